This design comes from an exercise in tuning for small area and a short achievable clock period on the open sky130 flow, not from production work. RTL that was checked went through simulation tests only; none was proved equivalent to the original. Order is by start time. A run may have started before the one above it ended, and the first run may already hold edits. Not every run is shown, and edits may drop behaviour that the tests do not exercise. No functional check of the RTL was part of runs 2 to 7, 9 and 14. Power is estimated from default activity; no workload was simulated.

<file path="flow/constraint.sdc">
create_clock -name core_clock -period 7.5 [get_ports {clk}]
set_input_delay 1.5000 -clock core_clock [delete_from_list [all_inputs] [get_ports {clk}]]
set_output_delay 1.5000 -clock core_clock [all_outputs]
set_load 0.01 [all_outputs]
</file>
<file path="flow/design.v">
package accum_bank_pkg;
  localparam int sys_cols   = 4;
  localparam int P_BITWIDTH = 16;
  localparam int ROW_MAX_W = 8;
  typedef struct packed {
    logic                 valid;
    logic                 first;
    logic                 last;
    logic [ROW_MAX_W-1:0] row;
  } acc_ctrl_t;
endpackage
module accum_column
#(
  parameter int IN_W     = accum_bank_pkg::P_BITWIDTH,
  parameter int ACC_W    = 32,
  parameter int DEPTH    = 16,
  parameter bit SATURATE = 1'b1,
  parameter int ROW_W    = $clog2(DEPTH)
) (
  input  logic             clk,
  input  logic             rst,
  input  accum_bank_pkg::acc_ctrl_t ctrl_i,
  input  logic [IN_W-1:0]  data_i,
  output logic             valid_o,
  output logic [ROW_W-1:0] row_o,
  output logic [ACC_W-1:0] data_o,
  output logic             ovf_o
);
  localparam logic [ACC_W-1:0] ACC_MAX = {1'b0, {(ACC_W-1){1'b1}}};
  localparam logic [ACC_W-1:0] ACC_MIN = {1'b1, {(ACC_W-1){1'b0}}};
  logic [ACC_W:0]   buf_q [DEPTH];
  logic [ACC_W:0]   rd_s;
  logic [ACC_W:0]   sum_s;
  logic [ACC_W-1:0] x_ext_s;
  logic [ACC_W-1:0] res_s;
  logic             ovf_s;
  logic             res_ovf_s;
  logic             emit_s;
  logic             valid_q, valid_d;
  logic [ROW_W-1:0] row_q, row_d;
  logic [ACC_W-1:0] data_q, data_d;
  logic             ovf_q, ovf_d;
  assign x_ext_s = ACC_W'($signed(data_i));
  always_comb begin
    rd_s = '0;
    for (int i = 0; i < DEPTH; i++) begin
      rd_s = (ctrl_i.row == accum_bank_pkg::ROW_MAX_W'(i)) ? buf_q[i] : rd_s;
    end
  end
  always_comb begin
    sum_s     = {rd_s[ACC_W-1], rd_s[ACC_W-1:0]} + {x_ext_s[ACC_W-1], x_ext_s};
    ovf_s     = sum_s[ACC_W] ^ sum_s[ACC_W-1];
    res_s     = sum_s[ACC_W-1:0];
    res_ovf_s = rd_s[ACC_W] | ovf_s;
    if (ctrl_i.first) begin
      res_s     = x_ext_s;
      res_ovf_s = 1'b0;
    end else if (ovf_s && SATURATE) begin
      res_s = sum_s[ACC_W] ? ACC_MIN : ACC_MAX;
    end else begin
      res_s = sum_s[ACC_W-1:0];
    end
  end
  always_comb begin
    emit_s  = ctrl_i.valid & ctrl_i.last;
    valid_d = emit_s;
    row_d   = emit_s ? ctrl_i.row[ROW_W-1:0] : row_q;
    data_d  = emit_s ? res_s : data_q;
    ovf_d   = emit_s ? res_ovf_s : ovf_q;
  end
  always_ff @(posedge clk) begin
    for (int i = 0; i < DEPTH; i++) begin
      if (ctrl_i.valid && (ctrl_i.row == accum_bank_pkg::ROW_MAX_W'(i))) begin
        buf_q[i] <= {res_ovf_s, res_s};
      end
    end
  end
  always_ff @(posedge clk or posedge rst) begin
    if (rst) begin
      valid_q <= 1'b0;
      row_q   <= '0;
      data_q  <= '0;
      ovf_q   <= 1'b0;
    end else begin
      valid_q <= valid_d;
      row_q   <= row_d;
      data_q  <= data_d;
      ovf_q   <= ovf_d;
    end
  end
  assign valid_o = valid_q;
  assign row_o   = row_q;
  assign data_o  = data_q;
  assign ovf_o   = ovf_q;
endmodule
module accum_bank
#(
  parameter int COLS     = accum_bank_pkg::sys_cols,
  parameter int IN_W     = accum_bank_pkg::P_BITWIDTH,
  parameter int ACC_W    = 32,
  parameter int DEPTH    = 16,
  parameter bit SATURATE = 1'b1,
  localparam int ROW_W   = $clog2(DEPTH)
) (
  input  logic                  clk,
  input  logic                  rst,
  input  logic                  i_valid,
  input  logic                  i_first,
  input  logic                  i_last,
  input  logic [COLS*IN_W-1:0]  i_data,
  output logic [COLS-1:0]       o_valid,
  output logic [COLS*ROW_W-1:0] o_row,
  output logic [COLS*ACC_W-1:0] o_data,
  output logic [COLS-1:0]       o_ovf,
  output logic                  o_tile_done
);
  logic [accum_bank_pkg::ROW_MAX_W-1:0] row_q, row_d;
  logic                 done_q, done_d;
  accum_bank_pkg::acc_ctrl_t            head_s;
  localparam int CW = accum_bank_pkg::ROW_MAX_W + 3;   
  logic [COLS*CW-1:0]   ctrl_s;
  accum_bank_pkg::acc_ctrl_t tail_s;
  always_comb begin
    if (!i_valid) begin
      row_d = row_q;
    end else if (row_q == accum_bank_pkg::ROW_MAX_W'(DEPTH-1)) begin
      row_d = '0;
    end else begin
      row_d = row_q + accum_bank_pkg::ROW_MAX_W'(1);
    end
  end
  always_comb begin
    head_s.valid = i_valid;
    head_s.first = i_first;
    head_s.last  = i_last;
    head_s.row   = row_q;
    tail_s = ctrl_s[(COLS-1)*CW +: CW];
    done_d = tail_s.valid && tail_s.last &&
             (tail_s.row == accum_bank_pkg::ROW_MAX_W'(DEPTH-1));
  end
  always_ff @(posedge clk or posedge rst) begin
    if (rst) begin
      row_q  <= '0;
      done_q <= 1'b0;
    end else begin
      row_q  <= row_d;
      done_q <= done_d;
    end
  end
  assign o_tile_done = done_q;
  for (genvar c = 0; c < COLS; c++) begin : g_lane
    if (c == 0) begin : g_head
      assign ctrl_s[0 +: CW] = head_s;
    end else begin : g_skew
      accum_bank_pkg::acc_ctrl_t ctrl_q;
      always_ff @(posedge clk or posedge rst) begin
        if (rst) begin
          ctrl_q <= '0;
        end else begin
          ctrl_q <= ctrl_s[(c-1)*CW +: CW];
        end
      end
      assign ctrl_s[c*CW +: CW] = ctrl_q;
    end
    accum_column #(
      .IN_W    (IN_W),
      .ACC_W   (ACC_W),
      .DEPTH   (DEPTH),
      .SATURATE(SATURATE),
      .ROW_W   (ROW_W)
    ) u_col (
      .clk    (clk),
      .rst    (rst),
      .ctrl_i (ctrl_s[c*CW +: CW]),
      .data_i (i_data[c*IN_W +: IN_W]),
      .valid_o(o_valid[c]),
      .row_o  (o_row[c*ROW_W +: ROW_W]),
      .data_o (o_data[c*ACC_W +: ACC_W]),
      .ovf_o  (o_ovf[c])
    );
  end
endmodule
</file>
<file path="flow/run.sh">
#!/bin/bash
# synth_recipe.tcl (not shown) runs the flow's synth.tcl, then flattens the netlist and writes it again
# the make line also repeats each setting of config.mk as NAME=value (left out here)
make -C /OpenROAD-flow-scripts/flow DESIGN_CONFIG=/design/flow/config.mk WORK_HOME=/design/flow/orfs CLKGATE_MAP_FILE= SYNTH_SCRIPT=/design/flow/synth_recipe.tcl finish
</file>
<file path="flow/config.mk">
export PLATFORM = sky130hd
export DESIGN_NAME = accum_bank
export DESIGN_NICKNAME = accum_bank
export VERILOG_FILES = /design/flow/design.v
export SDC_FILE = /design/flow/constraint.sdc
export NUM_CORES = 4
export LEC_CHECK = 0
export CAP_MARGIN = 20
export CORE_MARGIN = 2
export CORE_UTILIZATION = 40
export SLEW_MARGIN = 20
</file>
==> metrics.md, run 1 <==
| Metric | Value |
|---|---|
| Layout cell share with drive strength beyond 1 | 16.19% |
| Fin Hold WS | 0.3859 ns |
| Area of the mapped netlist | 95080 um2 |
| Ports | 222 |
| Most used DFF post-synth | edfxtp_1 |
| DIE HEIGHT | 491.5 um |
| 1st-iter DRT viols | 7098 |
| Commonest cells after routing, fill and taps aside | edfxtp_1, nand2_1, buf_4 |
| Worst Hold Path EP | g_lane[2].g_skew.ctrl_q[4]$_DFF_PP0_ |
| Reg2Reg Setup Slack | 0.45 ns |
| Vias per std cell | 5.995 |
| Final Hold Viols | 0 |
| Hold path cells | 0 |
| Commonest non-fill, non-tap cell in the layout | edfxtp_1 |
| CTS tree | done |
| # Post-CTS Setup Buffers | 0 |
| Synth-to-Final Area Change | 17.50% |
| Die X | 491.5 um |
| NumNets Final | 7133 |
| Cells after Synth | 6391 |
| Crit-path max cell delay | 0.81 ns |
| Vias in the first global route | 60630 |
| Synth warnings | 3 |
| Post-synth EDFFs | 2112 |
| Crit path top cell by count | buf_4 |
| Clock Sink Count | 2306 |
| DIE AREA | 241600 um2 |
| Tightest Pin Transition | 1.148 ns |
| Post-DP HPWL | 183400 um |
| Fill cells | 20230 |
| WS Path Type | reg -> reg |
| Worst Setup End Kind | flip-flop |
| Outcome | no timing/DRC/antenna violations |
| Clk slew on worst S/H paths | 0.06 ns |
| # setup viols final | 0 |
| Sequential cell area | 68300 um2 |
| Root Driver | clkbuf_16 |
| Pin count of the biggest net entering global routing | 80 |
| Final min period | 7.053 ns |
| Num CTS Buffers | 235 |
| Post-synth top area share | 66.70% |
| Tcrit/Tclk final | 94.04% |
| Drt drc | 0 |
| Multi-input gate area | 25610 um2 |
| Beginning of the worst hold path | g_lane[1].g_skew.ctrl_q[4]$_DFF_PP0_ |
| RSZ-0062 raised after global routing | no |
| Pre-CTS setup slack | -0.01782 ns |
| Post-synthesis sequential area ratio | 71.81% |
| Worst Path Required | 8.10 ns |
| FP Rows | 178 |
| Tot GR Track Use | 23.16% |
| Hold WC Path Type | reg -> reg |
| Core ar. | 235900 um2 |
| Max Cap Viol | 0 |
| Post-Synthesis Mean Instance Area | 14.88 um2 |
| Fin. max-slew vios | 0 |
| Hold-fix buffers, CTS | 0 |
| Post-Synthesis Net Count | 6596 |
| First-pass GRT wire length | 418400 um |
| Initial antenna violation count | 3 |
| Synth area leaders | edfxtp_1, dfrtp_1, mux4_2, a21oi_1, o21ai_0 |
| Worst setup SP type | flip-flop |
| FF-to-FF path depth | 22 |
| FF+latch count, synth | 2306 |
| Layout Skew | 0.07310 ns |
| Cell taking the most area after synthesis | edfxtp_1 |
| Post-synth ARST share | 8.413% |
| Via count | 61670 |
| Clk Latency, worst-skew pair | 0.91 ns |
| Post-CTS sizing | 2 |
| CTS max path bufs | 3 |
| Pre-Repair DR Iteration Count | 6 |
| H-tree levels | 4 |
| Initial Util | 40.31% |
| Critical path arrival | 7.65 ns |
| Routed WL | 285900 um |
| Routed length per instance | 27.79 um |
| Total grt overflow | 0 |
| Maximum clock rate | 0.1418 GHz |
| Relative slew slack | 23.23% |
| CP max-delay cell | or4_1 |
| Reg2Reg Launch Point | row_q[4]$_DFFE_PP0P_ |
| Max Fanout on Critical Path | 16 |
| Worst setup margin | 0.4469 ns |
| Post-route ant nets | 0 |
| Netlist cell types | 97 |
| PortBufs | 221 |
| Placer Congestion | 0.9239 |
| Reg2Reg Capture Point | g_lane[0].u_col.buf_q[3][23]$_DFFE_PP_ |
| Crit path cell chain | or4_1 -> nor2_1 -> nand2_1 -> o221ai_1 -> a21oi_1 -> a221oi_1 -> o22ai_1 -> buf_4 -> ha_1 -> a21o_1 -> a221oi_2 -> buf_4 -> o221ai_1 -> a21oi_1 -> a31oi_1 -> a21o_1 -> and3_1 -> buf_4 -> buf_4 -> a21oi_1 -> o21ai_1 -> buf_12 |
-- area by class of cell --
type                            instances  share of cell area (%)
Antenna cell                            2                0.004480
Tap cell                             3150                   3.528
Clock inverter                        142                   1.456
Clock buffer                          302                   5.607
Sequential cell                      2306                   61.14
Multi-Input combinational cell       3666                   22.92
Timing Repair Buffer                  659                   5.138
Inverter                               60                  0.2083
-- metal layers --
| metal | global-route usage, % | part of all wire (%) |
|---|---|---|
| met2 | 36.89 | 47 |
| met5 | 0 | 0 |
| met1 | 33.22 | 43 |
| met3 | 3.193 | 7.5 |
| met4 | 6.589 | 2.8 |
-- registers in the layout (all words and copies together) (netlist names) --
signal                flops
g_lane.g_skew.ctrl_q     33
row_q                     8
g_lane.u_col.ovf_q        4
g_lane.u_col.valid_q      4
g_lane.u_col.buf_q     2112
done_q                    1
g_lane.u_col.row_q       16
g_lane.u_col.data_q     128
-- metrics by stage --
stage	instances	cell area, um2	util, %	setup TNS [ns]
5_1_grt	10290	111700	47.37	0
3_3_place_gp	9837	103700	43.95	0
2_1_floorplan	6391	95080	-	0
3_5_place_dp	9838	103700	43.97	-0.2662
6_report	10290	111700	47.37	0
4_1_cts	10280	111600	47.31	0
-- logic make-up after synthesis --
family          count (synthesis)  share of synthesized area [%]
compound gates               1840                          13.33
flops                        2306                          71.81
xor+xnor                      101                         0.9304
fa+ha+maj                     142                          1.887
mux                           227                          3.787
simple gates                 1356                          6.468
buf+inv                       419                          1.786
-- cells in the mapped netlist, drive strengths merged (12+ instances only) --
library cell	n
o31ai	37
clkbuf	273
and3	64
a221oi	203
o21ai	380
a222oi	23
nand2	454
nand3b	15
o22ai	69
o21a	36
mux2i	56
o21bai	16
o221ai	22
a21o	54
dfrtp	194
inv	58
a22o	87
nand4	32
nor3	71
a22oi	116
buf	86
o2111ai	12
nand2b	19
a221o	96
a211oi	40
mux2	72
ha	132
a21oi	379
a31oi	112
and2	44
nor2	428
edfxtp	2112
o211ai	47
mux4	99
or3	17
nor2b	35
nand3	128
xor2	44
xnor2	57
-- worst max-delay path by stage --
stage | from | end | cells past startpoint | slack (ns)
floorplan | rst | done_q$_DFF_PP0_ | 1 | 0.72
global placement | row_q[4]$_DFFE_PP0P_ | g_lane[0].u_col.buf_q[8][13]$_DFFE_PP_ | 20 | 0.07
detailed placement | row_q[4]$_DFFE_PP0P_ | g_lane[0].u_col.buf_q[5][13]$_DFFE_PP_ | 20 | -0.02
CTS | row_q[4]$_DFFE_PP0P_ | g_lane[0].u_col.buf_q[15][0]$_DFFE_PP_ | 20 | 0.04
global route | row_q[4]$_DFFE_PP0P_ | g_lane[0].u_col.buf_q[10][17]$_DFFE_PP_ | 20 | 0.15
finish | row_q[4]$_DFFE_PP0P_ | g_lane[0].u_col.buf_q[3][23]$_DFFE_PP_ | 22 | 0.45
-- critical path, delay by kind of cell (launching register included) --
| kind | cells | cell delay [ns] |
|---|---|---|
| DFF | 1 | 0.56 |
| buffers and inverters | 5 | 0.96 |
| AOI/OAI and AO/OA | 12 | 2.92 |
| and+or+nand+nor | 4 | 2.01 |
| adders and majority gates | 1 | 0.31 |
Power of run 1 is not shown: the default activity estimate is doubtful for this run.
==> run 2, diff against run 1 <==
==> flow/design.v (replaced) <==
package accum_bank_pkg;
  localparam int sys_cols   = 4;
  localparam int P_BITWIDTH = 16;
endpackage
module accum_column
#(
  parameter int IN_W  = accum_bank_pkg::P_BITWIDTH,
  parameter int ACC_W = 32,
  parameter int DEPTH = 16
) (
  input  logic             clk,
  input  logic             valid_i,
  input  logic             first_i,
  input  logic [IN_W-1:0]  data_i,
  output logic [ACC_W-1:0] data_o,
  output logic             ovf_o
);
  localparam logic [ACC_W-1:0] ACC_MAX = {1'b0, {(ACC_W-1){1'b1}}};
  localparam logic [ACC_W-1:0] ACC_MIN = {1'b1, {(ACC_W-1){1'b0}}};
  logic [ACC_W:0] body_q [DEPTH-1];
  logic [ACC_W:0] tail_q;
  logic [ACC_W:0] head_s;
  logic [ACC_W-1:0] acc_s, x_ext_s, res_s;
  logic [ACC_W:0]   sum_s;
  logic             ovf_s, flag_s;
  assign head_s  = body_q[0];
  assign x_ext_s = ACC_W'($signed(data_i));
  assign acc_s   = first_i ? '0 : head_s[ACC_W-1:0];
  always_comb begin
    sum_s  = {acc_s[ACC_W-1], acc_s} + {x_ext_s[ACC_W-1], x_ext_s};
    ovf_s  = sum_s[ACC_W] ^ sum_s[ACC_W-1];
    flag_s = (~first_i & head_s[ACC_W]) | ovf_s;
    if (ovf_s) res_s = sum_s[ACC_W] ? ACC_MIN : ACC_MAX;
    else       res_s = sum_s[ACC_W-1:0];
  end
  always_ff @(posedge clk) begin
    if (valid_i) begin
      tail_q <= {flag_s, res_s};
      body_q[DEPTH-2] <= tail_q;
      for (int i = 0; i < DEPTH-2; i++) body_q[i] <= body_q[i+1];
    end
  end
  assign data_o = tail_q[ACC_W-1:0];
  assign ovf_o  = tail_q[ACC_W];
endmodule
module accum_bank
#(
  parameter int COLS     = accum_bank_pkg::sys_cols,
  parameter int IN_W     = accum_bank_pkg::P_BITWIDTH,
  parameter int ACC_W    = 32,
  parameter int DEPTH    = 16,
  parameter bit SATURATE = 1'b1,
  localparam int ROW_W   = $clog2(DEPTH)
) (
  input  logic                  clk,
  input  logic                  rst,
  input  logic                  i_valid,
  input  logic                  i_first,
  input  logic                  i_last,
  input  logic [COLS*IN_W-1:0]  i_data,
  output logic [COLS-1:0]       o_valid,
  output logic [COLS*ROW_W-1:0] o_row,
  output logic [COLS*ACC_W-1:0] o_data,
  output logic [COLS-1:0]       o_ovf,
  output logic                  o_tile_done
);
  logic [COLS:0]  v_s, e_s, f_s;
  logic [ROW_W-1:0] r_s [COLS+1];
  logic [ROW_W-1:0] row_q;
  logic             done_q;
  always_ff @(posedge clk or posedge rst) begin
    if (rst) row_q <= '0;
    else if (i_valid) row_q <= row_q + 1'b1;
  end
  assign v_s[0] = i_valid;
  assign e_s[0] = i_valid & i_last;
  assign f_s[0] = i_first;
  assign r_s[0] = row_q;
  for (genvar s = 1; s <= COLS; s++) begin : g_stage
    always_ff @(posedge clk or posedge rst) begin
      if (rst) begin
        v_s[s] <= 1'b0;
        e_s[s] <= 1'b0;
      end else begin
        v_s[s] <= v_s[s-1];
        e_s[s] <= e_s[s-1];
      end
    end
    always_ff @(posedge clk) begin
      f_s[s] <= f_s[s-1];
      r_s[s] <= r_s[s-1];
    end
  end
  always_ff @(posedge clk or posedge rst) begin
    if (rst) done_q <= 1'b0;
    else     done_q <= e_s[COLS-1] & (r_s[COLS-1] == ROW_W'(DEPTH-1));
  end
  assign o_tile_done = done_q;
  for (genvar c = 0; c < COLS; c++) begin : g_lane
    accum_column #(
      .IN_W (IN_W),
      .ACC_W(ACC_W),
      .DEPTH(DEPTH)
    ) u_col (
      .clk    (clk),
      .valid_i(v_s[c]),
      .first_i(f_s[c]),
      .data_i (i_data[c*IN_W +: IN_W]),
      .data_o (o_data[c*ACC_W +: ACC_W]),
      .ovf_o  (o_ovf[c])
    );
    assign o_valid[c]             = e_s[c+1];
    assign o_row[c*ROW_W +: ROW_W] = r_s[c+1];
  end
endmodule
==> metrics.md, run 2 <==
| Metric | Value |
|---|---|
| PortBufs | 221 (unchanged) |
| Post-synthesis sequential area ratio | 88.09% (+16 points) |
| Pre-Repair DR Iteration Count | 7 (+1) |
| Max Fanout on Critical Path | 26 (+10) |
| Largest register FFs | 1980 (-6.3%) |
| Initial Util | 40.26% (-0.050 points) |
| Final min period | 5.461 ns (-1.593 ns) |
| Worst Setup End Kind | flip-flop |
| Most used routing layer | met1 |
| Synth-to-Final Area Change | 17.03% |
| Synth area leaders | edfxtp_1, ha_1, a21oi_1, nor2b_1, xnor2_1 |
| # Post-CTS Setup Buffers | 0 (unchanged) |
| # setup viols final | 0 (unchanged) |
| Tightest Pin Transition | 1.098 ns (-0.04967 ns) |
| Core ar. | 180700 um2 (-23%) |
| Leak | 29.23 nW |
| Outcome | no timing/DRC/antenna violations |
| Via count | 30480 (-51%) |
| Clock Power Share | 39.6% |
| Clk slew on worst S/H paths | 0.06 ns (about the same) |
| Power per cell area | 314.2 nW/um2 |
| Netlist cell types | 86 (-11%) |
| Max Cap Viol | 0 (unchanged) |
| FF+latch count, synth | 2143 (-7.1%) |
| 1st-iter DRT viols | 2844 (-60%) |
| Post-synth top area share | 87.15% (+20 points) |
| Cells after Synth | 3427 (-46%) |
| Worst Path Required | 8.12 ns (+0.02 ns) |
| Hold WC Path Type | reg -> reg |
| Post-synth EDFFs | 2112 (unchanged) |
| Hold-fix buffers, CTS | 0 (unchanged) |
| Synth warnings | 4 (+1) |
| Fin Setup TNS | 0 ns (unchanged) |
| Met2 Track Usage GR | 17.91% (-19 points) |
| Psw | 5.694 mW |
| Cell taking the most area after synthesis | edfxtp_1 |
| Relative slew slack | 26.78% (+3.6 points) |
| CTS tree | done |
| Post-DP HPWL | 68210 um (-63%) |
| Initial antenna violation count | 5 (+2) |
| Sequential power share | 54.6% |
| Area after DPL | 78020 um2 (-25%) |
| NumNets Final | 4026 (-44%) |
| Clock Sink Count | 2143 (-7.1%) |
| Peak supply drop | 0.0002432 V |
| Clk Latency, worst-skew pair | 0.82 ns (-0.09 ns) |
| Sw frac | 21.28% |
| Largest reg by FF count | g_lane.u_col.body_q |
| Fin. max-slew vios | 0 (unchanged) |
| Post-CTS sizing | 0 (-2) |
| Worst setup SP type | input pin |
| Int Power | 21.06 mW |
| DIE AREA | 185400 um2 (-23%) |
| Die X | 430.5 um (-12%) |
| Num CTS Buffers | 207 (-12%) |
| Top post-synthesis cells by count | edfxtp_1, a21oi_1, nor2b_1 |
| Placer Congestion | 0.8145 (-12%) |
| Biggest regs | g_lane.u_col.body_q x1980, g_lane.u_col.tail_q x132, r_s x16 |
| Routed WL | 115100 um (-60%) |
| Total grt overflow | 0 (unchanged) |
| Drt drc | 0 (unchanged) |
| Tot GR Track Use | 12.18% (-11 points) |
| Area of the mapped netlist | 72770 um2 (-23%) |
| Pin count of the biggest net entering global routing | 201 (+150%) |
| Combinational share of power | 5.8% |
| Root Driver | clkbuf_16 |
| RSZ-0062 raised after global routing | no |
| Critical path arrival | 6.08 ns (-1.57 ns) |
| Commonest cells after routing, fill and taps aside | edfxtp_1, clkdlybuf4s50_1, clkbuf_16 |
| Met3 GRT Util | 2.721% (-0.47 points) |
| Post-route ant nets | 0 (unchanged) |
| Post-Synthesis Mean Instance Area | 21.23 um2 (+43%) |
| Ports | 222 (unchanged) |
| Post-synth ARST share | 0.5600% (-7.9 points) |
| Count leader, synth | edfxtp_1 |
| DIE HEIGHT | 430.5 um (-12%) |
| Met1 Track Usage GR | 17.94% (-15 points) |
| Commonest non-fill, non-tap cell in the layout | edfxtp_1 |
| Maximum clock rate | 0.1831 GHz (+29%) |
| H-tree levels | 4 (unchanged) |
| FP Rows | 156 (-12%) |
| Most used DFF post-synth | edfxtp_1 |
| Layout cell share with drive strength beyond 1 | 9.238% (-6.9 points) |
| Vias in the first global route | 29590 (-51%) |
| Routed length per instance | 18.05 um (-35%) |
| Fin area | 85160 um2 (-24%) |
| WS Path Type | in -> reg |
| Vias per std cell | 4.781 (-20%) |
| Layout Skew | 0.04269 ns (-0.03040 ns) |
| Post-Synthesis Net Count | 3629 (-45%) |
| CTS max path bufs | 3 (unchanged) |
| Final Hold Viols | 0 (unchanged) |
| First-pass GRT wire length | 174000 um (-58%) |
| Tcrit/Tclk final | 72.81% (-21 points) |
## run 2: cell count changes after synthesis, moves of 95 or more
cell      before  now
nand3_1      128   28
o21ai_0      367  100
nand2_1      453   80
nor2b_1       35  137
mux4_2        99    0
a31oi_1      112   16
a221o_1       96    1
a21oi_1      378  180
a22oi_1      115    1
a221oi_1     201    2
clkbuf_1     270   32
dfrtp_1      194   12
nor2_1       428   72
## run 2: final cells by class
class | instances | area [um2]
Fill cell | 14900 | 95580
Sequential cell | 2143 | 64110
Multi-Input combinational cell | 1173 | 8220
Clock buffer | 248 | 5365
Tap cell | 2370 | 2965
Timing Repair Buffer | 245 | 2546
Clock inverter | 142 | 1744
Inverter | 54 | 202.7
Antenna cell | 1 | 2.502
## run 2: metal layers
layer | wire length [um] | vias up
met5 | 0 | -
met4 | 2987 | 0
met3 | 4545 | 181
met2 | 51870 | 532
met1 | 55700 | 15430
li1 | - | 14340
## run 2: worst paths after layout
kind	start	end	slack, ns	cells past startpoint
max	i_data[31]	g_lane[1].u_col.tail_q[9]$_DFFE_PP_	2.04	11
min	r_s[2][3]$_DFF_P_	r_s[3][3]$_DFF_P_	0.35	0
max reg2reg	g_lane[3].u_col.first_i$_DFF_P_	g_lane[3].u_col.tail_q[28]$_DFFE_PP_	2.66	12
min reg2reg	r_s[2][3]$_DFF_P_	r_s[3][3]$_DFF_P_	0.35	0
max in group asynchronous	rst	g_lane[3].u_col.valid_i$_DFF_PP0_	5.69	2
min in group asynchronous	rst	row_q[2]$_DFFE_PP0P_	1.15	2
## run 2: worst max-delay path, stage by stage
cell,delay (ns)
clkdlybuf4s50_1,0.88
ha_1,0.65
and4_1,0.25
and3_1,0.21
nand2_1,0.05
o21ai_0,0.41
a41oi_2,0.26
xnor2_1,0.60
and2_1,0.24
nand2_1,0.60
a21oi_1,0.41
## run 2: metrics by stage
stage | util (%) | instances | worst slack (ns) | hold WS, ns | power [mW]
5_1_grt | 47.12 | 6376 | 1.729 | 0.3540 | 27.81
4_1_cts | 47.10 | 6374 | 2.165 | 0.3506 | 27.17
3_3_place_gp | 43.15 | 5984 | 1.402 | 0.3368 | 16.40
2_1_floorplan | - | 3427 | 0.6369 | 0.3548 | 15.57
6_report | 47.12 | 6376 | 2.039 | 0.3508 | 26.76
3_5_place_dp | 43.16 | 5984 | 1.344 | 0.3365 | 16.43
## run 2: cells by family (layout without fill, tap and decap cells)
family | count (synthesis) | in the layout | share of synthesized area [%]
compound gates | 500 | 500 | 4.405
xor+xnor | 112 | 112 | 1.348
fa+ha+maj | 141 | 141 | 2.438
buf+inv | 111 | 689 | 0.6430
flops | 2143 | 2143 | 88.09
mux | 5 | 5 | 0.09112
other cells | 0 | 1 | 0
simple gates | 415 | 415 | 2.988
## run 2: power groups by stage
stage	registers [mW]	clock network, mW	logic (mW)
3_3_place_gp	14.9	0	1.53
4_1_cts	14.7	11.0	1.56
3_5_place_dp	14.9	0	1.54
6_report	14.6	10.6	1.54
2_1_floorplan	14.9	0	0.652
5_1_grt	14.7	11.4	1.69
==> run 3, diff against run 2 <==
--- a/flow/config.mk
+++ b/flow/config.mk
@@ -7,2 +7,3 @@
 export LEC_CHECK = 0
+export ABC_CLOCK_PERIOD_IN_PS = 3000
 export CAP_MARGIN = 20
@@ -10,2 +11,3 @@
 export CORE_UTILIZATION = 40
+export SETUP_SLACK_MARGIN = 4.5
 export SLEW_MARGIN = 20
==> metrics.md, run 3 <==
| Metric | Value |
|---|---|
| Outcome | no timing/DRC/antenna violations |
| Simple-gate share of the synthesized area | 2.988% (unchanged) |
| Worst setup SP type | input pin |
| Power per cell area | 301.6 nW/um2 (-4.0%) |
| WS Path Type | in -> reg |
| Hold path cells | 0 (unchanged) |
| Fin Setup TNS | 0 ns (unchanged) |
| Largest register FFs | 1980 (unchanged) |
| Routed WL | 122900 um (+6.8%) |
| Die X | 430.5 um (unchanged) |
| Drt drc | 0 (unchanged) |
| Reg2Reg Capture Point | g_lane[2].u_col.tail_q[15]$_DFFE_PP_ |
| Largest reg by FF count | g_lane.u_col.body_q |
| Post-synth top area share | 87.15% (unchanged) |
| Critical path arrival | 4.31 ns (-1.77 ns) |
| Main combinational cell family by area after synthesis | compound AO/OA/AOI/OAI gates |
| Max Fanout on Critical Path | 6 (-77%) |
| Final Util | 49.44% (+2.3 points) |
| CTS tree | done |
| FF+latch count, synth | 2143 (unchanged) |
| Root Driver | clkbuf_16 |
| # setup viols final | 0 (unchanged) |
| Routed length per instance | 18.59 um (+3.0%) |
| Post-route ant nets | 0 (unchanged) |
| Leak | 31.00 nW (+6.0%) |
| Peak supply drop | 0.0002055 V (-15%) |
| Worst Hold Path EP | r_s[3][2]$_DFF_P_ |
| Tcrit/Tclk final | 50.05% (-23 points) |
| Post-synthesis adder-cell area fraction | 2.438% (unchanged) |
| 1st-iter DRT viols | 2777 (-2.4%) |
| Post-Synthesis Net Count | 3629 (unchanged) |
| Fin. max-slew vios | 0 (unchanged) |
| Relative slew slack | 19.21% (-7.6 points) |
| Clk slew on worst S/H paths | 0.06 ns (about the same) |
| NumNets Final | 4269 (+6.0%) |
| Layout cell share with drive strength beyond 1 | 27.08% (+18 points) |
| H-tree levels | 4 (unchanged) |
| PortBufs | 221 (unchanged) |
| Post-synth ARST share | 0.5600% (unchanged) |
| DIE HEIGHT | 430.5 um (unchanged) |
| Tot GR Track Use | 12.92% (+0.74 points) |
| Tightest Pin Transition | 1.212 ns (+0.1136 ns) |
| Pin count of the biggest net entering global routing | 207 (+3.0%) |
| Layout Skew | 0.04740 ns (+0.004707 ns) |
| Pre-CTS setup slack | 1.083 ns (-0.2604 ns) |
| Post-synthesis sequential area ratio | 88.09% (unchanged) |
| Commonest cells after routing, fill and taps aside | edfxtp_1, clkbuf_16, buf_4 |
| Vias in the first global route | 31160 (+5.3%) |
| First-pass GRT wire length | 184700 um (+6.1%) |
| Placer Congestion | 0.8399 (+3.1%) |
| Initial Util | 40.26% (unchanged) |
| Worst Path Required | 8.06 ns (-0.06 ns) |
| Num CTS Buffers | 206 (-0.48%) |
| Final Hold Viols | 0 (unchanged) |
| Max Cap Viol | 0 (unchanged) |
| Post-DP HPWL | 68030 um (-0.26%) |
| Mux cell area share after synthesis | 0.09113% (unchanged) |
| Post-synth EDFFs | 2112 (unchanged) |
| Biggest regs | g_lane.u_col.body_q x1980, g_lane.u_col.tail_q x132, r_s x16 |
| RSZ-0062 raised after global routing | yes |
| CTS max path bufs | 3 (unchanged) |
| Worst setup margin | 3.746 ns (+1.707 ns) |
| Final min period | 3.754 ns (-1.707 ns) |
| Compound-gate portion of the synthesized area | 4.405% (unchanged) |
| Hold WC Path Type | reg -> reg |
| Maximum clock rate | 0.2664 GHz (+45%) |
| DIE AREA | 185400 um2 (unchanged) |
| Synth area leaders | edfxtp_1, ha_1, a21oi_1, nor2b_1, xnor2_1 |
| Cells after Synth | 3427 (unchanged) |
| Fin Hold WS | 0.3377 ns (-0.01306 ns) |
| Reg2Reg Launch Point | g_lane[2].u_col.first_i$_DFF_P_ |
| Reg2Reg Setup Slack | 3.88 ns (+1.22 ns) |
| Netlist cell types | 86 (unchanged) |
| Core ar. | 180700 um2 (unchanged) |
| Total grt overflow | 0 (unchanged) |
| Worst Setup End Kind | flip-flop |
| Commonest non-fill, non-tap cell in the layout | edfxtp_1 |
| Initial antenna violation count | 5 (unchanged) |
| Count leader, synth | edfxtp_1 |
| Most used DFF post-synth | edfxtp_1 |
| Clk Latency, worst-skew pair | 0.82 ns (about the same) |
| FP Rows | 156 (unchanged) |
| Xor and xnor fraction of the mapped netlist area | 1.348% (unchanged) |
| Total Power | 26.95 mW (+0.73%) |
| Synth warnings | 4 (unchanged) |
| Top post-synthesis cells by count | edfxtp_1, a21oi_1, nor2b_1 |
| Post-Synthesis Mean Instance Area | 21.23 um2 (unchanged) |
| Ports | 222 (unchanged) |
| FF-to-FF path depth | 17 (+5) |
| Clock Sink Count | 2143 (unchanged) |
| Area of the mapped netlist | 72770 um2 (unchanged) |
| Synth-to-Final Area Change | 22.80% |
| Pre-Repair DR Iteration Count | 5 (-2) |
| Beginning of the worst hold path | r_s[2][2]$_DFF_P_ |
| Via count | 31780 (+4.3%) |
| Vias per std cell | 4.807 (+0.55%) |
| Cell taking the most area after synthesis | edfxtp_1 |
-- run 3: cell counts after synthesis --
No cell type changed its count.
-- run 3: cell families after synthesis --
kind of cell	after synthesis
AO/OA/AOI/OAI	500
buffers and inverters	111
AND/OR/NAND/NOR	415
XOR/XNOR	112
flip-flops	2143
multiplexers	5
adder cells (fa/ha/maj)	141
-- run 3: final cells by class --
class,instances,area (um2)
timing repair buffer,480,4188
inverter,54,210.2
fill,14550,91380
clock inverter,123,1351
multi-input combinational,1182,11030
clock buffer,258,5475
antenna,2,5.005
tap,2370,2965
sequential,2143,64130
-- run 3: critical path, stage by stage --
cell and delay (ns):
buf_6 0.10, ha_4 0.15, inv_2 0.05, fa_2 0.21
nor2b_2 0.05, o31a_2 0.30, o22a_4 0.21, a211o_4 0.35
a211oi_4 0.28, nor3_4 0.08, a221oi_4 0.36, a2bb2oi_4 0.26
buf_12 0.14, buf_12 0.10, buf_16 0.13, a21oi_4 0.06
-- run 3: layer usage --
metal / GRT usage [%] / up-vias / routed length (um)
li1: - / 14800 / -
met1: 18.41 / 16130 / 57440
met2: 19.66 / 615 / 56920
met3: 2.735 / 238 / 4876
met4: 4.722 / 2 / 3674
met5: 0 / - / 8
-- run 3: worst max path at each step --
stage                                                 start                              endpoint  slack [ns]  cells after the start
final                                            i_data[32]  g_lane[2].u_col.tail_q[15]$_DFFE_PP_        3.75                     16
after global routing                                i_first  g_lane[0].u_col.tail_q[10]$_DFFE_PP_        3.73                     17
after CTS                                        i_data[32]   g_lane[2].u_col.tail_q[4]$_DFFE_PP_        3.86                     15
after detailed placement                            i_first  g_lane[0].u_col.tail_q[23]$_DFFE_PP_        1.08                     14
after global placement                              i_first  g_lane[0].u_col.tail_q[23]$_DFFE_PP_        1.25                     14
after floorplan           g_lane[2].u_col.valid_i$_DFF_PP0_     g_lane[3].u_col.valid_i$_DFF_PP0_        0.64                      0
-- run 3: what timing repair did --
item                       in CTS  in global routing
pin swaps                     158                 80
setup endpoints to repair     285                218
cloned                         16                  1
gates resized for setup      1264                166
setup buffers                 190                 41
hold buffers                    0                  0
-- run 3: power by group --
part | switching, mW | internal, mW | total (mW)
Sequential | 0.375 | 14.2 | 14.6
Clock | 4.38 | 5.82 | 10.2
Combinational | 1.21 | 0.940 | 2.15
Total | 5.96 | 21.0 | 27.0
-- run 3: per-stage QoR --
step                      cell area [um2]  std cells
after floorplan                     72780       3427
final                               89360       6612
after global placement              77960       5981
after CTS                           88340       6568
after global routing                89360       6610
after detailed placement            77970       5981
==> run 4, diff against run 3 <==
--- a/flow/design.v
+++ b/flow/design.v
@@ -17,4 +17,3 @@
 );
-  localparam logic [ACC_W-1:0] ACC_MAX = {1'b0, {(ACC_W-1){1'b1}}};
-  localparam logic [ACC_W-1:0] ACC_MIN = {1'b1, {(ACC_W-1){1'b0}}};
+  localparam int HI_W = ACC_W - IN_W;
   logic [ACC_W:0] body_q [DEPTH-1];
@@ -22,14 +21,34 @@
   logic [ACC_W:0] head_s;
-  logic [ACC_W-1:0] acc_s, x_ext_s, res_s;
-  logic [ACC_W:0]   sum_s;
-  logic             ovf_s, flag_s;
-  assign head_s  = body_q[0];
-  assign x_ext_s = ACC_W'($signed(data_i));
-  assign acc_s   = first_i ? '0 : head_s[ACC_W-1:0];
+  logic [IN_W-1:0] a_lo_s, s_lo_s;
+  logic            c_lo_s, sx_s;
+  logic [HI_W-1:0] a_hi_s, inc_s, dec_s, hi_s, res_hi_s;
+  logic [IN_W-1:0] res_lo_s;
+  logic            is_max_s, is_min_s, ovf_s, flag_s;
+  assign head_s = body_q[0];
+  assign a_hi_s = head_s[ACC_W-1:IN_W];
+  assign a_lo_s = first_i ? '0 : head_s[IN_W-1:0];
+  assign sx_s   = data_i[IN_W-1];
+  assign {c_lo_s, s_lo_s} = {1'b0, a_lo_s} + {1'b0, data_i};
+  assign inc_s    = a_hi_s + 1'b1;
+  assign dec_s    = a_hi_s - 1'b1;
+  assign is_max_s = (a_hi_s == {1'b0, {(HI_W-1){1'b1}}});
+  assign is_min_s = (a_hi_s == {1'b1, {(HI_W-1){1'b0}}});
   always_comb begin
-    sum_s  = {acc_s[ACC_W-1], acc_s} + {x_ext_s[ACC_W-1], x_ext_s};
-    ovf_s  = sum_s[ACC_W] ^ sum_s[ACC_W-1];
-    flag_s = (~first_i & head_s[ACC_W]) | ovf_s;
-    if (ovf_s) res_s = sum_s[ACC_W] ? ACC_MIN : ACC_MAX;
-    else       res_s = sum_s[ACC_W-1:0];
+    case ({c_lo_s, sx_s})
+      2'b10:   hi_s = inc_s;
+      2'b01:   hi_s = dec_s;
+      default: hi_s = a_hi_s;
+    endcase
+    ovf_s = ~first_i & ((c_lo_s & ~sx_s & is_max_s) | (~c_lo_s & sx_s & is_min_s));
+    if (first_i) begin
+      res_hi_s = {HI_W{sx_s}};
+      res_lo_s = data_i;
+    end else if (ovf_s) begin
+      res_hi_s = {sx_s, {(HI_W-1){~sx_s}}};
+      res_lo_s = {IN_W{~sx_s}};
+    end else begin
+      res_hi_s = hi_s;
+      res_lo_s = s_lo_s;
+    end
+    flag_s = ~first_i & (head_s[ACC_W] | ovf_s);
   end
@@ -37,3 +56,3 @@
     if (valid_i) begin
-      tail_q <= {flag_s, res_s};
+      tail_q <= {flag_s, res_hi_s, res_lo_s};
       body_q[DEPTH-2] <= tail_q;
==> metrics.md, run 4 <==
| Metric | Value |
|---|---|
| Outcome | no timing/DRC/antenna violations |
| Tot GR Track Use | 12.82% (-0.099 points) |
| Die X | 429.9 um (-0.14%) |
| Multi-input gate area | 10560 um2 (-4.3%) |
| Core ar. | 180500 um2 (-0.11%) |
| Largest reg by FF count | g_lane.u_col.body_q |
| Power per cell area | 299.9 nW/um2 (-0.55%) |
| DIE HEIGHT | 429.9 um (-0.14%) |
| Post-synthesis sequential area ratio | 88.34% (+0.25 points) |
| Cell taking the most area after synthesis | edfxtp_1 |
| Final Hold Viols | 0 (unchanged) |
| First-pass GRT wire length | 183000 um (-0.95%) |
| Max Cap Viol | 0 (unchanged) |
| Area of the mapped netlist | 72560 um2 (-0.28%) |
| Count leader, synth | edfxtp_1 |
| NumNets Final | 4285 (+0.37%) |
| Synth-to-Final Area Change | 23.19% |
| CTS tree | done |
| Vias per std cell | 4.847 (+0.83%) |
| 1st-iter DRT viols | 2938 (+5.8%) |
| # setup viols final | 0 (unchanged) |
| Total grt overflow | 0 (unchanged) |
| Synth warnings | 4 (unchanged) |
| Maximum clock rate | 0.2043 GHz (-23%) |
| Layout Skew | 0.03856 ns (-0.008838 ns) |
| Initial Util | 40.19% (-0.071 points) |
| Post-DP HPWL | 66490 um (-2.3%) |
| WS Path Type | in -> reg |
| Commonest cells after routing, fill and taps aside | edfxtp_1, clkbuf_16, buf_4 |
| Non-filler cells, final | 6636 (+0.36%) |
| Fin. max-slew vios | 0 (unchanged) |
| Fin Setup TNS | 0 ns (unchanged) |
| Num CTS Buffers | 211 (+2.4%) |
| Critical path arrival | 5.56 ns (+1.25 ns) |
| CP Launch Point | i_data[42] |
| Worst setup SP type | input pin |
| FP Rows | 156 (unchanged) |
| Vias in the first global route | 31380 (+0.69%) |
| Drt drc | 0 (unchanged) |
| Netlist cell types | 76 (-12%) |
| Peak supply drop | 0.0002297 V (+12%) |
| Max Fanout on Critical Path | 5 (-1) |
| Biggest regs | g_lane.u_col.body_q x1980, g_lane.u_col.tail_q x132, r_s x16 |
| Worst Path Required | 8.17 ns (+0.11 ns) |
| Clk Latency, worst-skew pair | 0.83 ns (about the same) |
| Post-route ant nets | 0 (unchanged) |
| Final min period | 4.894 ns (+1.140 ns) |
| Relative slew slack | 24.42% (+5.2 points) |
| Beginning of the worst hold path | r_s[1][3]$_DFF_P_ |
| Worst Setup End Kind | flip-flop |
| Leak | 31.32 nW (+1.0%) |
| Ports | 222 (unchanged) |
| Pin count of the biggest net entering global routing | 211 (+1.9%) |
| Clock Sink Count | 2143 (unchanged) |
| Post-synth top area share | 87.40% (+0.25 points) |
| Synth area leaders | edfxtp_1, ha_1, a21oi_1, o21ai_0, xnor2_1 |
| Largest register FFs | 1980 (unchanged) |
| Post-Synthesis Mean Instance Area | 21.23 um2 (about the same) |
| Initial antenna violation count | 4 (-1) |
| Routed length per instance | 18.51 um (-0.41%) |
| Hold WC Path Type | reg -> reg |
| FF+latch count, synth | 2143 (unchanged) |
| Placer Congestion | 0.8301 (-1.2%) |
| Reg2Reg Setup Slack | 2.71 ns (-1.17 ns) |
| Pre-Repair DR Iteration Count | 5 (unchanged) |
| Fin Hold WS | 0.3514 ns (+0.01369 ns) |
| DIE AREA | 184800 um2 (-0.28%) |
| Root Driver | clkbuf_16 |
| PortBufs | 221 (unchanged) |
| Commonest non-fill, non-tap cell in the layout | edfxtp_1 |
| Tcrit/Tclk final | 65.25% (+15 points) |
| Tightest Pin Transition | 1.134 ns (-0.07821 ns) |
| Post-synth EDFFs | 2112 (unchanged) |
| Hold-fix buffers, CTS | 0 (unchanged) |
| CTS max path bufs | 3 (unchanged) |
| Fill cells | 14420 (-0.86%) |
| Placed cells | 5986 (+0.084%) |
| Most used DFF post-synth | edfxtp_1 |
| Top post-synthesis cells by count | edfxtp_1, a21oi_1, o21ai_0 |
| Reg2Reg Launch Point | g_lane[2].u_col.first_i$_DFF_P_ |
| H-tree levels | 4 (unchanged) |
| Clk slew on worst S/H paths | 0.06 ns (about the same) |
| Via count | 32160 (+1.2%) |
| Post-synth ARST share | 0.5600% (unchanged) |
| Post-Synthesis Net Count | 3624 (-0.14%) |
| Cells after Synth | 3418 (-0.26%) |
| RSZ-0062 raised after global routing | yes |
| Routed WL | 122900 um (about the same) |
| Layout cell share with drive strength beyond 1 | 26.44% (-0.63 points) |
| Sequential cell area | 64120 um2 (about the same) |
[run 4: worst max-delay path, stage by stage]
cell and delay (ns):
clkdlybuf4s15_1 0.25, ha_4 0.34, and2_4 0.14, and3_4 0.18, nand3_1 0.10, nand3_1 0.10
o211ai_1 0.11, o21a_1 0.24, ha_4 0.20, buf_6 0.12, fa_2 0.40, a211o_1 0.35
a2111oi_4 0.42, o31ai_4 0.13, a2111o_1 0.39, o2111ai_2 0.10, mux2_4 0.34, a31oi_4 0.12
[run 4: through the flow]
stage	util (%)	worst slack (ns)	cell area [um2]	power (mW)
4_1_cts	48.75	2.814	88010	27.02
2_1_floorplan	-	0.6369	72570	15.37
3_3_place_gp	43.12	0.6034	77850	15.99
3_5_place_dp	43.12	0.6544	77860	16.04
5_1_grt	49.51	2.545	89380	27.84
6_report	49.51	2.606	89390	26.81
[run 4: final cells by class]
cell class,instances,area share (%)
Timing Repair Buffer,502,5.047
Antenna cell,4,0.01120
Tap cell,2370,3.317
Clock buffer,268,6.273
Inverter,36,0.1596
Clock inverter,128,1.646
Sequential cell,2143,71.73
Multi-Input combinational cell,1185,11.82
[run 4: kinds of logic (layout without fill, tap and decap cells)]
logic type,Yosys count,after routing,synth area share [%]
fa+ha+maj,137,137,2.445
buf+inv,95,934,0.5466
xor+xnor,101,101,1.219
other cells,0,4,0
simple gates,436,439,3.073
flops,2143,2143,88.34
mux,30,30,0.4242
compound gates,476,478,3.955
[run 4: worst paths after layout]
path,endpoint,cells past startpoint
max,g_lane[2].u_col.tail_q[30]$_DFFE_PP_,18
min,r_s[2][3]$_DFF_P_,0
max reg2reg,g_lane[2].u_col.tail_q[30]$_DFFE_PP_,20
min reg2reg,r_s[2][3]$_DFF_P_,0
max in group asynchronous,g_lane[3].u_col.valid_i$_DFF_PP0_,2
min in group asynchronous,e_s[1]$_DFF_PP0_,2
[run 4: per-layer routing]
layer  up-vias  GRT usage (%)  routed length, um
met1     16320          18.94              58570
met3       249          2.581               5379
li1      14880              -                  -
met5         -              0                  0
met2       712          18.68              55170
met4         0          5.143               3733
[run 4: what timing repair did]
| action | 4_1_cts | 5_1_grt |
|---|---|---|
| endpoints found under the hold margin | 0 | 0 |
| gates resized for setup | 1222 | 208 |
| pin swaps | 172 | 134 |
| setup buffers | 166 | 68 |
| endpoints found under the setup margin | 285 | 304 |
| gates cloned | 11 | 4 |
[run 4: where the power goes]
group | switching, mW | total (mW) | leakage, nW | internal (mW)
sequential | 0.324 | 14.4 | 21.0 | 14.1
clock | 4.40 | 10.6 | 3.44 | 6.19
combinational | 1.01 | 1.82 | 6.87 | 0.815
total | 5.73 | 26.8 | 31.3 | 21.1
==> run 5, diff against run 4 <==
--- a/flow/config.mk
+++ b/flow/config.mk
@@ -11,2 +11,4 @@
 export CORE_UTILIZATION = 40
+export CTS_BUF_LIST = sky130_fd_sc_hd__clkbuf_8 sky130_fd_sc_hd__clkbuf_4
+export CTS_CLUSTER_SIZE = 30
 export SETUP_SLACK_MARGIN = 4.5
==> metrics.md, run 5 <==
| Metric | Value |
|---|---|
| Sequential cell area | 64140 um2 (about the same) |
| PortBufs | 221 (unchanged) |
| Num CTS Buffers | 356 (+69%) |
| Max Cap Viol | 0 (unchanged) |
| Worst Setup End Kind | flip-flop |
| Final Util | 49.77% (+0.25 points) |
| Worst setup margin | 2.591 ns (-0.01502 ns) |
| Reg2Reg Setup Slack | 2.67 ns (-0.04 ns) |
| DIE HEIGHT | 429.9 um (unchanged) |
| Post-Synthesis Net Count | 3624 (unchanged) |
| Initial Util | 40.19% (unchanged) |
| Total grt overflow | 0 (unchanged) |
| FF+latch count, synth | 2143 (unchanged) |
| Root Driver | clkbuf_8 |
| Largest register FFs | 1980 (unchanged) |
| Crit path cell chain | dlygate4sd2_1 -> fa_2 -> a21o_1 -> a211oi_2 -> o21ai_2 -> nand3_2 -> nand3_2 -> o211ai_1 -> o21a_1 -> ha_4 -> buf_6 -> buf_6 -> ha_4 -> buf_4 -> o211ai_1 -> nor2_2 -> o22ai_4 -> a211oi_4 -> nor3_4 -> buf_4 -> o21ai_0 -> nor4bb_2 -> o211ai_1 |
| Power per cell area | 289.9 nW/um2 (-3.4%) |
| Placer Congestion | 0.8301 (unchanged) |
| Simple-gate share of the synthesized area | 3.073% (unchanged) |
| Main combinational cell family by area after synthesis | compound AO/OA/AOI/OAI gates |
| Vias in the first global route | 32820 (+4.6%) |
| Tightest Pin Transition | 1.204 ns (+0.07055 ns) |
| Post-synthesis adder-cell area fraction | 2.445% (unchanged) |
| Most used routing layer | met2 |
| FF-to-FF path depth | 24 (+20%) |
| Clk slew on worst S/H paths | 0.06 ns (about the same) |
| Multi-input gate area | 10650 um2 (+0.84%) |
| Met3 GRT Util | 3.227% (+0.65 points) |
| Total Power | 26.05 mW (-2.9%) |
| Pre-CTS setup slack | 0.6544 ns (unchanged) |
| First-pass GRT wire length | 189300 um (+3.5%) |
| DIE AREA | 184800 um2 (unchanged) |
| Pre-Repair DR Iteration Count | 8 (+3) |
| Largest reg by FF count | g_lane.u_col.body_q |
| Final Hold Viols | 0 (unchanged) |
| Die X | 429.9 um (unchanged) |
| Netlist cell types | 76 (unchanged) |
| Mux cell area share after synthesis | 0.4242% (unchanged) |
| Non-filler cells, final | 6914 (+4.2%) |
| Worst path bufs/invs | 5 (+3) |
| Biggest regs | g_lane.u_col.body_q x1980, g_lane.u_col.tail_q x132, r_s x16 |
| CP max-delay cell | fa_2 |
| Hold path cells | 0 (unchanged) |
| Initial antenna violation count | 10 (+6) |
| Leak | 31.85 nW (+1.7%) |
| Most used DFF post-synth | edfxtp_1 |
| Reg2Reg Launch Point | g_lane[2].u_col.first_i$_DFF_P_ |
| Worst Path Required | 8.19 ns (+0.02 ns) |
| RSZ-0062 raised after global routing | yes |
| Fin. max-slew vios | 0 (unchanged) |
| Area of the mapped netlist | 72560 um2 (unchanged) |
| Beginning of the worst hold path | r_s[2][1]$_DFF_P_ |
| Max Fanout on Critical Path | 6 (+1) |
| Crit path max-delay family | compound AO/OA/AOI/OAI gates |
| Met1 Track Usage GR | 19.14% (+0.20 points) |
| Fin Setup TNS | 0 ns (unchanged) |
| WS Path Type | in -> reg |
| Outcome | no timing/DRC/antenna violations |
| Post-synth ARST share | 0.5600% (unchanged) |
| Synth warnings | 4 (unchanged) |
| Crit-path max cell delay | 0.40 ns (-0.02 ns) |
| Routed length per instance | 18.42 um (-0.48%) |
| Commonest non-fill, non-tap cell in the layout | edfxtp_1 |
| Drt drc | 0 (unchanged) |
| Hold-fix buffers, CTS | 0 (unchanged) |
| Crit path top cell by count | o211ai_1 |
| Tot GR Track Use | 13.29% (+0.47 points) |
| Top post-synthesis cells by count | edfxtp_1, a21oi_1, o21ai_0 |
| Commonest cells after routing, fill and taps aside | edfxtp_1, clkbuf_8, buf_4 |
| Post-Synthesis Mean Instance Area | 21.23 um2 (unchanged) |
| Maximum clock rate | 0.2037 GHz (-0.31%) |
| Vias per std cell | 4.810 (-0.75%) |
| CTS tree | done |
| Met2 Track Usage GR | 19.18% (+0.51 points) |
| Peak supply drop | 0.0001932 V (-16%) |
| Via count | 33260 (+3.4%) |
| Cell taking the most area after synthesis | edfxtp_1 |
| CP Launch Point | i_data[33] |
| Fill cells | 14430 (+0.028%) |
| Post-synth top area share | 87.40% (unchanged) |
| Tcrit/Tclk final | 65.45% (+0.20 points) |
| H-tree levels | 5 (+1) |
| Count leader, synth | edfxtp_1 |
| Reg2Reg Capture Point | g_lane[2].u_col.tail_q[31]$_DFFE_PP_ |
| 1st-iter DRT viols | 2660 (-9.5%) |
| Final min period | 4.909 ns (+0.01502 ns) |
| Critical path arrival | 5.60 ns (+0.04 ns) |
| Clock Sink Count | 2143 (unchanged) |
| Routed WL | 127400 um (+3.7%) |
| Synth area leaders | edfxtp_1, ha_1, a21oi_1, o21ai_0, xnor2_1 |
| Placed cells | 5986 (unchanged) |
| Post-route ant nets | 0 (unchanged) |
| Hold WC Path Type | reg -> reg |
| Pin count of the biggest net entering global routing | 211 (unchanged) |
| Post-synth EDFFs | 2112 (unchanged) |
| Worst Hold Path EP | r_s[3][1]$_DFF_P_ |
| CTS max path bufs | 4 (+1) |
| Post-DP HPWL | 66490 um (unchanged) |
| Layout cell share with drive strength beyond 1 | 30.98% (+4.5 points) |
| Synth-to-Final Area Change | 23.82% |
| Cells after Synth | 3418 (unchanged) |
| FP Rows | 156 (unchanged) |
| Ports | 222 (unchanged) |
| Core ar. | 180500 um2 (unchanged) |
| NumNets Final | 4486 (+4.7%) |
| Layout Skew | 0.07353 ns (+0.03496 ns) |
| # setup viols final | 0 (unchanged) |
| Post-synthesis sequential area ratio | 88.34% (unchanged) |
| Clk Latency, worst-skew pair | 1.01 ns (+0.18 ns) |
| Relative slew slack | 19.72% (-4.7 points) |
| Worst setup SP type | input pin |
| Compound-gate portion of the synthesized area | 3.955% (unchanged) |
| Xor and xnor fraction of the mapped netlist area | 1.219% (unchanged) |
-- run 5: layout make-up --
class                      count  share of cell area (%)
sequential                  2143                   71.39
antenna                        9                 0.02507
timing repair buffer         558                   5.818
tap                         2370                   3.300
clock buffer                 487                   6.645
clock inverter               126                  0.8174
multi-input combinational   1185                   11.85
inverter                      36                  0.1546
-- run 5: logic make-up after synthesis --
family,Yosys count
simple gates,436
flops,2143
mux,30
buf+inv,95
fa+ha+maj,137
compound gates,476
xor+xnor,101
-- run 5: stage by stage --
step                      area, um2  hold slack, ns
after floorplan               72570          0.3548
after global placement        77850          0.3363
after detailed placement      77860          0.3411
after CTS                     88160          0.3557
after global routing          89840          0.3598
final                         89850          0.3563
-- run 5: repair_timing --
action | in CTS | in global routing
pin swaps | 183 | 131
cloned | 16 | 1
resized for setup | 1250 | 220
setup buffers | 202 | 86
endpoints found under the setup margin | 285 | 394
-- run 5: layer usage --
| layer | wire, um | vias to the layer above |
|---|---|---|
| li1 | - | 15320 |
| met2 | 56940 | 888 |
| met5 | 0 | - |
| met3 | 6234 | 334 |
| met1 | 59780 | 16720 |
| met4 | 4434 | 0 |
-- run 5: where the power goes --
part	internal [mW]	total (mW)	switching (mW)
logic	0.896	1.94	1.04
clock network	5.36	9.69	4.32
registers	14.1	14.4	0.331
total	20.4	26.0	5.69
-- run 5: worst register-to-register path, stage by stage, from the launching register on --
cell	delay, ns
dfxtp_4	0.41
buf_12	0.19
buf_16	0.14
nor2b_4	0.13
ha_4	0.23
a21o_1	0.19
a21o_1	0.17
a22oi_1	0.28
nand3_2	0.11
o211ai_1	0.15
o21a_1	0.24
ha_4	0.19
buf_6	0.12
buf_6	0.10
ha_4	0.12
buf_4	0.12
o211ai_1	0.12
nor2_2	0.17
o22ai_4	0.10
a211oi_4	0.23
nor3_4	0.10
buf_4	0.15
o21ai_0	0.21
nor4bb_2	0.40
o211ai_1	0.16
-- run 5: worst max path at each step --
stage	endpoint	slack, ns	cells after the start
global route	g_lane[2].u_col.tail_q[31]$_DFFE_PP_	2.41	24
floorplan	g_lane[3].u_col.valid_i$_DFF_PP0_	0.64	0
global placement	g_lane[3].u_col.tail_q[30]$_DFFE_PP_	0.60	22
finish	g_lane[2].u_col.tail_q[31]$_DFFE_PP_	2.59	23
detailed placement	g_lane[3].u_col.tail_q[30]$_DFFE_PP_	0.65	22
CTS	g_lane[2].u_col.tail_q[30]$_DFFE_PP_	2.85	19
==> run 6, diff against run 5 <==
--- a/flow/design.v
+++ b/flow/design.v
@@ -18,2 +18,3 @@
   localparam int HI_W = ACC_W - IN_W;
+  localparam int LV   = $clog2(IN_W);
   logic [ACC_W:0] body_q [DEPTH-1];
@@ -21,6 +22,6 @@
   logic [ACC_W:0] head_s;
-  logic [IN_W-1:0] a_lo_s, s_lo_s;
+  logic [IN_W-1:0] a_lo_s, s_lo_s, res_lo_s;
   logic            c_lo_s, sx_s;
-  logic [HI_W-1:0] a_hi_s, inc_s, dec_s, hi_s, res_hi_s;
-  logic [IN_W-1:0] res_lo_s;
+  logic [HI_W-1:0] a_hi_s, inc_s, dec_s, up_s, dn_s, res_hi_s;
+  logic [HI_W-1:0] all1_s, all0_s;
   logic            is_max_s, is_min_s, ovf_s, flag_s;
@@ -28,16 +29,35 @@
   assign a_hi_s = head_s[ACC_W-1:IN_W];
-  assign a_lo_s = first_i ? '0 : head_s[IN_W-1:0];
+  assign a_lo_s = head_s[IN_W-1:0];
   assign sx_s   = data_i[IN_W-1];
-  assign {c_lo_s, s_lo_s} = {1'b0, a_lo_s} + {1'b0, data_i};
-  assign inc_s    = a_hi_s + 1'b1;
-  assign dec_s    = a_hi_s - 1'b1;
-  assign is_max_s = (a_hi_s == {1'b0, {(HI_W-1){1'b1}}});
-  assign is_min_s = (a_hi_s == {1'b1, {(HI_W-1){1'b0}}});
+  logic [IN_W-1:0] g_s [LV+1];
+  logic [IN_W-1:0] t_s [LV+1];
+  logic [IN_W:0]   c_s;
+  assign g_s[0] = a_lo_s & data_i;
+  assign t_s[0] = a_lo_s | data_i;
+  for (genvar l = 1; l <= LV; l++) begin : g_ks
+    for (genvar i = 0; i < IN_W; i++) begin : g_bit
+      if (i >= (1 << (l-1))) begin : g_op
+        assign g_s[l][i] = g_s[l-1][i] | (t_s[l-1][i] & g_s[l-1][i-(1<<(l-1))]);
+        assign t_s[l][i] = t_s[l-1][i] & t_s[l-1][i-(1<<(l-1))];
+      end else begin : g_pass
+        assign g_s[l][i] = g_s[l-1][i];
+        assign t_s[l][i] = t_s[l-1][i];
+      end
+    end
+  end
+  assign c_s    = {g_s[LV], 1'b0};
+  assign s_lo_s = (a_lo_s ^ c_s[IN_W-1:0]) ^ data_i;
+  assign c_lo_s = c_s[IN_W];
+  for (genvar i = 0; i < HI_W; i++) begin : g_hi
+    assign all1_s[i] = &a_hi_s[i:0];
+    assign all0_s[i] = ~|a_hi_s[i:0];
+  end
+  assign inc_s    = a_hi_s ^ {all1_s[HI_W-2:0], 1'b1};
+  assign dec_s    = a_hi_s ^ {all0_s[HI_W-2:0], 1'b1};
+  assign is_max_s = ~a_hi_s[HI_W-1] & all1_s[HI_W-2];
+  assign is_min_s =  a_hi_s[HI_W-1] & all0_s[HI_W-2];
+  assign up_s     = is_max_s ? a_hi_s : inc_s;
+  assign dn_s     = is_min_s ? a_hi_s : dec_s;
   always_comb begin
-    case ({c_lo_s, sx_s})
-      2'b10:   hi_s = inc_s;
-      2'b01:   hi_s = dec_s;
-      default: hi_s = a_hi_s;
-    endcase
-    ovf_s = ~first_i & ((c_lo_s & ~sx_s & is_max_s) | (~c_lo_s & sx_s & is_min_s));
+    ovf_s = sx_s ? (~c_lo_s & is_min_s) : (c_lo_s & is_max_s);
     if (first_i) begin
@@ -45,8 +65,6 @@
       res_lo_s = data_i;
-    end else if (ovf_s) begin
-      res_hi_s = {sx_s, {(HI_W-1){~sx_s}}};
-      res_lo_s = {IN_W{~sx_s}};
     end else begin
-      res_hi_s = hi_s;
-      res_lo_s = s_lo_s;
+      if (c_lo_s) res_hi_s = sx_s ? a_hi_s : up_s;
+      else        res_hi_s = sx_s ? dn_s : a_hi_s;
+      res_lo_s = ovf_s ? {IN_W{~sx_s}} : s_lo_s;
     end
--- a/flow/config.mk
+++ b/flow/config.mk
@@ -11,4 +11,2 @@
 export CORE_UTILIZATION = 40
-export CTS_BUF_LIST = sky130_fd_sc_hd__clkbuf_8 sky130_fd_sc_hd__clkbuf_4
-export CTS_CLUSTER_SIZE = 30
 export SETUP_SLACK_MARGIN = 4.5
==> metrics.md, run 6 <==
| Metric | Value |
|---|---|
| Outcome | no timing/DRC/antenna violations |
| Relative slew slack | 29.35% (+9.6 points) |
| Post-synthesis sequential area ratio | 88.83% (+0.49 points) |
| Post-synth EDFFs | 2112 (unchanged) |
| Area of the mapped netlist | 72160 um2 (-0.55%) |
| Layout Skew | 0.03420 ns (-0.03933 ns) |
| Main combinational cell family by area after synthesis | compound AO/OA/AOI/OAI gates |
| Cells after Synth | 3468 (+1.5%) |
| NumNets Final | 4195 (-6.5%) |
| Vias per std cell | 4.935 (+2.6%) |
| # setup viols final | 0 (unchanged) |
| H-tree levels | 4 (-1) |
| Initial antenna violation count | 12 (+2) |
| Tcrit/Tclk final | 50.22% (-15 points) |
| Layout cell share with drive strength beyond 1 | 26.18% (-4.8 points) |
| Placer Congestion | 0.8199 (-1.2%) |
| Biggest regs | g_lane.u_col.body_q x1980, g_lane.u_col.tail_q x132, r_s x16 |
| Top post-synthesis cells by count | edfxtp_1, nor2_1, inv_1 |
| Initial Util | 40.36% (+0.17 points) |
| Placed cells | 5982 (-0.067%) |
| Die X | 428.7 um (-0.27%) |
| Clk slew on worst S/H paths | 0.06 ns (about the same) |
| Critical path arrival | 4.31 ns (-1.29 ns) |
| Worst Path Required | 8.04 ns (-0.15 ns) |
| Leak | 30.62 nW (-3.8%) |
| DR WL met2 | 57590 um (+1.1%) |
| Core ar. | 178800 um2 (-0.96%) |
| Drt drc | 0 (unchanged) |
| Final Util | 49.59% (-0.17 points) |
| 1st-iter DRT viols | 2872 (+8.0%) |
| Vias in the first global route | 31830 (-3.0%) |
| Worst path bufs/invs | 5 (unchanged) |
| Final min period | 3.767 ns (-1.142 ns) |
| Peak supply drop | 0.0002299 V (+19%) |
| Area after DPL | 77250 um2 (-0.78%) |
| FP Rows | 155 (-0.64%) |
| CP max-delay cell | fa_2 |
| Simple-gate share of the synthesized area | 3.801% (+0.73 points) |
| Ports | 222 (unchanged) |
| Maximum clock rate | 0.2655 GHz (+30%) |
| FF+latch count, synth | 2143 (unchanged) |
| Cell taking the most area after synthesis | edfxtp_1 |
| Total Power | 26.08 mW (+0.14%) |
| Hold WC Path Type | reg -> reg |
| Mux cell area share after synthesis | 0.1439% (-0.28 points) |
| Synth area leaders | edfxtp_1, nor2_1, a21oi_1, ha_1, nor3_1 |
| Post-route ant nets | 0 (unchanged) |
| Clk Latency, worst-skew pair | 0.83 ns (-0.18 ns) |
| DIE AREA | 183800 um2 (-0.55%) |
| Xor and xnor fraction of the mapped netlist area | 0.9952% (-0.22 points) |
| Crit path max-delay family | compound AO/OA/AOI/OAI gates |
| PortBufs | 221 (unchanged) |
| Top sig layer | met5 |
| Commonest non-fill, non-tap cell in the layout | edfxtp_1 |
| Crit-path max cell delay | 0.39 ns (about the same) |
| WS Path Type | in -> reg |
| Worst setup SP type | input pin |
| Largest register FFs | 1980 (unchanged) |
| Netlist cell types | 104 (+37%) |
| Post-synth ARST share | 0.5600% (unchanged) |
| Synth warnings | 6 (+2) |
| CTS tree | done |
| Worst Setup End Kind | flip-flop |
| Routed WL | 125600 um (-1.4%) |
| Num CTS Buffers | 207 (-42%) |
| CTS max path bufs | 3 (-1) |
| RSZ-0062 raised after global routing | yes |
| Fin. max-slew vios | 0 (unchanged) |
| Total grt overflow | 0 (unchanged) |
| Clock Sink Count | 2143 (unchanged) |
| Largest reg by FF count | g_lane.u_col.body_q |
| Post-synth top area share | 87.88% (+0.48 points) |
| Final Hold Viols | 0 (unchanged) |
| Most used DFF post-synth | edfxtp_1 |
| First-pass GRT wire length | 188700 um (-0.33%) |
| Post-Synthesis Net Count | 3578 (-1.3%) |
| DIE HEIGHT | 428.7 um (-0.27%) |
| Met1 wire length | 58780 um (-1.7%) |
| Crit path top cell by count | a21oi_4 |
| Commonest cells after routing, fill and taps aside | edfxtp_1, clkbuf_16, buf_4 |
| Pre-Repair DR Iteration Count | 5 (-3) |
| Routed length on met3 | 5660 um (-9.2%) |
| Tightest Pin Transition | 1.060 ns (-0.1444 ns) |
| Via count | 32660 (-1.8%) |
| Pin count of the biggest net entering global routing | 226 (+7.1%) |
| Post-DP HPWL | 68210 um (+2.6%) |
| Non-filler cells, final | 6618 (-4.3%) |
| Synth-to-Final Area Change | 22.88% |
| Post-synthesis adder-cell area fraction | 1.023% (-1.4 points) |
| Power per cell area | 294.1 nW/um2 (+1.5%) |
| Root Driver | clkbuf_16 |
| Max Cap Viol | 0 (unchanged) |
| Compound-gate portion of the synthesized area | 4.165% (+0.21 points) |
| Tot GR Track Use | 13.23% (-0.063 points) |
| Max Fanout on Critical Path | 7 (+1) |
| Fin area | 88680 um2 (-1.3%) |
| Count leader, synth | edfxtp_1 |
| Crit path cell chain | buf_8 -> ha_4 -> inv_2 -> fa_2 -> nor2b_1 -> a221o_1 -> a21oi_4 -> o311ai_4 -> a21oi_4 -> buf_6 -> buf_6 -> a21oi_4 -> buf_4 -> nor3_4 -> a32oi_2 -> xor2_1 -> o21ai_1 |
| Post-Synthesis Mean Instance Area | 20.81 um2 (-2.0%) |
| Fin Setup TNS | 0 ns (unchanged) |
| Routed length per instance | 18.97 um (+3.0%) |
-- run 6: cell types whose count changed after synthesis, moves of 46 or more --
cell     delta
a21oi_1    -59
nor3_1     +53
inv_1      +66
o21ai_0    -88
nor2_1     +49
ha_1       -92
o21ai_1    +46
nor2b_1    -53
-- run 6: through the flow --
step                hold WS (ns)  setup WS [ns]
floorplan                 0.3290         0.6369
global placement          0.3343          1.854
detailed placement        0.3358          1.707
CTS                       0.3455          3.841
global route              0.3457          3.670
finish                    0.3384          3.733
-- run 6: per-layer routing --
layer,vias to the layer above,track usage [%]
met1,16670,19.33
met5,-,0
met4,4,5.040
met2,778,19.58
met3,251,2.687
li1,14960,-
-- run 6: area by class of cell --
cell class                 count  area [um2]
tap                         2355        2947
antenna                        4       10.01
multi-input combinational   1144        9733
timing repair buffer         486        4594
clock inverter               136        1465
fill                       14300       90130
inverter                     103       386.6
sequential                  2143       64120
clock buffer                 247        5421
-- run 6: path summary, 6_finish.rpt --
kind	slack [ns]	end	start	cells past startpoint
max reg2reg	3.92	g_lane[1].u_col.tail_q[14]$_DFFE_PP_	g_lane[1].u_col.body_q[0][17]$_DFFE_PP_	13
max	3.73	g_lane[1].u_col.tail_q[28]$_DFFE_PP_	i_data[16]	17
max in group asynchronous	5.98	g_lane[3].u_col.valid_i$_DFF_PP0_	rst	2
min reg2reg	0.34	r_s[3][3]$_DFF_P_	r_s[2][3]$_DFF_P_	0
min in group asynchronous	1.05	row_q[1]$_DFFE_PP0P_	rst	2
min	0.34	r_s[3][3]$_DFF_P_	r_s[2][3]$_DFF_P_	0
-- run 6: logic make-up (layout without fill, tap and decap cells) --
kind of cell,after synthesis,count (layout)
compound gates,457,458
xor+xnor,82,82
fa+ha+maj,60,60
buf+inv,187,972
flops,2143,2143
mux,10,10
other cells,0,4
simple gates,529,534
-- run 6: power by group --
part | internal, mW | switching [mW]
Combinational | 0.571 | 0.789
Sequential | 14.0 | 0.321
Clock | 6.01 | 4.36
-- run 6: what timing repair did --
| item | in CTS | in global routing |
|---|---|---|
| endpoints found under the setup margin | 285 | 210 |
| pin swaps | 175 | 121 |
| gates cloned | 13 | 0 |
| hold buffers | 0 | 0 |
| setup buffers | 187 | 45 |
| gates resized for setup | 1093 | 189 |
| hold endpoints to repair | 0 | 0 |
-- run 6: worst register-to-register path: cells and delay by family, from the launching register on --
family          cells  cell delay [ns]
buf+inv             2             0.33
compound gates      1             0.23
fa+ha+maj           1             0.22
flops               1             0.46
simple gates        9             2.19
==> run 7, diff against run 6 <==
--- a/flow/config.mk
+++ b/flow/config.mk
@@ -7,3 +7,2 @@
 export LEC_CHECK = 0
-export ABC_CLOCK_PERIOD_IN_PS = 3000
 export CAP_MARGIN = 20
@@ -11,2 +10,4 @@
 export CORE_UTILIZATION = 40
+export CTS_CLUSTER_DIAMETER = 150
+export CTS_CLUSTER_SIZE = 30
 export SETUP_SLACK_MARGIN = 4.5
==> metrics.md, run 7 <==
| Metric | Value |
|---|---|
| Post-Synthesis Mean Instance Area | 20.81 um2 (unchanged) |
| Die X | 428.7 um (unchanged) |
| CTS tree | done |
| Biggest regs | g_lane.u_col.body_q x1980, g_lane.u_col.tail_q x132, r_s x16 |
| H-tree levels | 3 (-1) |
| Placed cells | 5982 (unchanged) |
| Commonest non-fill, non-tap cell in the layout | edfxtp_1 |
| Via count | 31640 (-3.1%) |
| Core ar. | 178800 um2 (unchanged) |
| Top post-synthesis cells by count | edfxtp_1, nor2_1, inv_1 |
| Cell taking the most area after synthesis | edfxtp_1 |
| PortBufs | 221 (unchanged) |
| Worst Setup End Kind | flip-flop |
| Fill cells | 14760 (+3.2%) |
| Pre-Repair DR Iteration Count | 5 (unchanged) |
| Total Power | 21.08 mW (-19%) |
| Initial Util | 40.36% (unchanged) |
| Tcrit/Tclk final | 50.53% (+0.31 points) |
| Final min period | 3.790 ns (+0.02300 ns) |
| Layout Skew | 0.03100 ns (-0.003199 ns) |
| Beginning of the worst hold path | r_s[2][3]$_DFF_P_ |
| NumNets Final | 4063 (-3.1%) |
| Layout cell share with drive strength beyond 1 | 21.68% (-4.5 points) |
| Total grt overflow | 0 (unchanged) |
| Worst Path Required | 8.06 ns (+0.02 ns) |
| Reg2Reg Setup Slack | 3.91 ns (about the same) |
| Outcome | no timing/DRC/antenna violations |
| FF-to-FF path depth | 12 (-1) |
| Area of the mapped netlist | 72160 um2 (unchanged) |
| Drt drc | 0 (unchanged) |
| Max Cap Viol | 0 (unchanged) |
| Max Fanout on Critical Path | 5 (-2) |
| Placer Congestion | 0.8199 (unchanged) |
| Largest reg by FF count | g_lane.u_col.body_q |
| Fin Setup TNS | 0 ns (unchanged) |
| Synth warnings | 6 (unchanged) |
| Post-Synthesis Net Count | 3578 (unchanged) |
| Routed WL | 121200 um (-3.5%) |
| Largest register FFs | 1980 (unchanged) |
| Cells after Synth | 3468 (unchanged) |
| Reg2Reg Launch Point | g_lane[2].u_col.body_q[0][16]$_DFFE_PP_ |
| Hold path cells | 0 (unchanged) |
| Pre-CTS setup slack | 1.707 ns (unchanged) |
| Multi-input gate area | 9709 um2 (-0.24%) |
| Commonest cells after routing, fill and taps aside | edfxtp_1, buf_4, nor2_1 |
| Maximum clock rate | 0.2639 GHz (-0.61%) |
| Count leader, synth | edfxtp_1 |
| Clk slew on worst S/H paths | 0.11 ns (+0.05 ns) |
| Num CTS Buffers | 82 (-60%) |
| Vias in the first global route | 30190 (-5.2%) |
| Peak supply drop | 0.0002236 V (-2.7%) |
| CP max-delay cell | a2111o_1 |
| Fin. max-slew vios | 0 (unchanged) |
| First-pass GRT wire length | 181200 um (-4.0%) |
| Post-synth EDFFs | 2112 (unchanged) |
| Post-synth ARST share | 0.5600% (unchanged) |
| Post-DP HPWL | 68210 um (unchanged) |
| Tot GR Track Use | 12.66% (-0.57 points) |
| Relative slew slack | 27.78% (-1.6 points) |
| Met1 wire length | 57470 um (-2.2%) |
| Post-synthesis sequential area ratio | 88.83% (unchanged) |
| Fin Hold WS | 0.3463 ns (+0.007894 ns) |
| Synth area leaders | edfxtp_1, nor2_1, a21oi_1, ha_1, nor3_1 |
| DIE AREA | 183800 um2 (unchanged) |
| Vias per std cell | 4.991 (+1.1%) |
| # setup viols final | 0 (unchanged) |
| Hold WC Path Type | reg -> reg |
| RSZ-0062 raised after global routing | yes |
| DIE HEIGHT | 428.7 um (unchanged) |
| FP Rows | 155 (unchanged) |
| CTS max path bufs | 3 (unchanged) |
| Worst setup SP type | input pin |
| Non-filler cells, final | 6339 (-4.2%) |
| Crit-path max cell delay | 0.51 ns (+0.12 ns) |
| Worst Hold Path EP | r_s[3][3]$_DFF_P_ |
| Final Util | 46.96% (-2.6 points) |
| Clk Latency, worst-skew pair | 0.75 ns (-0.08 ns) |
| Sequential cell area | 64120 um2 (unchanged) |
| WS Path Type | in -> reg |
| Initial antenna violation count | 12 (unchanged) |
| Area after DPL | 77250 um2 (unchanged) |
| Most used DFF post-synth | edfxtp_1 |
| Clock Sink Count | 2143 (unchanged) |
| Synth-to-Final Area Change | 16.36% |
| Routed length per instance | 19.12 um (+0.77%) |
| Post-synth top area share | 87.88% (unchanged) |
| 1st-iter DRT viols | 2955 (+2.9%) |
| Routed length on met3 | 4585 um (-19%) |
| Netlist cell types | 104 (unchanged) |
| Ports | 222 (unchanged) |
| Reg2Reg Capture Point | g_lane[2].u_col.tail_q[13]$_DFFE_PP_ |
| Top sig layer | met5 |
| Post-route ant nets | 0 (unchanged) |
| Pin count of the biggest net entering global routing | 226 (unchanged) |
| Final Hold Viols | 0 (unchanged) |
| Leak | 28.34 nW (-7.5%) |
| Tightest Pin Transition | 1.083 ns (+0.02351 ns) |
| Critical path arrival | 4.35 ns (+0.04 ns) |
| Root Driver | clkbuf_16 |
| Worst setup margin | 3.710 ns (-0.02300 ns) |
| FF+latch count, synth | 2143 (unchanged) |
| Hold-fix buffers, CTS | 0 (unchanged) |
| Fin area | 83970 um2 (-5.3%) |
| Power per cell area | 251.0 nW/um2 (-15%) |
| DR WL met2 | 56290 um (-2.3%) |
| Crit path cell chain | buf_8 -> ha_4 -> inv_2 -> fa_2 -> nor2b_2 -> a221oi_2 -> o21a_1 -> o211ai_1 -> a31oi_2 -> o31a_1 -> a2111o_1 -> a221o_1 -> a22oi_1 |
-- run 7: layer usage --
layer / global-route usage [%] / vias to the layer above
met3: 2.091 / 175
met2: 19.40 / 600
met4: 3.389 / 4
li1: - / 14530
met1: 18.82 / 16330
met5: 0 / -
-- run 7: repair_timing --
action	4_1_cts	5_1_grt
setup endpoints to repair	285	196
setup buffers	178	47
pin swaps	162	156
gates resized for setup	971	232
gates cloned	10	4
-- run 7: logic make-up (layout without fill, tap and decap cells) --
family	count (synthesis)	in the layout	share of synthesized area (%)
AOI/OAI and AO/OA	457	458	4.165
xor gates and xnor gates	82	82	0.9952
adders and majority gates	60	60	1.023
buffers and inverters	187	692	1.045
DFF	2143	2143	88.83
muxes	10	10	0.1439
other	0	4	0
and+or+nand+nor	529	535	3.801
-- run 7: worst max path at each step --
stage,start,to,slack [ns],cells after the start
5_1_grt,i_data[32],g_lane[2].u_col.tail_q[1]$_DFFE_PP_,3.67,16
3_3_place_gp,i_data[16],g_lane[1].u_col.tail_q[11]$_DFFE_PP_,1.85,14
3_5_place_dp,i_data[16],g_lane[1].u_col.tail_q[11]$_DFFE_PP_,1.71,14
2_1_floorplan,g_lane[2].u_col.valid_i$_DFF_PP0_,g_lane[3].u_col.valid_i$_DFF_PP0_,0.64,0
4_1_cts,i_data[16],g_lane[1].u_col.tail_q[21]$_DFFE_PP_,3.83,16
6_report,i_data[32],g_lane[2].u_col.tail_q[30]$_DFFE_PP_,3.71,13
-- run 7: cell type report --
class                      instances  share of cell area (%)
sequential                      2143                   76.36
timing repair buffer             478                   5.387
inverter                         103                  0.4604
tap                             2355                   3.509
clock inverter                    10                  0.1505
clock buffer                     101                   2.554
multi-input combinational       1145                   11.56
antenna                            4                 0.01192
-- run 7: worst max-delay path, delay by kind of cell --
kind            cells  cell delay, ns
compound gates      8            2.12
fa+ha+maj           2            0.47
buf+inv             2            0.10
simple gates        1            0.13
-- run 7: report_power, final --
part | leakage, nW | total [mW] | switching [mW] | internal (mW)
Sequential | 21.0 | 14.3 | 0.320 | 14.0
Combinational | 6.24 | 1.34 | 0.781 | 0.561
Clock | 1.10 | 5.40 | 3.33 | 2.07
Total | 28.3 | 21.1 | 4.43 | 16.7
==> run 8, diff against run 7 <==
--- a/flow/design.v
+++ b/flow/design.v
@@ -31,21 +31,3 @@
   assign sx_s   = data_i[IN_W-1];
-  logic [IN_W-1:0] g_s [LV+1];
-  logic [IN_W-1:0] t_s [LV+1];
-  logic [IN_W:0]   c_s;
-  assign g_s[0] = a_lo_s & data_i;
-  assign t_s[0] = a_lo_s | data_i;
-  for (genvar l = 1; l <= LV; l++) begin : g_ks
-    for (genvar i = 0; i < IN_W; i++) begin : g_bit
-      if (i >= (1 << (l-1))) begin : g_op
-        assign g_s[l][i] = g_s[l-1][i] | (t_s[l-1][i] & g_s[l-1][i-(1<<(l-1))]);
-        assign t_s[l][i] = t_s[l-1][i] & t_s[l-1][i-(1<<(l-1))];
-      end else begin : g_pass
-        assign g_s[l][i] = g_s[l-1][i];
-        assign t_s[l][i] = t_s[l-1][i];
-      end
-    end
-  end
-  assign c_s    = {g_s[LV], 1'b0};
-  assign s_lo_s = (a_lo_s ^ c_s[IN_W-1:0]) ^ data_i;
-  assign c_lo_s = c_s[IN_W];
+  assign {c_lo_s, s_lo_s} = {1'b0, a_lo_s} + {1'b0, data_i};
   for (genvar i = 0; i < HI_W; i++) begin : g_hi
--- a/flow/config.mk
+++ b/flow/config.mk
@@ -10,4 +10,2 @@
 export CORE_UTILIZATION = 40
-export CTS_CLUSTER_DIAMETER = 150
-export CTS_CLUSTER_SIZE = 30
 export SETUP_SLACK_MARGIN = 4.5
==> metrics.md, run 8 <==
| Metric | Value |
|---|---|
| Fill cells | 14330 (-2.9%) |
| Vias in the first global route | 30120 (-0.23%) |
| Reg2Reg Launch Point | g_lane[1].u_col.body_q[0][16]$_DFFE_PP_ |
| Worst path bufs/invs | 8 (+6) |
| Largest register FFs | 1980 (unchanged) |
| Netlist cell types | 83 (-20%) |
| FP Rows | 155 (unchanged) |
| Initial Util | 40.21% (-0.15 points) |
| FF+latch count, synth | 2143 (unchanged) |
| CTS tree | done |
| Simple-gate share of the synthesized area | 3.162% (-0.64 points) |
| Commonest non-fill, non-tap cell in the layout | edfxtp_1 |
| Post-Synthesis Net Count | 3478 (-2.8%) |
| Xor and xnor fraction of the mapped netlist area | 0.9033% (-0.092 points) |
| Clk Latency, worst-skew pair | 0.85 ns (+0.10 ns) |
| Synth area leaders | edfxtp_1, ha_1, nand2_1, a21oi_1, xnor2_1 |
| Commonest cells after routing, fill and taps aside | edfxtp_1, clkbuf_16, buf_4 |
| Maximum clock rate | 0.3000 GHz (+14%) |
| Cell taking the most area after synthesis | edfxtp_1 |
| Hold WC Path Type | reg -> reg |
| Crit path top cell by count | buf_6 |
| Vias per std cell | 4.811 (-3.6%) |
| Crit-path max cell delay | 0.35 ns (-0.16 ns) |
| Final min period | 3.333 ns (-0.4567 ns) |
| Sequential cell area | 64120 um2 (about the same) |
| Routed WL | 117200 um (-3.3%) |
| Top post-synthesis cells by count | edfxtp_1, nand2_1, a21oi_1, ha_1, inv_1 |
| Tot GR Track Use | 12.51% (-0.15 points) |
| Crit path max-delay family | buffers and inverters |
| Leak | 30.06 nW (+6.1%) |
| Area of the mapped netlist | 71750 um2 (-0.58%) |
| Total grt overflow | 0 (unchanged) |
| Crit path cell chain | buf_8 -> ha_4 -> inv_2 -> fa_2 -> nor2b_4 -> o2111ai_2 -> nand3_2 -> a32oi_4 -> buf_6 -> buf_12 -> buf_6 -> buf_6 -> nand4_1 -> buf_6 -> buf_12 -> nand2b_1 -> a22oi_2 |
| # setup viols final | 0 (unchanged) |
| Reg2Reg Setup Slack | 4.35 ns (+0.44 ns) |
| Reg2Reg Capture Point | g_lane[1].u_col.tail_q[4]$_DFFE_PP_ |
| Die X | 427.5 um (-0.28%) |
| Placer Congestion | 0.8029 (-2.1%) |
| Clock Sink Count | 2143 (unchanged) |
| Fin Hold WS | 0.3399 ns (-0.006376 ns) |
| Main combinational cell family by area after synthesis | compound AO/OA/AOI/OAI gates |
| Synth warnings | 4 (-2) |
| NumNets Final | 4069 (+0.15%) |
| Beginning of the worst hold path | r_s[1][2]$_DFF_P_ |
| Pre-Repair DR Iteration Count | 5 (unchanged) |
| Fin area | 87250 um2 (+3.9%) |
| Post-DP HPWL | 64650 um (-5.2%) |
| Worst Path Required | 8.03 ns (-0.03 ns) |
| Area after DPL | 76980 um2 (-0.35%) |
| Post-synth ARST share | 0.5600% (unchanged) |
| Final Util | 48.90% (+1.9 points) |
| WS Path Type | in -> reg |
| Max Fanout on Critical Path | 8 (+3) |
| First-pass GRT wire length | 175100 um (-3.3%) |
| Drt drc | 0 (unchanged) |
| Synth-to-Final Area Change | 21.60% |
| Clk slew on worst S/H paths | 0.06 ns (-0.05 ns) |
| Biggest regs | g_lane.u_col.body_q x1980, g_lane.u_col.tail_q x132, r_s x16 |
| Fin Setup TNS | 0 ns (unchanged) |
| Cells after Synth | 3308 (-4.6%) |
| Worst setup SP type | input pin |
| Worst Hold Path EP | r_s[2][2]$_DFF_P_ |
| Hold path cells | 0 (unchanged) |
| Mux cell area share after synthesis | 0.4238% (+0.28 points) |
| Final Hold Viols | 0 (unchanged) |
| Multi-input gate area | 9360 um2 (-3.6%) |
| Peak supply drop | 0.0002211 V (-1.1%) |
| CTS max path bufs | 3 (unchanged) |
| DIE HEIGHT | 427.5 um (-0.28%) |
| PortBufs | 221 (unchanged) |
| RSZ-0062 raised after global routing | yes |
| DIE AREA | 182800 um2 (-0.57%) |
| Post-synthesis sequential area ratio | 89.34% (+0.51 points) |
| Post-synth EDFFs | 2112 (unchanged) |
| CP max-delay cell | a32oi_4 |
| Worst Setup End Kind | flip-flop |
| Initial antenna violation count | 4 (-8) |
| Layout Skew | 0.04657 ns (+0.01558 ns) |
| Fin. max-slew vios | 0 (unchanged) |
| Compound-gate portion of the synthesized area | 3.591% (-0.57 points) |
| Relative slew slack | 24.23% (-3.5 points) |
| Largest reg by FF count | g_lane.u_col.body_q |
| FF-to-FF path depth | 10 (-2) |
| Pin count of the biggest net entering global routing | 207 (-8.4%) |
| Tightest Pin Transition | 1.136 ns (+0.05319 ns) |
| Root Driver | clkbuf_16 |
| Ports | 222 (unchanged) |
| Hold-fix buffers, CTS | 0 (unchanged) |
| Routed length per instance | 18.22 um (-4.7%) |
| Num CTS Buffers | 207 (+150%) |
| 1st-iter DRT viols | 2833 (-4.1%) |
| Core ar. | 178400 um2 (-0.22%) |
| Tcrit/Tclk final | 44.44% (-6.1 points) |
| Critical path arrival | 3.86 ns (-0.49 ns) |
| Outcome | no timing/DRC/antenna violations |
| Post-route ant nets | 0 (unchanged) |
| Post-Synthesis Mean Instance Area | 21.69 um2 (+4.2%) |
| Count leader, synth | edfxtp_1 |
| Layout cell share with drive strength beyond 1 | 25.12% (+3.4 points) |
| Power per cell area | 297.0 nW/um2 (+18%) |
| H-tree levels | 4 (+1) |
| Post-synth top area share | 88.39% (+0.51 points) |
| Max Cap Viol | 0 (unchanged) |
| Via count | 30930 (-2.2%) |
| Post-synthesis adder-cell area fraction | 1.803% (+0.78 points) |
| Most used DFF post-synth | edfxtp_1 |
[run 8: area by class of cell]
cell class	instances	area share, %
clock inverter	124	1.520
timing repair buffer	429	4.239
clock buffer	258	6.275
inverter	84	0.3642
multi-input combinational	1034	10.73
sequential	2143	73.49
tap	2355	3.377
antenna	3	0.008604
[run 8: worst max path at each step]
stage / from / end / slack [ns] / depth (start not counted)
6_report: i_data[0] / g_lane[0].u_col.tail_q[1]$_DFFE_PP_ / 4.17 / 17
5_1_grt: i_data[0] / g_lane[0].u_col.tail_q[1]$_DFFE_PP_ / 4.17 / 17
4_1_cts: i_data[32] / g_lane[2].u_col.tail_q[6]$_DFFE_PP_ / 4.31 / 13
3_5_place_dp: i_data[48] / g_lane[3].u_col.tail_q[4]$_DFFE_PP_ / 2.02 / 12
3_3_place_gp: i_data[48] / g_lane[3].u_col.tail_q[27]$_DFFE_PP_ / 2.14 / 11
2_1_floorplan: g_lane[2].u_col.valid_i$_DFF_PP0_ / g_lane[3].u_col.valid_i$_DFF_PP0_ / 0.64 / 0
[run 8: logic make-up (layout without fill, tap and decap cells)]
logic type | Yosys count | count (layout)
AOI/OAI and AO/OA | 376 | 378
xor gates and xnor gates | 74 | 74
adders and majority gates | 101 | 101
buffers and inverters | 136 | 895
DFF | 2143 | 2143
muxes | 30 | 30
other | 0 | 3
and+or+nand+nor | 448 | 451
[run 8: where the power goes]
group	internal, mW	switching (mW)	total, mW
registers	14.0	0.308	14.4
logic	0.582	0.778	1.36
clock network	5.84	4.36	10.2
total	20.5	5.45	25.9
[run 8: routing by layer]
layer  vias up  wire length, um  global-route usage (%)
met5         -               29                       0
met4         4             3149                   4.883
met1     15780            56370                   18.48
met3       211             5070                   2.743
li1      14340                -                       -
met2       602            52560                   18.10
[run 8: what timing repair did]
action | 4_1_cts | 5_1_grt
pin swaps | 139 | 102
setup endpoints to repair | 285 | 333
gates cloned | 6 | 0
resized for setup | 1167 | 159
setup buffers | 155 | 28
[run 8: metrics by stage]
stage	setup WS [ns]	std cells	total power, mW
finish	4.167	6430	25.91
detailed placement	2.017	5856	15.69
global placement	2.135	5856	15.65
CTS	4.308	6399	26.22
global route	4.167	6427	26.95
floorplan	0.6369	3308	15.11
==> run 9, diff against run 8 <==
--- a/flow/design.v
+++ b/flow/design.v
@@ -4,2 +4,28 @@
 endpackage
+module accum_lo_add
+#(
+  parameter int W = 16
+) (
+  input  logic [W-1:0] a_i,
+  input  logic [W-1:0] b_i,
+  output logic [W-1:0] s_o,
+  output logic         c_o
+);
+  assign {c_o, s_o} = {1'b0, a_i} + {1'b0, b_i};
+endmodule
+module accum_hi_pre
+#(
+  parameter int W = 16
+) (
+  input  logic [W-1:0] a_i,
+  output logic [W-1:0] up_o,
+  output logic [W-1:0] dn_o,
+  output logic         is_max_o,
+  output logic         is_min_o
+);
+  assign is_max_o = (a_i == {1'b0, {(W-1){1'b1}}});
+  assign is_min_o = (a_i == {1'b1, {(W-1){1'b0}}});
+  assign up_o     = is_max_o ? a_i : a_i + 1'b1;
+  assign dn_o     = is_min_o ? a_i : a_i - 1'b1;
+endmodule
 module accum_column
@@ -18,3 +44,2 @@
   localparam int HI_W = ACC_W - IN_W;
-  localparam int LV   = $clog2(IN_W);
   logic [ACC_W:0] body_q [DEPTH-1];
@@ -22,6 +47,5 @@
   logic [ACC_W:0] head_s;
-  logic [IN_W-1:0] a_lo_s, s_lo_s, res_lo_s;
+  logic [IN_W-1:0] s_lo_s, res_lo_s;
   logic            c_lo_s, sx_s;
-  logic [HI_W-1:0] a_hi_s, inc_s, dec_s, up_s, dn_s, res_hi_s;
-  logic [HI_W-1:0] all1_s, all0_s;
+  logic [HI_W-1:0] a_hi_s, up_s, dn_s, res_hi_s;
   logic            is_max_s, is_min_s, ovf_s, flag_s;
@@ -29,15 +53,9 @@
   assign a_hi_s = head_s[ACC_W-1:IN_W];
-  assign a_lo_s = head_s[IN_W-1:0];
   assign sx_s   = data_i[IN_W-1];
-  assign {c_lo_s, s_lo_s} = {1'b0, a_lo_s} + {1'b0, data_i};
-  for (genvar i = 0; i < HI_W; i++) begin : g_hi
-    assign all1_s[i] = &a_hi_s[i:0];
-    assign all0_s[i] = ~|a_hi_s[i:0];
-  end
-  assign inc_s    = a_hi_s ^ {all1_s[HI_W-2:0], 1'b1};
-  assign dec_s    = a_hi_s ^ {all0_s[HI_W-2:0], 1'b1};
-  assign is_max_s = ~a_hi_s[HI_W-1] & all1_s[HI_W-2];
-  assign is_min_s =  a_hi_s[HI_W-1] & all0_s[HI_W-2];
-  assign up_s     = is_max_s ? a_hi_s : inc_s;
-  assign dn_s     = is_min_s ? a_hi_s : dec_s;
+  accum_lo_add #(.W(IN_W)) u_lo (
+    .a_i(head_s[IN_W-1:0]), .b_i(data_i), .s_o(s_lo_s), .c_o(c_lo_s)
+  );
+  accum_hi_pre #(.W(HI_W)) u_hi (
+    .a_i(a_hi_s), .up_o(up_s), .dn_o(dn_s), .is_max_o(is_max_s), .is_min_o(is_min_s)
+  );
   always_comb begin
--- a/flow/config.mk
+++ b/flow/config.mk
@@ -12 +12,2 @@
 export SLEW_MARGIN = 20
+export SYNTH_HIERARCHICAL = 1
==> metrics.md, run 9 <==
| Metric | Value |
|---|---|
| Synth area leaders | edfxtp_1, ha_1, o211ai_1, a32oi_1, a22oi_1 |
| Tot GR Track Use | 13.27% (+0.76 points) |
| Post-synth ARST share | 0.5600% (unchanged) |
| Peak supply drop | 0.0002194 V (-0.76%) |
| Largest register FFs | 1980 (unchanged) |
| Post-Synthesis Mean Instance Area | 21.03 um2 (-3.0%) |
| Maximum clock rate | 0.3017 GHz (+0.55%) |
| Num CTS Buffers | 207 (unchanged) |
| 1st-iter DRT viols | 2902 (+2.4%) |
| Max Cap Viol | 0 (unchanged) |
| Worst setup SP type | input pin |
| FP Rows | 158 (+1.9%) |
| Routed WL | 128900 um (+10%) |
| Cell taking the most area after synthesis | edfxtp_1 |
| Final Util | 48.02% (-0.89 points) |
| Clock Sink Count | 2143 (unchanged) |
| Critical path arrival | 3.89 ns (+0.03 ns) |
| Post-DP HPWL | 71450 um (+11%) |
| Root Driver | clkbuf_16 |
| Fin Setup TNS | 0 ns (unchanged) |
| Pre-Repair DR Iteration Count | 6 (+1) |
| Largest reg by FF count | g_lane.u_col.body_q |
| Layout cell share with drive strength beyond 1 | 22.61% (-2.5 points) |
| Worst path bufs/invs | 4 (-4) |
| Max Fanout on Critical Path | 8 (unchanged) |
| Outcome | no timing/DRC/antenna violations |
| FF-to-FF path depth | 13 (+3) |
| Area of the mapped netlist | 74180 um2 (+3.4%) |
| Relative slew slack | 16.98% (-7.2 points) |
| CTS max path bufs | 3 (unchanged) |
| Vias per std cell | 4.950 (+2.9%) |
| Netlist cell types | 68 (-18%) |
| Synth warnings | 10 (+6) |
| Worst Path Required | 8.08 ns (+0.05 ns) |
| Routed length per instance | 19.18 um (+5.3%) |
| Initial antenna violation count | 12 (+8) |
| First-pass GRT wire length | 191900 um (+9.6%) |
| Xor and xnor fraction of the mapped netlist area | 1.169% (+0.27 points) |
| Clk Latency, worst-skew pair | 0.84 ns (about the same) |
| # setup viols final | 0 (unchanged) |
| Reg2Reg Capture Point | g_lane[2].u_col.tail_q[6]$_DFFE_PP_ |
| Main combinational cell family by area after synthesis | compound AO/OA/AOI/OAI gates |
| Reg2Reg Setup Slack | 4.37 ns (+0.02 ns) |
| Mux cell area share after synthesis | 0.3593% (-0.064 points) |
| DIE HEIGHT | 434.6 um (+1.7%) |
| FF+latch count, synth | 2143 (unchanged) |
| Placer Congestion | 0.8288 (+3.2%) |
| Reg2Reg Launch Point | g_lane[2].u_col.body_q[0][0]$_DFFE_PP_ |
| Biggest regs | g_lane.u_col.body_q x1980, g_lane.u_col.tail_q x132, r_s x16 |
| Power per cell area | 296.3 nW/um2 (-0.24%) |
| NumNets Final | 4204 (+3.3%) |
| Commonest non-fill, non-tap cell in the layout | edfxtp_1 |
| WS Path Type | in -> reg |
| Crit-path max cell delay | 0.35 ns (about the same) |
| Worst path depth | 14 (-3) |
| Post-synthesis adder-cell area fraction | 1.407% (-0.40 points) |
| Hold-fix buffers, CTS | 0 (unchanged) |
| Synth-to-Final Area Change | 19.65% |
| Commonest cells after routing, fill and taps aside | edfxtp_1, clkbuf_16, buf_4 |
| Final Hold Viols | 0 (unchanged) |
| Vias in the first global route | 31890 (+5.9%) |
| Post-synth top area share | 85.50% (-2.9 points) |
| Final min period | 3.315 ns (-0.01829 ns) |
| Cells after Synth | 3527 (+6.6%) |
| Compound-gate portion of the synthesized area | 5.445% (+1.9 points) |
| Clk slew on worst S/H paths | 0.06 ns (about the same) |
| Die X | 434.6 um (+1.7%) |
| RSZ-0062 raised after global routing | yes |
| Top post-synthesis cells by count | edfxtp_1, nand2_1, o211ai_1 |
| Worst Setup End Kind | flip-flop |
| Drt drc | 0 (unchanged) |
| Post-synthesis sequential area ratio | 86.41% (-2.9 points) |
| Fin Hold WS | 0.3431 ns (+0.003136 ns) |
| Tightest Pin Transition | 1.245 ns (+0.1087 ns) |
| Total grt overflow | 0 (unchanged) |
| Crit path top cell by count | buf_6 |
| Pre-CTS setup slack | 2.082 ns (+0.06515 ns) |
| Pin count of the biggest net entering global routing | 198 (-4.3%) |
| Leak | 30.64 nW (+1.9%) |
| Post-synth EDFFs | 2112 (unchanged) |
| Post-Synthesis Net Count | 3677 (+5.7%) |
| Worst setup margin | 4.185 ns (+0.01829 ns) |
| Fin. max-slew vios | 0 (unchanged) |
| Critical Path Sink | g_lane[2].u_col.tail_q[6]$_DFFE_PP_ |
| Tcrit/Tclk final | 44.20% (-0.24 points) |
| DIE AREA | 188900 um2 (+3.4%) |
| Core ar. | 184800 um2 (+3.6%) |
| H-tree levels | 4 (unchanged) |
| Ports | 222 (unchanged) |
| PortBufs | 221 (unchanged) |
| Count leader, synth | edfxtp_1 |
| Layout Skew | 0.05538 ns (+0.008802 ns) |
| Crit path max-delay family | compound AO/OA/AOI/OAI gates |
| Initial Util | 40.13% (-0.081 points) |
| CP Launch Point | i_data[32] |
| CTS tree | done |
| Simple-gate share of the synthesized area | 3.771% (+0.61 points) |
| Post-route ant nets | 0 (unchanged) |
| Crit path cell chain | buf_8 -> ha_4 -> fa_2 -> a21o_1 -> a221oi_4 -> o21ai_4 -> a21oi_2 -> o21ai_2 -> buf_6 -> and3b_2 -> nor2_4 -> buf_6 -> buf_12 -> a2bb2oi_2 |
| Via count | 33250 (+7.5%) |
| CP max-delay cell | fa_2 |
| Most used DFF post-synth | edfxtp_1 |
| Hold WC Path Type | reg -> reg |
==> run 9: cell type report <==
type / instances / area, um2
clock inverter: 128 / 1435
antenna: 9 / 22.52
multi-input combinational: 1209 / 10330
tap: 2480 / 3103
timing repair buffer: 452 / 4131
inverter: 41 / 171.4
fill: 15070 / 96090
clock buffer: 256 / 5436
sequential: 2143 / 64120
==> run 9: cells by family after synthesis <==
family                   after synthesis
AND/OR/NAND/NOR                      482
buffers and inverters                177
XOR/XNOR                              99
AO/OA/AOI/OAI                        520
multiplexers                          25
flip-flops                          2143
adder cells (fa/ha/maj)               81
==> run 9: worst min path at each step <==
stage	startpoint	to	slack, ns	depth (start not counted)
4_1_cts	r_s[2][1]$_DFF_P_	r_s[3][1]$_DFF_P_	0.34	0
3_3_place_gp	r_s[2][0]$_DFF_P_	r_s[3][0]$_DFF_P_	0.34	0
3_5_place_dp	r_s[2][1]$_DFF_P_	r_s[3][1]$_DFF_P_	0.34	0
5_1_grt	r_s[2][0]$_DFF_P_	r_s[3][0]$_DFF_P_	0.35	0
6_report	r_s[2][1]$_DFF_P_	r_s[3][1]$_DFF_P_	0.34	0
2_1_floorplan	e_s[1]$_DFF_PP0_	e_s[2]$_DFF_PP0_	0.35	0
==> run 9: layer usage <==
layer / track usage [%] / wire length, um / vias up
met3: 3.025 / 6169 / 249
met4: 5.123 / 3669 / 0
li1: - / - / 15320
met1: 19.22 / 60240 / 16980
met2: 19.54 / 58790 / 698
met5: 0 / 0 / -
==> run 9: where the power goes <==
part	internal (mW)	switching (mW)	leakage (nW)
registers	14.1	0.366	21.0
logic	0.667	0.836	6.36
clock network	5.94	4.41	3.32
total	20.7	5.61	30.6
==> run 9: what timing repair did <==
action,in CTS,in global routing
gates cloned,10,2
setup endpoints to repair,285,382
pin swaps,120,43
setup buffers,152,43
gates resized for setup,947,69
==> run 9: stage by stage <==
| step | area [um2] | cells | power (mW) |
|---|---|---|---|
| 2_1_floorplan | 74190 | 3527 | 15.30 |
| 3_3_place_gp | 78860 | 6116 | 15.88 |
| 3_5_place_dp | 78870 | 6116 | 15.92 |
| 4_1_cts | 88010 | 6662 | 26.62 |
| 5_1_grt | 88740 | 6714 | 27.32 |
| 6_report | 88750 | 6718 | 26.30 |
==> run 9: worst register-to-register path, delay by kind of cell, from the launching register on <==
family	cells	cell delay (ns)
AOI/OAI and AO/OA	6	1.02
adders and majority gates	2	0.57
buffers and inverters	3	0.39
DFF	1	0.50
and+or+nand+nor	2	0.37
==> run 10, diff against run 9 <==
--- a/flow/design.v
+++ b/flow/design.v
@@ -4,28 +4,2 @@
 endpackage
-module accum_lo_add
-#(
-  parameter int W = 16
-) (
-  input  logic [W-1:0] a_i,
-  input  logic [W-1:0] b_i,
-  output logic [W-1:0] s_o,
-  output logic         c_o
-);
-  assign {c_o, s_o} = {1'b0, a_i} + {1'b0, b_i};
-endmodule
-module accum_hi_pre
-#(
-  parameter int W = 16
-) (
-  input  logic [W-1:0] a_i,
-  output logic [W-1:0] up_o,
-  output logic [W-1:0] dn_o,
-  output logic         is_max_o,
-  output logic         is_min_o
-);
-  assign is_max_o = (a_i == {1'b0, {(W-1){1'b1}}});
-  assign is_min_o = (a_i == {1'b1, {(W-1){1'b0}}});
-  assign up_o     = is_max_o ? a_i : a_i + 1'b1;
-  assign dn_o     = is_min_o ? a_i : a_i - 1'b1;
-endmodule
 module accum_column
@@ -44,2 +18,3 @@
   localparam int HI_W = ACC_W - IN_W;
+  localparam int LV   = $clog2(IN_W);
   logic [ACC_W:0] body_q [DEPTH-1];
@@ -47,5 +22,6 @@
   logic [ACC_W:0] head_s;
-  logic [IN_W-1:0] s_lo_s, res_lo_s;
+  logic [IN_W-1:0] a_lo_s, s_lo_s, res_lo_s;
   logic            c_lo_s, sx_s;
-  logic [HI_W-1:0] a_hi_s, up_s, dn_s, res_hi_s;
+  logic [HI_W-1:0] a_hi_s, inc_s, dec_s, up_s, dn_s, res_hi_s;
+  logic [HI_W-1:0] all1_s, all0_s;
   logic            is_max_s, is_min_s, ovf_s, flag_s;
@@ -53,9 +29,15 @@
   assign a_hi_s = head_s[ACC_W-1:IN_W];
+  assign a_lo_s = head_s[IN_W-1:0];
   assign sx_s   = data_i[IN_W-1];
-  accum_lo_add #(.W(IN_W)) u_lo (
-    .a_i(head_s[IN_W-1:0]), .b_i(data_i), .s_o(s_lo_s), .c_o(c_lo_s)
-  );
-  accum_hi_pre #(.W(HI_W)) u_hi (
-    .a_i(a_hi_s), .up_o(up_s), .dn_o(dn_s), .is_max_o(is_max_s), .is_min_o(is_min_s)
-  );
+  assign {c_lo_s, s_lo_s} = {1'b0, a_lo_s} + {1'b0, data_i};
+  for (genvar i = 0; i < HI_W; i++) begin : g_hi
+    assign all1_s[i] = &a_hi_s[i:0];
+    assign all0_s[i] = ~|a_hi_s[i:0];
+  end
+  assign inc_s    = a_hi_s ^ {all1_s[HI_W-2:0], 1'b1};
+  assign dec_s    = a_hi_s ^ {all0_s[HI_W-2:0], 1'b1};
+  assign is_max_s = ~a_hi_s[HI_W-1] & all1_s[HI_W-2];
+  assign is_min_s =  a_hi_s[HI_W-1] & all0_s[HI_W-2];
+  assign up_s     = is_max_s ? a_hi_s : inc_s;
+  assign dn_s     = is_min_s ? a_hi_s : dec_s;
   always_comb begin
--- a/flow/config.mk
+++ b/flow/config.mk
@@ -10,4 +10,5 @@
 export CORE_UTILIZATION = 40
+export CTS_CLUSTER_DIAMETER = 150
+export CTS_CLUSTER_SIZE = 25
 export SETUP_SLACK_MARGIN = 4.5
 export SLEW_MARGIN = 20
-export SYNTH_HIERARCHICAL = 1
==> metrics.md, run 10 <==
| Metric | Value |
|---|---|
| Cell taking the most area after synthesis | edfxtp_1 |
| Via count | 30210 (-9.2%) |
| Vias per std cell | 4.865 (-1.7%) |
| Biggest regs | g_lane.u_col.body_q x1980, g_lane.u_col.tail_q x132, r_s x16 |
| Netlist cell types | 83 (+22%) |
| First-pass GRT wire length | 170100 um (-11%) |
| RSZ-0062 raised after global routing | yes |
| Crit-path max cell delay | 0.39 ns (+0.04 ns) |
| Combinational share of power | 6.5% (+0.8 points) |
| H-tree levels | 3 (-1) |
| Count leader, synth | edfxtp_1 |
| Post-DP HPWL | 64650 um (-9.5%) |
| Hold path cells | 0 (unchanged) |
| Post-Synthesis Net Count | 3478 (-5.4%) |
| Clk Latency, worst-skew pair | 0.76 ns (-0.08 ns) |
| Hold WC Path Type | reg -> reg |
| DIE HEIGHT | 427.5 um (-1.6%) |
| Core ar. | 178400 um2 (-3.5%) |
| Worst path bufs/invs | 4 (unchanged) |
| Fin Setup TNS | 0 ns (unchanged) |
| Worst Path Required | 7.99 ns (-0.09 ns) |
| Post-synth top area share | 88.39% (+2.9 points) |
| Total Power | 21.51 mW (-18%) |
| Placer Congestion | 0.8029 (-3.1%) |
| Post-synth EDFFs | 2112 (unchanged) |
| Max Fanout on Critical Path | 6 (-2) |
| Pin count of the biggest net entering global routing | 207 (+4.5%) |
| Sw frac | 20.88% (-0.46 points) |
| Layout cell share with drive strength beyond 1 | 22.12% (-0.48 points) |
| NumNets Final | 3977 (-5.4%) |
| Worst setup SP type | input pin |
| Largest reg by FF count | g_lane.u_col.body_q |
| Beginning of the worst hold path | r_s[1][2]$_DFF_P_ |
| Tot GR Track Use | 12.09% (-1.2 points) |
| FP Rows | 155 (-1.9%) |
| DIE AREA | 182800 um2 (-3.2%) |
| FF-to-FF path depth | 10 (-3) |
| WS Path Type | in -> reg |
| Worst Setup End Kind | flip-flop |
| Crit path cell chain | buf_8 -> ha_4 -> inv_2 -> fa_2 -> nor2b_2 -> o2111a_2 -> o311ai_4 -> a21oi_4 -> a211oi_4 -> buf_4 -> buf_6 -> and2_4 -> nand3_2 -> a31o_4 |
| Root Driver | clkbuf_16 |
| Clk slew on worst S/H paths | 0.09 ns (+0.03 ns) |
| Total grt overflow | 0 (unchanged) |
| Area of the mapped netlist | 71750 um2 (-3.3%) |
| # setup viols final | 0 (unchanged) |
| Maximum clock rate | 0.2874 GHz (-4.7%) |
| Synth area leaders | edfxtp_1, ha_1, nand2_1, a21oi_1, xnor2_1 |
| Non-filler cells, final | 6209 (-7.6%) |
| Initial Util | 40.21% (+0.081 points) |
| Sequential power share | 66.6% (+12 points) |
| Critical path arrival | 3.97 ns (+0.08 ns) |
| Reg2Reg Capture Point | g_lane[1].u_col.tail_q[4]$_DFFE_PP_ |
| Clock Power Share | 26.9% (-13 points) |
| CP max-delay cell | o311ai_4 |
| Synth warnings | 4 (-6) |
| Post-synthesis sequential area ratio | 89.34% (+2.9 points) |
| Worst Hold Path EP | r_s[2][2]$_DFF_P_ |
| Peak supply drop | 0.0002201 V (+0.28%) |
| Num CTS Buffers | 95 (-54%) |
| Top post-synthesis cells by count | edfxtp_1, nand2_1, a21oi_1, ha_1, inv_1 |
| Cells after Synth | 3308 (-6.2%) |
| Max Cap Viol | 0 (unchanged) |
| Post-synth ARST share | 0.5600% (unchanged) |
| Most used DFF post-synth | edfxtp_1 |
| Clock Sink Count | 2143 (unchanged) |
| Relative slew slack | 31.43% (+14 points) |
| Fin. max-slew vios | 0 (unchanged) |
| Routed length per instance | 18.43 um (-3.9%) |
| Commonest non-fill, non-tap cell in the layout | edfxtp_1 |
| Hold-fix buffers, CTS | 0 (unchanged) |
| Reg2Reg Setup Slack | 4.32 ns (-0.05 ns) |
| Placed cells | 5856 (-4.3%) |
| Pre-Repair DR Iteration Count | 5 (-1) |
| Psw | 4.491 mW (-20%) |
| Commonest cells after routing, fill and taps aside | edfxtp_1, buf_4, nand2_1 |
| FF+latch count, synth | 2143 (unchanged) |
| CTS tree | done |
| 1st-iter DRT viols | 2837 (-2.2%) |
| Tightest Pin Transition | 1.029 ns (-0.2167 ns) |
| Reg2Reg Launch Point | g_lane[1].u_col.body_q[0][16]$_DFFE_PP_ |
| Initial antenna violation count | 5 (-7) |
| Power per cell area | 257.0 nW/um2 (-13%) |
| Final min period | 3.479 ns (+0.1646 ns) |
| Die X | 427.5 um (-1.6%) |
| CTS max path bufs | 3 (unchanged) |
| Largest register FFs | 1980 (unchanged) |
| Outcome | no timing/DRC/antenna violations |
| Ports | 222 (unchanged) |
| Post-Synthesis Mean Instance Area | 21.69 um2 (+3.1%) |
| Crit path max-delay family | compound AO/OA/AOI/OAI gates |
| Vias in the first global route | 28850 (-9.5%) |
| Layout Skew | 0.03668 ns (-0.01869 ns) |
| Int Power | 17.02 mW (-18%) |
| Tcrit/Tclk final | 46.39% (+2.2 points) |
| Drt drc | 0 (unchanged) |
| Final Hold Viols | 0 (unchanged) |
| PortBufs | 221 (unchanged) |
| Routed WL | 114500 um (-11%) |
| Synth-to-Final Area Change | 16.63% |
| Post-route ant nets | 0 (unchanged) |
| Leak | 28.26 nW (-7.8%) |
-- run 10: through the flow --
| stage | worst slack [ns] | utilization [%] | cell area, um2 | hold WS (ns) |
|---|---|---|---|---|
| finish | 4.021 | 46.90 | 83680 | 0.3444 |
| global route | 4.001 | 46.90 | 83670 | 0.3552 |
| CTS | 4.213 | 46.25 | 82530 | 0.3390 |
| detailed placement | 2.017 | 43.14 | 76980 | 0.3348 |
| global placement | 2.135 | 43.14 | 76970 | 0.3358 |
| floorplan | 0.6369 | - | 71760 | 0.3290 |
-- run 10: worst max-delay path by stage --
| stage | start | end | cells past startpoint |
|---|---|---|---|
| 3_3_place_gp | i_data[48] | g_lane[3].u_col.tail_q[27]$_DFFE_PP_ | 11 |
| 6_report | i_data[16] | g_lane[1].u_col.tail_q[23]$_DFFE_PP_ | 14 |
| 3_5_place_dp | i_data[48] | g_lane[3].u_col.tail_q[4]$_DFFE_PP_ | 12 |
| 2_1_floorplan | g_lane[2].u_col.valid_i$_DFF_PP0_ | g_lane[3].u_col.valid_i$_DFF_PP0_ | 0 |
| 4_1_cts | i_data[16] | g_lane[1].u_col.tail_q[4]$_DFFE_PP_ | 14 |
| 5_1_grt | i_data[16] | g_lane[1].u_col.tail_q[23]$_DFFE_PP_ | 14 |
-- run 10: power by group through the flow --
| stage | registers [mW] | logic [mW] | clock network (mW) |
|---|---|---|---|
| 2_1_floorplan | 14.7 | 0.421 | 0 |
| 3_3_place_gp | 14.6 | 1.06 | 0 |
| 3_5_place_dp | 14.6 | 1.08 | 0 |
| 4_1_cts | 14.3 | 1.31 | 6.11 |
| 5_1_grt | 14.4 | 1.52 | 6.47 |
| 6_report | 14.3 | 1.40 | 5.78 |
-- run 10: timing repair --
action,CTS,global route
setup endpoints to repair,285,197
gates cloned,8,1
pin swaps,162,95
setup buffers,160,40
gates resized for setup,1128,180
-- run 10: kinds of logic after synthesis --
| family | after synthesis | share of synthesized area [%] |
|---|---|---|
| flops | 2143 | 89.34 |
| simple gates | 448 | 3.162 |
| compound gates | 376 | 3.591 |
| buf+inv | 136 | 0.7760 |
| fa+ha+maj | 101 | 1.803 |
| xor+xnor | 74 | 0.9033 |
| mux | 30 | 0.4238 |
-- run 10: worst register-to-register path, cell delays in order (launching register included) --
cell	delay (ns)
edfxtp_1	0.41
inv_1	0.13
ha_1	0.19
or3b_1	0.41
or4_4	0.48
or4_4	0.48
nor4_4	0.22
nand3_4	0.14
buf_12	0.19
a211oi_4	0.22
a21oi_2	0.05
-- run 10: area by class of cell --
cell class              instances  area (um2)
flip-flops and latches       2143       64110
fillers                     14610       94740
repair buffers                449        3989
inverters                      84       319.1
well taps                    2355        2947
diodes                          3       7.507
clock inverters                 7       90.09
clock buffers                 134        2545
multi-input cells            1034        9669
-- run 10: metal layers --
layer / share of wire, % / vias to the layer above / wire (um) / global-route usage, %
li1: - / 14000 / - / -
met5: 0.025 / - / 29 / 0
met2: 46 / 479 / 52320 / 18.22
met1: 48 / 15560 / 55100 / 18.03
met3: 3.7 / 160 / 4266 / 1.919
met4: 2.4 / 4 / 2735 / 3.936
==> run 11, diff against run 10 <==
--- a/flow/config.mk
+++ b/flow/config.mk
@@ -9,3 +9,3 @@
 export CORE_MARGIN = 2
-export CORE_UTILIZATION = 40
+export CORE_UTILIZATION = 55
 export CTS_CLUSTER_DIAMETER = 150
==> metrics.md, run 11 <==
| Metric | Value |
|---|---|
| Drt drc | 0 (unchanged) |
| Commonest non-fill, non-tap cell in the layout | edfxtp_1 |
| Worst setup margin | 4.061 ns (+0.04007 ns) |
| PortBufs | 221 (unchanged) |
| Layout cell share with drive strength beyond 1 | 21.68% (-0.44 points) |
| Outcome | no timing/DRC/antenna violations |
| RSZ-0062 raised after global routing | yes |
| Maximum clock rate | 0.2908 GHz (+1.2%) |
| Pre-Repair DR Iteration Count | 6 (+1) |
| Layout Skew | 0.02874 ns (-0.007945 ns) |
| WS Path Type | in -> reg |
| Biggest regs | g_lane.u_col.body_q x1980, g_lane.u_col.tail_q x132, r_s x16 |
| Power per cell area | 259.9 nW/um2 (+1.1%) |
| Max Cap Viol | 0 (unchanged) |
| DIE AREA | 133400 um2 (-27%) |
| Vias in the first global route | 29840 (+3.4%) |
| Fin Hold WS | 0.3636 ns (+0.01927 ns) |
| # setup viols final | 0 (unchanged) |
| Synth-to-Final Area Change | 15.69% |
| Fill cells | 8724 (-40%) |
| Total grt overflow | 0 (unchanged) |
| Top post-synthesis cells by count | edfxtp_1, nand2_1, a21oi_1, ha_1, inv_1 |
| Most used routing layer | met1 |
| Met2 Track Usage GR | 25.00% (+6.8 points) |
| Post-synth top area share | 88.39% (unchanged) |
| Worst Setup End Kind | flip-flop |
| Post-route ant nets | 0 (unchanged) |
| Vias per std cell | 5.458 (+12%) |
| Worst setup SP type | input pin |
| Post-Synthesis Mean Instance Area | 21.69 um2 (unchanged) |
| Post-synthesis sequential area ratio | 89.34% (unchanged) |
| Clock Power Share | 26.9% (about the same) |
| Tot GR Track Use | 17.30% (+5.2 points) |
| Reg2Reg Setup Slack | 4.21 ns (-0.11 ns) |
| Max Fanout on Critical Path | 3 (-3) |
| Worst Path Required | 7.98 ns (about the same) |
| Leak | 28.21 nW (-0.16%) |
| Tcrit/Tclk final | 45.86% (-0.53 points) |
| Post-synth ARST share | 0.5600% (unchanged) |
| Met1 Track Usage GR | 27.28% (+9.2 points) |
| Area of the mapped netlist | 71750 um2 (unchanged) |
| Synth area leaders | edfxtp_1, ha_1, nand2_1, a21oi_1, xnor2_1 |
| Peak supply drop | 0.0001855 V (-16%) |
| DIE HEIGHT | 365.2 um (-15%) |
| Ports | 222 (unchanged) |
| Fin Setup TNS | 0 ns (unchanged) |
| Fin area | 83000 um2 (-0.81%) |
| Placer Congestion | 0.8289 (+3.2%) |
| H-tree levels | 3 (unchanged) |
| Clk Latency, worst-skew pair | 0.73 ns (-0.03 ns) |
| Synth warnings | 4 (unchanged) |
| Post-DP HPWL | 66200 um (+2.4%) |
| Root Driver | clkbuf_16 |
| Int Power | 17.08 mW (+0.38%) |
| Via count | 30520 (+1.0%) |
| Core ar. | 129500 um2 (-27%) |
| NumNets Final | 3964 (-0.33%) |
| Initial antenna violation count | 10 (+5) |
| 1st-iter DRT viols | 2980 (+5.0%) |
| Post-Synthesis Net Count | 3478 (unchanged) |
| Num CTS Buffers | 95 (unchanged) |
| Relative slew slack | 22.88% (-8.6 points) |
| Area after DPL | 76180 um2 (-1.0%) |
| Met3 GRT Util | 2.766% (+0.85 points) |
| Commonest cells after routing, fill and taps aside | edfxtp_1, buf_4, nand2_1 |
| Final min period | 3.439 ns (-0.04007 ns) |
| Die X | 365.2 um (-15%) |
| Largest reg by FF count | g_lane.u_col.body_q |
| Post-synth EDFFs | 2112 (unchanged) |
| Routed length per instance | 20.97 um (+14%) |
| Pre-CTS setup slack | 2.083 ns (+0.06625 ns) |
| Combinational share of power | 6.5% (about the same) |
| Most used DFF post-synth | edfxtp_1 |
| Critical path arrival | 3.92 ns (-0.05 ns) |
| Psw | 4.485 mW (-0.12%) |
| Tightest Pin Transition | 1.157 ns (+0.1283 ns) |
| First-pass GRT wire length | 176000 um (+3.5%) |
| Cells after Synth | 3308 (unchanged) |
| Routed WL | 117200 um (+2.4%) |
| Count leader, synth | edfxtp_1 |
| Initial Util | 55.41% (+15 points) |
| Sequential power share | 66.6% (about the same) |
| Clk slew on worst S/H paths | 0.10 ns (about the same) |
| Fin. max-slew vios | 0 (unchanged) |
| FP Rows | 132 (-15%) |
| CTS max path bufs | 3 (unchanged) |
| Sw frac | 20.80% (-0.081 points) |
| CTS tree | done |
| Cell taking the most area after synthesis | edfxtp_1 |
| Pin count of the biggest net entering global routing | 211 (+1.9%) |
| Hold WC Path Type | reg -> reg |
| Final Hold Viols | 0 (unchanged) |
| FF+latch count, synth | 2143 (unchanged) |
| Clock Sink Count | 2143 (unchanged) |
| Netlist cell types | 83 (unchanged) |
| Total Power | 21.57 mW (+0.27%) |
| Largest register FFs | 1980 (unchanged) |
| Hold-fix buffers, CTS | 0 (unchanged) |
-- run 11: cell counts after synthesis --
Identical to the previous run, type by type.
-- run 11: metrics by stage --
step | instances | util [%]
2_1_floorplan | 3308 | -
3_3_place_gp | 5242 | 58.84
3_5_place_dp | 5242 | 58.84
4_1_cts | 5552 | 63.38
5_1_grt | 5589 | 64.10
6_report | 5591 | 64.10
-- run 11: power groups by stage --
stage	sequential, mW	combinational (mW)	clock, mW
2_1_floorplan	14.7	0.421	0
3_3_place_gp	14.6	1.05	0
3_5_place_dp	14.7	1.07	0
4_1_cts	14.4	1.31	6.08
5_1_grt	14.5	1.51	6.45
6_report	14.4	1.40	5.80
-- run 11: area by class of cell --
cell class,instances,area (um2),share of cell area (%)
Antenna cell,2,5.005,0.006030
Timing Repair Buffer,436,3929,4.733
Clock inverter,5,91.34,0.1100
Tap cell,1742,2180,2.626
Multi-Input combinational cell,1034,9724,11.72
Inverter,84,319.1,0.3844
Clock buffer,145,2629,3.167
Sequential cell,2143,64130,77.26
-- run 11: critical path, cell delays in order --
cell,delay (ns)
buf_8,0.10
ha_4,0.15
inv_2,0.05
fa_2,0.21
nor2b_2,0.05
o2111a_2,0.27
o311ai_4,0.38
a21oi_4,0.13
a211oi_4,0.29
buf_6,0.17
buf_6,0.11
nor3b_2,0.04
a211o_1,0.22
a31o_2,0.24
-- run 11: worst paths after layout --
check / start / to / cells past startpoint
setup / recovery: i_data[16] / g_lane[1].u_col.tail_q[23]$_DFFE_PP_ / 14
hold / removal: r_s[2][3]$_DFF_P_ / r_s[3][3]$_DFF_P_ / 0
setup reg to reg: g_lane[1].u_col.body_q[0][17]$_DFFE_PP_ / g_lane[1].u_col.tail_q[2]$_DFFE_PP_ / 10
hold reg to reg: r_s[2][3]$_DFF_P_ / r_s[3][3]$_DFF_P_ / 0
max in group asynchronous: rst / g_lane[2].u_col.valid_i$_DFF_PP0_ / 2
min in group asynchronous: rst / e_s[2]$_DFF_PP0_ / 2
-- run 11: kinds of logic after synthesis --
family	count (synthesis)	synth area share, %
buf+inv	136	0.7760
flops	2143	89.34
mux	30	0.4238
compound gates	376	3.591
fa+ha+maj	101	1.803
xor+xnor	74	0.9033
simple gates	448	3.162
-- run 11: routing by layer --
layer  wire [um]  vias to the layer above
met5          17                        -
met4        3643                        4
met1       56130                    15640
met2       52520                      673
li1            -                    13970
met3        4917                      234
-- run 11: repair_timing --
action | in CTS | in global routing
gates cloned | 9 | 0
pin swaps | 160 | 130
endpoints found under the setup margin | 285 | 157
gates resized for setup | 1043 | 182
setup buffers | 151 | 35
==> run 12, diff against run 11 <==
--- a/flow/config.mk
+++ b/flow/config.mk
@@ -12,3 +12,3 @@
 export CTS_CLUSTER_SIZE = 25
-export SETUP_SLACK_MARGIN = 4.5
+export SETUP_SLACK_MARGIN = 4.2
 export SLEW_MARGIN = 20
==> metrics.md, run 12 <==
| Metric | Value |
|---|---|
| Outcome | no timing/DRC/antenna violations |
| Count leader, synth | edfxtp_1 |
| Post-Synthesis Mean Instance Area | 21.69 um2 (unchanged) |
| Critical Path Sink | g_lane[1].u_col.tail_q[23]$_DFFE_PP_ |
| Maximum clock rate | 0.2933 GHz (+0.88%) |
| CP Launch Point | i_data[30] |
| 1st-iter DRT viols | 3036 (+1.9%) |
| Layout Skew | 0.03269 ns (+0.003955 ns) |
| Final Hold Viols | 0 (unchanged) |
| Routed length per instance | 20.83 um (-0.65%) |
| Ports | 222 (unchanged) |
| Sw frac | 20.61% (-0.18 points) |
| Routed WL | 115000 um (-1.9%) |
| Post-synth top area share | 88.39% (unchanged) |
| Vias per std cell | 5.455 (about the same) |
| Area of the mapped netlist | 71750 um2 (unchanged) |
| Cell taking the most area after synthesis | edfxtp_1 |
| FF+latch count, synth | 2143 (unchanged) |
| Fin Setup TNS | 0 ns (unchanged) |
| Largest reg by FF count | g_lane.u_col.body_q |
| Fin. max-slew vios | 0 (unchanged) |
| Fill cells | 8870 (+1.7%) |
| Power per cell area | 263.0 nW/um2 (+1.2%) |
| WS Path Type | in -> reg |
| Synth warnings | 4 (unchanged) |
| Pin count of the biggest net entering global routing | 211 (unchanged) |
| Root Driver | clkbuf_16 |
| Hold WC Path Type | reg -> reg |
| Synth area leaders | edfxtp_1, ha_1, nand2_1, a21oi_1, xnor2_1 |
| Clock Sink Count | 2143 (unchanged) |
| FP Rows | 132 (unchanged) |
| Relative slew slack | 22.11% (-0.77 points) |
| Max Cap Viol | 0 (unchanged) |
| Reg2Reg Capture Point | g_lane[1].u_col.tail_q[2]$_DFFE_PP_ |
| Largest register FFs | 1980 (unchanged) |
| Drt drc | 0 (unchanged) |
| Commonest cells after routing, fill and taps aside | edfxtp_1, nand2_1, buf_4 |
| Hold-fix buffers, CTS | 0 (unchanged) |
| First-pass GRT wire length | 172200 um (-2.1%) |
| Post-synth EDFFs | 2112 (unchanged) |
| Placer Congestion | 0.8289 (unchanged) |
| Post-DP HPWL | 66200 um (unchanged) |
| Tcrit/Tclk final | 45.45% (-0.40 points) |
| RSZ-0062 raised after global routing | yes |
| PortBufs | 221 (unchanged) |
| Vias in the first global route | 28990 (-2.8%) |
| Initial antenna violation count | 12 (+2) |
| Die X | 365.2 um (unchanged) |
| Post-route ant nets | 0 (unchanged) |
| DIE AREA | 133400 um2 (unchanged) |
| Num CTS Buffers | 95 (unchanged) |
| Sequential power share | 66.9% (+0.3 points) |
| Netlist cell types | 83 (unchanged) |
| Core ar. | 129500 um2 (unchanged) |
| Combinational share of power | 6.1% (-0.4 points) |
| CTS tree | done |
| Cells after Synth | 3308 (unchanged) |
| Total grt overflow | 0 (unchanged) |
| Top post-synthesis cells by count | edfxtp_1, nand2_1, a21oi_1, ha_1, inv_1 |
| Synth-to-Final Area Change | 13.81% |
| Peak supply drop | 0.0001871 V (+0.89%) |
| Commonest non-fill, non-tap cell in the layout | edfxtp_1 |
| Worst Path Required | 7.98 ns (about the same) |
| Post-synthesis sequential area ratio | 89.34% (unchanged) |
| Final min period | 3.409 ns (-0.03010 ns) |
| Psw | 4.427 mW (-1.3%) |
| Biggest regs | g_lane.u_col.body_q x1980, g_lane.u_col.tail_q x132, r_s x16 |
| Layout cell share with drive strength beyond 1 | 14.64% (-7.0 points) |
| Clk Latency, worst-skew pair | 0.73 ns (about the same) |
| Max Fanout on Critical Path | 4 (+1) |
| Pre-Repair DR Iteration Count | 14 (+8) |
| Total Power | 21.47 mW (-0.44%) |
| CTS max path bufs | 3 (unchanged) |
| Post-Synthesis Net Count | 3478 (unchanged) |
| DIE HEIGHT | 365.2 um (unchanged) |
| H-tree levels | 3 (unchanged) |
| Reg2Reg Setup Slack | 4.20 ns (about the same) |
| Clk slew on worst S/H paths | 0.10 ns (about the same) |
| Worst setup SP type | input pin |
| Tightest Pin Transition | 1.168 ns (+0.01151 ns) |
| # setup viols final | 0 (unchanged) |
| Reg2Reg Launch Point | g_lane[1].u_col.body_q[0][17]$_DFFE_PP_ |
| Worst Setup End Kind | flip-flop |
| Leak | 27.68 nW (-1.9%) |
| Int Power | 17.05 mW (-0.21%) |
| Initial Util | 55.41% (unchanged) |
| Tot GR Track Use | 16.94% (-0.36 points) |
| NumNets Final | 3894 (-1.8%) |
| Via count | 30110 (-1.3%) |
| Clock Power Share | 27.0% (about the same) |
| Most used DFF post-synth | edfxtp_1 |
| Post-synth ARST share | 0.5600% (unchanged) |
| FF-to-FF path depth | 10 (unchanged) |
| Critical path arrival | 3.89 ns (-0.03 ns) |
[run 12: cell counts after synthesis]
No cell type changed its count.
[run 12: final cells by class]
cell class | count | area, um2 | area share, %
tap | 1742 | 2180 | 2.669
clock buffer | 145 | 2629 | 3.219
sequential | 2143 | 64130 | 78.53
inverter | 84 | 315.3 | 0.3861
timing repair buffer | 367 | 3438 | 4.211
multi-input combinational | 1033 | 8875 | 10.87
antenna | 1 | 2.502 | 0.003065
clock inverter | 5 | 91.34 | 0.1119
[run 12: kinds of logic (layout without fill, tap and decap cells)]
group	after synthesis	after routing	share of synthesized area [%]
compound gates	376	379	3.591
xor+xnor	74	74	0.9033
fa+ha+maj	101	101	1.803
buf+inv	136	601	0.7760
flops	2143	2143	89.34
mux	30	30	0.4238
other cells	0	1	0
simple gates	448	449	3.162
[run 12: worst min-delay path by stage]
stage / start / endpoint / slack (ns) / cells after the start
after detailed placement: r_s[2][2]$_DFF_P_ / r_s[3][2]$_DFF_P_ / 0.36 / 0
after CTS: r_s[2][0]$_DFF_P_ / r_s[3][0]$_DFF_P_ / 0.37 / 0
after global placement: r_s[2][2]$_DFF_P_ / r_s[3][2]$_DFF_P_ / 0.34 / 0
after global routing: r_s[2][2]$_DFF_P_ / r_s[3][2]$_DFF_P_ / 0.38 / 0
final: r_s[2][3]$_DFF_P_ / r_s[3][3]$_DFF_P_ / 0.37 / 0
after floorplan: g_lane[1].u_col.first_i$_DFF_P_ / g_lane[2].u_col.first_i$_DFF_P_ / 0.33 / 0
[run 12: critical path, stage by stage]
cell           delay, ns
dlygate4sd2_1       0.35
ha_4                0.26
o21a_1              0.12
o21a_1              0.11
a311o_2             0.42
a211oi_4            0.35
buf_6               0.17
buf_6               0.11
nor3b_2             0.04
a211o_1             0.22
a31o_2              0.22
[run 12: routing by layer]
metal	up-vias	share of wire, %	global-route usage (%)
met5	-	0.0078	0
met4	2	2.8	5.011
met3	217	4.0	2.722
met2	627	45	24.35
met1	15450	49	27.04
li1	13820	-	-
[run 12: timing repair]
item                                    CTS  global route
pin swaps                                83            87
endpoints found under the setup margin  213           134
cloned                                    3             4
setup buffers                            87            31
resized for setup                       414           162
[run 12: per-stage QoR]
step | hold slack [ns] | cell area [um2] | setup slack [ns] | instances | utilization (%)
3_5_place_dp | 0.3588 | 76180 | 2.083 | 5242 | 58.84
4_1_cts | 0.3721 | 80830 | 4.128 | 5482 | 62.42
3_3_place_gp | 0.3379 | 76180 | 2.135 | 5242 | 58.84
6_report | 0.3664 | 81660 | 4.091 | 5520 | 63.06
5_1_grt | 0.3802 | 81650 | 4.044 | 5519 | 63.06
2_1_floorplan | 0.3290 | 71760 | 0.6369 | 3308 | -
[run 12: power by group through the flow]
stage          Combinational, mW  Clock, mW  Sequential [mW]
6_report                    1.30       5.80             14.4
3_5_place_dp                1.07          0             14.7
2_1_floorplan              0.421          0             14.7
5_1_grt                     1.41       6.45             14.5
3_3_place_gp                1.05          0             14.6
4_1_cts                     1.24       6.08             14.4
==> run 13, diff against run 12 <==
--- a/flow/config.mk
+++ b/flow/config.mk
@@ -12,3 +12,3 @@
 export CTS_CLUSTER_SIZE = 25
-export SETUP_SLACK_MARGIN = 4.2
+export SETUP_SLACK_MARGIN = 3.8
 export SLEW_MARGIN = 20
==> metrics.md, run 13 <==
| Metric | Value |
|---|---|
| Commonest cells after routing, fill and taps aside | edfxtp_1, clkdlybuf4s50_1, nand2_1 |
| Netlist cell types | 83 (unchanged) |
| Post-synth top area share | 88.39% (unchanged) |
| Crit path max-delay family | compound AO/OA/AOI/OAI gates |
| Crit path cell chain | clkdlybuf4s50_1 -> ha_1 -> a21o_1 -> or3_1 -> o311ai_1 -> o21ai_0 -> a21o_1 -> a21oi_1 -> xor2_1 -> o21ai_0 |
| Largest reg by FF count | g_lane.u_col.body_q |
| CTS max path bufs | 3 (unchanged) |
| RSZ-0062 raised after global routing | yes |
| Routed length per instance | 20.76 um (-0.35%) |
| Leak | 27.21 nW (-1.7%) |
| Post-Synthesis Mean Instance Area | 21.69 um2 (unchanged) |
| Post-DP HPWL | 66200 um (unchanged) |
| Fin. max-slew vios | 0 (unchanged) |
| Clock Sink Count | 2143 (unchanged) |
| Max Cap Viol | 0 (unchanged) |
| Cell taking the most area after synthesis | edfxtp_1 |
| Hold path cells | 0 (unchanged) |
| FP Rows | 132 (unchanged) |
| Layout cell share with drive strength beyond 1 | 9.406% (-5.2 points) |
| Total grt overflow | 0 (unchanged) |
| Clk slew on worst S/H paths | 0.10 ns (about the same) |
| CTS tree | done |
| Commonest non-fill, non-tap cell in the layout | edfxtp_1 |
| Post-route ant nets | 0 (unchanged) |
| Outcome | no timing/DRC/antenna violations |
| Post-synth EDFFs | 2112 (unchanged) |
| FF+latch count, synth | 2143 (unchanged) |
| Area of the mapped netlist | 71750 um2 (unchanged) |
| Post-synth ARST share | 0.5600% (unchanged) |
| Compound-gate portion of the synthesized area | 3.591% (unchanged) |
| NumNets Final | 3838 (-1.4%) |
| Relative slew slack | 18.89% (-3.2 points) |
| Combinational share of power | 5.5% (-0.6 points) |
| 1st-iter DRT viols | 3207 (+5.6%) |
| Worst Setup End Kind | flip-flop |
| Largest register FFs | 1980 (unchanged) |
| FF-to-FF path depth | 10 (unchanged) |
| Reg2Reg Setup Slack | 3.93 ns (-0.27 ns) |
| Final min period | 3.730 ns (+0.3212 ns) |
| Synth-to-Final Area Change | 12.08% |
| Drt drc | 0 (unchanged) |
| Worst setup SP type | input pin |
| Sequential power share | 67.3% (+0.4 points) |
| Synth area leaders | edfxtp_1, ha_1, nand2_1, a21oi_1, xnor2_1 |
| Worst Path Required | 7.98 ns (about the same) |
| Hold WC Path Type | reg -> reg |
| Fill cells | 8950 (+0.90%) |
| Ports | 222 (unchanged) |
| Crit-path max cell delay | 0.47 ns (+0.05 ns) |
| Num CTS Buffers | 95 (unchanged) |
| Biggest regs | g_lane.u_col.body_q x1980, g_lane.u_col.tail_q x132, r_s x16 |
| Tot GR Track Use | 16.74% (-0.21 points) |
| Cells after Synth | 3308 (unchanged) |
| Hold-fix buffers, CTS | 0 (unchanged) |
| Core ar. | 129500 um2 (unchanged) |
| Post-synthesis adder-cell area fraction | 1.803% (unchanged) |
| Post-synthesis sequential area ratio | 89.34% (unchanged) |
| Top post-synthesis cells by count | edfxtp_1, nand2_1, a21oi_1, ha_1, inv_1 |
| CP max-delay cell | clkdlybuf4s50_1 |
| Worst Hold Path EP | r_s[3][3]$_DFF_P_ |
| # setup viols final | 0 (unchanged) |
| Psw | 4.373 mW (-1.2%) |
| WS Path Type | in -> reg |
| DIE AREA | 133400 um2 (unchanged) |
| Sw frac | 20.47% (-0.14 points) |
| Clk Latency, worst-skew pair | 0.73 ns (about the same) |
| Fin Setup TNS | 0 ns (unchanged) |
| Count leader, synth | edfxtp_1 |
| Pre-Repair DR Iteration Count | 7 (-7) |
| Synth warnings | 4 (unchanged) |
| H-tree levels | 3 (unchanged) |
| Via count | 29800 (-1.0%) |
| First-pass GRT wire length | 170100 um (-1.3%) |
| Initial Util | 55.41% (unchanged) |
| Total Power | 21.36 mW (-0.54%) |
| Xor and xnor fraction of the mapped netlist area | 0.9033% (unchanged) |
| Pin count of the biggest net entering global routing | 211 (unchanged) |
| Die X | 365.2 um (unchanged) |
| Simple-gate share of the synthesized area | 3.162% (unchanged) |
| Root Driver | clkbuf_16 |
| Placer Congestion | 0.8289 (unchanged) |
| Critical path arrival | 4.21 ns (+0.32 ns) |
| Vias per std cell | 5.453 (about the same) |
| Int Power | 16.98 mW (-0.37%) |
| PortBufs | 221 (unchanged) |
| DIE HEIGHT | 365.2 um (unchanged) |
| Beginning of the worst hold path | r_s[2][3]$_DFF_P_ |
| Final Hold Viols | 0 (unchanged) |
| Post-Synthesis Net Count | 3478 (unchanged) |
| Max Fanout on Critical Path | 6 (+2) |
| Mux cell area share after synthesis | 0.4238% (unchanged) |
| Most used DFF post-synth | edfxtp_1 |
| Vias in the first global route | 28700 (-1.0%) |
| Layout Skew | 0.02872 ns (-0.003973 ns) |
| Tightest Pin Transition | 1.217 ns (+0.04835 ns) |
| Clock Power Share | 27.1% (about the same) |
| Peak supply drop | 0.0001891 V (+1.1%) |
| Maximum clock rate | 0.2681 GHz (-8.6%) |
| Reg2Reg Capture Point | g_lane[1].u_col.tail_q[13]$_DFFE_PP_ |
| Reg2Reg Launch Point | g_lane[1].u_col.body_q[0][17]$_DFFE_PP_ |
| Main combinational cell family by area after synthesis | compound AO/OA/AOI/OAI gates |
| Routed WL | 113400 um (-1.3%) |
| Worst path bufs/invs | 1 (-2) |
| Initial antenna violation count | 18 (+6) |
| Tcrit/Tclk final | 49.74% (+4.3 points) |
| Power per cell area | 265.6 nW/um2 (+0.99%) |
==> run 13: worst max-delay path by stage <==
| stage | from | to | slack, ns | depth (start not counted) |
|---|---|---|---|---|
| floorplan | g_lane[2].u_col.valid_i$_DFF_PP0_ | g_lane[3].u_col.valid_i$_DFF_PP0_ | 0.64 | 0 |
| CTS | i_data[10] | g_lane[0].u_col.tail_q[5]$_DFFE_PP_ | 3.75 | 12 |
| detailed placement | i_data[48] | g_lane[3].u_col.tail_q[4]$_DFFE_PP_ | 2.08 | 12 |
| finish | i_data[23] | g_lane[1].u_col.tail_q[14]$_DFFE_PP_ | 3.77 | 10 |
| global route | i_data[23] | g_lane[1].u_col.tail_q[14]$_DFFE_PP_ | 3.75 | 10 |
| global placement | i_data[16] | g_lane[1].u_col.tail_q[28]$_DFFE_PP_ | 2.14 | 12 |
==> run 13: cell type report <==
class	count	area (um2)	area share, %
Sequential cell	2143	64110	79.73
Multi-Input combinational cell	1033	7944	9.878
Timing Repair Buffer	311	3138	3.902
Clock buffer	145	2629	3.269
Tap cell	1742	2180	2.710
Inverter	84	315.3	0.3921
Clock inverter	5	91.34	0.1136
Antenna cell	2	5.005	0.006224
==> run 13: metrics by stage <==
| stage | instance area, um2 | hold WS, ns | instances | setup WS (ns) | utilization, % |
|---|---|---|---|---|---|
| global route | 80410 | 0.3802 | 5463 | 3.748 | 62.10 |
| floorplan | 71760 | 0.3290 | 3308 | 0.6369 | - |
| global placement | 76180 | 0.3379 | 5242 | 2.135 | 58.84 |
| detailed placement | 76180 | 0.3588 | 5242 | 2.083 | 58.84 |
| CTS | 79780 | 0.3721 | 5446 | 3.750 | 61.62 |
| finish | 80420 | 0.3661 | 5465 | 3.770 | 62.10 |
==> run 13: layer usage <==
layer / routed length [um] / vias to the layer above / track usage, %
met1: 55120 / 15270 / 26.71
met2: 50210 / 605 / 24.05
met4: 3141 / 4 / 4.946
li1: - / 13730 / -
met5: 16 / - / 0
met3: 4950 / 196 / 2.698
==> run 13: worst register-to-register path, delay by kind of cell (launching register included) <==
family / cells / cell delay [ns]
and+or+nand+nor: 6 / 2.17
DFF: 1 / 0.55
buffers and inverters: 2 / 0.36
adders and majority gates: 1 / 0.18
AOI/OAI and AO/OA: 1 / 0.09
==> run 13: cells by family (layout without fill, tap and decap cells) <==
logic type,Yosys count,after routing
flops,2143,2143
simple gates,448,450
compound gates,376,378
buf+inv,136,545
fa+ha+maj,101,101
xor+xnor,74,74
mux,30,30
other cells,0,2
==> run 13: power groups by stage <==
stage	clock network, mW	logic (mW)	registers, mW
5_1_grt	6.45	1.29	14.5
4_1_cts	6.08	1.14	14.4
6_report	5.80	1.18	14.4
2_1_floorplan	0	0.421	14.7
3_3_place_gp	0	1.05	14.6
3_5_place_dp	0	1.07	14.7
==> run 13: repair_timing <==
action	4_1_cts	5_1_grt
pin swaps	35	30
cloned	4	2
resized for setup	103	90
setup buffers	50	13
endpoints found under the setup margin	131	124
==> run 14, diff against run 13 <==
--- a/flow/design.v
+++ b/flow/design.v
@@ -18,6 +18,6 @@
   localparam int HI_W = ACC_W - IN_W;
-  localparam int LV   = $clog2(IN_W);
   logic [ACC_W:0] body_q [DEPTH-1];
   logic [ACC_W:0] tail_q;
-  logic [ACC_W:0] head_s;
+  logic           sat_q;
+  logic [ACC_W:0] head_s, tail_s;
   logic [IN_W-1:0] a_lo_s, s_lo_s, res_lo_s;
@@ -25,3 +25,2 @@
   logic [HI_W-1:0] a_hi_s, inc_s, dec_s, up_s, dn_s, res_hi_s;
-  logic [HI_W-1:0] all1_s, all0_s;
   logic            is_max_s, is_min_s, ovf_s, flag_s;
@@ -32,10 +31,6 @@
   assign {c_lo_s, s_lo_s} = {1'b0, a_lo_s} + {1'b0, data_i};
-  for (genvar i = 0; i < HI_W; i++) begin : g_hi
-    assign all1_s[i] = &a_hi_s[i:0];
-    assign all0_s[i] = ~|a_hi_s[i:0];
-  end
-  assign inc_s    = a_hi_s ^ {all1_s[HI_W-2:0], 1'b1};
-  assign dec_s    = a_hi_s ^ {all0_s[HI_W-2:0], 1'b1};
-  assign is_max_s = ~a_hi_s[HI_W-1] & all1_s[HI_W-2];
-  assign is_min_s =  a_hi_s[HI_W-1] & all0_s[HI_W-2];
+  assign inc_s    = a_hi_s + 1'b1;
+  assign dec_s    = a_hi_s - 1'b1;
+  assign is_max_s = (a_hi_s == {1'b0, {(HI_W-1){1'b1}}});
+  assign is_min_s = (a_hi_s == {1'b1, {(HI_W-1){1'b0}}});
   assign up_s     = is_max_s ? a_hi_s : inc_s;
@@ -43,3 +38,3 @@
   always_comb begin
-    ovf_s = sx_s ? (~c_lo_s & is_min_s) : (c_lo_s & is_max_s);
+    ovf_s = ~first_i & (sx_s ? (~c_lo_s & is_min_s) : (c_lo_s & is_max_s));
     if (first_i) begin
@@ -50,3 +45,3 @@
       else        res_hi_s = sx_s ? dn_s : a_hi_s;
-      res_lo_s = ovf_s ? {IN_W{~sx_s}} : s_lo_s;
+      res_lo_s = s_lo_s;
     end
@@ -54,2 +49,3 @@
   end
+  assign tail_s = {tail_q[ACC_W:IN_W], sat_q ? {IN_W{~tail_q[ACC_W-1]}} : tail_q[IN_W-1:0]};
   always_ff @(posedge clk) begin
@@ -57,3 +53,4 @@
       tail_q <= {flag_s, res_hi_s, res_lo_s};
-      body_q[DEPTH-2] <= tail_q;
+      sat_q  <= ovf_s;
+      body_q[DEPTH-2] <= tail_s;
       for (int i = 0; i < DEPTH-2; i++) body_q[i] <= body_q[i+1];
@@ -61,4 +58,4 @@
   end
-  assign data_o = tail_q[ACC_W-1:0];
-  assign ovf_o  = tail_q[ACC_W];
+  assign data_o = tail_s[ACC_W-1:0];
+  assign ovf_o  = tail_s[ACC_W];
 endmodule
--- a/flow/config.mk
+++ b/flow/config.mk
@@ -12,3 +12,3 @@
 export CTS_CLUSTER_SIZE = 25
-export SETUP_SLACK_MARGIN = 3.8
+export SETUP_SLACK_MARGIN = 4.2
 export SLEW_MARGIN = 20
==> metrics.md, run 14 <==
| Metric | Value |
|---|---|
| Leak | 28.37 nW (+4.3%) |
| Worst setup SP type | input pin |
| Crit-path max cell delay | 0.42 ns (-0.05 ns) |
| FP Rows | 133 (+0.76%) |
| CP max-delay cell | o41ai_2 |
| Power per cell area | 258.4 nW/um2 (-2.7%) |
| Clk slew on worst S/H paths | 0.09 ns (about the same) |
| Peak supply drop | 0.0003291 V (+74%) |
| Pre-CTS setup slack | 2.297 ns (+0.2138 ns) |
| Met3 GRT Util | 2.684% (-0.014 points) |
| Final min period | 3.504 ns (-0.2262 ns) |
| Core ar. | 131000 um2 (+1.1%) |
| H-tree levels | 3 (unchanged) |
| Worst Setup End Kind | flip-flop |
| PortBufs | 221 (unchanged) |
| Initial antenna violation count | 7 (-11) |
| Commonest cells after routing, fill and taps aside | edfxtp_1, buf_4, buf_6 |
| DIE HEIGHT | 366.8 um (+0.43%) |
| Most used routing layer | met1 |
| Worst setup margin | 3.996 ns (+0.2262 ns) |
| Area of the mapped netlist | 72380 um2 (+0.88%) |
| Post-synthesis sequential area ratio | 88.73% (-0.61 points) |
| Clock Sink Count | 2147 (+0.19%) |
| # setup viols final | 0 (unchanged) |
| Vias in the first global route | 29940 (+4.3%) |
| Post-synth ARST share | 0.5589% (-0.0010 points) |
| First-pass GRT wire length | 175100 um (+3.0%) |
| WS Path Type | in -> reg |
| Synth area leaders | edfxtp_1, ha_1, o21ai_0, buf_4, xnor2_1 |
| Routed length per instance | 20.44 um (-1.5%) |
| Post-DP HPWL | 63330 um (-4.3%) |
| Clk Latency, worst-skew pair | 0.73 ns (about the same) |
| Biggest regs | g_lane.u_col.body_q x1980, g_lane.u_col.tail_q x132, r_s x16 |
| Tcrit/Tclk final | 46.72% (-3.0 points) |
| Largest reg by FF count | g_lane.u_col.body_q |
| Post-Synthesis Mean Instance Area | 21.18 um2 (-2.4%) |
| Largest register FFs | 1980 (unchanged) |
| Layout cell share with drive strength beyond 1 | 18.10% (+8.7 points) |
| # diodes | 0 (-2) |
| Commonest non-fill, non-tap cell in the layout | edfxtp_1 |
| Met2 Track Usage GR | 24.90% (+0.85 points) |
| Drt drc | 0 (unchanged) |
| Total Power | 21.49 mW (+0.60%) |
| Initial Util | 55.27% (-0.15 points) |
| FF+latch count, synth | 2147 (+0.19%) |
| Ports | 222 (unchanged) |
| Top post-synthesis cells by count | edfxtp_1, o21ai_0, nand2_1 |
| Relative slew slack | 21.59% (+2.7 points) |
| RSZ-0062 raised after global routing | yes |
| Worst Path Required | 7.94 ns (-0.04 ns) |
| Routed WL | 115400 um (+1.7%) |
| Count leader, synth | edfxtp_1 |
| 1st-iter DRT viols | 3179 (-0.87%) |
| Post-synth top area share | 87.79% (-0.60 points) |
| Root Driver | clkbuf_16 |
| Vias per std cell | 5.448 (about the same) |
| Fin. max-slew vios | 0 (unchanged) |
| Layout Skew | 0.03802 ns (+0.009300 ns) |
| Num CTS Buffers | 95 (unchanged) |
| Most used DFF post-synth | edfxtp_1 |
| Post-Synthesis Net Count | 3568 (+2.6%) |
| Critical path arrival | 3.95 ns (-0.26 ns) |
| Max Fanout on Critical Path | 7 (+1) |
| Die X | 366.8 um (+0.43%) |
| Via count | 30760 (+3.2%) |
| Post-synth EDFFs | 2116 (+0.19%) |
| Netlist cell types | 81 (-2.4%) |
| DIE AREA | 134500 um2 (+0.87%) |
| CTS max path bufs | 3 (unchanged) |
| Placer Congestion | 0.8553 (+3.2%) |
| Maximum clock rate | 0.2854 GHz (+6.5%) |
| Synth warnings | 4 (unchanged) |
| Total grt overflow | 0 (unchanged) |
| Met1 Track Usage GR | 26.00% (-0.70 points) |
| Cell taking the most area after synthesis | edfxtp_1 |
| Hold-fix buffers, CTS | 0 (unchanged) |
| Hold WC Path Type | reg -> reg |
| NumNets Final | 3998 (+4.2%) |
| Fill cells | 8914 (-0.40%) |
| Outcome | no timing/DRC/antenna violations |
| CTS tree | done |
| Final Hold Viols | 0 (unchanged) |
| Crit path cell chain | buf_6 -> ha_4 -> fa_2 -> a21oi_2 -> o211ai_1 -> o41ai_2 -> a21oi_2 -> buf_4 -> o21a_4 -> buf_4 -> o31ai_4 -> xnor2_1 -> o21ai_1 |
| Tot GR Track Use | 16.81% (+0.071 points) |
| Synth-to-Final Area Change | 14.86% |
| Cells after Synth | 3418 (+3.3%) |
| Max Cap Viol | 0 (unchanged) |
| Pre-Repair DR Iteration Count | 5 (-2) |
| Post-route ant nets | 0 (unchanged) |
| Tightest Pin Transition | 1.176 ns (-0.04052 ns) |
| Pin count of the biggest net entering global routing | 203 (-3.8%) |
| Fin Setup TNS | 0 ns (unchanged) |
run 14: what timing repair did:
item / CTS / global route
resized for setup: 829 / 192
endpoints found under the setup margin: 203 / 141
pin swaps: 106 / 87
gates cloned: 8 / 0
setup buffers: 162 / 51
run 14: per-layer routing:
layer  vias to the layer above  wire [um]
met5                         -          0
met4                         0       2856
met3                       183       5133
met2                       653      52590
met1                     15810      54800
li1                      14110          -
run 14: stage by stage:
stage                     std cells  area, um2  utilization [%]  hold WS, ns
after CTS                      5594      81930            62.56       0.3621
after detailed placement       5285      76290            58.25       0.3419
after global routing           5645      83130            63.48       0.3669
final                          5645      83130            63.48       0.3610
after floorplan                3418      72380                -       0.3548
after global placement         5285      76290            58.25       0.3409
run 14: critical path: cells and delay by family:
family | cells | cell delay [ns]
AOI/OAI and AO/OA | 7 | 1.35
xor gates and xnor gates | 1 | 0.14
adders and majority gates | 2 | 0.51
buffers and inverters | 3 | 0.43
run 14: area by class of cell:
class	count	area, um2	area share [%]
Timing Repair Buffer	455	4456	5.359
Tap cell	1755	2196	2.641
Clock inverter	5	47.55	0.05719
Sequential cell	2147	64240	77.27
Multi-Input combinational cell	1048	9274	11.16
Inverter	101	379.1	0.4560
Clock buffer	134	2545	3.061
run 14: cells by family (layout without fill, tap and decap cells):
| group | after synthesis | after routing | synth area share (%) |
|---|---|---|---|
| AO/OA/AOI/OAI | 384 | 385 | 3.234 |
| XOR/XNOR | 89 | 89 | 1.077 |
| adder cells (fa/ha/maj) | 81 | 81 | 1.442 |
| buffers and inverters | 229 | 695 | 1.568 |
| flip-flops | 2147 | 2147 | 88.73 |
| multiplexers | 36 | 36 | 0.5290 |
| AND/OR/NAND/NOR | 452 | 457 | 3.419 |
run 14: path summary, 6_finish.rpt:
path | startpoint | to | slack [ns] | cells after the start
setup / recovery | i_data[0] | g_lane[0].u_col.tail_q[21]$_DFFE_PP_ | 4.00 | 13
setup reg to reg | g_lane[0].u_col.body_q[0][23]$_DFFE_PP_ | g_lane[0].u_col.tail_q[27]$_DFFE_PP_ | 4.20 | 7
hold / removal | r_s[2][2]$_DFF_P_ | r_s[3][2]$_DFF_P_ | 0.36 | 0
hold reg to reg | r_s[2][2]$_DFF_P_ | r_s[3][2]$_DFF_P_ | 0.36 | 0
min in group asynchronous | rst | e_s[2]$_DFF_PP0_ | 1.18 | 2
max in group asynchronous | rst | g_lane[2].u_col.valid_i$_DFF_PP0_ | 5.85 | 2
run 14: power breakdown:
group	leakage [nW]	switching (mW)	total, mW	internal [mW]
clock	1.25	3.31	5.69	2.38
combinational	6.06	0.798	1.42	0.626
sequential	21.1	0.315	14.4	14.1
==> run 15, diff against run 14 <==
--- a/flow/design.v
+++ b/flow/design.v
@@ -18,6 +18,6 @@
   localparam int HI_W = ACC_W - IN_W;
+  localparam int LV   = $clog2(IN_W);
   logic [ACC_W:0] body_q [DEPTH-1];
   logic [ACC_W:0] tail_q;
-  logic           sat_q;
-  logic [ACC_W:0] head_s, tail_s;
+  logic [ACC_W:0] head_s;
   logic [IN_W-1:0] a_lo_s, s_lo_s, res_lo_s;
@@ -25,2 +25,3 @@
   logic [HI_W-1:0] a_hi_s, inc_s, dec_s, up_s, dn_s, res_hi_s;
+  logic [HI_W-1:0] all1_s, all0_s;
   logic            is_max_s, is_min_s, ovf_s, flag_s;
@@ -31,6 +32,10 @@
   assign {c_lo_s, s_lo_s} = {1'b0, a_lo_s} + {1'b0, data_i};
-  assign inc_s    = a_hi_s + 1'b1;
-  assign dec_s    = a_hi_s - 1'b1;
-  assign is_max_s = (a_hi_s == {1'b0, {(HI_W-1){1'b1}}});
-  assign is_min_s = (a_hi_s == {1'b1, {(HI_W-1){1'b0}}});
+  for (genvar i = 0; i < HI_W; i++) begin : g_hi
+    assign all1_s[i] = &a_hi_s[i:0];
+    assign all0_s[i] = ~|a_hi_s[i:0];
+  end
+  assign inc_s    = a_hi_s ^ {all1_s[HI_W-2:0], 1'b1};
+  assign dec_s    = a_hi_s ^ {all0_s[HI_W-2:0], 1'b1};
+  assign is_max_s = ~a_hi_s[HI_W-1] & all1_s[HI_W-2];
+  assign is_min_s =  a_hi_s[HI_W-1] & all0_s[HI_W-2];
   assign up_s     = is_max_s ? a_hi_s : inc_s;
@@ -38,3 +43,3 @@
   always_comb begin
-    ovf_s = ~first_i & (sx_s ? (~c_lo_s & is_min_s) : (c_lo_s & is_max_s));
+    ovf_s = sx_s ? (~c_lo_s & is_min_s) : (c_lo_s & is_max_s);
     if (first_i) begin
@@ -45,3 +50,3 @@
       else        res_hi_s = sx_s ? dn_s : a_hi_s;
-      res_lo_s = s_lo_s;
+      res_lo_s = ovf_s ? {IN_W{~sx_s}} : s_lo_s;
     end
@@ -49,3 +54,2 @@
   end
-  assign tail_s = {tail_q[ACC_W:IN_W], sat_q ? {IN_W{~tail_q[ACC_W-1]}} : tail_q[IN_W-1:0]};
   always_ff @(posedge clk) begin
@@ -53,4 +57,3 @@
       tail_q <= {flag_s, res_hi_s, res_lo_s};
-      sat_q  <= ovf_s;
-      body_q[DEPTH-2] <= tail_s;
+      body_q[DEPTH-2] <= tail_q;
       for (int i = 0; i < DEPTH-2; i++) body_q[i] <= body_q[i+1];
@@ -58,4 +61,4 @@
   end
-  assign data_o = tail_s[ACC_W-1:0];
-  assign ovf_o  = tail_s[ACC_W];
+  assign data_o = tail_q[ACC_W-1:0];
+  assign ovf_o  = tail_q[ACC_W];
 endmodule
==> flow/flow/run.sh (new file) <==
#!/bin/bash
# Standard ORFS layout, with plain buf_2 port buffers and clock-tree sink
# clustering of up to 25 sinks without dummy loads.
set -euo pipefail
export BUFFER_PORTS_ARGS="-buffer_cell sky130_fd_sc_hd__buf_2"
export CTS_ARGS="-sink_clustering_enable -repair_clock_nets -sink_clustering_size 25 -sink_clustering_max_diameter 150 -dont_use_dummy_load"
bash standard.sh > standard.log 2>&1
==> flow/standard.sh (new file) <==
#!/bin/bash
# synth_recipe.tcl (not shown) runs the flow's synth.tcl, then flattens the netlist and writes it again
# the make line also repeats each setting of config.mk as NAME=value (left out here)
make -C /OpenROAD-flow-scripts/flow DESIGN_CONFIG=/design/flow/config.mk WORK_HOME=/design/flow/orfs CLKGATE_MAP_FILE= SYNTH_SCRIPT=/design/flow/synth_recipe.tcl "${@:-finish}"
removed: flow/run.sh
==> metrics.md, run 15 <==
| Metric | Value |
|---|---|
| Pin count of the biggest net entering global routing | 215 (+5.9%) |
| Hold WC Path Type | reg -> reg |
| Leak | 27.18 nW (-4.2%) |
| CP Launch Point | i_data[16] |
| Int Power | 16.72 mW (-2.0%) |
| Largest reg by FF count | g_lane.u_col.body_q |
| FF-to-FF path depth | 10 (+3) |
| Maximum clock rate | 0.2879 GHz (+0.89%) |
| Worst setup SP type | input pin |
| 1st-iter DRT viols | 2860 (-10%) |
| Peak supply drop | 0.0001883 V (-43%) |
| DIE AREA | 133400 um2 (-0.86%) |
| Fin Setup TNS | 0 ns (unchanged) |
| Post-synth EDFFs | 2112 (-0.19%) |
| Worst Setup End Kind | flip-flop |
| Core ar. | 129500 um2 (-1.1%) |
| Post-synth top area share | 88.39% (+0.60 points) |
| Post-synthesis sequential area ratio | 89.34% (+0.61 points) |
| Total Power | 20.99 mW (-2.3%) |
| Synth-to-Final Area Change | 11.24% |
| Post-synth ARST share | 0.5600% (+0.0010 points) |
| Hold path cells | 0 (unchanged) |
| Sequential power share | 68.5% (+1.6 points) |
| Synth area leaders | edfxtp_1, ha_1, nand2_1, a21oi_1, xnor2_1 |
| Routed WL | 112900 um (-2.2%) |
| Clk Latency, worst-skew pair | 0.72 ns (about the same) |
| Ports | 222 (unchanged) |
| Layout cell share with drive strength beyond 1 | 17.91% (-0.19 points) |
| Final Hold Viols | 0 (unchanged) |
| Outcome | no timing/DRC/antenna violations |
| Netlist cell types | 83 (+2.5%) |
| Cells after Synth | 3308 (-3.2%) |
| NumNets Final | 3858 (-3.5%) |
| Area of the mapped netlist | 71750 um2 (-0.87%) |
| Synth warnings | 4 (unchanged) |
| Top post-synthesis cells by count | edfxtp_1, nand2_1, a21oi_1, ha_1, inv_1 |
| Commonest non-fill, non-tap cell in the layout | edfxtp_1 |
| Max Fanout on Critical Path | 3 (-4) |
| Clock Power Share | 26.1% (-0.4 points) |
| Tightest Pin Transition | 1.061 ns (-0.1153 ns) |
| Post-Synthesis Net Count | 3478 (-2.5%) |
| FF+latch count, synth | 2143 (-0.19%) |
| Fin. max-slew vios | 0 (unchanged) |
| Num CTS Buffers | 95 (unchanged) |
| Via count | 29660 (-3.6%) |
| Total grt overflow | 0 (unchanged) |
| Die X | 365.2 um (-0.43%) |
| FP Rows | 132 (-0.75%) |
| H-tree levels | 3 (unchanged) |
| Combinational share of power | 5.4% (-1.2 points) |
| Clk slew on worst S/H paths | 0.09 ns (about the same) |
| Pre-Repair DR Iteration Count | 5 (unchanged) |
| Root Driver | clkbuf_16 |
| PortBufs | 221 (unchanged) |
| Commonest cells after routing, fill and taps aside | edfxtp_1, buf_2, nand2_1 |
| Largest register FFs | 1980 (unchanged) |
| Post-DP HPWL | 65010 um (+2.7%) |
| Final min period | 3.473 ns (-0.03100 ns) |
| Fill cells | 9148 (+2.6%) |
| RSZ-0062 raised after global routing | yes |
| Relative slew slack | 29.28% (+7.7 points) |
| Critical path arrival | 3.93 ns (-0.02 ns) |
| Tot GR Track Use | 16.60% (-0.21 points) |
| Reg2Reg Launch Point | g_lane[1].u_col.body_q[0][16]$_DFFE_PP_ |
| Beginning of the worst hold path | r_s[2][1]$_DFF_P_ |
| Vias in the first global route | 28540 (-4.7%) |
| Initial antenna violation count | 15 (+8) |
| Max Cap Viol | 0 (unchanged) |
| Psw | 4.274 mW (-3.4%) |
| Tcrit/Tclk final | 46.31% (-0.41 points) |
| Post-Synthesis Mean Instance Area | 21.69 um2 (+2.4%) |
| Routed length per instance | 20.78 um (+1.7%) |
| Worst Path Required | 7.95 ns (about the same) |
| Clock Sink Count | 2143 (-0.19%) |
| CTS tree | done |
| Initial Util | 55.41% (+0.15 points) |
| Cell taking the most area after synthesis | edfxtp_1 |
| Biggest regs | g_lane.u_col.body_q x1980, g_lane.u_col.tail_q x132, r_s x16 |
| DIE HEIGHT | 365.2 um (-0.43%) |
| Sw frac | 20.36% (-0.24 points) |
| First-pass GRT wire length | 168600 um (-3.7%) |
| Layout Skew | 0.06046 ns (+0.02244 ns) |
| Post-route ant nets | 0 (unchanged) |
| Power per cell area | 263.0 nW/um2 (+1.8%) |
| Drt drc | 0 (unchanged) |
| Vias per std cell | 5.460 (+0.22%) |
| Most used DFF post-synth | edfxtp_1 |
| CTS max path bufs | 3 (unchanged) |
| WS Path Type | in -> reg |
| Placer Congestion | 0.8341 (-2.5%) |
| # setup viols final | 0 (unchanged) |
| Count leader, synth | edfxtp_1 |
-- run 15: cell count changes after synthesis, sizes merged, moves of 16 or more --
cell / delta
nor2: +20
a21oi: +41
a2bb2oi: +19
o21ai: -126
nand2: +31
xor2: -20
inv: -17
ha: +20
buf: -62
a211oi: +18
a31oi: +16
-- run 15: path summary, 6_finish.rpt --
path                                                        end  slack, ns
min in group asynchronous                      e_s[2]$_DFF_PP0_       0.84
min                                           r_s[3][1]$_DFF_P_       0.35
max in group asynchronous     g_lane[2].u_col.valid_i$_DFF_PP0_       6.15
min reg2reg                                   r_s[3][1]$_DFF_P_       0.35
max reg2reg                 g_lane[1].u_col.tail_q[4]$_DFFE_PP_       4.17
max                        g_lane[1].u_col.tail_q[23]$_DFFE_PP_       4.03
-- run 15: timing repair --
action                                  CTS  global route
endpoints found under the setup margin  132           124
pin swaps                                54            80
gates resized for setup                 150           184
cloned                                   10             2
setup buffers                            55            22
hold buffers                              0             0
-- run 15: layer usage --
layer	share of wire [%]	wire, um	track usage [%]
met1	48	54570	26.17
met5	0.036	41	0
met4	2.6	2968	4.745
met2	45	50410	24.32
met3	4.4	4911	2.600
-- run 15: worst max-delay path, cell delays in order --
cell and delay (ns):
buf_8 0.10, ha_4 0.15, inv_2 0.05, fa_2 0.21, nor2b_2 0.05, o2111a_2 0.27
o311ai_4 0.32, a21oi_4 0.13, a211oi_4 0.32, buf_4 0.18, buf_6 0.11, nor3b_2 0.04
a211o_1 0.24, a31o_4 0.24
-- run 15: cells by family (layout without fill, tap and decap cells) --
kind of cell | after synthesis | in the layout | share of synthesized area (%)
fa+ha+maj | 101 | 101 | 1.803
xor+xnor | 74 | 74 | 0.9033
flops | 2143 | 2143 | 89.34
compound gates | 376 | 378 | 3.591
mux | 30 | 30 | 0.4238
simple gates | 448 | 451 | 3.162
other cells | 0 | 4 | 0
buf+inv | 136 | 509 | 0.7760
-- run 15: area by class of cell --
type	instances	area (um2)	area share, %
flip-flops and latches	2143	64110	80.33
inverters	84	315.3	0.3951
multi-input cells	1034	8492	10.64
clock buffers	95	2377	2.979
well taps	1742	2180	2.731
repair buffers	330	2322	2.910
diodes	4	10.01	0.01254
-- run 15: stage by stage --
stage | instances | util [%] | hold slack [ns] | instance area, um2 | worst slack (ns)
after floorplan | 3308 | - | 0.3290 | 71760 | 0.6369
after global placement | 5243 | 57.99 | 0.3316 | 75090 | 2.457
after detailed placement | 5243 | 57.99 | 0.3320 | 75090 | 2.365
after CTS | 5403 | 60.78 | 0.3513 | 78700 | 4.122
after global routing | 5429 | 61.63 | 0.3564 | 79800 | 4.016
final | 5432 | 61.64 | 0.3508 | 79810 | 4.027
-- run 15: power by group through the flow --
stage / Combinational, mW / Sequential, mW / Clock, mW
finish: 1.13 / 14.4 / 5.48
global route: 1.24 / 14.5 / 6.14
CTS: 1.04 / 14.4 / 5.77
detailed placement: 0.945 / 14.6 / 0
global placement: 0.927 / 14.6 / 0
floorplan: 0.421 / 14.7 / 0
==> run 16, diff against run 15 <==
==> flow/run.sh (new file) <==
#!/bin/bash
# synth_recipe.tcl (not shown) runs the flow's synth.tcl, then flattens the netlist and writes it again
# the make line also repeats each setting of config.mk as NAME=value (left out here)
make -C /OpenROAD-flow-scripts/flow DESIGN_CONFIG=/design/flow/config.mk WORK_HOME=/design/flow/orfs CLKGATE_MAP_FILE= SYNTH_SCRIPT=/design/flow/synth_recipe.tcl finish
--- a/flow/config.mk
+++ b/flow/config.mk
@@ -9,3 +9,3 @@
 export CORE_MARGIN = 2
-export CORE_UTILIZATION = 55
+export CORE_UTILIZATION = 65
 export CTS_CLUSTER_DIAMETER = 150
removed: flow/flow/run.sh
removed: flow/standard.sh
==> metrics.md, run 16 <==
| Metric | Value |
|---|---|
| Tcrit/Tclk final | 46.66% (+0.36 points) |
| Area of the mapped netlist | 71750 um2 (unchanged) |
| Reg2Reg Capture Point | g_lane[1].u_col.tail_q[2]$_DFFE_PP_ |
| Layout Skew | 0.03399 ns (-0.02648 ns) |
| Max Fanout on Critical Path | 6 (+3) |
| Synth-to-Final Area Change | 13.95% |
| Relative slew slack | 17.82% (-11 points) |
| Met1 wire length | 53700 um (-1.6%) |
| Commonest non-fill, non-tap cell in the layout | edfxtp_1 |
| Cells after Synth | 3308 (unchanged) |
| Num CTS Buffers | 95 (unchanged) |
| Initial antenna violation count | 8 (-7) |
| Sequential cell area | 64130 um2 (about the same) |
| H-tree levels | 3 (unchanged) |
| Power per cell area | 262.8 nW/um2 (about the same) |
| Cell taking the most area after synthesis | edfxtp_1 |
| Top post-synthesis cells by count | edfxtp_1, nand2_1, a21oi_1, ha_1, inv_1 |
| Ports | 222 (unchanged) |
| Routed length per instance | 22.03 um (+6.0%) |
| Leak | 27.79 nW (+2.2%) |
| Max Cap Viol | 0 (unchanged) |
| Fin Setup TNS | 0 ns (unchanged) |
| Pre-Repair DR Iteration Count | 5 (unchanged) |
| Final Util | 74.90% (+13 points) |
| Post-Synthesis Net Count | 3478 (unchanged) |
| Hold WC Path Type | reg -> reg |
| Final Hold Viols | 0 (unchanged) |
| Root Driver | clkbuf_16 |
| Clk Latency, worst-skew pair | 0.72 ns (about the same) |
| Layout cell share with drive strength beyond 1 | 15.56% (-2.3 points) |
| CTS max path bufs | 3 (unchanged) |
| Clk slew on worst S/H paths | 0.10 ns (about the same) |
| Reg2Reg Launch Point | g_lane[1].u_col.body_q[0][17]$_DFFE_PP_ |
| DIE AREA | 113100 um2 (-15%) |
| Most used DFF post-synth | edfxtp_1 |
| Vias in the first global route | 29190 (+2.3%) |
| Routed WL | 116600 um (+3.3%) |
| FP Rows | 121 (-8.3%) |
| First-pass GRT wire length | 173500 um (+2.9%) |
| Post-route ant nets | 0 (unchanged) |
| Core ar. | 109200 um2 (-16%) |
| Post-synth EDFFs | 2112 (unchanged) |
| Fill cells | 5864 (-36%) |
| CTS tree | done |
| NumNets Final | 3923 (+1.7%) |
| Netlist cell types | 83 (unchanged) |
| Synth area leaders | edfxtp_1, ha_1, nand2_1, a21oi_1, xnor2_1 |
| Count leader, synth | edfxtp_1 |
| Synth warnings | 4 (unchanged) |
| Total grt overflow | 0 (unchanged) |
| Routed length on met3 | 5463 um (+11%) |
| Largest reg by FF count | g_lane.u_col.body_q |
| Vias per std cell | 5.758 (+5.4%) |
| Pin count of the biggest net entering global routing | 214 (-0.47%) |
| Post-synth top area share | 88.39% (unchanged) |
| Final min period | 3.500 ns (+0.02675 ns) |
| Post-synth ARST share | 0.5600% (unchanged) |
| Worst Path Required | 7.98 ns (+0.03 ns) |
| Drt drc | 0 (unchanged) |
| Critical Path Sink | g_lane[1].u_col.tail_q[30]$_DFFE_PP_ |
| DR WL met2 | 54330 um (+7.8%) |
| Worst setup SP type | input pin |
| Largest register FFs | 1980 (unchanged) |
| Peak supply drop | 0.0002681 V (+42%) |
| Initial Util | 65.73% (+10 points) |
| 1st-iter DRT viols | 2889 (+1.0%) |
| Top sig layer | met5 |
| Die X | 336.2 um (-7.9%) |
| Placer Congestion | 0.8723 (+4.6%) |
| Clock Sink Count | 2143 (unchanged) |
| Post-DP HPWL | 64990 um (about the same) |
| Post-Synthesis Mean Instance Area | 21.69 um2 (unchanged) |
| # setup viols final | 0 (unchanged) |
| WS Path Type | in -> reg |
| Outcome | no timing/DRC/antenna violations |
| FF-to-FF path depth | 10 (unchanged) |
| Tightest Pin Transition | 1.233 ns (+0.1719 ns) |
| Tot GR Track Use | 20.38% (+3.8 points) |
| Commonest cells after routing, fill and taps aside | edfxtp_1, buf_4, nand2_1 |
| Area after DPL | 75840 um2 (+1.0%) |
| RSZ-0062 raised after global routing | yes |
| Multi-input gate area | 9041 um2 (+6.5%) |
| Critical path arrival | 3.98 ns (+0.05 ns) |
| Reg2Reg Setup Slack | 4.20 ns (+0.03 ns) |
| Fin area | 81760 um2 (+2.4%) |
| Maximum clock rate | 0.2857 GHz (-0.76%) |
| FF+latch count, synth | 2143 (unchanged) |
| CP Launch Point | i_data[16] |
| Worst Setup End Kind | flip-flop |
| PortBufs | 221 (unchanged) |
| Beginning of the worst hold path | r_s[1][3]$_DFF_P_ |
| Post-synthesis sequential area ratio | 89.34% (unchanged) |
| Biggest regs | g_lane.u_col.body_q x1980, g_lane.u_col.tail_q x132, r_s x16 |
| DIE HEIGHT | 336.2 um (-7.9%) |
| Fin. max-slew vios | 0 (unchanged) |
| Via count | 30480 (+2.8%) |
-- run 16: cell count changes in the layout (fill, tap and decap cells not counted), sizes merged --
cell and delta:
nand3 +1, buf -143, clkinv +2, inv +4, clkdlybuf4s15 +7, dlymetal6s2s +5, diode -3, clkbuf +69
nand2 -1, a21o +1, clkdlybuf4s50 +109, dlygate4sd2 +77
-- run 16: where the power goes --
part / switching [mW] / internal [mW] / total (mW)
logic: 0.740 / 0.589 / 1.33
clock network: 3.29 / 2.45 / 5.74
registers: 0.380 / 14.0 / 14.4
total: 4.41 / 17.1 / 21.5
-- run 16: repair_timing --
action | in CTS | in global routing
gates resized for setup | 428 | 159
hold buffers | 0 | 0
setup endpoints to repair | 199 | 134
cloned | 6 | 1
setup buffers | 105 | 46
pin swaps | 103 | 104
-- run 16: cells by family (layout without fill, tap and decap cells) --
| kind of cell | count (synthesis) | in the layout | share of synthesized area, % |
|---|---|---|---|
| DFF | 2143 | 2143 | 89.34 |
| adders and majority gates | 101 | 101 | 1.803 |
| muxes | 30 | 30 | 0.4238 |
| buffers and inverters | 136 | 639 | 0.7760 |
| other | 0 | 1 | 0 |
| xor gates and xnor gates | 74 | 74 | 0.9033 |
| AOI/OAI and AO/OA | 376 | 379 | 3.591 |
| and+or+nand+nor | 448 | 451 | 3.162 |
-- run 16: metrics by stage --
step,cells,worst slack (ns),hold slack [ns],power (mW)
finish,5294,4.000,0.3579,21.49
global route,5294,3.916,0.3683,22.23
CTS,5244,4.071,0.3597,21.63
detailed placement,4972,2.087,0.3486,15.73
global placement,4972,2.127,0.3440,15.67
floorplan,3308,0.6369,0.3290,15.11
-- run 16: worst min-delay path by stage --
stage	endpoint	slack, ns	cells after the start
detailed placement	r_s[2][3]$_DFF_P_	0.35	0
finish	r_s[2][3]$_DFF_P_	0.36	0
global route	r_s[2][3]$_DFF_P_	0.37	0
CTS	r_s[2][2]$_DFF_P_	0.36	0
global placement	r_s[2][0]$_DFF_P_	0.34	0
floorplan	g_lane[2].u_col.first_i$_DFF_P_	0.33	0
-- run 16: layout make-up --
cell class	instances	area share, %
flip-flops and latches	2143	78.44
diodes	1	0.003061
repair buffers	394	4.504
inverters	84	0.3887
clock inverters	6	0.1132
well taps	1476	2.259
clock buffers	155	3.235
multi-input cells	1035	11.06
-- run 16: critical path, cell delays in order --
cell      delay, ns
buf_8          0.10
ha_4           0.16
inv_4          0.06
fa_2           0.22
nor2b_2        0.05
o2111a_2       0.28
o311ai_4       0.38
a21oi_4        0.12
buf_6          0.14
a211o_4        0.36
mux2i_1        0.17
a21oi_1        0.09
o221a_2        0.34
-- run 16: per-layer routing --
metal  GRT usage, %  vias up
met3          2.901      209
met4          5.372        4
met1          31.62    15520
met2          31.23      856
li1               -    13890
met5              0        -
==> run 17, diff against run 16 <==
--- a/flow/config.mk
+++ b/flow/config.mk
@@ -7,5 +7,6 @@
 export LEC_CHECK = 0
+export ABC_AREA = 1
 export CAP_MARGIN = 20
 export CORE_MARGIN = 2
-export CORE_UTILIZATION = 65
+export CORE_UTILIZATION = 55
 export CTS_CLUSTER_DIAMETER = 150
==> metrics.md, run 17 <==
| Metric | Value |
|---|---|
| Count leader, synth | edfxtp_1 |
| Max Fanout on Critical Path | 2 (-4) |
| Power per cell area | 260.3 nW/um2 (-0.97%) |
| Biggest regs | g_lane.u_col.body_q x1980, g_lane.u_col.tail_q x132, r_s x16 |
| Post-DP HPWL | 66750 um (+2.7%) |
| Cells after Synth | 4138 (+25%) |
| Non-filler cells, final | 6309 (+19%) |
| CTS tree | done |
| Most used DFF post-synth | edfxtp_1 |
| Netlist cell types | 43 (-48%) |
| Final Hold Viols | 0 (unchanged) |
| Core ar. | 133500 um2 (+22%) |
| Fill cells | 9810 (+67%) |
| Fin Setup TNS | 0 ns (unchanged) |
| Layout Skew | 0.03115 ns (-0.002839 ns) |
| Synth-to-Final Area Change | 10.87% |
| Max Cap Viol | 0 (unchanged) |
| FF+latch count, synth | 2143 (unchanged) |
| WS Path Type | reg -> out |
| DIE AREA | 137500 um2 (+22%) |
| Commonest non-fill, non-tap cell in the layout | edfxtp_1 |
| Outcome | no timing/DRC/antenna violations |
| Tot GR Track Use | 16.31% (-4.1 points) |
| Cell taking the most area after synthesis | edfxtp_1 |
| Synth warnings | 4 (unchanged) |
| Routed length per instance | 18.12 um (-18%) |
| Post-Synthesis Net Count | 4308 (+24%) |
| Tcrit/Tclk final | 43.23% (-3.4 points) |
| Sequential cell area | 64110 um2 (about the same) |
| 1st-iter DRT viols | 2792 (-3.4%) |
| DIE HEIGHT | 370.8 um (+10%) |
| Clock Sink Count | 2143 (unchanged) |
| Final min period | 3.242 ns (-0.2574 ns) |
| FP Rows | 134 (+11%) |
| Num CTS Buffers | 95 (unchanged) |
| Worst Setup End Kind | output pin |
| Peak supply drop | 0.0002001 V (-25%) |
| Clk Latency, worst-skew pair | 0.73 ns (about the same) |
| # setup viols final | 0 (unchanged) |
| Top post-synthesis cells by count | edfxtp_1, nand2_1, inv_1 |
| Post-synth EDFFs | 2112 (unchanged) |
| Post-synth top area share | 85.70% (-2.7 points) |
| Fin area | 82050 um2 (+0.36%) |
| Total grt overflow | 0 (unchanged) |
| Post-Synthesis Mean Instance Area | 17.88 um2 (-18%) |
| Layout cell share with drive strength beyond 1 | 7.053% (-8.5 points) |
| Worst setup SP type | flip-flop |
| PortBufs | 221 (unchanged) |
| Tightest Pin Transition | 1.131 ns (-0.1012 ns) |
| Die X | 370.8 um (+10%) |
| Synth area leaders | edfxtp_1, nand2_1, ha_1, nand3_1, inv_1 |
| Fin. max-slew vios | 0 (unchanged) |
| Worst Path Required | 6.00 ns (-1.98 ns) |
| Post-synthesis sequential area ratio | 86.62% (-2.7 points) |
| Clk slew on worst S/H paths | 0.09 ns (about the same) |
| NumNets Final | 4663 (+19%) |
| Ports | 222 (unchanged) |
| Largest register FFs | 1980 (unchanged) |
| Critical path arrival | 1.74 ns (-2.24 ns) |
| Vias in the first global route | 30720 (+5.2%) |
| H-tree levels | 3 (unchanged) |
| Total Power | 21.35 mW (-0.61%) |
| CTS max path bufs | 3 (unchanged) |
| Leak | 29.65 nW (+6.7%) |
| Maximum clock rate | 0.3084 GHz (+7.9%) |
| Pin count of the biggest net entering global routing | 206 (-3.7%) |
| Largest reg by FF count | g_lane.u_col.body_q |
| Area after DPL | 78370 um2 (+3.3%) |
| Initial Util | 55.45% (-10 points) |
| Via count | 32730 (+7.4%) |
| Post-route ant nets | 0 (unchanged) |
| Hold WC Path Type | reg -> reg |
| CP max-delay cell | clkdlybuf4s50_1 |
| Pre-Repair DR Iteration Count | 7 (+2) |
| Root Driver | clkbuf_16 |
| Post-synth ARST share | 0.5600% (unchanged) |
| Commonest cells after routing, fill and taps aside | edfxtp_1, nand2_1, inv_1 |
| Multi-input gate area | 9010 um2 (-0.35%) |
| Initial antenna violation count | 8 (unchanged) |
| Hold-fix buffers, CTS | 0 (unchanged) |
| Crit-path max cell delay | 0.58 ns (+0.20 ns) |
| Crit path cell chain | clkdlybuf4s50_1 |
| Vias per std cell | 5.188 (-9.9%) |
| First-pass GRT wire length | 173500 um (about the same) |
| Placer Congestion | 0.8380 (-3.9%) |
| Routed WL | 114300 um (-2.0%) |
| Crit path max-delay family | buffers and inverters |
| Relative slew slack | 24.57% (+6.7 points) |
| Placed cells | 6090 (+22%) |
| RSZ-0062 raised after global routing | no |
| Drt drc | 0 (unchanged) |
| Worst path bufs/invs | 1 (-2) |
| Area of the mapped netlist | 74010 um2 (+3.1%) |
[run 17: worst paths after layout]
check,endpoint,start,slack (ns),cells past startpoint
setup / recovery,o_data[52],g_lane[1].u_col.tail_q[20]$_DFFE_PP_,4.26,1
hold / removal,r_s[2][3]$_DFF_P_,r_s[1][3]$_DFF_P_,0.35,0
setup reg to reg,g_lane[0].u_col.tail_q[29]$_DFFE_PP_,g_lane[0].u_col.body_q[0][16]$_DFFE_PP_,4.50,11
hold reg to reg,r_s[2][3]$_DFF_P_,r_s[1][3]$_DFF_P_,0.35,0
max in group asynchronous,g_lane[2].u_col.valid_i$_DFF_PP0_,rst,5.81,2
min in group asynchronous,g_lane[1].u_col.valid_i$_DFF_PP0_,rst,1.20,2
[run 17: cells by family (layout without fill, tap and decap cells)]
logic type	count (synthesis)	count (layout)	share of synthesized area, %
xor gates and xnor gates	58	58	0.6864
adders and majority gates	101	101	1.748
DFF	2143	2143	86.62
muxes	1	1	0.01521
and+or+nand+nor	1336	1340	7.605
AOI/OAI and AO/OA	216	216	1.716
other	0	4	0
buffers and inverters	283	678	1.613
[run 17: cell type report]
class | count | share of cell area (%)
inverters | 222 | 1.046
flip-flops and latches | 2143 | 78.14
repair buffers | 315 | 3.936
multi-input cells | 1716 | 10.98
diodes | 4 | 0.01220
clock buffers | 136 | 3.137
clock inverters | 5 | 0.05337
well taps | 1768 | 2.696
[run 17: metal layers]
| metal | global-route usage (%) | wire length, um |
|---|---|---|
| met3 | 2.446 | 4663 |
| met1 | 25.84 | 56750 |
| met4 | 4.695 | 2389 |
| met2 | 23.77 | 50510 |
| met5 | 0 | 30 |
[run 17: power by group]
part	total [mW]	switching [mW]	internal, mW
clock network	5.72	3.32	2.40
registers	14.3	0.309	14.0
logic	1.30	0.789	0.507
[run 17: per-stage QoR]
step | hold slack [ns] | setup slack [ns] | utilization [%]
after CTS | 0.3567 | 4.206 | 61.14
after detailed placement | 0.3391 | 2.796 | 58.72
final | 0.3529 | 4.258 | 61.48
after floorplan | 0.3548 | 0.6369 | -
after global routing | 0.3584 | 4.192 | 61.47
after global placement | 0.3333 | 2.784 | 58.72
[run 17: worst reg2reg max path, delay by kind of cell (launching register included)]
family | cells | cell delay [ns]
adders and majority gates | 1 | 0.20
buffers and inverters | 1 | 0.12
DFF | 1 | 0.50
and+or+nand+nor | 9 | 1.88
[run 17: timing repair]
| action | 4_1_cts | 5_1_grt |
|---|---|---|
| gates cloned | 2 | 7 |
| gates resized for setup | 92 | 62 |
| pin swaps | 8 | 12 |
| endpoints found under the setup margin | 207 | 128 |
| setup buffers | 58 | 6 |
==> run 18, diff against run 17 <==
--- a/flow/design.v
+++ b/flow/design.v
@@ -24,5 +24,4 @@
   logic            c_lo_s, sx_s;
-  logic [HI_W-1:0] a_hi_s, inc_s, dec_s, up_s, dn_s, res_hi_s;
-  logic [HI_W-1:0] all1_s, all0_s;
-  logic            is_max_s, is_min_s, ovf_s, flag_s;
+  logic [HI_W-1:0] a_hi_s, inc_s, res_hi_s;
+  logic            ovf_s, flag_s;
   assign head_s = body_q[0];
@@ -32,14 +31,10 @@
   assign {c_lo_s, s_lo_s} = {1'b0, a_lo_s} + {1'b0, data_i};
-  for (genvar i = 0; i < HI_W; i++) begin : g_hi
-    assign all1_s[i] = &a_hi_s[i:0];
-    assign all0_s[i] = ~|a_hi_s[i:0];
-  end
-  assign inc_s    = a_hi_s ^ {all1_s[HI_W-2:0], 1'b1};
-  assign dec_s    = a_hi_s ^ {all0_s[HI_W-2:0], 1'b1};
-  assign is_max_s = ~a_hi_s[HI_W-1] & all1_s[HI_W-2];
-  assign is_min_s =  a_hi_s[HI_W-1] & all0_s[HI_W-2];
-  assign up_s     = is_max_s ? a_hi_s : inc_s;
-  assign dn_s     = is_min_s ? a_hi_s : dec_s;
+  logic [HI_W-1:0] b_s;
+  logic            step_s, sat_s;
+  assign b_s    = a_hi_s ^ {HI_W{sx_s}};
+  assign inc_s  = (b_s + 1'b1) ^ {HI_W{sx_s}};
+  assign sat_s  = (b_s == {1'b0, {(HI_W-1){1'b1}}});
+  assign step_s = c_lo_s ^ sx_s;
   always_comb begin
-    ovf_s = sx_s ? (~c_lo_s & is_min_s) : (c_lo_s & is_max_s);
+    ovf_s = step_s & sat_s;
     if (first_i) begin
@@ -48,4 +43,3 @@
     end else begin
-      if (c_lo_s) res_hi_s = sx_s ? a_hi_s : up_s;
-      else        res_hi_s = sx_s ? dn_s : a_hi_s;
+      res_hi_s = (step_s & ~sat_s) ? inc_s : a_hi_s;
       res_lo_s = ovf_s ? {IN_W{~sx_s}} : s_lo_s;
==> metrics.md, run 18 <==
| Metric | Value |
|---|---|
| Die X | 368.1 um (-0.72%) |
| Root Driver | clkbuf_16 |
| Core ar. | 131500 um2 (-1.5%) |
| Worst setup margin | 4.265 ns (+0.007290 ns) |
| Max Cap Viol | 0 (unchanged) |
| Synth-to-Final Area Change | 11.35% |
| Synth area leaders | edfxtp_1, nand2_1, ha_1, nand3_1, nor2_1 |
| Worst Path Required | 6.00 ns (about the same) |
| Routed length per instance | 18.66 um (+3.0%) |
| Post-Synthesis Net Count | 4032 (-6.4%) |
| FP Rows | 133 (-0.75%) |
| Relative slew slack | 26.49% (+1.9 points) |
| Placed cells | 5836 (-4.2%) |
| Power per cell area | 263.0 nW/um2 (+1.1%) |
| Pin count of the biggest net entering global routing | 200 (-2.9%) |
| Clock Sink Count | 2143 (unchanged) |
| Main combinational cell family by area after synthesis | simple AND/OR/NAND/NOR gates |
| Post-synthesis adder-cell area fraction | 1.294% (-0.45 points) |
| Layout Skew | 0.03547 ns (+0.004322 ns) |
| Cells after Synth | 3890 (-6.0%) |
| FF+latch count, synth | 2143 (unchanged) |
| Synth warnings | 4 (unchanged) |
| CP max-delay cell | clkdlybuf4s50_1 |
| 1st-iter DRT viols | 3075 (+10%) |
| Routed WL | 113200 um (-1.0%) |
| Non-filler cells, final | 6064 (-3.9%) |
| Most used DFF post-synth | edfxtp_1 |
| DIE AREA | 135500 um2 (-1.4%) |
| Total Power | 21.36 mW (about the same) |
| Vias per std cell | 5.152 (-0.70%) |
| CTS max path bufs | 3 (unchanged) |
| Critical path arrival | 1.74 ns (about the same) |
| Area of the mapped netlist | 72930 um2 (-1.5%) |
| Worst setup SP type | flip-flop |
| Hold WC Path Type | reg -> reg |
| Num CTS Buffers | 95 (unchanged) |
| Count leader, synth | edfxtp_1 |
| Clk Latency, worst-skew pair | 0.72 ns (about the same) |
| Crit-path max cell delay | 0.58 ns (about the same) |
| Placer Congestion | 0.8606 (+2.7%) |
| Post-synth ARST share | 0.5600% (unchanged) |
| Worst path bufs/invs | 1 (unchanged) |
| Largest reg by FF count | g_lane.u_col.body_q |
| Initial Util | 55.47% (about the same) |
| Largest register FFs | 1980 (unchanged) |
| Simple-gate share of the synthesized area | 6.830% (-0.77 points) |
| Tcrit/Tclk final | 43.14% (-0.097 points) |
| DIE HEIGHT | 368.1 um (-0.72%) |
| Fin Setup TNS | 0 ns (unchanged) |
| Post-synth top area share | 86.96% (+1.3 points) |
| Pre-Repair DR Iteration Count | 5 (-2) |
| Outcome | no timing/DRC/antenna violations |
| Top post-synthesis cells by count | edfxtp_1, nand2_1, nor2_1 |
| Post-synthesis sequential area ratio | 87.90% (+1.3 points) |
| Leak | 29.13 nW (-1.7%) |
| Final Hold Viols | 0 (unchanged) |
| Layout cell share with drive strength beyond 1 | 8.502% (+1.4 points) |
| First-pass GRT wire length | 170900 um (-1.5%) |
| Drt drc | 0 (unchanged) |
| Crit path max-delay family | buffers and inverters |
| Commonest cells after routing, fill and taps aside | edfxtp_1, nand2_1, inv_1 |
| Total grt overflow | 0 (unchanged) |
| Netlist cell types | 48 (+12%) |
| Crit path cell chain | clkdlybuf4s50_1 |
| Biggest regs | g_lane.u_col.body_q x1980, g_lane.u_col.tail_q x132, r_s x16 |
| Post-Synthesis Mean Instance Area | 18.75 um2 (+4.8%) |
| Clk slew on worst S/H paths | 0.09 ns (about the same) |
| Vias in the first global route | 29470 (-4.1%) |
| Tightest Pin Transition | 1.103 ns (-0.02879 ns) |
| NumNets Final | 4395 (-5.7%) |
| Commonest non-fill, non-tap cell in the layout | edfxtp_1 |
| Max Fanout on Critical Path | 2 (unchanged) |
| Compound-gate portion of the synthesized area | 1.292% (-0.42 points) |
| Post-DP HPWL | 66830 um (+0.12%) |
| Xor and xnor fraction of the mapped netlist area | 1.112% (+0.43 points) |
| Tot GR Track Use | 16.48% (+0.17 points) |
| Fin. max-slew vios | 0 (unchanged) |
| Initial antenna violation count | 12 (+4) |
| CTS tree | done |
| Worst Setup End Kind | output pin |
| Cell taking the most area after synthesis | edfxtp_1 |
| Peak supply drop | 0.0001974 V (-1.3%) |
| Post-route ant nets | 0 (unchanged) |
| Mux cell area share after synthesis | 0.01544% (+0.00023 points) |
| H-tree levels | 3 (unchanged) |
| Via count | 31240 (-4.6%) |
| Maximum clock rate | 0.3091 GHz (+0.23%) |
| Ports | 222 (unchanged) |
| Final min period | 3.235 ns (-0.007290 ns) |
| Post-synth EDFFs | 2112 (unchanged) |
| # setup viols final | 0 (unchanged) |
| WS Path Type | reg -> out |
| Pre-CTS setup slack | 2.758 ns (-0.03834 ns) |
| RSZ-0062 raised after global routing | no |
| PortBufs | 221 (unchanged) |
## run 18: changes by cell type after synthesis, sizes merged, moves of 16 or more
cell	delta
nor3	-16
xor2	+27
ha	-28
nand3	-59
nand2	-94
inv	-25
o21ai	-59
## run 18: what timing repair did
item | in CTS | in global routing
setup endpoints to repair | 197 | 148
hold buffers | 0 | 0
pin swaps | 18 | 14
setup buffers | 52 | 14
cloned | 5 | 3
gates resized for setup | 143 | 71
## run 18: final cells by class
type                            instances  area, um2
Inverter                              197      754.5
Clock inverter                          5      51.30
Sequential cell                      2143      64130
Fill cell                            9446      50260
Timing Repair Buffer                  312       3187
Multi-Input combinational cell       1504       8302
Antenna cell                            4      10.01
Clock buffer                          144       2582
Tap cell                             1755       2196
## run 18: routing by layer
metal  part of all wire (%)  vias up  GRT usage, %  routed length, um
met5                      0        -             0                  0
met4                    2.4        0         4.349               2704
met3                    4.5      159         2.674               5117
met2                     44      559         23.60              49630
met1                     49    15640         26.56              55720
li1                       -    14880             -                  -
## run 18: where the power goes
group	total, mW	internal, mW	switching [mW]
Clock	5.72	2.40	3.32
Combinational	1.27	0.494	0.780
Sequential	14.4	14.0	0.342
Total	21.4	16.9	4.44
## run 18: metrics by stage
step	area [um2]	hold slack (ns)	utilization [%]
after floorplan	72930	0.3548	-
after global placement	77190	0.3335	58.72
after detailed placement	77220	0.3407	58.74
after CTS	80660	0.3605	61.36
after global routing	81200	0.3708	61.77
final	81210	0.3589	61.77
## run 18: path summary, 6_finish.rpt
path,endpoint,slack [ns],start,cells after the start
min reg2reg,r_s[3][0]$_DFF_P_,0.36,r_s[2][0]$_DFF_P_,0
max reg2reg,g_lane[1].u_col.body_q[9][30]$_DFFE_PP_,4.70,g_lane[1].u_col.valid_i$_DFF_PP0_,2
min in group asynchronous,row_q[1]$_DFFE_PP0P_,1.14,rst,3
max,o_ovf[1],4.26,g_lane[1].u_col.tail_q[32]$_DFFE_PP_,1
min,r_s[3][0]$_DFF_P_,0.36,r_s[2][0]$_DFF_P_,0
max in group asynchronous,g_lane[3].u_col.valid_i$_DFF_PP0_,6.05,rst,3
## run 18: cells by family after synthesis
group / after synthesis
muxes: 1
xor gates and xnor gates: 90
DFF: 2143
adders and majority gates: 73
and+or+nand+nor: 1181
buffers and inverters: 248
AOI/OAI and AO/OA: 154
==> run 19, diff against run 18 <==
==> flow/flow/run.sh (new file) <==
#!/bin/bash
# Standard ORFS layout, with plain buf_2 port buffers and clock-tree sink
# clustering of up to 25 sinks without dummy loads.
set -euo pipefail
export BUFFER_PORTS_ARGS="-buffer_cell sky130_fd_sc_hd__buf_2"
export CTS_ARGS="-sink_clustering_enable -repair_clock_nets -sink_clustering_size 25 -sink_clustering_max_diameter 150 -dont_use_dummy_load"
bash standard.sh > standard.log 2>&1
==> flow/standard.sh (new file) <==
#!/bin/bash
# synth_recipe.tcl (not shown) runs the flow's synth.tcl, then flattens the netlist and writes it again
# the make line also repeats each setting of config.mk as NAME=value (left out here)
make -C /OpenROAD-flow-scripts/flow DESIGN_CONFIG=/design/flow/config.mk WORK_HOME=/design/flow/orfs CLKGATE_MAP_FILE= SYNTH_SCRIPT=/design/flow/synth_recipe.tcl "${@:-finish}"
removed: flow/run.sh
==> metrics.md, run 19 <==
| Metric | Value |
|---|---|
| Outcome | no timing/DRC/antenna violations |
| Peak supply drop | 0.0001862 V (-5.7%) |
| Met1 Track Usage GR | 25.81% (-0.75 points) |
| CTS max path bufs | 3 (unchanged) |
| Final min period | 3.138 ns (-0.09752 ns) |
| Post-Synthesis Net Count | 4032 (unchanged) |
| Clock Power Share | 26.3% (-0.5 points) |
| Mux cell area share after synthesis | 0.01544% (unchanged) |
| Core ar. | 131500 um2 (unchanged) |
| Crit path cell chain | buf_2 |
| Critical path arrival | 1.64 ns (-0.10 ns) |
| Int Power | 16.62 mW (-1.7%) |
| Vias per std cell | 5.161 (+0.19%) |
| Maximum clock rate | 0.3187 GHz (+3.1%) |
| First-pass GRT wire length | 166300 um (-2.7%) |
| FF+latch count, synth | 2143 (unchanged) |
| Initial antenna violation count | 8 (-4) |
| Post-synth top area share | 86.96% (unchanged) |
| Tcrit/Tclk final | 41.84% (-1.3 points) |
| Simple-gate share of the synthesized area | 6.830% (unchanged) |
| Reg2Reg Launch Point | g_lane[1].u_col.body_q[0][0]$_DFFE_PP_ |
| CP max-delay cell | dfxtp_1 |
| Met3 GRT Util | 2.483% (-0.19 points) |
| Routed WL | 109700 um (-3.1%) |
| Psw | 4.307 mW (-3.1%) |
| Ports | 222 (unchanged) |
| Most used DFF post-synth | edfxtp_1 |
| Layout Skew | 0.03951 ns (+0.004044 ns) |
| Leak | 28.36 nW (-2.7%) |
| Main combinational cell family by area after synthesis | simple AND/OR/NAND/NOR gates |
| Initial Util | 55.47% (unchanged) |
| Tightest Pin Transition | 1.073 ns (-0.02969 ns) |
| Max Cap Viol | 0 (unchanged) |
| Xor and xnor fraction of the mapped netlist area | 1.112% (unchanged) |
| Clk Latency, worst-skew pair | 0.72 ns (about the same) |
| Largest reg by FF count | g_lane.u_col.body_q |
| Biggest regs | g_lane.u_col.body_q x1980, g_lane.u_col.tail_q x132, r_s x16 |
| Pin count of the biggest net entering global routing | 209 (+4.5%) |
| Max Fanout on Critical Path | 3 (+1) |
| Worst Hold Path EP | r_s[3][0]$_DFF_P_ |
| NumNets Final | 4327 (-1.5%) |
| Crit path max-delay family | flip-flops |
| Top post-synthesis cells by count | edfxtp_1, nand2_1, nor2_1 |
| # setup viols final | 0 (unchanged) |
| Worst setup SP type | flip-flop |
| Fin Setup TNS | 0 ns (unchanged) |
| Crit-path max cell delay | 0.68 ns (+0.10 ns) |
| Count leader, synth | edfxtp_1 |
| Commonest cells after routing, fill and taps aside | edfxtp_1, nand2_1, buf_2 |
| Post-synth ARST share | 0.5600% (unchanged) |
| Synth area leaders | edfxtp_1, nand2_1, ha_1, nand3_1, nor2_1 |
| Clk slew on worst S/H paths | 0.09 ns (about the same) |
| Post-Synthesis Mean Instance Area | 18.75 um2 (unchanged) |
| Routed length per instance | 18.47 um (-1.1%) |
| Relative slew slack | 28.47% (+2.0 points) |
| Sequential power share | 68.6% (+1.3 points) |
| Placer Congestion | 0.8492 (-1.3%) |
| Area of the mapped netlist | 72930 um2 (unchanged) |
| CTS tree | done |
| Sw frac | 20.58% (-0.22 points) |
| Commonest non-fill, non-tap cell in the layout | edfxtp_1 |
| Post-synthesis sequential area ratio | 87.90% (unchanged) |
| Tot GR Track Use | 15.98% (-0.50 points) |
| Clock Sink Count | 2143 (unchanged) |
| Final Hold Viols | 0 (unchanged) |
| Via count | 30660 (-1.9%) |
| Hold-fix buffers, CTS | 0 (unchanged) |
| Met2 Track Usage GR | 22.56% (-1.0 points) |
| Total grt overflow | 0 (unchanged) |
| Drt drc | 0 (unchanged) |
| H-tree levels | 3 (unchanged) |
| Beginning of the worst hold path | r_s[2][0]$_DFF_P_ |
| Worst Path Required | 6.00 ns (about the same) |
| CP Launch Point | r_s[3][2]$_DFF_P_ |
| Hold WC Path Type | reg -> reg |
| Post-synthesis adder-cell area fraction | 1.294% (unchanged) |
| FF-to-FF path depth | 15 (+13) |
| Netlist cell types | 48 (unchanged) |
| Placed cells | 5830 (-0.10%) |
| Compound-gate portion of the synthesized area | 1.292% (unchanged) |
| Hold path cells | 0 (unchanged) |
| Num CTS Buffers | 95 (unchanged) |
| FP Rows | 133 (unchanged) |
| Pre-Repair DR Iteration Count | 6 (+1) |
| PortBufs | 221 (unchanged) |
| Worst Setup End Kind | output pin |
| Fin. max-slew vios | 0 (unchanged) |
| Power per cell area | 265.8 nW/um2 (+1.0%) |
| Cell taking the most area after synthesis | edfxtp_1 |
| RSZ-0062 raised after global routing | no |
| Reg2Reg Setup Slack | 4.68 ns (-0.02 ns) |
| DIE HEIGHT | 368.1 um (unchanged) |
| DIE AREA | 135500 um2 (unchanged) |
| Die X | 368.1 um (unchanged) |
| WS Path Type | reg -> out |
| Synth warnings | 4 (unchanged) |
| Vias in the first global route | 28900 (-1.9%) |
| Layout cell share with drive strength beyond 1 | 10.90% (+2.4 points) |
| Combinational share of power | 5.2% (-0.8 points) |
| Cells after Synth | 3890 (unchanged) |
| Synth-to-Final Area Change | 7.990% |
| Largest register FFs | 1980 (unchanged) |
| Post-synth EDFFs | 2112 (unchanged) |
| Non-filler cells, final | 5940 (-2.0%) |
| Post-route ant nets | 0 (unchanged) |
| Post-DP HPWL | 65600 um (-1.8%) |
| Root Driver | clkbuf_16 |
| Reg2Reg Capture Point | g_lane[1].u_col.tail_q[20]$_DFFE_PP_ |
| Worst path bufs/invs | 1 (unchanged) |
| 1st-iter DRT viols | 2944 (-4.3%) |
| Most used routing layer | met1 |
==> run 19: cell counts after synthesis <==
No cell type changed its count.
==> run 19: cells by family (layout without fill, tap and decap cells) <==
kind of cell,Yosys count,after routing
compound gates,154,154
buf+inv,248,539
flops,2143,2143
xor+xnor,90,90
mux,1,1
other cells,0,2
simple gates,1181,1183
fa+ha+maj,73,73
==> run 19: layer usage <==
metal,vias to the layer above,part of all wire [%]
li1,14670,-
met1,15290,50
met2,556,43
met3,150,4.3
met4,2,2.4
met5,-,0.015
==> run 19: metrics by stage <==
step           worst slack [ns]  hold slack (ns)  power, mW  instance area [um2]  util [%]
3_5_place_dp              3.009           0.3355      15.69                76080     57.87
5_1_grt                   4.211           0.3628      21.80                78750     59.90
4_1_cts                   4.204           0.3579      21.24                78550     59.75
2_1_floorplan            0.6369           0.3548      15.21                72930         -
6_report                  4.362           0.3555      20.93                78750     59.91
3_3_place_gp              3.065           0.3309      15.66                76080     57.87
==> run 19: area by class of cell <==
type / count / area (um2)
antenna: 2 / 5.005
tap: 1755 / 2196
clock buffer: 95 / 2377
timing repair buffer: 247 / 1491
multi-input combinational: 1501 / 7828
fill: 9649 / 52710
inverter: 197 / 744.5
sequential: 2143 / 64110
==> run 19: how the worst max path moves through the flow <==
stage,to,cells after the start,slack [ns]
final,o_row[10],1,4.36
after global routing,g_lane[1].u_col.tail_q[19]$_DFFE_PP_,16,4.21
after CTS,g_lane[0].u_col.tail_q[22]$_DFFE_PP_,18,4.20
after detailed placement,g_lane[1].u_col.tail_q[3]$_DFFE_PP_,11,3.01
after global placement,g_lane[1].u_col.tail_q[1]$_DFFE_PP_,11,3.07
after floorplan,g_lane[3].u_col.valid_i$_DFF_PP0_,0,0.64
==> run 19: power by group through the flow <==
stage	clock, mW	combinational (mW)	sequential (mW)
after global routing	6.14	1.22	14.4
after CTS	5.80	1.07	14.4
after global placement	0	1.05	14.6
after floorplan	0	0.528	14.7
after detailed placement	0	1.06	14.6
final	5.50	1.08	14.4
==> run 19: timing repair <==
item	4_1_cts	5_1_grt
endpoints found under the setup margin	81	122
cloned	0	2
setup buffers	2	8
pin swaps	0	5
resized for setup	15	22
==> run 20, diff against run 19 <==
==> flow/run.sh (new file) <==
#!/bin/bash
# synth_recipe.tcl (not shown) runs the flow's synth.tcl, then flattens the netlist and writes it again
# the make line also repeats each setting of config.mk as NAME=value (left out here)
make -C /OpenROAD-flow-scripts/flow DESIGN_CONFIG=/design/flow/config.mk WORK_HOME=/design/flow/orfs CLKGATE_MAP_FILE= SYNTH_SCRIPT=/design/flow/synth_recipe.tcl finish
--- a/flow/config.mk
+++ b/flow/config.mk
@@ -13,3 +13,3 @@
 export CTS_CLUSTER_SIZE = 25
-export SETUP_SLACK_MARGIN = 4.2
+export SETUP_SLACK_MARGIN = 4.5
 export SLEW_MARGIN = 20
removed: flow/flow/run.sh
removed: flow/standard.sh
==> metrics.md, run 20 <==
| Metric | Value |
|---|---|
| Cells after Synth | 3890 (unchanged) |
| WS Path Type | in -> reg |
| Tightest Pin Transition | 1.080 ns (+0.007340 ns) |
| # setup viols final | 0 (unchanged) |
| Worst setup margin | 4.519 ns (+0.1566 ns) |
| Total grt overflow | 0 (unchanged) |
| Post-Synthesis Net Count | 4032 (unchanged) |
| Initial antenna violation count | 7 (-1) |
| PortBufs | 221 (unchanged) |
| Via count | 31430 (+2.5%) |
| Vias in the first global route | 29800 (+3.1%) |
| FF+latch count, synth | 2143 (unchanged) |
| Tcrit/Tclk final | 39.75% (-2.1 points) |
| Largest register FFs | 1980 (unchanged) |
| RSZ-0062 raised after global routing | yes |
| Power per cell area | 261.0 nW/um2 (-1.8%) |
| Worst setup SP type | input pin |
| Max Cap Viol | 0 (unchanged) |
| Total Power | 21.41 mW (+2.3%) |
| Fin Setup TNS | 0 ns (unchanged) |
| Hold path cells | 0 (unchanged) |
| CTS max path bufs | 3 (unchanged) |
| Routed length per instance | 18.78 um (+1.7%) |
| Post-route ant nets | 0 (unchanged) |
| Hold WC Path Type | reg -> reg |
| Pre-Repair DR Iteration Count | 5 (-1) |
| Non-filler cells, final | 6105 (+2.8%) |
| Most used DFF post-synth | edfxtp_1 |
| Initial Util | 55.47% (unchanged) |
| Fin. max-slew vios | 0 (unchanged) |
| Pre-CTS setup slack | 2.758 ns (-0.2512 ns) |
| Fill cells | 9413 (-2.4%) |
| Post-synth top area share | 86.96% (unchanged) |
| Met1 wire length | 56570 um (+3.0%) |
| Biggest regs | g_lane.u_col.body_q x1980, g_lane.u_col.tail_q x132, r_s x16 |
| Ports | 222 (unchanged) |
| Maximum clock rate | 0.3355 GHz (+5.3%) |
| Root Driver | clkbuf_16 |
| Clk slew on worst S/H paths | 0.10 ns (about the same) |
| Relative slew slack | 27.98% (-0.49 points) |
| Final Hold Viols | 0 (unchanged) |
| Count leader, synth | edfxtp_1 |
| DR WL met2 | 50160 um (+6.0%) |
| Clk Latency, worst-skew pair | 0.72 ns (about the same) |
| DIE AREA | 135500 um2 (unchanged) |
| Outcome | no timing/DRC/antenna violations |
| Leak | 29.39 nW (+3.6%) |
| H-tree levels | 3 (unchanged) |
| Layout cell share with drive strength beyond 1 | 13.50% (+2.6 points) |
| Netlist cell types | 48 (unchanged) |
| 1st-iter DRT viols | 2993 (+1.7%) |
| Critical path arrival | 3.46 ns (+1.82 ns) |
| Final min period | 2.981 ns (-0.1566 ns) |
| Drt drc | 0 (unchanged) |
| Post-synth EDFFs | 2112 (unchanged) |
| Layout Skew | 0.03473 ns (-0.004783 ns) |
| First-pass GRT wire length | 173800 um (+4.5%) |
| FP Rows | 133 (unchanged) |
| Placed cells | 5836 (+0.10%) |
| Commonest non-fill, non-tap cell in the layout | edfxtp_1 |
| Area of the mapped netlist | 72930 um2 (unchanged) |
| Tot GR Track Use | 16.75% (+0.78 points) |
| Post-Synthesis Mean Instance Area | 18.75 um2 (unchanged) |
| NumNets Final | 4438 (+2.6%) |
| Synth-to-Final Area Change | 12.45% |
| Die X | 368.1 um (unchanged) |
| Synth area leaders | edfxtp_1, nand2_1, ha_1, nand3_1, nor2_1 |
| Top sig layer | met4 |
| DIE HEIGHT | 368.1 um (unchanged) |
| Post-DP HPWL | 66830 um (+1.9%) |
| Vias per std cell | 5.148 (-0.26%) |
| Top post-synthesis cells by count | edfxtp_1, nand2_1, nor2_1 |
| Post-synth ARST share | 0.5600% (unchanged) |
| Max Fanout on Critical Path | 8 (+5) |
| Pin count of the biggest net entering global routing | 200 (-4.3%) |
| Core ar. | 131500 um2 (unchanged) |
| CTS tree | done |
| Routed length on met3 | 4904 um (+3.3%) |
| Clock Sink Count | 2143 (unchanged) |
| Worst Setup End Kind | flip-flop |
| Synth warnings | 4 (unchanged) |
| Post-synthesis sequential area ratio | 87.90% (unchanged) |
| Cell taking the most area after synthesis | edfxtp_1 |
| Num CTS Buffers | 95 (unchanged) |
| Peak supply drop | 0.0001938 V (+4.1%) |
| Routed WL | 114600 um (+4.5%) |
| Worst Path Required | 7.98 ns (+1.98 ns) |
| Commonest cells after routing, fill and taps aside | edfxtp_1, nand2_1, inv_1 |
| Placer Congestion | 0.8606 (+1.3%) |
| Hold-fix buffers, CTS | 0 (unchanged) |
| FF-to-FF path depth | 14 (-1) |
| Largest reg by FF count | g_lane.u_col.body_q |
## run 20: worst paths after layout
path,start,end,slack (ns)
worst max-delay path,i_data[29],g_lane[1].u_col.tail_q[7]$_DFFE_PP_,4.52
worst min-delay path,r_s[2][0]$_DFF_P_,r_s[3][0]$_DFF_P_,0.36
worst max register to register,g_lane[1].u_col.body_q[0][0]$_DFFE_PP_,g_lane[1].u_col.tail_q[7]$_DFFE_PP_,4.85
worst min register to register,r_s[2][0]$_DFF_P_,r_s[3][0]$_DFF_P_,0.36
max in group asynchronous,rst,g_lane[3].u_col.valid_i$_DFF_PP0_,6.04
min in group asynchronous,rst,row_q[1]$_DFFE_PP0P_,1.14
## run 20: area by class of cell
type                            instances  area, um2  share of cell area, %
Sequential cell                      2143      64130                  78.20
Timing Repair Buffer                  354       3104                  3.785
Clock buffer                          144       2582                  3.149
Inverter                              197      775.7                 0.9459
Multi-Input combinational cell       1505       9164                  11.17
Tap cell                             1755       2196                  2.678
Antenna cell                            2      5.005               0.006103
Clock inverter                          5      51.30                0.06255
## run 20: metal layers
metal / up-vias / track usage [%]
met4: 0 / 4.757
met2: 561 / 24.04
met5: - / 0
li1: 14960 / -
met3: 167 / 2.659
met1: 15740 / 26.87
## run 20: stage by stage
stage / area (um2) / hold slack (ns) / util, %
after floorplan: 72930 / 0.3548 / -
after global placement: 77190 / 0.3335 / 58.72
after detailed placement: 77220 / 0.3407 / 58.74
after CTS: 81590 / 0.3578 / 62.06
after global routing: 82000 / 0.3683 / 62.38
final: 82010 / 0.3560 / 62.38
## run 20: what timing repair did
| item | in CTS | in global routing |
|---|---|---|
| gates resized for setup | 689 | 109 |
| hold endpoints to repair | 0 | 0 |
| endpoints found under the setup margin | 347 | 245 |
| setup buffers | 91 | 17 |
| pin swaps | 39 | 30 |
| cloned | 9 | 1 |
## run 20: logic make-up after synthesis
group,Yosys count,synth area share [%]
AO/OA/AOI/OAI,154,1.292
AND/OR/NAND/NOR,1181,6.830
buffers and inverters,248,1.560
adder cells (fa/ha/maj),73,1.294
XOR/XNOR,90,1.112
flip-flops,2143,87.90
multiplexers,1,0.01544
## run 20: where the power goes
group	switching, mW	total (mW)	internal (mW)	leakage, nW
combinational	0.817	1.32	0.501	7.15
sequential	0.345	14.4	14.0	21.0
clock	3.32	5.72	2.40	1.26
total	4.48	21.4	16.9	29.4
## run 20: worst max-delay path, stage by stage
cell	delay, ns
dlygate4sd2_1	0.32
ha_4	0.33
nand2_1	0.13
nor3_4	0.20
and2_1	0.20
nand2_4	0.08
nand2_4	0.09
nand2_8	0.09
nand2_8	0.14
buf_12	0.13
nand2_8	0.08
nand2_1	0.11
a21oi_2	0.05
==> run 21, diff against run 20 <==
==> flow/flow/run.sh (new file) <==
#!/bin/bash
# Standard ORFS layout, with plain buf_2 port buffers and clock-tree sink
# clustering of up to 25 sinks without dummy loads.
set -euo pipefail
export BUFFER_PORTS_ARGS="-buffer_cell sky130_fd_sc_hd__buf_2"
export CTS_ARGS="-sink_clustering_enable -repair_clock_nets -sink_clustering_size 25 -sink_clustering_max_diameter 150 -dont_use_dummy_load"
bash standard.sh > standard.log 2>&1
==> flow/standard.sh (new file) <==
#!/bin/bash
# synth_recipe.tcl (not shown) runs the flow's synth.tcl, then flattens the netlist and writes it again
# the make line also repeats each setting of config.mk as NAME=value (left out here)
make -C /OpenROAD-flow-scripts/flow DESIGN_CONFIG=/design/flow/config.mk WORK_HOME=/design/flow/orfs CLKGATE_MAP_FILE= SYNTH_SCRIPT=/design/flow/synth_recipe.tcl "${@:-finish}"
removed: flow/run.sh
==> metrics.md, run 21 <==
| Metric | Value |
|---|---|
| Routed WL | 110300 um (-3.8%) |
| Pin count of the biggest net entering global routing | 209 (+4.5%) |
| FP Rows | 133 (unchanged) |
| Post-Synthesis Mean Instance Area | 18.75 um2 (unchanged) |
| Area after DPL | 76080 um2 (-1.5%) |
| Crit-path max cell delay | 0.55 ns (+0.22 ns) |
| Root Driver | clkbuf_16 |
| Post-synth ARST share | 0.5600% (unchanged) |
| Pre-Repair DR Iteration Count | 5 (unchanged) |
| Synth warnings | 4 (unchanged) |
| Worst Setup End Kind | output pin |
| Pre-CTS setup slack | 3.009 ns (+0.2512 ns) |
| DIE HEIGHT | 368.1 um (unchanged) |
| Outcome | no timing/DRC/antenna violations |
| Clk Latency, worst-skew pair | 0.72 ns (about the same) |
| CTS max path bufs | 3 (unchanged) |
| Tot GR Track Use | 16.09% (-0.67 points) |
| H-tree levels | 3 (unchanged) |
| Fill cells | 9559 (+1.6%) |
| Final min period | 2.978 ns (-0.003090 ns) |
| Most used DFF post-synth | edfxtp_1 |
| Biggest regs | g_lane.u_col.body_q x1980, g_lane.u_col.tail_q x132, r_s x16 |
| Post-synth EDFFs | 2112 (unchanged) |
| Hold-fix buffers, CTS | 0 (unchanged) |
| NumNets Final | 4353 (-1.9%) |
| PortBufs | 221 (unchanged) |
| Placer Congestion | 0.8492 (-1.3%) |
| Total grt overflow | 0 (unchanged) |
| Met2 Track Usage GR | 22.80% (-1.2 points) |
| Top post-synthesis cells by count | edfxtp_1, nand2_1, nor2_1 |
| Layout Skew | 0.03869 ns (+0.003959 ns) |
| Drt drc | 0 (unchanged) |
| Via count | 30750 (-2.2%) |
| DIE AREA | 135500 um2 (unchanged) |
| Num CTS Buffers | 95 (unchanged) |
| Ports | 222 (unchanged) |
| # setup viols final | 0 (unchanged) |
| Largest register FFs | 1980 (unchanged) |
| Peak supply drop | 0.0001865 V (-3.8%) |
| Worst path bufs/invs | 1 (-1) |
| Hold WC Path Type | reg -> reg |
| Area of the mapped netlist | 72930 um2 (unchanged) |
| Leak | 28.58 nW (-2.7%) |
| Worst setup SP type | flip-flop |
| Die X | 368.1 um (unchanged) |
| 1st-iter DRT viols | 2880 (-3.8%) |
| Met3 GRT Util | 2.435% (-0.22 points) |
| WS Path Type | reg -> out |
| Largest reg by FF count | g_lane.u_col.body_q |
| Power per cell area | 264.4 nW/um2 (+1.3%) |
| Clk slew on worst S/H paths | 0.11 ns (about the same) |
| Cell taking the most area after synthesis | edfxtp_1 |
| RSZ-0062 raised after global routing | yes |
| Max Fanout on Critical Path | 2 (-6) |
| Worst setup margin | 4.522 ns (+0.003090 ns) |
| Post-synth top area share | 86.96% (unchanged) |
| Crit path cell chain | buf_2 |
| First-pass GRT wire length | 167400 um (-3.7%) |
| Clock Sink Count | 2143 (unchanged) |
| Initial Util | 55.47% (unchanged) |
| Relative slew slack | 24.86% (-3.1 points) |
| Met1 Track Usage GR | 25.96% (-0.90 points) |
| Count leader, synth | edfxtp_1 |
| Post-route ant nets | 0 (unchanged) |
| Fin Setup TNS | 0 ns (unchanged) |
| Netlist cell types | 48 (unchanged) |
| Max Cap Viol | 0 (unchanged) |
| Critical path arrival | 1.48 ns (-1.98 ns) |
| Synth-to-Final Area Change | 8.920% |
| Crit path max-delay family | flip-flops |
| CTS tree | done |
| Synth area leaders | edfxtp_1, nand2_1, ha_1, nand3_1, nor2_1 |
| Core ar. | 131500 um2 (unchanged) |
| Vias per std cell | 5.155 (+0.13%) |
| Most used routing layer | met1 |
| Routed length per instance | 18.49 um (-1.5%) |
| Worst Path Required | 6.00 ns (-1.98 ns) |
| Cells after Synth | 3890 (unchanged) |
| CP max-delay cell | edfxtp_1 |
| Commonest cells after routing, fill and taps aside | edfxtp_1, nand2_1, buf_2 |
| Final Hold Viols | 0 (unchanged) |
| Post-DP HPWL | 65600 um (-1.8%) |
| Fin area | 79430 um2 (-3.1%) |
| Commonest non-fill, non-tap cell in the layout | edfxtp_1 |
| FF+latch count, synth | 2143 (unchanged) |
| Post-synthesis sequential area ratio | 87.90% (unchanged) |
| Post-Synthesis Net Count | 4032 (unchanged) |
| Vias in the first global route | 29060 (-2.5%) |
| Maximum clock rate | 0.3358 GHz (+0.10%) |
| Tightest Pin Transition | 1.127 ns (+0.04671 ns) |
| Fin. max-slew vios | 0 (unchanged) |
| Initial antenna violation count | 6 (-1) |
| Layout cell share with drive strength beyond 1 | 12.66% (-0.84 points) |
| Total Power | 21.00 mW (-1.9%) |
| Tcrit/Tclk final | 39.71% (-0.041 points) |
-- run 21: layout make-up --
cell class	count	area, um2	area share (%)
inverters	197	752.0	0.9467
clock buffers	95	2377	2.993
well taps	1755	2196	2.764
flip-flops and latches	2143	64120	80.72
diodes	1	2.502	0.003150
repair buffers	272	1805	2.273
multi-input cells	1502	8180	10.30
-- run 21: through the flow --
step	instances	utilization [%]	hold WS [ns]
detailed placement	5830	57.87	0.3355
CTS	5948	60.06	0.3503
floorplan	3890	-	0.3548
global route	5964	60.42	0.3583
global placement	5830	57.87	0.3309
finish	5965	60.42	0.3492
-- run 21: kinds of logic (layout without fill, tap and decap cells) --
family | Yosys count | count (layout) | synth area share (%)
AOI/OAI and AO/OA | 154 | 154 | 1.292
xor gates and xnor gates | 90 | 90 | 1.112
adders and majority gates | 73 | 73 | 1.294
buffers and inverters | 248 | 564 | 1.560
DFF | 2143 | 2143 | 87.90
muxes | 1 | 1 | 0.01544
other | 0 | 1 | 0
and+or+nand+nor | 1181 | 1184 | 6.830
-- run 21: report_power, final --
| part | switching [mW] | internal (mW) |
|---|---|---|
| registers | 0.332 | 14.0 |
| logic | 0.767 | 0.377 |
| clock network | 3.24 | 2.27 |
| total | 4.33 | 16.7 |
-- run 21: routing by layer --
| metal | vias to the layer above | share of wire [%] |
|---|---|---|
| met3 | 148 | 4.0 |
| met5 | - | 0.015 |
| met2 | 481 | 43 |
| li1 | 14730 | - |
| met1 | 15390 | 50 |
| met4 | 2 | 2.4 |
-- run 21: final timing paths --
kind | from | endpoint | slack, ns | depth (start not counted)
min in group asynchronous | rst | row_q[0]$_DFFE_PP0P_ | 0.84 | 3
max in group asynchronous | rst | g_lane[3].u_col.valid_i$_DFF_PP0_ | 6.29 | 3
worst max register to register | g_lane[1].u_col.body_q[0][0]$_DFFE_PP_ | g_lane[1].u_col.tail_q[12]$_DFFE_PP_ | 4.87 | 14
worst max-delay path | g_lane[3].u_col.tail_q[32]$_DFFE_PP_ | o_ovf[3] | 4.52 | 1
worst min register to register | r_s[2][2]$_DFF_P_ | r_s[3][2]$_DFF_P_ | 0.35 | 0
worst min-delay path | r_s[2][2]$_DFF_P_ | r_s[3][2]$_DFF_P_ | 0.35 | 0
-- run 21: repair_timing --
item	4_1_cts	5_1_grt
setup buffers	19	15
pin swaps	8	17
gates cloned	4	0
setup endpoints to repair	141	134
gates resized for setup	59	69
==> run 22, diff against run 21 <==
--- a/flow/config.mk
+++ b/flow/config.mk
@@ -13,3 +13,3 @@
 export CTS_CLUSTER_SIZE = 25
-export SETUP_SLACK_MARGIN = 4.5
+export SETUP_SLACK_MARGIN = 4.8
 export SLEW_MARGIN = 20
==> metrics.md, run 22 <==
| Metric | Value |
|---|---|
| FF-to-FF path depth | 16 (+2) |
| Critical Path Sink | o_data[108] |
| # setup viols final | 0 (unchanged) |
| Total grt overflow | 0 (unchanged) |
| Worst Path Required | 6.00 ns (about the same) |
| Most used routing layer | met1 |
| PortBufs | 221 (unchanged) |
| H-tree levels | 3 (unchanged) |
| Worst Setup End Kind | output pin |
| Drt drc | 0 (unchanged) |
| Max Fanout on Critical Path | 2 (unchanged) |
| Worst path depth | 1 (unchanged) |
| Placer Congestion | 0.8492 (unchanged) |
| Leak | 29.76 nW (+4.1%) |
| Final Hold Viols | 0 (unchanged) |
| Cell taking the most area after synthesis | edfxtp_1 |
| Die X | 368.1 um (unchanged) |
| # diodes | 0 (-1) |
| CP Launch Point | g_lane[3].u_col.tail_q[12]$_DFFE_PP_ |
| Fin Hold WS | 0.3628 ns (+0.01364 ns) |
| Vias per std cell | 5.199 (+0.86%) |
| CTS tree | done |
| Int Power | 16.93 mW (+1.6%) |
| Sw frac | 20.97% (+0.33 points) |
| RSZ-0062 raised after global routing | yes |
| Worst setup margin | 4.521 ns (-0.0009400 ns) |
| Clock Sink Count | 2143 (unchanged) |
| Crit-path max cell delay | 0.55 ns (about the same) |
| Synth-to-Final Area Change | 14.08% |
| Clk slew on worst S/H paths | 0.11 ns (about the same) |
| Post-DP HPWL | 65600 um (unchanged) |
| Sequential power share | 67.1% (-1.3 points) |
| Non-filler cells, final | 6103 (+2.3%) |
| Routed WL | 115600 um (+4.8%) |
| Final Util | 63.28% (+2.9 points) |
| Crit path cell chain | buf_2 |
| Initial antenna violation count | 5 (-1) |
| Fin Setup TNS | 0 ns (unchanged) |
| Relative slew slack | 28.35% (+3.5 points) |
| DIE HEIGHT | 368.1 um (unchanged) |
| Combinational share of power | 7.2% (+1.8 points) |
| Pre-CTS setup slack | 3.009 ns (unchanged) |
| Post-synth EDFFs | 2112 (unchanged) |
| Maximum clock rate | 0.3357 GHz (about the same) |
| Ports | 222 (unchanged) |
| Most used DFF post-synth | edfxtp_1 |
| Hold WC Path Type | reg -> reg |
| CP max-delay cell | edfxtp_1 |
| Met2 Track Usage GR | 23.50% (+0.70 points) |
| Core ar. | 131500 um2 (unchanged) |
| Initial Util | 55.47% (unchanged) |
| Sequential cell area | 64140 um2 (about the same) |
| Max Cap Viol | 0 (unchanged) |
| Multi-input gate area | 10190 um2 (+25%) |
| Met3 GRT Util | 2.621% (+0.19 points) |
| Biggest regs | g_lane.u_col.body_q x1980, g_lane.u_col.tail_q x132, r_s x16 |
| Met1 Track Usage GR | 26.44% (+0.48 points) |
| Post-synth top area share | 86.96% (unchanged) |
| Cells after Synth | 3890 (unchanged) |
| FP Rows | 133 (unchanged) |
| Beginning of the worst hold path | r_s[2][0]$_DFF_P_ |
| Fill cells | 9216 (-3.6%) |
| Largest register FFs | 1980 (unchanged) |
| Tightest Pin Transition | 1.075 ns (-0.05229 ns) |
| Vias in the first global route | 29820 (+2.6%) |
| Count leader, synth | edfxtp_1 |
| Final min period | 2.979 ns (+0.0009400 ns) |
| Netlist cell types | 48 (unchanged) |
| Power per cell area | 257.5 nW/um2 (-2.6%) |
| Layout Skew | 0.04213 ns (+0.003446 ns) |
| Post-synth ARST share | 0.5600% (unchanged) |
| Fin. max-slew vios | 0 (unchanged) |
| Root Driver | clkbuf_16 |
| Critical path arrival | 1.48 ns (about the same) |
| Reg2Reg Setup Slack | 4.82 ns (-0.05 ns) |
| Tcrit/Tclk final | 39.72% (about the same) |
| Pre-Repair DR Iteration Count | 8 (+3) |
| Tot GR Track Use | 16.56% (+0.48 points) |
| Post-synthesis sequential area ratio | 87.90% (unchanged) |
| Reg2Reg Launch Point | g_lane[1].u_col.body_q[0][0]$_DFFE_PP_ |
| Synth area leaders | edfxtp_1, nand2_1, ha_1, nand3_1, nor2_1 |
| Top post-synthesis cells by count | edfxtp_1, nand2_1, nor2_1 |
| Outcome | no timing/DRC/antenna violations |
| NumNets Final | 4492 (+3.2%) |
| Post-Synthesis Net Count | 4032 (unchanged) |
| Worst setup SP type | flip-flop |
| Area of the mapped netlist | 72930 um2 (unchanged) |
| Routed length per instance | 18.94 um (+2.4%) |
| Largest reg by FF count | g_lane.u_col.body_q |
| Commonest non-fill, non-tap cell in the layout | edfxtp_1 |
| Clock Power Share | 25.7% (-0.5 points) |
| CTS max path bufs | 3 (unchanged) |
| Num CTS Buffers | 95 (unchanged) |
| Post-Synthesis Mean Instance Area | 18.75 um2 (unchanged) |
| Post-route ant nets | 0 (unchanged) |
| Hold-fix buffers, CTS | 0 (unchanged) |
| 1st-iter DRT viols | 2897 (+0.59%) |
| Placed cells | 5830 (unchanged) |
| Clk Latency, worst-skew pair | 0.72 ns (about the same) |
| Peak supply drop | 0.0002019 V (+8.3%) |
| Hold path cells | 0 (unchanged) |
| FF+latch count, synth | 2143 (unchanged) |
| DIE AREA | 135500 um2 (unchanged) |
| Synth warnings | 4 (unchanged) |
| Via count | 31730 (+3.2%) |
| Layout cell share with drive strength beyond 1 | 22.70% (+10 points) |
| Worst path bufs/invs | 1 (unchanged) |
| Commonest cells after routing, fill and taps aside | edfxtp_1, nand2_1, buf_2 |
| Reg2Reg Capture Point | g_lane[1].u_col.tail_q[16]$_DFFE_PP_ |
| Pin count of the biggest net entering global routing | 209 (unchanged) |
| Psw | 4.492 mW (+3.6%) |
| WS Path Type | reg -> out |
| First-pass GRT wire length | 172000 um (+2.8%) |
| Crit path max-delay family | flip-flops |
## run 22: cell families after synthesis
| logic type | share of synthesized area, % |
|---|---|
| compound gates | 1.292 |
| flops | 87.90 |
| buf+inv | 1.560 |
| xor+xnor | 1.112 |
| fa+ha+maj | 1.294 |
| simple gates | 6.830 |
| mux | 0.01544 |
## run 22: worst min path at each step
stage	end	slack, ns
3_3_place_gp	r_s[3][2]$_DFF_P_	0.33
5_1_grt	r_s[3][0]$_DFF_P_	0.37
6_report	r_s[3][0]$_DFF_P_	0.36
4_1_cts	r_s[3][2]$_DFF_P_	0.36
3_5_place_dp	r_s[3][0]$_DFF_P_	0.34
2_1_floorplan	e_s[2]$_DFF_PP0_	0.35
## run 22: worst register-to-register path, cell delays in order, from the launching register on
cell	delay [ns]
edfxtp_1	0.55
ha_4	0.20
inv_2	0.04
fa_2	0.35
o21ai_2	0.19
nand3_2	0.09
nand2_2	0.11
nand2_2	0.08
buf_6	0.12
nand3_4	0.08
buf_12	0.12
nand2_8	0.06
buf_12	0.15
nand2_8	0.10
nand2_2	0.07
nand3_2	0.05
nand2_1	0.07
## run 22: per-layer routing
layer  share of wire, %  up-vias  wire length, um
li1                   -    15020                -
met1                 49    15960            56180
met2                 44      590            51170
met3                4.5      154             5255
met4                2.6        0             2977
met5                  0        -                0
## run 22: final cells by class
| cell class | instances | area share (%) |
|---|---|---|
| clock buffers | 95 | 2.858 |
| well taps | 1755 | 2.639 |
| flip-flops and latches | 2143 | 77.10 |
| multi-input cells | 1508 | 12.25 |
| inverters | 197 | 0.9550 |
| repair buffers | 405 | 4.196 |
## run 22: power groups by stage
| stage | logic, mW | registers [mW] | clock network (mW) |
|---|---|---|---|
| floorplan | 0.528 | 14.7 | 0 |
| global placement | 1.05 | 14.6 | 0 |
| detailed placement | 1.06 | 14.6 | 0 |
| CTS | 1.33 | 14.4 | 5.80 |
| global route | 1.69 | 14.5 | 6.14 |
| finish | 1.55 | 14.4 | 5.50 |
## run 22: repair_timing
action                                  4_1_cts  5_1_grt
setup buffers                               113       49
cloned                                       11        4
hold endpoints to repair                      0        0
endpoints found under the setup margin      283      543
gates resized for setup                     296      386
pin swaps                                    68      140
## run 22: per-stage QoR
step / power (mW) / cell area [um2]
after floorplan: 15.21 / 72930
after global placement: 15.66 / 76080
after detailed placement: 15.69 / 76080
after CTS: 21.52 / 80990
after global routing: 22.29 / 83190
final: 21.42 / 83190
==> run 23, diff against run 22 <==
--- a/flow/config.mk
+++ b/flow/config.mk
@@ -10,6 +10,6 @@
 export CORE_MARGIN = 2
-export CORE_UTILIZATION = 55
+export CORE_UTILIZATION = 65
 export CTS_CLUSTER_DIAMETER = 150
 export CTS_CLUSTER_SIZE = 25
-export SETUP_SLACK_MARGIN = 4.8
+export SETUP_SLACK_MARGIN = 4.5
 export SLEW_MARGIN = 20
==> metrics.md, run 23 <==
| Metric | Value |
|---|---|
| H-tree levels | 3 (unchanged) |
| Fin Setup TNS | 0 ns (unchanged) |
| Post-synth top area share | 86.96% (unchanged) |
| NumNets Final | 4352 (-3.1%) |
| Worst path bufs/invs | 1 (unchanged) |
| Fin area | 79390 um2 (-4.6%) |
| Vias per std cell | 5.400 (+3.9%) |
| Hold WC Path Type | reg -> reg |
| Post-route ant nets | 0 (unchanged) |
| Ports | 222 (unchanged) |
| DIE HEIGHT | 339.0 um (-7.9%) |
| Commonest non-fill, non-tap cell in the layout | edfxtp_1 |
| Pre-Repair DR Iteration Count | 7 (-1) |
| WS Path Type | reg -> out |
| Clk slew on worst S/H paths | 0.11 ns (about the same) |
| Biggest regs | g_lane.u_col.body_q x1980, g_lane.u_col.tail_q x132, r_s x16 |
| Layout Skew | 0.05811 ns (+0.01598 ns) |
| Crit path max-delay family | flip-flops |
| Leak | 28.64 nW (-3.8%) |
| CTS tree | done |
| # setup viols final | 0 (unchanged) |
| Fin. max-slew vios | 0 (unchanged) |
| Area of the mapped netlist | 72930 um2 (unchanged) |
| Count leader, synth | edfxtp_1 |
| Crit-path max cell delay | 0.53 ns (-0.02 ns) |
| Drt drc | 0 (unchanged) |
| Worst Setup End Kind | output pin |
| Maximum clock rate | 0.3405 GHz (+1.4%) |
| CTS max path bufs | 3 (unchanged) |
| Post-synth ARST share | 0.5600% (unchanged) |
| 1st-iter DRT viols | 2762 (-4.7%) |
| Initial antenna violation count | 15 (+10) |
| Final min period | 2.937 ns (-0.04204 ns) |
| Root Driver | clkbuf_16 |
| PortBufs | 221 (unchanged) |
| Tot GR Track Use | 18.23% (+1.7 points) |
| Fin Hold WS | 0.3520 ns (-0.01083 ns) |
| Vias in the first global route | 28730 (-3.6%) |
| Pin count of the biggest net entering global routing | 217 (+3.8%) |
| First-pass GRT wire length | 161200 um (-6.3%) |
| Cell taking the most area after synthesis | edfxtp_1 |
| Placer Congestion | 0.8610 (+1.4%) |
| Commonest cells after routing, fill and taps aside | edfxtp_1, nand2_1, buf_2 |
| Critical path arrival | 1.44 ns (-0.04 ns) |
| Post-synth EDFFs | 2112 (unchanged) |
| FP Rows | 122 (-8.3%) |
| Area after DPL | 75730 um2 (-0.47%) |
| Max Cap Viol | 0 (unchanged) |
| FF+latch count, synth | 2143 (unchanged) |
| Synth-to-Final Area Change | 8.868% |
| Synth warnings | 4 (unchanged) |
| Via count | 30780 (-3.0%) |
| Layout cell share with drive strength beyond 1 | 12.90% (-9.8 points) |
| Core ar. | 111000 um2 (-16%) |
| Largest register FFs | 1980 (unchanged) |
| CP max-delay cell | edfxtp_1 |
| Clock Sink Count | 2143 (unchanged) |
| RSZ-0062 raised after global routing | yes |
| Netlist cell types | 48 (unchanged) |
| Outcome | no timing/DRC/antenna violations |
| Total grt overflow | 0 (unchanged) |
| Initial Util | 65.72% (+10 points) |
| Routed length per instance | 18.58 um (-1.9%) |
| Tcrit/Tclk final | 39.16% (-0.56 points) |
| Post-synthesis sequential area ratio | 87.90% (unchanged) |
| Final Util | 71.54% (+8.3 points) |
| Relative slew slack | 23.91% (-4.4 points) |
| Routed WL | 105900 um (-8.4%) |
| Post-Synthesis Mean Instance Area | 18.75 um2 (unchanged) |
| Max Fanout on Critical Path | 2 (unchanged) |
| Power per cell area | 263.4 nW/um2 (+2.3%) |
| DIE AREA | 114900 um2 (-15%) |
| Total Power | 20.91 mW (-2.4%) |
| Die X | 339.0 um (-7.9%) |
| Most used DFF post-synth | edfxtp_1 |
| Tightest Pin Transition | 1.141 ns (+0.06660 ns) |
| Largest reg by FF count | g_lane.u_col.body_q |
| Num CTS Buffers | 95 (unchanged) |
| Final Hold Viols | 0 (unchanged) |
| Synth area leaders | edfxtp_1, nand2_1, ha_1, nand3_1, nor2_1 |
| Crit path cell chain | buf_2 |
| Clk Latency, worst-skew pair | 0.70 ns (-0.02 ns) |
| Worst Path Required | 6.00 ns (about the same) |
| Cells after Synth | 3890 (unchanged) |
| Post-Synthesis Net Count | 4032 (unchanged) |
| Peak supply drop | 0.0002012 V (-0.34%) |
| Top post-synthesis cells by count | edfxtp_1, nand2_1, nor2_1 |
| Post-DP HPWL | 62600 um (-4.6%) |
| Worst setup SP type | flip-flop |
[run 23: cell count changes in the layout (fill, tap and decap cells not counted), moves of 29 or more]
cell,change
ha_1,+42
buf_2,+36
buf_6,-61
nand3_2,-37
nand2_2,-82
a21oi_2,-29
a21oi_1,+32
nand2_4,-34
nand3_1,+50
buf_4,-89
ha_4,-36
nand2_1,+124
[run 23: area by class of cell]
| class | instances | area (um2) |
|---|---|---|
| sequential | 2143 | 64110 |
| fill | 6804 | 31580 |
| antenna | 3 | 7.507 |
| tap | 1488 | 1862 |
| timing repair buffer | 270 | 1886 |
| clock buffer | 95 | 2377 |
| multi-input combinational | 1503 | 8391 |
| inverter | 197 | 759.5 |
[run 23: kinds of logic (layout without fill, tap and decap cells)]
logic type	count (synthesis)	after routing	synth area share, %
buffers and inverters	248	562	1.560
AND/OR/NAND/NOR	1181	1185	6.830
XOR/XNOR	90	90	1.112
adder cells (fa/ha/maj)	73	73	1.294
other	0	3	0
multiplexers	1	1	0.01544
AO/OA/AOI/OAI	154	154	1.292
flip-flops	2143	2143	87.90
[run 23: worst paths after layout]
check	start	endpoint	slack, ns	cells after the start
max	g_lane[1].u_col.tail_q[15]$_DFFE_PP_	o_data[47]	4.56	1
max in group asynchronous	rst	g_lane[1].u_col.valid_i$_DFF_PP0_	6.07	2
max reg2reg	g_lane[2].u_col.valid_i$_DFF_PP0_	g_lane[2].u_col.body_q[3][14]$_DFFE_PP_	4.73	2
min	r_s[2][3]$_DFF_P_	r_s[3][3]$_DFF_P_	0.35	0
min in group asynchronous	rst	g_lane[3].u_col.valid_i$_DFF_PP0_	0.90	2
min reg2reg	r_s[2][3]$_DFF_P_	r_s[3][3]$_DFF_P_	0.35	0
[run 23: repair_timing]
action,4_1_cts,5_1_grt
setup endpoints to repair,133,124
pin swaps,12,18
setup buffers,18,11
gates resized for setup,61,106
gates cloned,5,1
hold buffers,0,0
[run 23: metal layers]
metal  global-route usage, %  routed length [um]  up-vias
met5                       0                  13        -
met4                   5.222                2492        2
met3                   2.759                5332      149
met2                   26.18               46450      567
met1                   29.71               51630    15310
li1                        -                   -    14740
[run 23: through the flow]
step	setup slack [ns]	cells
2_1_floorplan	0.6369	3890
6_report	4.563	5699
4_1_cts	4.491	5680
3_3_place_gp	3.110	5562
3_5_place_dp	3.031	5562
5_1_grt	4.467	5698
[run 23: worst reg2reg max path: cells and delay by family (launching register included)]
family | cells | cell delay, ns
buffers and inverters | 2 | 1.47
flip-flops | 1 | 0.86
[run 23: where the power goes]
part / internal (mW) / total [mW] / switching, mW
logic: 0.393 / 1.16 / 0.763
registers: 14.0 / 14.3 / 0.309
clock network: 2.26 / 5.43 / 3.16

static timing again, ports no longer ideal:
How much do the figures lean on ideal ports? The routed layouts below were timed once more, with nothing changed but the port constraints.
Step 1, drivers: a clkbuf_16 drives clk and a buf_2 each remaining input, both assumed.
Step 2 adds t to the input delays and takes it off the output delays; t is the mean of the earliest and latest rising clock arrival at the registers after step 1. Input paths then give back, and output paths get back, about the clock's delay inside the block.
Slacks: ideal / step 1 / step 2; pairs: ideal / step 1.
run | t (ns) | setup WS [ns] | worst setup path after step 2 | latest minus earliest clock arrival (ns) | pins driven straight from the clock port
run 1 | 0.953 | 0.447 / 0.447 / 0.447 | register to register | 0.073 / 0.073 | 1
run 2 | 0.875 | 2.039 / 2.081 / 1.205 | input to register | 0.052 / 0.051 | 1
run 3 | 0.871 | 3.746 / 3.765 / 2.894 | input to register | 0.055 / 0.055 | 1
run 4 | 0.893 | 2.606 / 2.663 / 1.770 | input to register | 0.045 / 0.045 | 1
run 5 | 1.058 | 2.591 / 2.647 / 1.589 | input to register | 0.093 / 0.093 | 1
run 6 | 0.887 | 3.733 / 3.731 / 2.844 | input to register | 0.038 / 0.038 | 1
run 7 | 0.800 | 3.710 / 3.734 / 2.933 | input to register | 0.051 / 0.051 | 1
run 8 | 0.903 | 4.167 / 4.200 / 3.297 | input to register | 0.049 / 0.049 | 1
run 9 | 0.891 | 4.185 / 4.214 / 3.322 | input to register | 0.065 / 0.065 | 1
run 10 | 0.814 | 4.021 / 4.035 / 3.221 | input to register | 0.041 / 0.041 | 1
run 11 | 0.788 | 4.061 / 4.078 / 3.291 | input to register | 0.035 / 0.035 | 1
run 12 | 0.788 | 4.091 / 4.126 / 3.339 | input to register | 0.040 / 0.039 | 1
run 13 | 0.787 | 3.770 / 3.820 / 3.033 | input to register | 0.035 / 0.036 | 1
run 14 | 0.784 | 3.996 / 3.951 / 3.254 | input to register | 0.042 / 0.042 | 1
run 15 | 0.764 | 4.027 / 4.045 / 3.281 | input to register | 0.062 / 0.062 | 1
run 16 | 0.774 | 4.000 / 4.029 / 3.255 | input to register | 0.036 / 0.036 | 1
run 17 | 0.776 | 4.258 / 4.185 / 3.521 | input to register | 0.044 / 0.045 | 1
run 18 | 0.776 | 4.265 / 4.193 / 3.538 | input to register | 0.036 / 0.036 | 1
run 19 | 0.767 | 4.362 / 4.290 / 3.641 | input to register | 0.047 / 0.046 | 1
run 20 | 0.778 | 4.519 / 4.480 / 3.793 | input to register | 0.035 / 0.035 | 1
run 21 | 0.768 | 4.522 / 4.451 / 3.829 | input to register | 0.044 / 0.045 | 1
run 22 | 0.768 | 4.521 / 4.450 / 3.819 | input to register | 0.050 / 0.051 | 1
run 23 | 0.743 | 4.563 / 4.494 / 3.803 | input to register | 0.060 / 0.060 | 1
After both steps every run listed still meets setup and hold. The setup slack of run 5, which loses most, moves by +0.056 ns with the drivers and by -1.002 ns with both steps.
